This design comes from an exercise in tuning for small area, a short achievable clock period and few clock cycles on the open sky130 flow, not from production work. Where RTL was checked, it was by simulation tests only, not by an equivalence proof against the original. Order is by start time. A run may have started before the one above it ended, and the first run may already hold edits. Some runs may be left out. An edit can pass the tests and still lose a function that they never use. The RTL of runs 2 to 6 and 14 to 17 was laid out without a check of its function. Power figures rest on the tool's default switching activity, not on a simulated workload.

File: flow/design.v
`default_nettype none
package vaddr_pkg;
  localparam int unsigned AddrWidth = 32;
  typedef logic [AddrWidth-1:0] addr_t;
  localparam int unsigned VlWidth = 16;
  typedef logic [VlWidth-1:0] vlen_t;
  typedef logic signed [AddrWidth-1:0] stride_t;
  localparam int unsigned PageBits = 12;
  localparam int unsigned MaxBurstBeats = 256;
  typedef enum logic [1:0] {
    EW8  = 2'd0,
    EW16 = 2'd1,
    EW32 = 2'd2,
    EW64 = 2'd3
  } vew_e;
  typedef enum logic [1:0] {
    OP_VLE  = 2'd0,
    OP_VSE  = 2'd1,
    OP_VLSE = 2'd2,
    OP_VSSE = 2'd3
  } vop_e;
  typedef struct packed {
    addr_t   addr;
    vlen_t   len;
    stride_t stride;
    vew_e    vew;
    logic    is_load;
    logic    is_burst;
  } mem_req_t;
  typedef struct packed {
    addr_t      addr;
    logic [7:0] len;
    logic [2:0] size;
    logic       is_load;
  } lsu_req_t;
  localparam int unsigned MemReqBits = 2 * AddrWidth + VlWidth + 4;
  localparam int unsigned LsuReqBits = AddrWidth + 12;
endpackage
`default_nettype wire
`timescale 1ns/1ps
`default_nettype none
module vaddr_fifo #(
  parameter int unsigned Depth = 4,
  parameter int unsigned Width = 1
) (
  input  logic clk_i,
  input  logic rst_ni,
  input  logic push_i,
  input  logic [Width-1:0] data_i,
  output logic full_o,
  input  logic pop_i,
  output logic [Width-1:0] data_o,
  output logic empty_o
);
  localparam int unsigned PtrWidth = (Depth > 1) ? $clog2(Depth) : 1;
  localparam int unsigned CntWidth = $clog2(Depth + 1);
  logic [Width-1:0]    mem_q [Depth];
  logic [PtrWidth-1:0] wr_ptr_q;
  logic [PtrWidth-1:0] rd_ptr_q;
  logic [CntWidth-1:0] count_q;
  logic                do_push;
  logic                do_pop;
  function automatic logic [PtrWidth-1:0] ptr_inc(logic [PtrWidth-1:0] ptr);
    if (ptr == PtrWidth'(Depth - 1)) begin
      ptr_inc = '0;
    end else begin
      ptr_inc = ptr + PtrWidth'(1);
    end
  endfunction
  assign full_o  = (count_q == CntWidth'(Depth));
  assign empty_o = (count_q == '0);
  assign do_push = push_i && !full_o;
  assign do_pop  = pop_i && !empty_o;
  assign data_o = mem_q[rd_ptr_q];
  always_ff @(posedge clk_i or negedge rst_ni) begin
    if (!rst_ni) begin
      wr_ptr_q <= '0;
      rd_ptr_q <= '0;
      count_q  <= '0;
    end else begin
      if (do_push) begin
        wr_ptr_q <= ptr_inc(wr_ptr_q);
      end
      if (do_pop) begin
        rd_ptr_q <= ptr_inc(rd_ptr_q);
      end
      case ({do_push, do_pop})
        2'b10:   count_q <= count_q + CntWidth'(1);
        2'b01:   count_q <= count_q - CntWidth'(1);
        default: count_q <= count_q;
      endcase
    end
  end
  always_ff @(posedge clk_i) begin
    if (do_push) begin
      mem_q[wr_ptr_q] <= data_i;
    end
  end
endmodule
`default_nettype wire
`timescale 1ns/1ps
`default_nettype none
module vaddr_req_decode (
  input  logic                clk_i,
  input  logic                rst_ni,
  input  logic                req_valid_i,
  output logic                req_ready_o,
  input  vaddr_pkg::vop_e     req_op_i,
  input  vaddr_pkg::addr_t    req_addr_i,
  input  vaddr_pkg::vlen_t    req_len_i,
  input  vaddr_pkg::stride_t  req_stride_i,
  input  vaddr_pkg::vew_e     req_vew_i,
  output logic                ack_o,
  output logic                ack_error_o,
  input  logic                queue_full_i,
  output logic                queue_push_o,
  output vaddr_pkg::mem_req_t queue_data_o
);
  logic                busy_q;
  vaddr_pkg::mem_req_t entry_q;
  logic                accept;
  assign req_ready_o = !busy_q;
  assign accept      = req_valid_i && req_ready_o;
  always_ff @(posedge clk_i or negedge rst_ni) begin
    if (!rst_ni) begin
      busy_q <= 1'b0;
    end else if (accept) begin
      busy_q <= 1'b1;
    end else if (ack_o) begin
      busy_q <= 1'b0;
    end
  end
  always_ff @(posedge clk_i) begin
    if (accept) begin
      entry_q.addr     <= req_addr_i;
      entry_q.len      <= req_len_i;
      entry_q.stride   <= req_stride_i;
      entry_q.vew      <= req_vew_i;
      entry_q.is_load  <= (req_op_i == vaddr_pkg::OP_VLE) ||
                          (req_op_i == vaddr_pkg::OP_VLSE);
      entry_q.is_burst <= (req_op_i == vaddr_pkg::OP_VLE) ||
                          (req_op_i == vaddr_pkg::OP_VSE);
    end
  end
  vaddr_pkg::addr_t align_mask;
  logic             misaligned;
  logic             zero_len;
  logic             reject;
  assign align_mask = (vaddr_pkg::addr_t'(1) << entry_q.vew) - vaddr_pkg::addr_t'(1);
  assign misaligned = |(entry_q.addr & align_mask);
  assign zero_len   = (entry_q.len == '0);
  assign reject = misaligned || zero_len;
  assign queue_push_o = busy_q && !reject && !queue_full_i;
  assign queue_data_o = entry_q;
  assign ack_o       = busy_q && (reject || !queue_full_i);
  assign ack_error_o = busy_q && misaligned;
endmodule
`default_nettype wire
`timescale 1ns/1ps
`default_nettype none
module vaddr_burst_split #(
  parameter int unsigned BusBytes = 8
) (
  input  logic                 clk_i,
  input  logic                 rst_ni,
  input  logic                 req_empty_i,
  input  vaddr_pkg::mem_req_t  req_data_i,
  output logic                 req_pop_o,
  output logic                 ar_valid_o,
  input  logic                 ar_ready_i,
  output vaddr_pkg::addr_t     ar_addr_o,
  output logic [7:0]           ar_len_o,
  output logic [2:0]           ar_size_o,
  output logic                 aw_valid_o,
  input  logic                 aw_ready_i,
  output vaddr_pkg::addr_t     aw_addr_o,
  output logic [7:0]           aw_len_o,
  output logic [2:0]           aw_size_o,
  input  logic                 lsu_full_i,
  input  logic                 lsu_empty_i,
  input  logic                 lsu_head_is_load_i,
  output logic                 lsu_push_o,
  output vaddr_pkg::lsu_req_t  lsu_data_o
);
  localparam int unsigned ByteOff = $clog2(BusBytes);
  localparam vaddr_pkg::addr_t BeatMask  = vaddr_pkg::addr_t'(BusBytes - 1);
  localparam vaddr_pkg::addr_t BurstSpan =
    vaddr_pkg::addr_t'(vaddr_pkg::MaxBurstBeats * BusBytes);
  typedef enum logic [1:0] {
    ST_IDLE,
    ST_BOUNDS,
    ST_REQ
  } state_e;
  state_e              state_q;
  vaddr_pkg::mem_req_t cur_q;
  vaddr_pkg::addr_t    aligned_start_q;
  vaddr_pkg::addr_t    aligned_end_q;
  vaddr_pkg::addr_t    next_start_q;
  vaddr_pkg::addr_t consumed_bytes;
  vaddr_pkg::addr_t consumed_elems;
  vaddr_pkg::addr_t next_addr;
  vaddr_pkg::vlen_t next_len;
  vaddr_pkg::addr_t bnd_addr;
  vaddr_pkg::vlen_t bnd_len;
  vaddr_pkg::addr_t bnd_bytes;
  vaddr_pkg::addr_t last_byte;
  vaddr_pkg::addr_t page_end;
  vaddr_pkg::addr_t burst_end;
  vaddr_pkg::addr_t end_sel;
  assign consumed_bytes = next_start_q - cur_q.addr;
  assign consumed_elems = consumed_bytes >> cur_q.vew;
  always_comb begin
    if (cur_q.is_burst) begin
      next_addr = next_start_q;
      if (consumed_elems >= vaddr_pkg::addr_t'(cur_q.len)) begin
        next_len = '0;
      end else begin
        next_len = cur_q.len - vaddr_pkg::vlen_t'(consumed_elems);
      end
    end else begin
      next_addr = cur_q.addr + vaddr_pkg::addr_t'(cur_q.stride);
      next_len  = cur_q.len - vaddr_pkg::vlen_t'(1);
    end
  end
  assign bnd_addr = (state_q == ST_REQ) ? next_addr : cur_q.addr;
  assign bnd_len  = (state_q == ST_REQ) ? next_len : cur_q.len;
  assign bnd_bytes = vaddr_pkg::addr_t'(bnd_len) << cur_q.vew;
  assign last_byte = bnd_addr + bnd_bytes - vaddr_pkg::addr_t'(1);
  assign page_end  = {bnd_addr[vaddr_pkg::AddrWidth-1:vaddr_pkg::PageBits],
                      {vaddr_pkg::PageBits{1'b1}}};
  assign burst_end = (bnd_addr & ~BeatMask) + BurstSpan - vaddr_pkg::addr_t'(1);
  always_comb begin
    end_sel = last_byte;
    if (page_end < end_sel) begin
      end_sel = page_end;
    end
    if (burst_end < end_sel) begin
      end_sel = burst_end;
    end
  end
  logic             dir_ok;
  logic             ax_valid;
  logic             ax_ready;
  logic             xfer;
  vaddr_pkg::addr_t beat_span;
  logic [7:0]       ax_len;
  logic [2:0]       ax_size;
  assign dir_ok   = lsu_empty_i || (lsu_head_is_load_i == cur_q.is_load);
  assign ax_valid = (state_q == ST_REQ) && dir_ok && !lsu_full_i;
  assign ax_ready = cur_q.is_load ? ar_ready_i : aw_ready_i;
  assign xfer     = ax_valid && ax_ready;
  assign beat_span = (aligned_end_q - aligned_start_q) >> ByteOff;
  assign ax_len    = cur_q.is_burst ? beat_span[7:0] : 8'd0;
  assign ax_size   = cur_q.is_burst ? 3'(ByteOff) : {1'b0, cur_q.vew};
  assign ar_valid_o = ax_valid && cur_q.is_load;
  assign ar_addr_o  = cur_q.addr;
  assign ar_len_o   = ax_len;
  assign ar_size_o  = ax_size;
  assign aw_valid_o = ax_valid && !cur_q.is_load;
  assign aw_addr_o  = cur_q.addr;
  assign aw_len_o   = ax_len;
  assign aw_size_o  = ax_size;
  assign lsu_push_o         = xfer;
  assign lsu_data_o.addr    = cur_q.addr;
  assign lsu_data_o.len     = ax_len;
  assign lsu_data_o.size    = ax_size;
  assign lsu_data_o.is_load = cur_q.is_load;
  assign req_pop_o = (state_q == ST_IDLE) && !req_empty_i;
  always_ff @(posedge clk_i or negedge rst_ni) begin
    if (!rst_ni) begin
      state_q <= ST_IDLE;
    end else begin
      case (state_q)
        ST_IDLE:   if (req_pop_o) state_q <= ST_BOUNDS;
        ST_BOUNDS: state_q <= ST_REQ;
        ST_REQ:    if (xfer && (next_len == '0)) state_q <= ST_IDLE;
        default:   state_q <= ST_IDLE;
      endcase
    end
  end
  always_ff @(posedge clk_i) begin
    if (req_pop_o) begin
      cur_q <= req_data_i;
    end else if (xfer) begin
      cur_q.addr <= next_addr;
      cur_q.len  <= next_len;
    end
    if ((state_q == ST_BOUNDS) || xfer) begin
      aligned_start_q <= bnd_addr & ~BeatMask;
      aligned_end_q   <= end_sel & ~BeatMask;
      next_start_q    <= (end_sel & ~BeatMask) + vaddr_pkg::addr_t'(BusBytes);
    end
  end
endmodule
`default_nettype wire
`timescale 1ns/1ps
`default_nettype none
module vaddr_gen #(
  parameter int unsigned BusBytes = 8,
  parameter int unsigned ReqDepth = 4,
  parameter int unsigned LsuDepth = 4
) (
  input  logic               clk_i,
  input  logic               rst_ni,
  input  logic               req_valid_i,
  output logic               req_ready_o,
  input  vaddr_pkg::vop_e    req_op_i,
  input  vaddr_pkg::addr_t   req_addr_i,
  input  vaddr_pkg::vlen_t   req_len_i,
  input  vaddr_pkg::stride_t req_stride_i,
  input  vaddr_pkg::vew_e    req_vew_i,
  output logic               ack_o,
  output logic               ack_error_o,
  output logic               ar_valid_o,
  input  logic               ar_ready_i,
  output vaddr_pkg::addr_t   ar_addr_o,
  output logic [7:0]         ar_len_o,
  output logic [2:0]         ar_size_o,
  output logic               aw_valid_o,
  input  logic               aw_ready_i,
  output vaddr_pkg::addr_t   aw_addr_o,
  output logic [7:0]         aw_len_o,
  output logic [2:0]         aw_size_o,
  output logic               lsu_valid_o,
  input  logic               lsu_ready_i,
  output vaddr_pkg::addr_t   lsu_addr_o,
  output logic [7:0]         lsu_len_o,
  output logic [2:0]         lsu_size_o,
  output logic               lsu_is_load_o
);
  logic                req_push;
  logic                req_full;
  vaddr_pkg::mem_req_t req_in;
  logic                req_pop;
  logic                req_empty;
  vaddr_pkg::mem_req_t req_head;
  logic                lsu_push;
  logic                lsu_full;
  logic                lsu_empty;
  vaddr_pkg::lsu_req_t lsu_in;
  vaddr_pkg::lsu_req_t lsu_head;
  vaddr_req_decode u_decode (
    .clk_i        (clk_i),
    .rst_ni       (rst_ni),
    .req_valid_i  (req_valid_i),
    .req_ready_o  (req_ready_o),
    .req_op_i     (req_op_i),
    .req_addr_i   (req_addr_i),
    .req_len_i    (req_len_i),
    .req_stride_i (req_stride_i),
    .req_vew_i    (req_vew_i),
    .ack_o        (ack_o),
    .ack_error_o  (ack_error_o),
    .queue_full_i (req_full),
    .queue_push_o (req_push),
    .queue_data_o (req_in)
  );
  vaddr_fifo #(
    .Depth (ReqDepth),
    .Width (vaddr_pkg::MemReqBits)
  ) u_req_q (
    .clk_i   (clk_i),
    .rst_ni  (rst_ni),
    .push_i  (req_push),
    .data_i  (req_in),
    .full_o  (req_full),
    .pop_i   (req_pop),
    .data_o  (req_head),
    .empty_o (req_empty)
  );
  vaddr_burst_split #(
    .BusBytes (BusBytes)
  ) u_split (
    .clk_i              (clk_i),
    .rst_ni             (rst_ni),
    .req_empty_i        (req_empty),
    .req_data_i         (req_head),
    .req_pop_o          (req_pop),
    .ar_valid_o         (ar_valid_o),
    .ar_ready_i         (ar_ready_i),
    .ar_addr_o          (ar_addr_o),
    .ar_len_o           (ar_len_o),
    .ar_size_o          (ar_size_o),
    .aw_valid_o         (aw_valid_o),
    .aw_ready_i         (aw_ready_i),
    .aw_addr_o          (aw_addr_o),
    .aw_len_o           (aw_len_o),
    .aw_size_o          (aw_size_o),
    .lsu_full_i         (lsu_full),
    .lsu_empty_i        (lsu_empty),
    .lsu_head_is_load_i (lsu_head.is_load),
    .lsu_push_o         (lsu_push),
    .lsu_data_o         (lsu_in)
  );
  vaddr_fifo #(
    .Depth (LsuDepth),
    .Width (vaddr_pkg::LsuReqBits)
  ) u_lsu_q (
    .clk_i   (clk_i),
    .rst_ni  (rst_ni),
    .push_i  (lsu_push),
    .data_i  (lsu_in),
    .full_o  (lsu_full),
    .pop_i   (lsu_ready_i),
    .data_o  (lsu_head),
    .empty_o (lsu_empty)
  );
  assign lsu_valid_o   = !lsu_empty;
  assign lsu_addr_o    = lsu_head.addr;
  assign lsu_len_o     = lsu_head.len;
  assign lsu_size_o    = lsu_head.size;
  assign lsu_is_load_o = lsu_head.is_load;
endmodule
`default_nettype wire
File: flow/run.sh
#!/bin/bash
# synth_recipe.tcl (not shown) runs the flow's synth.tcl, then flattens the netlist and writes it again
# the make line also repeats each setting of config.mk as NAME=value (left out here)
make -C /OpenROAD-flow-scripts/flow DESIGN_CONFIG=/design/flow/config.mk WORK_HOME=/design/flow/orfs CLKGATE_MAP_FILE= SYNTH_SCRIPT=/design/flow/synth_recipe.tcl finish
File: flow/config.mk
export PLATFORM = sky130hd
export DESIGN_NAME = vaddr_gen
export DESIGN_NICKNAME = vaddr_gen
export VERILOG_FILES = /design/flow/design.v
export SDC_FILE = /design/flow/constraint.sdc
export NUM_CORES = 4
export LEC_CHECK = 0
export CAP_MARGIN = 20
export CORE_MARGIN = 2
export CORE_UTILIZATION = 40
export SLEW_MARGIN = 20
File: flow/constraint.sdc
create_clock -name core_clock -period 15.0 [get_ports {clk_i}]
set_input_delay 3.0000 -clock core_clock [delete_from_list [all_inputs] [get_ports {clk_i}]]
set_output_delay 3.0000 -clock core_clock [all_outputs]
set_load 0.01 [all_outputs]
==> results of run 1 <==
[cell type report]
| class | instances | area (µm²) | share of cell area |
|---|---|---|---|
| sequential | 738 | 22100 | 0.467 |
| multi-input combinational | 1885 | 15900 | 0.337 |
| timing repair buffer | 474 | 4150 | 0.0879 |
| clock buffer | 95 | 2130 | 0.0451 |
| tap | 1287 | 1610 | 0.0341 |
| inverter | 198 | 746 | 0.0158 |
| clock inverter | 54 | 603 | 0.0128 |
[per-layer routing]
layer,global-route usage,vias to the layer above,part of all wire
met5,0,-,0
met3,0.0433,173,0.070
met4,0.0745,0,0.033
met2,0.315,846,0.44
met1,0.303,12600,0.46
li1,-,12000,-
[synth_stat cells (12+ instances only)]
cell type / instances
o21ai_0: 161
buf_1: 22
clkbuf_1: 63
nor2b_1: 27
inv_1: 197
o21a_1: 36
ha_1: 209
dfrtp_1: 17
buf_4: 90
mux2i_1: 76
nand2_1: 199
edfxtp_1: 721
nor2_1: 162
nor3_1: 36
o21bai_1: 17
xor2_1: 60
a211oi_1: 14
buf_2: 13
nand3_1: 44
nand4_1: 32
xnor2_1: 117
a21o_1: 69
mux2_2: 38
nor4_1: 12
a21oi_1: 165
a31oi_1: 19
and3_1: 14
nand2b_1: 18
mux4_2: 127
and2_1: 27
or3_1: 14
[worst max-delay path: cells and delay by family, from the launching register on]
kind | cells | cell delay, ns
adders and majority gates | 7 | 1.77
and+or+nand+nor | 18 | 3.85
xor gates and xnor gates | 3 | 0.43
buffers and inverters | 7 | 0.99
muxes | 2 | 0.53
DFF | 1 | 0.36
AOI/OAI and AO/OA | 34 | 6.19
[logic make-up after synthesis]
logic type      count (synthesis)  share of synthesized area
mux                           243                      0.104
fa+ha+maj                     216                     0.0696
flops                         738                      0.561
other cells                     1                  0.0000954
compound gates                598                     0.0968
simple gates                  647                     0.0811
buf+inv                       391                     0.0473
xor+xnor                      178                     0.0398
[sequential cells by signal, indices dropped and copies added, names as in the netlist]
register and count:
u_req_q.wr_ptr_q 2, u_req_q.mem_q 336, u_split.next_start_q 29, u_split.cur_q 84
u_decode.busy_q 1, u_lsu_q.count_q 3, u_lsu_q.wr_ptr_q 2, u_split.aligned_end_q 8
u_lsu_q.mem_q 172, u_req_q.count_q 3, u_split.aligned_start_q 8, u_split.state_q 2
u_req_q.rd_ptr_q 2, u_decode.entry_q 84, u_lsu_q.rd_ptr_q 2
[repair_timing]
item	in CTS	in global routing
gates resized for setup	2	111
cloned	0	1
endpoints found under the setup margin	5	37
setup buffers	0	21
pin swaps	0	36
[through the flow]
stage / setup TNS (ns) / instance area (µm²) / worst slack, ns
floorplan: 0 / 39400 / 0.0141
finish: 0 / 47300 / 0.549
detailed placement: 0 / 43900 / 0.00600
global placement: 0 / 43900 / 0.101
global route: -1.09 / 47300 / -0.145
CTS: 0 / 46600 / 0.00950
[how the worst max path moves through the flow]
stage | slack [ns] | from | end | cells past startpoint
final | 0.55 | u_split.cur_q[55] | u_split.next_start_q[7] | 71
after global routing | -0.15 | u_split.cur_q[55] | u_split.next_start_q[31] | 76
after CTS | 0.009 | u_split.next_start_q[3] | u_split.next_start_q[13] | 71
after detailed placement | 0.006 | u_split.next_start_q[3] | u_split.next_start_q[17] | 65
after global placement | 0.10 | u_split.next_start_q[3] | u_split.next_start_q[21] | 71
after floorplan | 0.01 | u_split.cur_q[62] | u_split.next_start_q[13] | 81
==> flow_summary.yaml, run 1 <==
sta:
  setup_viol: 0
  fmax_ghz: 0.0692
  hold_viol_final: 0
  min_period_over_period: 0.963
  fin_skew_ns: 0.0686
  maxSlewViolCount: 0
  tightest_slew_ns: 1.18
  maxSlewHeadroom: 0.216
  layout_min_cycle_time_ns: 14.45
  hold_slack_ns: 0.467
layout:
  fillCellCount: 8692
  area_delta_synth_final_pct: 20.2
  layoutNonFillerInstCount: 4731
  final_layout_size_suffix_gt1_frac: 0.194
  final_common_cell: "edfxtp_1"
  n_antenna_cell: 0
  finish.utilization: 0.483
  nets: 3682
  final_cell_mix: "721 x edfxtp_1, 244 x buf_4, 222 x clkdlybuf4s50_1"
synthesis:
  ys_types: 99
  synth-seq-cells: 738
  ys.flop_type: "edfxtp_1"
  postSynthCellCount: 3012
  syn_area_um2: 39300
  syn_area_per_cell_um2: 13.1
  synth_area_leaders: "edfxtp_1 55%, mux4_2 7.3%, ha_1 6.6%"
  yosys_warnings: 4
  synth-edff-count: 721
  yosys.area.top_type: "edfxtp_1"
  seq_area_frac_synth: 0.561
  async_flop_share: 0.0230
  synth_top_cell_area_share: 0.551
setup_path:
  r2r_end: "u_split.next_start_q[7]"
  worstSetupPathType: "register to register"
  cpMostUsedCell: "a21o_1"
  r2r_start: "u_split.cur_q[55]"
  worst-r2r-setup-slack_ns: 0.55
  worst-r2r-cell-count: 71
  cp_slowest_stage_delay_ns: 0.63
  start_kind: "register"
  crit_arrival_ns: 14.84
  worstPathRequired_ns: 15.39
  end_kind: "register"
  critPathMaxFanout: 6
  worst_path_max_delay_cell: "or4_1"
placed_design:
  place_inst: 4560
  place_congestion: 0.954
  portBuffers: 222
  hpwl_um: 79800
floorplan:
  die_area_um2: 101000
  initial_core_util: 0.402
  die_h_um: 318
  rows: 115
  die_w_um: 318
  ios: 226
  core_um2: 97800
cts:
  root_buffer: "clkbuf_16"
  hold_buffers: 0
  clockBufferDepth: 3
  cts_tree: "done"
  clk_latency_ns: 0.69
  cts.sinks: 738
  cts-buffers-inserted: 81
  clkTransAtPathRegs_ns: 0.07
  htreeDepth: 3
global_route:
  antenna_found_initial: 4
  grt_start_max_net_pins: 71
  grtUsageTotal: 0.210
  grt_overflow: 0
  grt_pass1_wl_um: 160000
  grt_pass1_vias: 25100
worst_hold_path:
  worst_hold_path.endpoint: "u_lsu_q.count_q[2]"
  hp-start: "u_lsu_q.count_q[2]"
  hold_path.class: "register to register"
  holdPathStages: 1
route:
  avgViaCountPerCell: 5.42
  vias: 25700
  ant_nets: 0
  firstDrtPassIters: 5
  drtIter0Drc: 2458
  routedWlPerCell_um: 22.7
  drc: 0
  wl_um: 107000
job:
  maxCapViolCount: 0
status:
  status: "complete, no violations"
Testbench counts, summed over its fixed seeds: cycles 2,514.
Power of run 1 is not shown: default switching activity piles up to over one toggle a cycle in this logic, so the estimate is an artifact.
==> run 2: changes to the inputs <==
--- a/flow/design.v
+++ b/flow/design.v
@@ -296,9 +296,7 @@
 `timescale 1ns/1ps
 `default_nettype none
 module vaddr_gen #(
-  parameter int unsigned BusBytes = 8,
-  parameter int unsigned ReqDepth = 4,
-  parameter int unsigned LsuDepth = 4
+  parameter int unsigned BusBytes = 8
 ) (
   input  logic               clk_i,
   input  logic               rst_ni,
@@ -328,87 +326,178 @@
   output logic [2:0]         lsu_size_o,
   output logic               lsu_is_load_o
 );
-  logic                req_push;
-  logic                req_full;
-  vaddr_pkg::mem_req_t req_in;
-  logic                req_pop;
-  logic                req_empty;
-  vaddr_pkg::mem_req_t req_head;
-  logic                lsu_push;
-  logic                lsu_full;
-  logic                lsu_empty;
-  vaddr_pkg::lsu_req_t lsu_in;
-  vaddr_pkg::lsu_req_t lsu_head;
-  vaddr_req_decode u_decode (
-    .clk_i        (clk_i),
-    .rst_ni       (rst_ni),
-    .req_valid_i  (req_valid_i),
-    .req_ready_o  (req_ready_o),
-    .req_op_i     (req_op_i),
-    .req_addr_i   (req_addr_i),
-    .req_len_i    (req_len_i),
-    .req_stride_i (req_stride_i),
-    .req_vew_i    (req_vew_i),
-    .ack_o        (ack_o),
-    .ack_error_o  (ack_error_o),
-    .queue_full_i (req_full),
-    .queue_push_o (req_push),
-    .queue_data_o (req_in)
-  );
-  vaddr_fifo #(
-    .Depth (ReqDepth),
-    .Width (vaddr_pkg::MemReqBits)
-  ) u_req_q (
-    .clk_i   (clk_i),
-    .rst_ni  (rst_ni),
-    .push_i  (req_push),
-    .data_i  (req_in),
-    .full_o  (req_full),
-    .pop_i   (req_pop),
-    .data_o  (req_head),
-    .empty_o (req_empty)
-  );
-  vaddr_burst_split #(
-    .BusBytes (BusBytes)
-  ) u_split (
-    .clk_i              (clk_i),
-    .rst_ni             (rst_ni),
-    .req_empty_i        (req_empty),
-    .req_data_i         (req_head),
-    .req_pop_o          (req_pop),
-    .ar_valid_o         (ar_valid_o),
-    .ar_ready_i         (ar_ready_i),
-    .ar_addr_o          (ar_addr_o),
-    .ar_len_o           (ar_len_o),
-    .ar_size_o          (ar_size_o),
-    .aw_valid_o         (aw_valid_o),
-    .aw_ready_i         (aw_ready_i),
-    .aw_addr_o          (aw_addr_o),
-    .aw_len_o           (aw_len_o),
-    .aw_size_o          (aw_size_o),
-    .lsu_full_i         (lsu_full),
-    .lsu_empty_i        (lsu_empty),
-    .lsu_head_is_load_i (lsu_head.is_load),
-    .lsu_push_o         (lsu_push),
-    .lsu_data_o         (lsu_in)
-  );
-  vaddr_fifo #(
-    .Depth (LsuDepth),
-    .Width (vaddr_pkg::LsuReqBits)
-  ) u_lsu_q (
-    .clk_i   (clk_i),
-    .rst_ni  (rst_ni),
-    .push_i  (lsu_push),
-    .data_i  (lsu_in),
-    .full_o  (lsu_full),
-    .pop_i   (lsu_ready_i),
-    .data_o  (lsu_head),
-    .empty_o (lsu_empty)
-  );
-  assign lsu_valid_o   = !lsu_empty;
-  assign lsu_addr_o    = lsu_head.addr;
-  assign lsu_len_o     = lsu_head.len;
-  assign lsu_size_o    = lsu_head.size;
-  assign lsu_is_load_o = lsu_head.is_load;
+  logic take;
+  logic in_misal;
+  logic in_good;
+  logic in_load;
+  logic in_burst;
+  logic s_valid_q;
+  assign req_ready_o = !s_valid_q;
+  assign take        = req_valid_i && !s_valid_q;
+  assign in_misal = |(req_addr_i[2:0] & ((3'd1 << req_vew_i) - 3'd1));
+  assign in_good  = !in_misal && (req_len_i != '0);
+  assign in_load  = !req_op_i[0];
+  assign in_burst = !req_op_i[1];
+  logic ack_q;
+  logic ack_err_q;
+  always_ff @(posedge clk_i or negedge rst_ni) begin
+    if (!rst_ni) begin
+      ack_q <= 1'b0;
+    end else begin
+      ack_q <= take;
+    end
+  end
+  always_ff @(posedge clk_i) begin
+    ack_err_q <= in_misal;
+  end
+  assign ack_o       = ack_q;
+  assign ack_error_o = ack_err_q;
+  vaddr_pkg::addr_t s_addr_q;
+  vaddr_pkg::vlen_t s_len_q;
+  vaddr_pkg::addr_t s_stride_q;
+  logic [1:0]       s_vew_q;
+  logic             s_load_q;
+  logic             s_burst_q;
+  always_ff @(posedge clk_i) begin
+    if (take) begin
+      s_addr_q   <= req_addr_i;
+      s_len_q    <= req_len_i;
+      s_stride_q <= req_stride_i;
+      s_vew_q    <= req_vew_i;
+      s_load_q   <= in_load;
+      s_burst_q  <= in_burst;
+    end
+  end
+  logic             w_valid_q;
+  logic             w_fresh_q;
+  vaddr_pkg::addr_t w_a_q;
+  logic [15:0]      w_r_q;
+  vaddr_pkg::addr_t w_stride_q;
+  logic [1:0]       w_vew_q;
+  logic             w_load_q;
+  logic             w_burst_q;
+  logic [18:0] w_bytes;
+  logic [18:0] w_span;
+  logic [15:0] r_eff;
+  logic [7:0]  lim;
+  logic        last_b;
+  logic [7:0]  len_b;
+  logic        w_last;
+  assign w_bytes = {3'b000, w_r_q} << w_vew_q;
+  assign w_span  = w_bytes + {16'd0, w_a_q[2:0]} - 19'd1;
+  assign r_eff   = w_fresh_q ? w_span[18:3] : w_r_q;
+  assign lim    = w_a_q[11] ? ~w_a_q[10:3] : 8'hFF;
+  assign last_b = (r_eff[15:8] == 8'd0) && (r_eff[7:0] <= lim);
+  assign len_b  = last_b ? r_eff[7:0] : lim;
+  assign w_last = w_burst_q ? last_b : (w_r_q == 16'd1);
+  logic             o_valid_q;
+  logic             o_done_q;    
+  vaddr_pkg::addr_t o_a_q;
+  logic [7:0]       o_len_q;
+  logic [2:0]       o_size_q;
+  logic             o_load_q;
+  logic             l_valid_q;
+  vaddr_pkg::addr_t l_a_q;
+  logic [7:0]       l_len_q;
+  logic [2:0]       l_size_q;
+  logic             l_load_q;
+  logic dir_ok;
+  logic ax_valid;
+  logic hs;
+  logic l_take;
+  logic l_push;
+  logic o_free;
+  logic w_push;
+  logic w_free;
+  assign dir_ok   = !l_valid_q || (l_load_q == o_load_q);
+  assign ax_valid = o_valid_q && !o_done_q && dir_ok;
+  assign hs       = ax_valid && (o_load_q ? ar_ready_i : aw_ready_i);
+  assign l_take   = !l_valid_q || lsu_ready_i;
+  assign l_push   = o_valid_q && (o_done_q || hs) && l_take;
+  assign o_free   = !o_valid_q || l_push;
+  assign w_push   = w_valid_q && o_free;
+  assign w_free   = !w_valid_q || (w_push && w_last);
+  assign ar_valid_o = ax_valid && o_load_q;
+  assign ar_addr_o  = o_a_q;
+  assign ar_len_o   = o_len_q;
+  assign ar_size_o  = o_size_q;
+  assign aw_valid_o = ax_valid && !o_load_q;
+  assign aw_addr_o  = o_a_q;
+  assign aw_len_o   = o_len_q;
+  assign aw_size_o  = o_size_q;
+  assign lsu_valid_o   = l_valid_q;
+  assign lsu_addr_o    = l_a_q;
+  assign lsu_len_o     = l_len_q;
+  assign lsu_size_o    = l_size_q;
+  assign lsu_is_load_o = l_load_q;
+  always_ff @(posedge clk_i or negedge rst_ni) begin
+    if (!rst_ni) begin
+      s_valid_q <= 1'b0;
+      w_valid_q <= 1'b0;
+      o_valid_q <= 1'b0;
+      o_done_q  <= 1'b0;
+      l_valid_q <= 1'b0;
+    end else begin
+      if (s_valid_q) begin
+        s_valid_q <= !w_free;
+      end else begin
+        s_valid_q <= take && in_good && !w_free;
+      end
+      if (w_free) begin
+        w_valid_q <= s_valid_q || (take && in_good);
+      end
+      if (o_free) begin
+        o_valid_q <= w_valid_q;
+        o_done_q  <= 1'b0;
+      end else if (hs) begin
+        o_done_q  <= 1'b1;
+      end
+      if (l_take) begin
+        l_valid_q <= l_push;
+      end
+    end
+  end
+  always_ff @(posedge clk_i) begin
+    if (w_free) begin
+      w_fresh_q <= 1'b1;
+      if (s_valid_q) begin
+        w_a_q      <= s_addr_q;
+        w_r_q      <= s_len_q;
+        w_stride_q <= s_stride_q;
+        w_vew_q    <= s_vew_q;
+        w_load_q   <= s_load_q;
+        w_burst_q  <= s_burst_q;
+      end else begin
+        w_a_q      <= req_addr_i;
+        w_r_q      <= req_len_i;
+        w_stride_q <= req_stride_i;
+        w_vew_q    <= req_vew_i;
+        w_load_q   <= in_load;
+        w_burst_q  <= in_burst;
+      end
+    end else if (w_push) begin
+      w_fresh_q <= 1'b0;
+      if (w_burst_q) begin
+        w_a_q <= w_a_q[11] ? {w_a_q[31:12] + 20'd1, 12'd0}
+                           : {w_a_q[31:12], 1'b1, w_a_q[10:3], 3'd0};
+        w_r_q <= r_eff - {8'd0, lim} - 16'd1;
+      end else begin
+        w_a_q <= w_a_q + w_stride_q;
+        w_r_q <= w_r_q - 16'd1;
+      end
+    end
+    if (o_free) begin
+      o_a_q    <= w_a_q;
+      o_len_q  <= w_burst_q ? len_b : 8'd0;
+      o_size_q <= w_burst_q ? 3'd3 : {1'b0, w_vew_q};
+      o_load_q <= w_load_q;
+    end
+    if (l_push) begin
+      l_a_q    <= o_a_q;
+      l_len_q  <= o_len_q;
+      l_size_q <= o_size_q;
+      l_load_q <= o_load_q;
+    end
+  end
 endmodule
 `default_nettype wire
==> flow_summary.yaml, run 2 <==
status:
  status: "complete, no violations"
placed_design:
  place_area_um2: 17200
  portBuffers: 222
  place_congestion: 0.905
  hpwl_um: 28800
layout:
  final_common_cell: "edfxtp_1"
  final_layout_size_suffix_gt1_frac: 0.0995
  final_area_um2: 18200
  fillCellCount: 3325
  area_delta_synth_final_pct: 21.3
  final_cell_mix: "254 x edfxtp_1, 222 x clkdlybuf4s50_1, 103 x mux2i_1"
  nets: 1588
floorplan:
  ios: 226
  initial_core_util: 0.407
  die_area_um2: 39000
  core_um2: 36800
  rows: 70
  die_w_um: 198
  die_h_um: 198
synthesis:
  synth_top_cell_area_share: 0.509
  synthTopCellsByCount: "254 x edfxtp_1, 103 x mux2i_1, 90 x nand2_1"
  ys_types: 81
  yosysMostFrequentCell: "edfxtp_1"
  synth_area_leaders: "edfxtp_1 51%, mux2i_1 6.9%, ha_1 5.1%"
  synth-edff-count: 254
  syn_area_per_cell_um2: 11.8
  seq_area_frac_synth: 0.522
  synth-seq-cells: 262
  postSynthCellCount: 1269
  syn_area_um2: 15000
  async_flop_share: 0.0229
  ys.flop_type: "edfxtp_1"
  yosys.area.top_type: "edfxtp_1"
  yosys_warnings: 1
route:
  wl_um: 38400
  ant_nets: 0
  top_layer_used: "met4"
  drtIter0Drc: 655
  wl_met2_um: 16500
  wl_met3_um: 2000
  drc: 0
  met1_length_um: 19100
  vias: 10400
  firstDrtPassIters: 5
  avgViaCountPerCell: 5.41
  routedWlPerCell_um: 19.9
worst_hold_path:
  worst_hold_path.endpoint: "o_load_q"
  hold_path.class: "register to register"
  hp-start: "w_load_q"
  holdPathStages: 0
sta:
  min_period_over_period: 0.466
  layout_min_cycle_time_ns: 7.00
  fin_skew_ns: 0.0148
  fin_tns_setup_ns: 0
  hold_viol_final: 0
  rsz0062_at_grt: "no"
  maxSlewViolCount: 0
  maxSlewHeadroom: 0.333
  tightest_slew_ns: 0.998
  fmax_ghz: 0.143
  setup_viol: 0
setup_path:
  r2r_end: "w_a_q[4]"
  r2r_start: "w_vew_q[0]"
  worst-r2r-cell-count: 20
  worst-r2r-setup-slack_ns: 8.00
  worstPathRequired_ns: 15.27
  end_kind: "register"
  start_kind: "register"
  critPathMaxFanout: 66
  worstSetupPathType: "register to register"
  crit_arrival_ns: 7.27
cts:
  cts.sinks: 262
  cts-buffers-inserted: 29
  hold_buffers: 0
  cts_resized: 0
  cts_setup_buffers: 0
  clockBufferDepth: 3
  clk_latency_ns: 0.57
  cts_tree: "done"
  root_buffer: "clkbuf_16"
  clkTransAtPathRegs_ns: 0.06
  htreeDepth: 1
power_and_ir_drop:
  power_density_nw_per_um2: 165
  peakVddDrop_mv: 0.0928
  p_leak_nw: 6.85
global_route:
  grt_overflow: 0
  grt_pass1_wl_um: 58000
  antenna_found_initial: 1
  grt_start_max_net_pins: 67
  grtUsageTotal: 0.192
  grt_pass1_vias: 9887
job:
  maxCapViolCount: 0
## run 2: final cells by class
type,count,area (µm²),share of cell area
clock inverter,17,139,0.00764
timing repair buffer,229,2270,0.125
tap,468,586,0.0322
sequential,262,7820,0.430
multi-input combinational,861,6350,0.349
inverter,52,195,0.0107
antenna,1,2.50,0.000138
clock buffer,37,806,0.0443
## run 2: per-stage QoR
step	std cells	power [mW]	utilization	setup WS [ns]	hold slack, ns
floorplan	1271	1.86	-	6.87	0.400
global placement	1872	2.29	0.468	7.72	0.406
detailed placement	1872	2.29	0.468	7.63	0.405
CTS	1926	3.00	0.494	8.02	0.419
global route	1926	3.16	0.494	7.40	0.428
finish	1927	2.99	0.494	8.00	0.420
## run 2: worst max-delay path by stage
stage / end / start / slack (ns)
2_1_floorplan: w_a_q[10] / aw_ready_i / 6.87
3_3_place_gp: w_a_q[3] / aw_ready_i / 7.72
3_5_place_dp: w_a_q[4] / aw_ready_i / 7.63
4_1_cts: w_a_q[4] / w_vew_q[0] / 8.02
5_1_grt: w_a_q[5] / w_vew_q[1] / 7.40
6_report: w_a_q[4] / w_vew_q[0] / 8.00
## run 2: routing by layer
metal | up-vias | global-route usage
met3 | 48 | 0.0219
met4 | 0 | 0.0479
li1 | 5059 | -
met5 | - | 0
met1 | 5007 | 0.291
met2 | 320 | 0.292
## run 2: critical path, stage by stage (launching register included)
cell	delay, ns
edfxtp_1	0.91
mux2_2	0.42
or2_2	0.26
o21ai_0	0.12
inv_1	0.08
ha_1	0.38
a21oi_1	0.22
o21ai_0	0.15
a21o_1	0.22
or2_2	0.34
xor2_1	0.18
mux2_2	0.29
ha_1	0.36
a21o_1	0.17
a21oi_1	0.18
nand2_1	0.07
a211oi_1	0.22
and4_1	0.58
a31o_4	0.50
buf_4	0.85
mux2i_1	0.18
## run 2: report_power, final
part | leakage [nW] | total [mW] | internal, mW | switching, mW
registers | 2.43 | 1.14 | 0.992 | 0.143
logic | 3.95 | 1.15 | 0.531 | 0.622
clock network | 0.470 | 0.701 | 0.400 | 0.301
total | 6.85 | 2.99 | 1.92 | 1.07
## run 2: logic make-up (layout without fill, tap and decap cells)
group	count (synthesis)	in the layout	synth area share
simple gates	329	329	0.112
flops	262	262	0.522
compound gates	245	245	0.110
mux	155	155	0.108
buf+inv	148	335	0.0564
xor+xnor	66	66	0.0386
fa+ha+maj	63	63	0.0536
other cells	1	4	0.000250
==> run 3: changes to the inputs <==
--- a/flow/design.v
+++ b/flow/design.v
@@ -332,8 +332,9 @@
   logic in_load;
   logic in_burst;
   logic s_valid_q;
-  assign req_ready_o = !s_valid_q;
-  assign take        = req_valid_i && !s_valid_q;
+  logic             w_valid_q;
+  assign req_ready_o = !w_valid_q;
+  assign take        = req_valid_i && !w_valid_q;
   assign in_misal = |(req_addr_i[2:0] & ((3'd1 << req_vew_i) - 3'd1));
   assign in_good  = !in_misal && (req_len_i != '0);
   assign in_load  = !req_op_i[0];
@@ -368,7 +369,6 @@
       s_burst_q  <= in_burst;
     end
   end
-  logic             w_valid_q;
   logic             w_fresh_q;
   vaddr_pkg::addr_t w_a_q;
   logic [15:0]      w_r_q;
@@ -438,13 +438,9 @@
       o_done_q  <= 1'b0;
       l_valid_q <= 1'b0;
     end else begin
-      if (s_valid_q) begin
-        s_valid_q <= !w_free;
-      end else begin
-        s_valid_q <= take && in_good && !w_free;
-      end
+      s_valid_q <= 1'b0;
       if (w_free) begin
-        w_valid_q <= s_valid_q || (take && in_good);
+        w_valid_q <= take && in_good;
       end
       if (o_free) begin
         o_valid_q <= w_valid_q;
@@ -460,14 +456,7 @@
   always_ff @(posedge clk_i) begin
     if (w_free) begin
       w_fresh_q <= 1'b1;
-      if (s_valid_q) begin
-        w_a_q      <= s_addr_q;
-        w_r_q      <= s_len_q;
-        w_stride_q <= s_stride_q;
-        w_vew_q    <= s_vew_q;
-        w_load_q   <= s_load_q;
-        w_burst_q  <= s_burst_q;
-      end else begin
+      begin
         w_a_q      <= req_addr_i;
         w_r_q      <= req_len_i;
         w_stride_q <= req_stride_i;
--- a/flow/config.mk
+++ b/flow/config.mk
@@ -5,6 +5,7 @@
 export SDC_FILE = /design/flow/constraint.sdc
 export NUM_CORES = 4
 export LEC_CHECK = 0
+export ABC_CLOCK_PERIOD_IN_PS = 4000
 export CAP_MARGIN = 20
 export CORE_MARGIN = 2
 export CORE_UTILIZATION = 40
==> flow_summary.yaml, run 3 <==
cts:
  cts-buffers-inserted: 17
  cts_tree: "done"
  clkTransAtPathRegs_ns: 0.07
  root_buffer: "clkbuf_16"
  cts_resized: 0
  clockBufferDepth: 2
  hold_buffers: 0
  htreeDepth: 4
  cts_setup_buffers: 0
  cts.sinks: 177
  clk_latency_ns: 0.44
layout:
  n_antenna_cell: 0
  multiInputGateArea_um2: 5340
  final_cell_mix: "222 x clkdlybuf4s50_1, 170 x edfxtp_1, 83 x nand2_1"
  regArea_um2: 5270
  final_layout_size_suffix_gt1_frac: 0.0965
  fillCellCount: 2575
  area_delta_synth_final_pct: 25.5
  nets: 1384
  final_common_cell: "clkdlybuf4s50_1"
sta:
  min_period_over_period: 0.489
  fin_skew_ns: 0.0113
  fin_tns_setup_ns: 0
  layout_min_cycle_time_ns: 7.34
  maxSlewViolCount: 0
  fmax_ghz: 0.136
  maxSlewHeadroom: 0.335
  hold_viol_final: 0
  rsz0062_at_grt: "no"
  tightest_slew_ns: 0.989
  setup_viol: 0
placed_design:
  hpwl_um: 22200
  place_congestion: 0.874
  portBuffers: 222
synthesis:
  yosysMostFrequentCell: "edfxtp_1"
  synth-edff-count: 170
  syn_area_per_cell_um2: 10.7
  async_flop_share: 0.0282
  synth-seq-cells: 177
  synth_top_cell_area_share: 0.452
  yosys_warnings: 1
  ys_types: 73
  synthTopCellsByCount: "170 x edfxtp_1, 83 x nand2_1, 62 x a21oi_1"
  seq_area_frac_synth: 0.466
  ys.flop_type: "edfxtp_1"
  synth_area_leaders: "edfxtp_1 45%, ha_1 6.8%, mux2_4 3.5%"
  postSynthCellCount: 1058
  syn_area_um2: 11300
  yosys.area.top_type: "edfxtp_1"
setup_path:
  worstSetupPathType: "register to register"
  worstPathRequired_ns: 15.15
  path_buf_inv: 6
  crit_arrival_ns: 7.49
  cpLargestDelayFamily: "buffers and inverters"
  critPathMaxFanout: 53
  worst_path_max_delay_cell: "clkinv_2"
  start_kind: "register"
  cpMostUsedCell: "inv_1"
  crit_path_cell_trace: "inv_1, or2_2, o21ai_0, inv_1, ha_1, nand2_1, or4b_4, o211ai_2, xor2_1, mux2_2, ha_1, and4_1, o21ai_0, a22oi_1, nor3_1, inv_1, nor4_4, nor2_4, buf_4, clkinv_2, o31a_1, buf_4"
  cp_slowest_stage_delay_ns: 0.91
  end_kind: "register"
global_route:
  antenna_found_initial: 0
  grtUsageTotal: 0.200
  grt_pass1_vias: 8322
  grt_start_max_net_pins: 70
  grt_util_met3: 0.0314
  grt_overflow: 0
  grt_pass1_wl_um: 45400
  top_usage_layer: "met2"
  grt_use_met2: 0.302
  met1_usage: 0.291
floorplan:
  core_um2: 27800
  die_h_um: 172
  die_area_um2: 29600
  die_w_um: 172
  initial_core_util: 0.407
  rows: 61
  ios: 226
route:
  drtIter0Drc: 540
  wl_um: 29700
  drc: 0
  routedWlPerCell_um: 18.3
  vias: 8739
  firstDrtPassIters: 5
  avgViaCountPerCell: 5.39
  ant_nets: 0
job:
  maxCapViolCount: 0
status:
  status: "complete, no violations"
worst_hold_path:
  hold_path.class: "register to register"
## run 3: changes by cell type in the layout (fill, tap and decap cells not counted), sizes merged, moves of 12 or more
cell / delta
mux2i: -90
edfxtp: -84
clkbuf: -20
o21ai: +17
o22ai: +16
nor2: -12
## run 3: area by class of cell
| type | count | share of cell area |
|---|---|---|
| multi-input cells | 747 | 0.376 |
| flip-flops and latches | 177 | 0.372 |
| repair buffers | 231 | 0.161 |
| well taps | 378 | 0.0334 |
| clock buffers | 17 | 0.0300 |
| inverters | 57 | 0.0152 |
| clock inverters | 15 | 0.0119 |
## run 3: worst paths after layout
check / from / endpoint / slack [ns] / depth (start not counted)
min in group asynchronous: rst_ni / ack_q / 2.79 / 1
hold / removal: w_load_q / o_load_q / 0.42 / 0
hold reg to reg: w_load_q / o_load_q / 0.42 / 0
setup reg to reg: w_vew_q[1] / w_a_q[28] / 7.66 / 22
max in group asynchronous: rst_ni / o_valid_q / 12.01 / 1
setup / recovery: w_vew_q[1] / w_a_q[28] / 7.66 / 22
## run 3: logic make-up (layout without fill, tap and decap cells)
group | Yosys count | after routing | share of synthesized area
and+or+nand+nor | 301 | 301 | 0.136
AOI/OAI and AO/OA | 242 | 242 | 0.136
DFF | 177 | 177 | 0.466
buffers and inverters | 136 | 320 | 0.0626
xor gates and xnor gates | 76 | 76 | 0.0589
adders and majority gates | 63 | 63 | 0.0711
muxes | 62 | 62 | 0.0690
other | 1 | 3 | 0.000332
## run 3: per-layer routing
layer / vias up / routed length, µm / part of all wire
li1: 4206 / - / -
met1: 4173 / 14300 / 0.48
met2: 310 / 12900 / 0.43
met3: 50 / 1780 / 0.060
met4: 0 / 690 / 0.023
met5: - / 0 / 0
## run 3: metrics by stage
step	utilization	instances	worst slack, ns	hold WS, ns	area, µm²
floorplan	-	1060	6.52	0.400	11300
global placement	0.489	1590	7.38	0.404	13600
detailed placement	0.489	1590	7.25	0.407	13600
CTS	0.510	1622	7.58	0.425	14200
global route	0.510	1622	7.06	0.435	14200
finish	0.510	1622	7.66	0.421	14200
Power of run 3 is not shown: the default activity estimate is doubtful for this run.
==> run 4: changes to the inputs <==
--- a/flow/config.mk
+++ b/flow/config.mk
@@ -5,7 +5,6 @@
 export SDC_FILE = /design/flow/constraint.sdc
 export NUM_CORES = 4
 export LEC_CHECK = 0
-export ABC_CLOCK_PERIOD_IN_PS = 4000
 export CAP_MARGIN = 20
 export CORE_MARGIN = 2
 export CORE_UTILIZATION = 40
==> flow_summary.yaml, run 4 <==
sta:
  maxSlewViolCount: 0
  layout_min_cycle_time_ns: 7.34
  rsz0062_at_grt: "no"
  setup_viol: 0
  tightest_slew_ns: 0.989
  fmax_ghz: 0.136
  min_period_over_period: 0.489
  hold_viol_final: 0
  fin_skew_ns: 0.0113
  maxSlewHeadroom: 0.335
  fin_tns_setup_ns: 0
synthesis:
  yosysMostFrequentCell: "edfxtp_1"
  postSynthCellCount: 1058
  ys_types: 73
  synth-edff-count: 170
  async_flop_share: 0.0282
  synth_top_cell_area_share: 0.452
  seq_area_frac_synth: 0.466
  syn_area_um2: 11300
  synth_area_leaders: "edfxtp_1 45%, ha_1 6.8%, mux2_4 3.5%"
  yosys_warnings: 1
  synth-seq-cells: 177
  syn_area_per_cell_um2: 10.7
  synthTopCellsByCount: "170 x edfxtp_1, 83 x nand2_1, 62 x a21oi_1"
  ys.flop_type: "edfxtp_1"
  yosys.area.top_type: "edfxtp_1"
cts:
  htreeDepth: 4
  clk_latency_ns: 0.44
  hold_buffers: 0
  cts_resized: 0
  clockBufferDepth: 2
  cts-buffers-inserted: 17
  cts_setup_buffers: 0
  clkTransAtPathRegs_ns: 0.07
  root_buffer: "clkbuf_16"
  cts_tree: "done"
  cts.sinks: 177
setup_path:
  critPathLaunch: "w_vew_q[1]"
  start_kind: "register"
  crit_path_cell_trace: "inv_1, or2_2, o21ai_0, inv_1, ha_1, nand2_1, or4b_4, o211ai_2, xor2_1, mux2_2, ha_1, and4_1, o21ai_0, a22oi_1, nor3_1, inv_1, nor4_4, nor2_4, buf_4, clkinv_2, o31a_1, buf_4"
  r2r_start: "w_vew_q[1]"
  crit_arrival_ns: 7.49
  worst_path_max_delay_cell: "clkinv_2"
  worst-r2r-cell-count: 22
  r2r_end: "w_a_q[28]"
  cp.depth: 22
  worstSetupPathType: "register to register"
  worst-r2r-setup-slack_ns: 7.66
  worstPathRequired_ns: 15.15
  cpLargestDelayFamily: "buffers and inverters"
  end_kind: "register"
  path_buf_inv: 6
  cp_slowest_stage_delay_ns: 0.91
  critPathMaxFanout: 53
  cpMostUsedCell: "inv_1"
  crit_path_end: "w_a_q[28]"
floorplan:
  die_area_um2: 29600
  die_w_um: 172
  rows: 61
  core_um2: 27800
  die_h_um: 172
  ios: 226
  initial_core_util: 0.407
placed_design:
  portBuffers: 222
  place_inst: 1590
  place_area_um2: 13600
  place_congestion: 0.874
  hpwl_um: 22200
route:
  drc: 0
  firstDrtPassIters: 5
  ant_nets: 0
  vias: 8739
  wl_um: 29700
  routedWlPerCell_um: 18.3
  drtIter0Drc: 540
  avgViaCountPerCell: 5.39
global_route:
  grtUsageTotal: 0.200
  grt_pass1_wl_um: 45400
  antenna_found_initial: 0
  grt_pass1_vias: 8322
  grt_start_max_net_pins: 70
  grt_overflow: 0
job:
  maxCapViolCount: 0
layout:
  nets: 1384
  finish.utilization: 0.510
  area_delta_synth_final_pct: 25.5
  n_antenna_cell: 0
  final_cell_mix: "222 x clkdlybuf4s50_1, 170 x edfxtp_1, 83 x nand2_1"
  final_common_cell: "clkdlybuf4s50_1"
  final_area_um2: 14200
  final_layout_size_suffix_gt1_frac: 0.0965
  fillCellCount: 2575
  layoutNonFillerInstCount: 1622
status:
  status: "complete, no violations"
worst_hold_path:
  hold_path.class: "register to register"
-- run 4: cell counts after synthesis --
Identical to the previous run, type by type.
-- run 4: worst min-delay path by stage --
| stage | start | to | slack (ns) | cells past startpoint |
|---|---|---|---|---|
| floorplan | w_load_q | o_load_q | 0.40 | 0 |
| detailed placement | w_load_q | o_load_q | 0.41 | 0 |
| global route | w_load_q | o_load_q | 0.44 | 0 |
| global placement | w_load_q | o_load_q | 0.40 | 0 |
| finish | w_load_q | o_load_q | 0.42 | 0 |
| CTS | w_load_q | o_load_q | 0.42 | 0 |
-- run 4: final cells by class --
cell class | count | area (µm²) | area share
clock buffers | 17 | 425 | 0.0300
multi-input cells | 747 | 5340 | 0.376
flip-flops and latches | 177 | 5270 | 0.372
repair buffers | 231 | 2290 | 0.161
clock inverters | 15 | 169 | 0.0119
well taps | 378 | 473 | 0.0334
inverters | 57 | 215 | 0.0152
-- run 4: per-layer routing --
layer / GRT usage / up-vias / wire length, µm
li1: - / 4206 / -
met4: 0.0701 / 0 / 690
met1: 0.291 / 4173 / 14300
met5: 0 / - / 0
met3: 0.0314 / 50 / 1780
met2: 0.302 / 310 / 12900
-- run 4: logic make-up after synthesis --
| group | Yosys count | share of synthesized area |
|---|---|---|
| AO/OA/AOI/OAI | 242 | 0.136 |
| XOR/XNOR | 76 | 0.0589 |
| adder cells (fa/ha/maj) | 63 | 0.0711 |
| buffers and inverters | 136 | 0.0626 |
| flip-flops | 177 | 0.466 |
| multiplexers | 62 | 0.0690 |
| other | 1 | 0.000332 |
| AND/OR/NAND/NOR | 301 | 0.136 |
-- run 4: through the flow --
| stage | worst slack [ns] | hold WS [ns] |
|---|---|---|
| 5_1_grt | 7.06 | 0.435 |
| 3_3_place_gp | 7.38 | 0.404 |
| 4_1_cts | 7.58 | 0.425 |
| 6_report | 7.66 | 0.421 |
| 2_1_floorplan | 6.52 | 0.400 |
| 3_5_place_dp | 7.25 | 0.407 |
-- run 4: worst register-to-register path: stages (launching register included) --
cell	delay, ns
edfxtp_1	0.84
inv_1	0.40
or2_2	0.38
o21ai_0	0.13
inv_1	0.08
ha_1	0.35
nand2_1	0.10
or4b_4	0.53
o211ai_2	0.33
xor2_1	0.11
mux2_2	0.29
ha_1	0.30
and4_1	0.24
o21ai_0	0.09
a22oi_1	0.20
nor3_1	0.10
inv_1	0.10
nor4_4	0.07
nor2_4	0.14
buf_4	0.52
clkinv_2	0.92
o31a_1	0.54
buf_4	0.27
Power of run 4 is not shown: the default activity estimate is doubtful for this run.
==> run 5: changes to the inputs <==
--- a/flow/config.mk
+++ b/flow/config.mk
@@ -5,6 +5,8 @@
 export SDC_FILE = /design/flow/constraint.sdc
 export NUM_CORES = 4
 export LEC_CHECK = 0
+export ABC_AREA = 1
+export ABC_CLOCK_PERIOD_IN_PS = 5000
 export CAP_MARGIN = 20
 export CORE_MARGIN = 2
 export CORE_UTILIZATION = 40
==> flow_summary.yaml, run 5 <==
sta:
  rsz0062_at_grt: "no"
  min_period_over_period: 0.386
  fin_tns_setup_ns: 0
  hold_viol_final: 0
  fin_skew_ns: 0.0171
  timing.final.ws_setup_ns: 9.21
  fmax_ghz: 0.173
  maxSlewHeadroom: 0.286
  tightest_slew_ns: 1.07
  maxSlewViolCount: 0
  setup_viol: 0
  layout_min_cycle_time_ns: 5.79
  hold_slack_ns: 0.440
layout:
  fillCellCount: 2696
  final_common_cell: "nand2_1"
  final_layout_size_suffix_gt1_frac: 0.0437
  layoutNonFillerInstCount: 1936
  final_cell_mix: "385 x nand2_1, 222 x clkdlybuf4s50_1, 170 x edfxtp_1"
  nets: 1697
  area_delta_synth_final_pct: 25.3
synthesis:
  synth-edff-count: 170
  synth-seq-cells: 177
  syn_area_um2: 11400
  synth_comb_area_leader: "simple AND/OR/NAND/NOR gates"
  yosys.area_share.xor_xnor: 0.0223
  syn_area_per_cell_um2: 8.30
  yosys_warnings: 1
  yosysMostFrequentCell: "nand2_1"
  yosys.area.top_type: "edfxtp_1"
  synthTopCellsByCount: "385 x nand2_1, 170 x edfxtp_1, 154 x inv_1"
  synth_compound_area_frac: 0.126
  synth_area_leaders: "edfxtp_1 45%, nand2_1 13%, ha_1 6.7%"
  async_flop_share: 0.0282
  synth_mux_area_frac: 0
  synth_simple_gate_area_frac: 0.222
  synth_fa_ha_area_frac: 0.0705
  ys_types: 51
  ys.flop_type: "edfxtp_1"
  synth_top_cell_area_share: 0.448
  seq_area_frac_synth: 0.462
  postSynthCellCount: 1373
placed_design:
  hpwl_um: 25100
  place_ws_ns: 8.77
  portBuffers: 222
  place_inst: 1903
  place_congestion: 0.879
cts:
  htreeDepth: 4
  hold_buffers: 0
  clkTransAtPathRegs_ns: 0.09
  cts_tree: "done"
  clockBufferDepth: 2
  clk_latency_ns: 0.45
  cts-buffers-inserted: 17
  root_buffer: "clkbuf_16"
  cts.sinks: 177
  cts_resized: 0
  cts_setup_buffers: 0
global_route:
  grt_util_met3: 0.0339
  top_usage_layer: "met2"
  grt_use_met2: 0.332
  met1_usage: 0.321
  grt_overflow: 0
  grtUsageTotal: 0.218
  antenna_found_initial: 2
  grt_pass1_wl_um: 51300
  grt_pass1_vias: 9241
  grt_start_max_net_pins: 102
status:
  status: "complete, no violations"
setup_path:
  path_buf_inv: 5
  worst-r2r-cell-count: 28
  cpMostUsedCell: "o21ai_0"
  crit_path_end: "w_a_q[5]"
  cp.depth: 28
  worstPathRequired_ns: 15.16
  critPathMaxFanout: 101
  crit_arrival_ns: 5.95
  worstSetupPathType: "register to register"
  worst-r2r-setup-slack_ns: 9.21
  end_kind: "register"
  cpLargestDelayFamily: "compound AO/OA/AOI/OAI gates"
  cp_slowest_stage_delay_ns: 0.80
  worst_path_max_delay_cell: "buf_4"
  r2r_start: "w_vew_q[0]"
  start_kind: "register"
  r2r_end: "w_a_q[5]"
  critPathLaunch: "w_vew_q[0]"
floorplan:
  rows: 61
  ios: 226
  initial_core_util: 0.408
  core_um2: 27900
  die_h_um: 173
  die_area_um2: 29900
  die_w_um: 173
route:
  firstDrtPassIters: 5
  routedWlPerCell_um: 16.8
  vias: 9865
  wl_um: 32600
  drtIter0Drc: 796
  avgViaCountPerCell: 5.10
  ant_nets: 0
  drc: 0
job:
  maxCapViolCount: 0
worst_hold_path:
  hold_path.class: "register to register"
==> run 5: cell count changes after synthesis, sizes merged, moves of 29 or more <==
cell / change
xnor2: -29
o21ai: +62
mux2: -49
inv: +102
nand3: +45
nand2: +311
==> run 5: worst min-delay path by stage <==
| stage | startpoint | end | slack (ns) | depth (start not counted) |
|---|---|---|---|---|
| 2_1_floorplan | w_load_q | o_load_q | 0.40 | 0 |
| 3_3_place_gp | w_load_q | o_load_q | 0.41 | 0 |
| 3_5_place_dp | w_load_q | o_load_q | 0.43 | 0 |
| 4_1_cts | w_load_q | o_load_q | 0.44 | 0 |
| 5_1_grt | w_load_q | o_load_q | 0.44 | 0 |
| 6_report | w_load_q | o_load_q | 0.44 | 0 |
==> run 5: routing by layer <==
layer	routed length, µm	vias to the layer above
li1	-	4945
met1	16200	4575
met2	14000	315
met3	1750	30
met4	573	0
met5	0	-
==> run 5: cell type report <==
type / instances / area, µm² / share of cell area
well taps: 378 / 473 / 0.0331
diodes: 1 / 2.50 / 0.000175
repair buffers: 228 / 2270 / 0.159
flip-flops and latches: 177 / 5270 / 0.369
inverters: 159 / 597 / 0.0418
clock inverters: 15 / 218 / 0.0152
clock buffers: 17 / 425 / 0.0298
multi-input cells: 961 / 5030 / 0.352
==> run 5: kinds of logic after synthesis <==
family / after synthesis
adders and majority gates: 63
and+or+nand+nor: 607
AOI/OAI and AO/OA: 259
buffers and inverters: 237
DFF: 177
other: 1
xor gates and xnor gates: 29
==> run 5: per-stage QoR <==
step | utilization | cell area (µm²)
floorplan | - | 11400
global placement | 0.488 | 13600
detailed placement | 0.488 | 13600
CTS | 0.511 | 14300
global route | 0.511 | 14300
finish | 0.511 | 14300
Power of run 5 is not shown: the default activity estimate is doubtful for this run.
==> run 6: changes to the inputs <==
--- a/flow/design.v
+++ b/flow/design.v
@@ -326,19 +326,21 @@
   output logic [2:0]         lsu_size_o,
   output logic               lsu_is_load_o
 );
+  logic             w_valid_q;
+  logic             w_fresh_q;
+  vaddr_pkg::addr_t w_a_q;
+  logic [15:0]      w_r_q;
+  vaddr_pkg::addr_t w_stride_q;
+  logic [1:0]       w_vew_q;
+  logic             w_load_q;
+  logic             w_burst_q;
   logic take;
   logic in_misal;
   logic in_good;
-  logic in_load;
-  logic in_burst;
-  logic s_valid_q;
-  logic             w_valid_q;
   assign req_ready_o = !w_valid_q;
   assign take        = req_valid_i && !w_valid_q;
   assign in_misal = |(req_addr_i[2:0] & ((3'd1 << req_vew_i) - 3'd1));
   assign in_good  = !in_misal && (req_len_i != '0);
-  assign in_load  = !req_op_i[0];
-  assign in_burst = !req_op_i[1];
   logic ack_q;
   logic ack_err_q;
   always_ff @(posedge clk_i or negedge rst_ni) begin
@@ -353,39 +355,14 @@
   end
   assign ack_o       = ack_q;
   assign ack_error_o = ack_err_q;
-  vaddr_pkg::addr_t s_addr_q;
-  vaddr_pkg::vlen_t s_len_q;
-  vaddr_pkg::addr_t s_stride_q;
-  logic [1:0]       s_vew_q;
-  logic             s_load_q;
-  logic             s_burst_q;
-  always_ff @(posedge clk_i) begin
-    if (take) begin
-      s_addr_q   <= req_addr_i;
-      s_len_q    <= req_len_i;
-      s_stride_q <= req_stride_i;
-      s_vew_q    <= req_vew_i;
-      s_load_q   <= in_load;
-      s_burst_q  <= in_burst;
-    end
-  end
-  logic             w_fresh_q;
-  vaddr_pkg::addr_t w_a_q;
-  logic [15:0]      w_r_q;
-  vaddr_pkg::addr_t w_stride_q;
-  logic [1:0]       w_vew_q;
-  logic             w_load_q;
-  logic             w_burst_q;
-  logic [18:0] w_bytes;
   logic [18:0] w_span;
   logic [15:0] r_eff;
   logic [7:0]  lim;
   logic        last_b;
   logic [7:0]  len_b;
   logic        w_last;
-  assign w_bytes = {3'b000, w_r_q} << w_vew_q;
-  assign w_span  = w_bytes + {16'd0, w_a_q[2:0]} - 19'd1;
-  assign r_eff   = w_fresh_q ? w_span[18:3] : w_r_q;
+  assign w_span = ({3'b000, w_r_q} << w_vew_q) + {16'd0, w_a_q[2:0]} - 19'd1;
+  assign r_eff  = w_fresh_q ? w_span[18:3] : w_r_q;
   assign lim    = w_a_q[11] ? ~w_a_q[10:3] : 8'hFF;
   assign last_b = (r_eff[15:8] == 8'd0) && (r_eff[7:0] <= lim);
   assign len_b  = last_b ? r_eff[7:0] : lim;
@@ -394,12 +371,12 @@
   logic             o_done_q;    
   vaddr_pkg::addr_t o_a_q;
   logic [7:0]       o_len_q;
-  logic [2:0]       o_size_q;
+  logic [1:0]       o_size_q;
   logic             o_load_q;
   logic             l_valid_q;
   vaddr_pkg::addr_t l_a_q;
   logic [7:0]       l_len_q;
-  logic [2:0]       l_size_q;
+  logic [1:0]       l_size_q;
   logic             l_load_q;
   logic dir_ok;
   logic ax_valid;
@@ -407,40 +384,36 @@
   logic l_take;
   logic l_push;
   logic o_free;
-  logic w_push;
-  logic w_free;
   assign dir_ok   = !l_valid_q || (l_load_q == o_load_q);
   assign ax_valid = o_valid_q && !o_done_q && dir_ok;
   assign hs       = ax_valid && (o_load_q ? ar_ready_i : aw_ready_i);
   assign l_take   = !l_valid_q || lsu_ready_i;
   assign l_push   = o_valid_q && (o_done_q || hs) && l_take;
   assign o_free   = !o_valid_q || l_push;
-  assign w_push   = w_valid_q && o_free;
-  assign w_free   = !w_valid_q || (w_push && w_last);
   assign ar_valid_o = ax_valid && o_load_q;
   assign ar_addr_o  = o_a_q;
   assign ar_len_o   = o_len_q;
-  assign ar_size_o  = o_size_q;
+  assign ar_size_o  = {1'b0, o_size_q};
   assign aw_valid_o = ax_valid && !o_load_q;
   assign aw_addr_o  = o_a_q;
   assign aw_len_o   = o_len_q;
-  assign aw_size_o  = o_size_q;
+  assign aw_size_o  = {1'b0, o_size_q};
   assign lsu_valid_o   = l_valid_q;
   assign lsu_addr_o    = l_a_q;
   assign lsu_len_o     = l_len_q;
-  assign lsu_size_o    = l_size_q;
+  assign lsu_size_o    = {1'b0, l_size_q};
   assign lsu_is_load_o = l_load_q;
   always_ff @(posedge clk_i or negedge rst_ni) begin
     if (!rst_ni) begin
-      s_valid_q <= 1'b0;
       w_valid_q <= 1'b0;
       o_valid_q <= 1'b0;
       o_done_q  <= 1'b0;
       l_valid_q <= 1'b0;
     end else begin
-      s_valid_q <= 1'b0;
-      if (w_free) begin
+      if (!w_valid_q) begin
         w_valid_q <= take && in_good;
+      end else if (o_free && w_last) begin
+        w_valid_q <= 1'b0;
       end
       if (o_free) begin
         o_valid_q <= w_valid_q;
@@ -454,17 +427,15 @@
     end
   end
   always_ff @(posedge clk_i) begin
-    if (w_free) begin
-      w_fresh_q <= 1'b1;
-      begin
-        w_a_q      <= req_addr_i;
-        w_r_q      <= req_len_i;
-        w_stride_q <= req_stride_i;
-        w_vew_q    <= req_vew_i;
-        w_load_q   <= in_load;
-        w_burst_q  <= in_burst;
-      end
-    end else if (w_push) begin
+    if (!w_valid_q) begin
+      w_fresh_q  <= 1'b1;
+      w_a_q      <= req_addr_i;
+      w_r_q      <= req_len_i;
+      w_stride_q <= req_stride_i;
+      w_vew_q    <= req_vew_i;
+      w_load_q   <= !req_op_i[0];
+      w_burst_q  <= !req_op_i[1];
+    end else if (o_free) begin
       w_fresh_q <= 1'b0;
       if (w_burst_q) begin
         w_a_q <= w_a_q[11] ? {w_a_q[31:12] + 20'd1, 12'd0}
@@ -478,7 +449,7 @@
     if (o_free) begin
       o_a_q    <= w_a_q;
       o_len_q  <= w_burst_q ? len_b : 8'd0;
-      o_size_q <= w_burst_q ? 3'd3 : {1'b0, w_vew_q};
+      o_size_q <= w_burst_q ? 2'd3 : w_vew_q;
       o_load_q <= w_load_q;
     end
     if (l_push) begin
--- a/flow/config.mk
+++ b/flow/config.mk
@@ -5,8 +5,6 @@
 export SDC_FILE = /design/flow/constraint.sdc
 export NUM_CORES = 4
 export LEC_CHECK = 0
-export ABC_AREA = 1
-export ABC_CLOCK_PERIOD_IN_PS = 5000
 export CAP_MARGIN = 20
 export CORE_MARGIN = 2
 export CORE_UTILIZATION = 40
==> flow_summary.yaml, run 6 <==
status:
  status: "complete, no violations"
route:
  avgViaCountPerCell: 5.49
  drtIter0Drc: 635
  drc: 0
  vias: 8978
  firstDrtPassIters: 5
  ant_nets: 0
  routedWlPerCell_um: 19.3
  wl_um: 31500
setup_path:
  worstPathRequired_ns: 15.23
  cp_slowest_stage_delay_ns: 0.89
  cpLargestDelayFamily: "compound AO/OA/AOI/OAI gates"
  critPathMaxFanout: 23
  worst-r2r-cell-count: 20
  critPathLaunch: "w_vew_q[1]"
  worstSetupPathType: "register to register"
  crit_path_cell_trace: "mux2_2, or2_2, o21ai_0, inv_1, ha_1, nand2_1, o31ai_1, a31oi_1, xnor2_1, mux2_2, ha_1, nand2_1, nand2_1, a21o_1, a21oi_1, o21ai_0, a21oi_1, o21ai_0, or3_1, a211oi_1"
  start_kind: "register"
  r2r_start: "w_vew_q[1]"
  worst-r2r-setup-slack_ns: 9.09
  path_buf_inv: 1
  r2r_end: "o_len_q[4]"
  end_kind: "register"
  worst_path_max_delay_cell: "edfxtp_1"
  crit_arrival_ns: 6.14
floorplan:
  die_area_um2: 29300
  ios: 226
  core_um2: 27600
  die_h_um: 171
  initial_core_util: 0.405
  die_w_um: 171
  rows: 61
synthesis:
  synth_top_cell_area_share: 0.457
  synthTopCellsByCount: "170 x edfxtp_1, 87 x nand2_1, 72 x a21oi_1"
  async_flop_share: 0.0282
  ys.flop_type: "edfxtp_1"
  yosysMostFrequentCell: "edfxtp_1"
  synth-edff-count: 170
  syn_area_um2: 11200
  ys_types: 71
  yosys.area.top_type: "edfxtp_1"
  yosys_warnings: 1
  syn_area_per_cell_um2: 10.3
  synth-seq-cells: 177
  synth_area_leaders: "edfxtp_1 46%, ha_1 6.8%, xnor2_1 3.4%"
  seq_area_frac_synth: 0.471
  postSynthCellCount: 1081
cts:
  clkTransAtPathRegs_ns: 0.08
  root_buffer: "clkbuf_16"
  hold_buffers: 0
  clk_latency_ns: 0.44
  cts_resized: 0
  clockBufferDepth: 2
  cts_tree: "done"
  cts-buffers-inserted: 17
  cts.sinks: 177
  htreeDepth: 4
  cts_setup_buffers: 0
layout:
  fillCellCount: 2558
  regArea_um2: 5270
  final_layout_size_suffix_gt1_frac: 0.0661
  final_common_cell: "clkdlybuf4s50_1"
  area_delta_synth_final_pct: 25.8
  nets: 1396
  multiInputGateArea_um2: 5250
  final_cell_mix: "222 x clkdlybuf4s50_1, 170 x edfxtp_1, 87 x nand2_1"
  n_antenna_cell: 0
sta:
  fmax_ghz: 0.169
  rsz0062_at_grt: "no"
  hold_viol_final: 0
  timing.final.ws_setup_ns: 9.09
  maxSlewViolCount: 0
  setup_viol: 0
  layout_min_cycle_time_ns: 5.91
  fin_skew_ns: 0.0164
  fin_tns_setup_ns: 0
  tightest_slew_ns: 0.968
  min_period_over_period: 0.394
  maxSlewHeadroom: 0.348
global_route:
  grt_start_max_net_pins: 49
  grt_pass1_vias: 8855
  grt_pass1_wl_um: 48700
  antenna_found_initial: 0
  grtUsageTotal: 0.215
  grt_overflow: 0
worst_hold_path:
  worst_hold_path.endpoint: "o_load_q"
  hp-start: "w_load_q"
  holdPathStages: 0
  hold_path.class: "register to register"
placed_design:
  place_congestion: 0.904
  place_ws_ns: 9.13
  hpwl_um: 23400
  portBuffers: 222
job:
  maxCapViolCount: 0
[run 6: changes by cell type in the layout (fill, tap and decap cells not counted), moves of 17 or more]
| cell | delta |
|---|---|
| o21ai_0 | -56 |
| nor2_1 | -23 |
| inv_1 | -106 |
| mux2_2 | +17 |
| xnor2_1 | +31 |
| nand2_1 | -298 |
| nand3_1 | -44 |
| a21o_1 | +18 |
[run 6: how the worst max path moves through the flow]
stage,end,slack (ns),cells past startpoint
after CTS,o_len_q[4],9.13,22
after floorplan,w_a_q[10],6.86,6
after global routing,o_len_q[4],8.63,22
final,o_len_q[4],9.09,20
after global placement,o_len_q[3],9.33,20
after detailed placement,o_len_q[4],9.13,22
[run 6: layout make-up]
cell class | instances | area share
Clock buffer | 17 | 0.0303
Clock inverter | 15 | 0.0136
Inverter | 50 | 0.0134
Multi-Input combinational cell | 770 | 0.374
Sequential cell | 177 | 0.375
Tap cell | 378 | 0.0336
Timing Repair Buffer | 227 | 0.161
[run 6: logic make-up (layout without fill, tap and decap cells)]
family,after synthesis,in the layout,synth area share
xor gates and xnor gates,71,71,0.0556
other,1,3,0.000335
buffers and inverters,136,309,0.0610
muxes,25,25,0.0243
DFF,177,177,0.471
adders and majority gates,63,63,0.0719
and+or+nand+nor,332,332,0.153
AOI/OAI and AO/OA,276,276,0.163
[run 6: metrics by stage]
stage	hold slack, ns	util	area [µm²]	instances
3_5_place_dp	0.405	0.487	13400	1602
5_1_grt	0.434	0.509	14100	1634
4_1_cts	0.425	0.509	14100	1634
3_3_place_gp	0.405	0.486	13400	1602
2_1_floorplan	0.400	-	11200	1083
6_report	0.423	0.509	14100	1634
[run 6: metal layers]
layer | vias to the layer above | part of all wire | track usage
met1 | 4352 | 0.47 | 0.291
li1 | 4341 | - | -
met5 | - | 0 | 0
met4 | 0 | 0.012 | 0.0534
met2 | 258 | 0.48 | 0.364
met3 | 27 | 0.040 | 0.0313
Power of run 6 is not shown: the default activity estimate is doubtful for this run.
==> run 7: changes to the inputs <==
--- a/flow/design.v
+++ b/flow/design.v
@@ -327,7 +327,6 @@
   output logic               lsu_is_load_o
 );
   logic             w_valid_q;
-  logic             w_fresh_q;
   vaddr_pkg::addr_t w_a_q;
   logic [15:0]      w_r_q;
   vaddr_pkg::addr_t w_stride_q;
@@ -355,18 +354,20 @@
   end
   assign ack_o       = ack_q;
   assign ack_error_o = ack_err_q;
-  logic [18:0] w_span;
-  logic [15:0] r_eff;
+  logic [11:0] room_bytes;
+  logic [11:0] room_elems;
+  logic [15:0] step;
+  logic [10:0] tail_span;
   logic [7:0]  lim;
-  logic        last_b;
-  logic [7:0]  len_b;
   logic        w_last;
-  assign w_span = ({3'b000, w_r_q} << w_vew_q) + {16'd0, w_a_q[2:0]} - 19'd1;
-  assign r_eff  = w_fresh_q ? w_span[18:3] : w_r_q;
-  assign lim    = w_a_q[11] ? ~w_a_q[10:3] : 8'hFF;
-  assign last_b = (r_eff[15:8] == 8'd0) && (r_eff[7:0] <= lim);
-  assign len_b  = last_b ? r_eff[7:0] : lim;
-  assign w_last = w_burst_q ? last_b : (w_r_q == 16'd1);
+  logic [7:0]  len_b;
+  assign room_bytes = w_a_q[11] ? (~w_a_q[11:0] + 12'd1) : (12'h800 - {9'd0, w_a_q[2:0]});
+  assign room_elems = room_bytes >> w_vew_q;
+  assign step       = w_burst_q ? {4'd0, room_elems} : 16'd1;
+  assign w_last     = (w_r_q <= step);
+  assign lim       = w_a_q[11] ? ~w_a_q[10:3] : 8'hFF;
+  assign tail_span = (w_r_q[10:0] << w_vew_q) + {8'd0, w_a_q[2:0]} - 11'd1;
+  assign len_b     = w_last ? tail_span[10:3] : lim;
   logic             o_valid_q;
   logic             o_done_q;    
   vaddr_pkg::addr_t o_a_q;
@@ -428,7 +429,6 @@
   end
   always_ff @(posedge clk_i) begin
     if (!w_valid_q) begin
-      w_fresh_q  <= 1'b1;
       w_a_q      <= req_addr_i;
       w_r_q      <= req_len_i;
       w_stride_q <= req_stride_i;
@@ -436,14 +436,12 @@
       w_load_q   <= !req_op_i[0];
       w_burst_q  <= !req_op_i[1];
     end else if (o_free) begin
-      w_fresh_q <= 1'b0;
+      w_r_q <= w_r_q - step;
       if (w_burst_q) begin
         w_a_q <= w_a_q[11] ? {w_a_q[31:12] + 20'd1, 12'd0}
                            : {w_a_q[31:12], 1'b1, w_a_q[10:3], 3'd0};
-        w_r_q <= r_eff - {8'd0, lim} - 16'd1;
       end else begin
         w_a_q <= w_a_q + w_stride_q;
-        w_r_q <= w_r_q - 16'd1;
       end
     end
     if (o_free) begin
==> flow/flow/run.sh (new file) <==
#!/bin/bash
set -euo pipefail
bash standard.sh SETUP_SLACK_MARGIN=11 finish > flow_make.log 2>&1
==> flow/standard.sh (new file) <==
#!/bin/bash
# synth_recipe.tcl (not shown) runs the flow's synth.tcl, then flattens the netlist and writes it again
# the make line also repeats each setting of config.mk as NAME=value (left out here)
make -C /OpenROAD-flow-scripts/flow DESIGN_CONFIG=/design/flow/config.mk WORK_HOME=/design/flow/orfs CLKGATE_MAP_FILE= SYNTH_SCRIPT=/design/flow/synth_recipe.tcl "${@:-finish}"
removed: flow/run.sh
==> flow_summary.yaml, run 7 <==
floorplan:
  die_h_um: 163
  rows: 58
  initial_core_util: 0.405
  ios: 226
  core_um2: 25000
  die_w_um: 163
  die_area_um2: 26700
layout:
  n_antenna_cell: 0
  area_delta_synth_final_pct: 36.3
  multiInputGateArea_um2: 4780
  final_cell_mix: "170 x edfxtp_1, 113 x buf_2, 76 x clkdlybuf4s50_1"
  regArea_um2: 5250
  final_common_cell: "edfxtp_1"
  finish.utilization: 0.553
  fillCellCount: 2192
  final_area_um2: 13800
  final_layout_size_suffix_gt1_frac: 0.314
  nets: 1324
placed_design:
  hpwl_um: 19500
  place_area_um2: 12500
  place_congestion: 0.917
  portBuffers: 222
  place_ws_ns: 8.93
global_route:
  grt_overflow: 0
  grt_pass1_wl_um: 43900
  antenna_found_initial: 0
  grtUsageTotal: 0.217
  grt_pass1_vias: 7766
  grt_start_max_net_pins: 55
setup_path:
  critPathMaxFanout: 3
  crit_arrival_ns: 1.32
  r2r_end: "o_len_q[5]"
  cp_slowest_stage_delay_ns: 0.42
  worst-r2r-setup-slack_ns: 10.94
  worstPathRequired_ns: 12.00
  crit_path_cell_trace: "nand2b_4, and4b_1, buf_2"
  worst_path_max_delay_cell: "edfxtp_1"
  crit_path_end: "ar_valid_o"
  worst-r2r-cell-count: 19
  critPathLaunch: "l_load_q"
  worstSetupPathType: "register to output pin"
  r2r_start: "w_a_q[1]"
  end_kind: "output pin"
  start_kind: "register"
route:
  drtIter0Drc: 489
  vias: 8128
  firstDrtPassIters: 5
  ant_nets: 0
  drc: 0
  avgViaCountPerCell: 5.35
  wl_um: 29500
  routedWlPerCell_um: 19.5
synthesis:
  ys_types: 68
  synth_mux_area_frac: 0.0356
  yosys_warnings: 1
  yosys.area.top_type: "edfxtp_1"
  synth_area_leaders: "edfxtp_1 50%, ha_1 6.9%, buf_4 3.4%"
  synth_compound_area_frac: 0.154
  seq_area_frac_synth: 0.517
  async_flop_share: 0.0284
  syn_area_um2: 10200
  synthTopCellsByCount: "170 x edfxtp_1, 63 x nand2_1, 63 x nor2_1"
  yosys.area_share.xor_xnor: 0.0531
  synth_fa_ha_area_frac: 0.0730
  synth-edff-count: 170
  synth_top_cell_area_share: 0.503
  ys.flop_type: "edfxtp_1"
  yosysMostFrequentCell: "edfxtp_1"
  synth_simple_gate_area_frac: 0.110
  synth-seq-cells: 176
  synth_comb_area_leader: "compound AO/OA/AOI/OAI gates"
  postSynthCellCount: 895
  syn_area_per_cell_um2: 11.3
power_and_ir_drop:
  peakVddDrop_mv: 0.0870
  power_mw: 3.44
  power_density_nw_per_um2: 248
  p_leak_nw: 5.67
cts:
  htreeDepth: 4
  clockBufferDepth: 2
  root_buffer: "clkbuf_16"
  cts_tree: "done"
  cts.sinks: 176
  clkTransAtPathRegs_ns: 0.07
  cts-buffers-inserted: 17
  clk_latency_ns: 0.43
sta:
  setup_viol: 0
  timing.final.ws_setup_ns: 10.68
  layout_min_cycle_time_ns: 4.32
  maxSlewHeadroom: 0.489
  fin_skew_ns: 0.0115
  min_period_over_period: 0.288
  rsz0062_at_grt: "yes"
  hold_viol_final: 0
  maxSlewViolCount: 0
  tightest_slew_ns: 0.766
  fin_tns_setup_ns: 0
  fmax_ghz: 0.232
worst_hold_path:
  hold_path.class: "register to register"
  hp-start: "w_load_q"
status:
  status: "complete, no violations"
job:
  maxCapViolCount: 0
[run 7: cell count changes after synthesis, moves of 9 or more]
cell,change
nand2_1,-24
a21oi_1,-18
inv_1,-19
nor4_1,-14
clkbuf_1,-10
o21ai_0,-16
xnor2_1,-10
or3_1,-9
mux2i_1,+9
nand4_1,-10
[run 7: power by group]
group | switching [mW] | internal (mW) | total, mW
combinational | 1.00 | 0.931 | 1.93
sequential | 0.186 | 0.857 | 1.04
clock | 0.220 | 0.241 | 0.462
[run 7: worst min path at each step]
stage,to,cells after the start
after global routing,o_load_q,0
after global placement,o_load_q,0
after CTS,o_load_q,0
final,o_load_q,0
after detailed placement,o_load_q,0
after floorplan,o_load_q,0
[run 7: kinds of logic after synthesis]
| family | Yosys count |
|---|---|
| mux | 34 |
| xor+xnor | 60 |
| compound gates | 230 |
| other cells | 1 |
| flops | 176 |
| simple gates | 233 |
| fa+ha+maj | 58 |
| buf+inv | 103 |
[run 7: critical path: cells and delay by family, from the launching register on]
family        cells  cell delay, ns
flops             1            0.42
simple gates      2            0.33
buf+inv           1            0.14
[run 7: timing repair]
item,CTS,global route
hold endpoints to repair,0,0
resized for setup,595,82
hold buffers,0,0
cloned,8,3
setup buffers,65,27
setup endpoints to repair,283,178
pin swaps,19,29
[run 7: cell type report]
| class | count | share of cell area |
|---|---|---|
| multi-input combinational | 627 | 0.346 |
| clock buffer | 17 | 0.0307 |
| sequential | 176 | 0.380 |
| timing repair buffer | 323 | 0.191 |
| inverter | 31 | 0.00895 |
| tap | 330 | 0.0298 |
| clock inverter | 15 | 0.0139 |
[run 7: routing by layer]
metal	GRT usage	part of all wire
met3	0.0325	0.078
met5	0	0
met1	0.310	0.45
met2	0.344	0.46
met4	0.0603	0.015
[run 7: metrics by stage]
step / cells / hold WS (ns)
floorplan: 897 / 0.400
global placement: 1384 / 0.427
detailed placement: 1384 / 0.422
CTS: 1489 / 0.426
global route: 1519 / 0.444
finish: 1519 / 0.423
Testbench counts for the RTL of run 7, summed over its fixed seeds: cycles 2,065.
==> run 8: changes to the inputs <==
==> flow/flow/run.sh (replaced) <==
#!/bin/bash
# The standard layout (standard.sh) with three changes to how it is made:
#  - timing repair aims at 11 ns of setup slack, so the achieved period is short;
#  - ports are buffered with buf_1 instead of the default delay buffer;
#  - the clock tree uses clkbuf_8 and no dummy loads.
# Everything else, the synthesis included, is the standard flow. The make output goes to
# flow_make.log; ORFS's own per-step logs stay under orfs/logs.
set -euo pipefail
bash standard.sh \
  SETUP_SLACK_MARGIN=11 \
  "BUFFER_PORTS_ARGS=-buffer_cell sky130_fd_sc_hd__buf_1" \
  "CTS_ARGS=-sink_clustering_enable -repair_clock_nets -buf_list sky130_fd_sc_hd__clkbuf_8 -root_buf sky130_fd_sc_hd__clkbuf_8 -dont_use_dummy_load" \
  finish > flow_make.log 2>&1
==> flow_summary.yaml, run 8 <==
status:
  status: "complete, no violations"
sta:
  tightest_slew_ns: 0.945
  setup_viol: 0
  maxSlewViolCount: 0
  layout_min_cycle_time_ns: 4.35
  fin_tns_setup_ns: 0
  rsz0062_at_grt: "yes"
  hold_slack_ns: 0.427
  hold_viol_final: 0
  maxSlewHeadroom: 0.364
  fmax_ghz: 0.230
  fin_skew_ns: 0.0390
  timing.final.ws_setup_ns: 10.65
  min_period_over_period: 0.290
setup_path:
  path_buf_inv: 1
  crit_arrival_ns: 1.35
  start_kind: "register"
  end_kind: "output pin"
  worst_path_max_delay_cell: "dfrtp_2"
  critPathMaxFanout: 3
  cp_slowest_stage_delay_ns: 0.45
  worstSetupPathType: "register to output pin"
  cpLargestDelayFamily: "flip-flops"
  worstPathRequired_ns: 12.00
  crit_path_cell_trace: "nand2_2, nor4bb_2, buf_2"
route:
  wl_met2_um: 13500
  wl_um: 29100
  drtIter0Drc: 746
  top_layer_used: "met5"
  ant_nets: 0
  firstDrtPassIters: 7
  drc: 0
  avgViaCountPerCell: 5.38
  wl_met3_um: 2040
  vias: 7940
  met1_length_um: 13100
  routedWlPerCell_um: 19.7
synthesis:
  yosysMostFrequentCell: "edfxtp_1"
  syn_area_per_cell_um2: 11.3
  ys_types: 68
  synth_area_leaders: "edfxtp_1 50%, ha_1 6.9%, buf_4 3.4%"
  syn_area_um2: 10200
  ys.flop_type: "edfxtp_1"
  postSynthCellCount: 895
  async_flop_share: 0.0284
  synth-edff-count: 170
  yosys.area.top_type: "edfxtp_1"
  synthTopCellsByCount: "170 x edfxtp_1, 63 x nand2_1, 63 x nor2_1"
  yosys_warnings: 1
  synth-seq-cells: 176
  seq_area_frac_synth: 0.517
  synth_top_cell_area_share: 0.503
cts:
  root_buffer: "clkbuf_8"
  clkTransAtPathRegs_ns: 0.08
  clockBufferDepth: 2
  cts_tree: "done"
  cts-buffers-inserted: 17
  cts.sinks: 176
  clk_latency_ns: 0.47
  htreeDepth: 4
  hold_buffers: 0
global_route:
  antenna_found_initial: 1
  grt_pass1_vias: 7336
  grt_start_max_net_pins: 47
  grt_overflow: 0
  grtUsageTotal: 0.212
  grt_pass1_wl_um: 42400
job:
  maxCapViolCount: 0
floorplan:
  ios: 226
  die_area_um2: 26700
  die_w_um: 163
  core_um2: 25000
  die_h_um: 163
  initial_core_util: 0.405
  rows: 58
power_and_ir_drop:
  power_density_nw_per_um2: 250
  power_mw: 3.11
  peakVddDrop_mv: 0.120
  p_leak_nw: 4.91
worst_hold_path:
  hold_path.class: "register to register"
layout:
  final_cell_mix: "170 x edfxtp_1, 121 x buf_1, 89 x clkbuf_2"
  n_antenna_cell: 0
  area_delta_synth_final_pct: 22.5
  final_common_cell: "edfxtp_1"
  final_layout_size_suffix_gt1_frac: 0.250
  layoutNonFillerInstCount: 1477
  nets: 1297
placed_design:
  portBuffers: 222
  place_inst: 1383
  place_congestion: 0.897
  place_ws_ns: 9.33
  hpwl_um: 19200
-- run 8: final timing paths --
| path | startpoint | to | slack, ns | cells past startpoint |
|---|---|---|---|---|
| setup reg to reg | w_a_q[3] | o_len_q[2] | 10.97 | 17 |
| max in group asynchronous | rst_ni | w_valid_q | 12.27 | 1 |
| hold reg to reg | w_load_q | o_load_q | 0.43 | 0 |
| hold / removal | w_load_q | o_load_q | 0.43 | 0 |
| min in group asynchronous | rst_ni | l_valid_q | 2.43 | 1 |
| setup / recovery | l_valid_q | aw_valid_o | 10.65 | 3 |
-- run 8: where the power goes --
| group | internal [mW] | leakage, nW | switching, mW |
|---|---|---|---|
| clock | 0.100 | 0.122 | 0.152 |
| sequential | 0.858 | 1.66 | 0.197 |
| combinational | 0.830 | 3.13 | 0.972 |
| total | 1.79 | 4.91 | 1.32 |
-- run 8: worst register-to-register path, delay by kind of cell (launching register included) --
family                   cells  cell delay (ns)
AND/OR/NAND/NOR              4             0.44
adder cells (fa/ha/maj)      2             0.57
multiplexers                 2             0.43
XOR/XNOR                     1             0.22
buffers and inverters        1             0.07
flip-flops                   1             0.62
AO/OA/AOI/OAI                7             1.39
-- run 8: routing by layer --
metal | up-vias | GRT usage
li1 | 3817 | -
met1 | 3751 | 0.304
met2 | 337 | 0.339
met3 | 33 | 0.0315
met4 | 2 | 0.0543
met5 | - | 0
-- run 8: metrics by stage --
stage / utilization / instance area [µm²]
6_report: 0.497 / 12400
5_1_grt: 0.497 / 12400
4_1_cts: 0.474 / 11900
3_5_place_dp: 0.442 / 11100
3_3_place_gp: 0.442 / 11100
2_1_floorplan: - / 10200
-- run 8: repair_timing --
| item | in CTS | in global routing |
|---|---|---|
| resized for setup | 44 | 140 |
| pin swaps | 11 | 38 |
| cloned | 9 | 1 |
| setup endpoints to repair | 210 | 186 |
| setup buffers | 39 | 28 |
-- run 8: kinds of logic after synthesis --
family                   synth area share
AO/OA/AOI/OAI                       0.154
XOR/XNOR                           0.0531
adder cells (fa/ha/maj)            0.0730
buffers and inverters              0.0558
flip-flops                          0.517
multiplexers                       0.0356
other                            0.000369
AND/OR/NAND/NOR                     0.110
-- run 8: cell type report --
type                            instances  area, µm²
Fill cell                            2288      12600
Clock buffer                           17        234
Timing Repair inverter                  1       8.76
Sequential cell                       176       5260
Multi-Input combinational cell        625       4730
Inverter                               31        131
Tap cell                              330        413
Timing Repair Buffer                  297       1660
==> run 9: changes to the inputs <==
--- a/flow/design.v
+++ b/flow/design.v
@@ -98,6 +98,49 @@
   end
 endmodule
 `default_nettype wire
+module vaddr_add32 (
+  input  logic [31:0] a,
+  input  logic [31:0] b,
+  output logic [31:0] s
+);
+  logic [31:0] p, g;
+  logic [7:0]  bp, bg;    
+  logic [7:0]  bc;        
+  assign p = a ^ b;
+  assign g = a & b;
+  for (genvar k = 0; k < 8; k++) begin : g_blk
+    assign bp[k] = &p[4*k +: 4];
+    assign bg[k] = g[4*k+3] | (p[4*k+3] & (g[4*k+2] | (p[4*k+2] & (g[4*k+1] | (p[4*k+1] & g[4*k])))));
+  end
+  logic [7:0] G1, P1, G2, P2, G3;
+  always_comb begin
+    G1 = bg; P1 = bp;
+    for (int k = 1; k < 8; k += 2) begin
+      G1[k] = bg[k] | (bp[k] & bg[k-1]);
+      P1[k] = bp[k] & bp[k-1];
+    end
+    G2 = G1; P2 = P1;
+    for (int k = 3; k < 8; k += 4) begin
+      G2[k] = G1[k] | (P1[k] & G1[k-2]);
+      P2[k] = P1[k] & P1[k-2];
+    end
+    G3 = G2;
+    G3[7] = G2[7] | (P2[7] & G2[3]);
+    G3[5] = G2[5] | (P2[5] & G2[3]);
+    G3[2] = G2[2] | (bp[2] & G2[1]);
+    G3[4] = G2[4] | (bp[4] & G2[3]);
+    G3[6] = G2[6] | (bp[6] & G3[5]);
+  end
+  assign bc = {G3[6:0], 1'b0};
+  for (genvar k = 0; k < 8; k++) begin : g_rip
+    logic [4:0] c;
+    assign c[0] = bc[k];
+    for (genvar i = 0; i < 4; i++) begin : g_bit
+      assign c[i+1] = g[4*k+i] | (p[4*k+i] & c[i]);
+      assign s[4*k+i] = p[4*k+i] ^ c[i];
+    end
+  end
+endmodule
 `timescale 1ns/1ps
 `default_nettype none
 module vaddr_req_decode (
@@ -336,7 +379,8 @@
   logic take;
   logic in_misal;
   logic in_good;
-  assign req_ready_o = !w_valid_q;
+  logic ready_q;
+  assign req_ready_o = ready_q;
   assign take        = req_valid_i && !w_valid_q;
   assign in_misal = |(req_addr_i[2:0] & ((3'd1 << req_vew_i) - 3'd1));
   assign in_good  = !in_misal && (req_len_i != '0);
@@ -361,6 +405,8 @@
   logic [7:0]  lim;
   logic        w_last;
   logic [7:0]  len_b;
+  vaddr_pkg::addr_t stride_sum;
+  vaddr_add32 u_add (.a(w_a_q), .b(w_stride_q), .s(stride_sum));
   assign room_bytes = w_a_q[11] ? (~w_a_q[11:0] + 12'd1) : (12'h800 - {9'd0, w_a_q[2:0]});
   assign room_elems = room_bytes >> w_vew_q;
   assign step       = w_burst_q ? {4'd0, room_elems} : 16'd1;
@@ -379,6 +425,8 @@
   logic [7:0]       l_len_q;
   logic [1:0]       l_size_q;
   logic             l_load_q;
+  logic ar_valid_q;
+  logic aw_valid_q;
   logic dir_ok;
   logic ax_valid;
   logic hs;
@@ -387,15 +435,31 @@
   logic o_free;
   assign dir_ok   = !l_valid_q || (l_load_q == o_load_q);
   assign ax_valid = o_valid_q && !o_done_q && dir_ok;
-  assign hs       = ax_valid && (o_load_q ? ar_ready_i : aw_ready_i);
+  assign hs       = (ar_valid_q && ar_ready_i) || (aw_valid_q && aw_ready_i);
   assign l_take   = !l_valid_q || lsu_ready_i;
   assign l_push   = o_valid_q && (o_done_q || hs) && l_take;
   assign o_free   = !o_valid_q || l_push;
-  assign ar_valid_o = ax_valid && o_load_q;
+  logic w_valid_n;
+  logic o_valid_n;
+  logic o_done_n;
+  logic o_load_n;
+  logic l_valid_n;
+  logic l_load_n;
+  logic dir_ld_n;
+  logic dir_st_n;
+  assign w_valid_n = !w_valid_q ? (take && in_good) : !(o_free && w_last);
+  assign o_valid_n = o_free ? w_valid_q : o_valid_q;
+  assign o_done_n  = !o_free && (o_done_q || hs);
+  assign o_load_n  = o_free ? w_load_q : o_load_q;
+  assign l_valid_n = l_take ? l_push : l_valid_q;
+  assign l_load_n  = l_push ? o_load_q : l_load_q;
+  assign dir_ld_n  = !l_valid_n || l_load_n;
+  assign dir_st_n  = !l_valid_n || !l_load_n;
+  assign ar_valid_o = ar_valid_q;
   assign ar_addr_o  = o_a_q;
   assign ar_len_o   = o_len_q;
   assign ar_size_o  = {1'b0, o_size_q};
-  assign aw_valid_o = ax_valid && !o_load_q;
+  assign aw_valid_o = aw_valid_q;
   assign aw_addr_o  = o_a_q;
   assign aw_len_o   = o_len_q;
   assign aw_size_o  = {1'b0, o_size_q};
@@ -406,25 +470,26 @@
   assign lsu_is_load_o = l_load_q;
   always_ff @(posedge clk_i or negedge rst_ni) begin
     if (!rst_ni) begin
-      w_valid_q <= 1'b0;
-      o_valid_q <= 1'b0;
-      o_done_q  <= 1'b0;
-      l_valid_q <= 1'b0;
+      w_valid_q  <= 1'b0;
+      o_valid_q  <= 1'b0;
+      o_done_q   <= 1'b0;
+      l_valid_q  <= 1'b0;
+      ar_valid_q <= 1'b0;
+      aw_valid_q <= 1'b0;
     end else begin
-      if (!w_valid_q) begin
-        w_valid_q <= take && in_good;
-      end else if (o_free && w_last) begin
-        w_valid_q <= 1'b0;
-      end
-      if (o_free) begin
-        o_valid_q <= w_valid_q;
-        o_done_q  <= 1'b0;
-      end else if (hs) begin
-        o_done_q  <= 1'b1;
-      end
-      if (l_take) begin
-        l_valid_q <= l_push;
-      end
+      w_valid_q  <= w_valid_n;
+      o_valid_q  <= o_valid_n;
+      o_done_q   <= o_done_n;
+      l_valid_q  <= l_valid_n;
+      ar_valid_q <= o_valid_n && !o_done_n && o_load_n && dir_ld_n;
+      aw_valid_q <= o_valid_n && !o_done_n && !o_load_n && dir_st_n;
+    end
+  end
+  always_ff @(posedge clk_i or negedge rst_ni) begin
+    if (!rst_ni) begin
+      ready_q <= 1'b1;
+    end else begin
+      ready_q <= !w_valid_n;
     end
   end
   always_ff @(posedge clk_i) begin
@@ -441,7 +506,7 @@
         w_a_q <= w_a_q[11] ? {w_a_q[31:12] + 20'd1, 12'd0}
                            : {w_a_q[31:12], 1'b1, w_a_q[10:3], 3'd0};
       end else begin
-        w_a_q <= w_a_q + w_stride_q;
+        w_a_q <= stride_sum;
       end
     end
     if (o_free) begin
==> flow_summary.yaml, run 9 <==
synthesis:
  synth-seq-cells: 179
  synth-edff-count: 168
  syn_area_per_cell_um2: 11.8
  async_flop_share: 0.0447
  yosysMostFrequentCell: "edfxtp_1"
  synth_fa_ha_area_frac: 0.112
  synth_simple_gate_area_frac: 0.102
  yosys_warnings: 2
  ys_types: 68
  synth_mux_area_frac: 0.0247
  seq_area_frac_synth: 0.529
  postSynthCellCount: 849
  ys.flop_type: "edfxtp_1"
  yosys.area.top_type: "edfxtp_1"
  synthTopCellsByCount: "168 x edfxtp_1, 55 x nand2_1, 51 x a21oi_1, 51 x nor2_1, 50 x ha_1"
  synth_top_cell_area_share: 0.502
  syn_area_um2: 10000
  yosys.area_share.xor_xnor: 0.0375
  synth_area_leaders: "edfxtp_1 50%, ha_1 6.2%, fa_1 5.0%"
  synth_comb_area_leader: "compound AO/OA/AOI/OAI gates"
  synth_compound_area_frac: 0.132
placed_design:
  portBuffers: 222
  hpwl_um: 18500
  place_congestion: 0.881
global_route:
  grt_pass1_vias: 7100
  grt_overflow: 0
  grt_start_max_net_pins: 50
  grtUsageTotal: 0.199
  antenna_found_initial: 1
  grt_pass1_wl_um: 40000
layout:
  fillCellCount: 2228
  regArea_um2: 5310
  final_cell_mix: "168 x edfxtp_1, 119 x buf_1, 100 x clkbuf_2"
  area_delta_synth_final_pct: 23.5
  nets: 1266
  final_common_cell: "edfxtp_1"
  final_layout_size_suffix_gt1_frac: 0.283
  multiInputGateArea_um2: 4590
sta:
  rsz0062_at_grt: "yes"
  maxSlewHeadroom: 0.473
  hold_viol_final: 0
  fin_tns_setup_ns: 0
  setup_viol: 0
  min_period_over_period: 0.275
  maxSlewViolCount: 0
  tightest_slew_ns: 0.791
  fin_skew_ns: 0.0403
  layout_min_cycle_time_ns: 4.13
  fmax_ghz: 0.242
floorplan:
  die_h_um: 162
  initial_core_util: 0.410
  ios: 226
  die_area_um2: 26400
  core_um2: 24500
  die_w_um: 162
  rows: 57
setup_path:
  crit_path_cell_trace: "buf_6"
  worstPathRequired_ns: 12.00
  worstSetupPathType: "register to output pin"
  start_kind: "register"
  cpLargestDelayFamily: "flip-flops"
  cp_slowest_stage_delay_ns: 0.58
  critPathMaxFanout: 1
  path_buf_inv: 1
  end_kind: "output pin"
  crit_arrival_ns: 1.13
  worst_path_max_delay_cell: "dfstp_2"
route:
  drtIter0Drc: 586
  drc: 0
  wl_met2_um: 12300
  top_layer_used: "met4"
  firstDrtPassIters: 7
  ant_nets: 0
  wl_met3_um: 1830
  vias: 7668
  met1_length_um: 12800
  routedWlPerCell_um: 19.2
  avgViaCountPerCell: 5.38
  wl_um: 27300
cts:
  cts.sinks: 179
  clkTransAtPathRegs_ns: 0.09
  cts_tree: "done"
  root_buffer: "clkbuf_8"
  cts-buffers-inserted: 17
  htreeDepth: 4
  clk_latency_ns: 0.47
  hold_buffers: 0
  clockBufferDepth: 2
job:
  maxCapViolCount: 0
status:
  status: "complete, no violations"
worst_hold_path:
  hold_path.class: "register to register"
## run 9: worst paths after layout
kind	startpoint	endpoint	slack (ns)	depth (start not counted)
worst max-delay path	ready_q	req_ready_o	10.87	1
worst min-delay path	o_size_q[0]	l_size_q[0]	0.46	0
worst max register to register	w_a_q[5]	w_a_q[27]	11.05	13
worst min register to register	o_size_q[0]	l_size_q[0]	0.46	0
max in group asynchronous	rst_ni	w_valid_q	11.98	1
min in group asynchronous	rst_ni	l_valid_q	2.55	1
## run 9: cell families (layout without fill, tap and decap cells)
kind of cell,after synthesis,in the layout
mux,23,23
simple gates,208,212
other cells,1,4
fa+ha+maj,75,75
flops,179,179
buf+inv,122,365
compound gates,198,199
xor+xnor,43,43
## run 9: repair_timing
| action | in CTS | in global routing |
|---|---|---|
| cloned | 4 | 5 |
| pin swaps | 15 | 38 |
| setup buffers | 38 | 27 |
| setup endpoints to repair | 224 | 212 |
| gates resized for setup | 35 | 191 |
## run 9: final cells by class
class	instances	share of cell area
repair buffers	294	0.133
inverters	51	0.0157
well taps	324	0.0327
clock buffers	17	0.0189
multi-input cells	555	0.370
diodes	1	0.000202
repair inverters	3	0.00182
flip-flops and latches	179	0.428
## run 9: per-stage QoR
stage,std cells,hold slack (ns),util,area [µm²],setup WS [ns]
global placement,1332,0.462,0.447,10900,9.71
global route,1423,0.479,0.507,12400,10.82
detailed placement,1332,0.463,0.447,10900,9.66
finish,1424,0.465,0.507,12400,10.87
floorplan,851,0.466,-,10100,9.99
CTS,1391,0.474,0.474,11600,10.85
## run 9: per-layer routing
layer / GRT usage / vias to the layer above
met4: 0.0547 / 0
met3: 0.0328 / 24
met5: 0 / -
li1: - / 3609
met2: 0.298 / 311
met1: 0.300 / 3724
Testbench counts for the RTL of run 9, summed over its fixed seeds: cycles 2,065.
Power of run 9 is not shown: the default activity estimate is doubtful for this run.
==> run 10: changes to the inputs <==
==> flow/flow/run.sh (replaced) <==
#!/bin/bash
# The standard layout (standard.sh) with three changes to how it is made:
#  - timing repair aims at 10.5 ns of setup slack, so the achieved period is short;
#  - ports are buffered with buf_1 instead of the default delay buffer;
#  - the clock tree uses clkbuf_8 and no dummy loads.
# Everything else, the synthesis included, is the standard flow. The make output goes to
# flow_make.log; ORFS's own per-step logs stay under orfs/logs.
set -euo pipefail
bash standard.sh \
  SETUP_SLACK_MARGIN=10.5 \
  "BUFFER_PORTS_ARGS=-buffer_cell sky130_fd_sc_hd__buf_1" \
  "CTS_ARGS=-sink_clustering_enable -repair_clock_nets -buf_list sky130_fd_sc_hd__clkbuf_8 -root_buf sky130_fd_sc_hd__clkbuf_8 -dont_use_dummy_load" \
  finish > flow_make.log 2>&1
==> flow_summary.yaml, run 10 <==
status:
  status: "complete, no violations"
global_route:
  grtUsageTotal: 0.187
  antenna_found_initial: 1
  grt_start_max_net_pins: 52
  grt_overflow: 0
  grt_pass1_wl_um: 37500
  grt_pass1_vias: 6681
placed_design:
  hpwl_um: 18400
  portBuffers: 222
  place_inst: 1332
  place_congestion: 0.868
worst_hold_path:
  worst_hold_path.endpoint: "l_a_q[7]"
  hp-start: "o_a_q[7]"
  hold_path.class: "register to register"
  holdPathStages: 0
sta:
  maxSlewHeadroom: 0.334
  min_period_over_period: 0.299
  maxSlewViolCount: 0
  rsz0062_at_grt: "yes"
  setup_viol: 0
  layout_min_cycle_time_ns: 4.48
  fin_skew_ns: 0.0488
  fmax_ghz: 0.223
  tightest_slew_ns: 0.996
  fin_tns_setup_ns: 0
  hold_viol_final: 0
synthesis:
  synth-edff-count: 168
  synth-seq-cells: 179
  synthTopCellsByCount: "168 x edfxtp_1, 55 x nand2_1, 51 x a21oi_1, 51 x nor2_1, 50 x ha_1"
  syn_area_um2: 10000
  async_flop_share: 0.0447
  synth_fa_ha_area_frac: 0.112
  yosys_warnings: 2
  synth_mux_area_frac: 0.0247
  synth_area_leaders: "edfxtp_1 50%, ha_1 6.2%, fa_1 5.0%"
  synth_compound_area_frac: 0.132
  yosys.area.top_type: "edfxtp_1"
  seq_area_frac_synth: 0.529
  yosysMostFrequentCell: "edfxtp_1"
  postSynthCellCount: 849
  synth_comb_area_leader: "compound AO/OA/AOI/OAI gates"
  syn_area_per_cell_um2: 11.8
  synth_simple_gate_area_frac: 0.102
  yosys.area_share.xor_xnor: 0.0375
  ys_types: 68
  synth_top_cell_area_share: 0.502
  ys.flop_type: "edfxtp_1"
layout:
  final_cell_mix: "222 x buf_1, 168 x edfxtp_1, 53 x nand2_1"
  nets: 1195
  multiInputGateArea_um2: 4180
  final_common_cell: "buf_1"
  final_layout_size_suffix_gt1_frac: 0.0700
  layoutNonFillerInstCount: 1353
  regArea_um2: 5310
  area_delta_synth_final_pct: 11.8
  fillCellCount: 2323
route:
  routedWlPerCell_um: 18.2
  ant_nets: 0
  vias: 7173
  avgViaCountPerCell: 5.30
  firstDrtPassIters: 5
  wl_um: 24700
  drtIter0Drc: 427
  drc: 0
cts:
  clockBufferDepth: 2
  htreeDepth: 4
  cts_tree: "done"
  cts-buffers-inserted: 17
  cts.sinks: 179
  root_buffer: "clkbuf_8"
  hold_buffers: 0
  clkTransAtPathRegs_ns: 0.08
  clk_latency_ns: 0.47
setup_path:
  r2r_end: "w_a_q[11]"
  worst-r2r-cell-count: 15
  end_kind: "register"
  critPathMaxFanout: 23
  worstSetupPathType: "input pin to register"
  worstPathRequired_ns: 15.36
  r2r_start: "w_a_q[0]"
  start_kind: "input pin"
  worst-r2r-setup-slack_ns: 10.59
  crit_arrival_ns: 4.84
floorplan:
  die_h_um: 162
  core_um2: 24500
  die_area_um2: 26400
  die_w_um: 162
  ios: 226
  initial_core_util: 0.410
  rows: 57
power_and_ir_drop:
  p_leak_nw: 4.01
  power_mw: 2.67
  power_density_nw_per_um2: 238
  peakVddDrop_mv: 0.0908
job:
  maxCapViolCount: 0
run 10: worst max-delay path by stage:
stage | from | to | cells after the start
after CTS | ar_ready_i | ready_q | 7
final | ar_ready_i | ready_q | 7
after floorplan | ar_ready_i | w_a_q[10] | 5
after global routing | w_a_q[0] | w_a_q[11] | 15
after global placement | ar_ready_i | ready_q | 7
after detailed placement | ar_ready_i | ready_q | 7
run 10: per-layer routing:
| metal | routed length (µm) | share of wire | global-route usage |
|---|---|---|---|
| met2 | 10800 | 0.44 | 0.278 |
| met5 | 0 | 0 | 0 |
| met3 | 1390 | 0.056 | 0.0303 |
| met1 | 12000 | 0.49 | 0.285 |
| met4 | 409 | 0.017 | 0.0495 |
run 10: report_power, final:
part / internal (mW) / switching, mW / total [mW] / leakage [nW]
Combinational: 0.547 / 0.800 / 1.35 / 2.19
Clock: 0.101 / 0.156 / 0.257 / 0.122
Sequential: 0.874 / 0.197 / 1.07 / 1.70
Total: 1.52 / 1.15 / 2.67 / 4.01
run 10: worst max-delay path, stage by stage:
cell and delay [ns]:
buf_1 0.07, a221o_1 0.32, nand2_2 0.12, nor2_4 0.05
nor2b_4 0.29, clkinvlp_4 0.55, a31o_2 0.42
run 10: metrics by stage:
step	cell area, µm²	utilization	hold WS [ns]	worst slack [ns]
after floorplan	10100	-	0.466	9.99
after CTS	11200	0.457	0.468	10.50
after detailed placement	10900	0.447	0.462	9.68
after global placement	10900	0.447	0.465	9.74
final	11200	0.459	0.465	10.52
after global routing	11200	0.459	0.475	10.38
run 10: kinds of logic after synthesis:
kind of cell,after synthesis
multiplexers,23
flip-flops,179
adder cells (fa/ha/maj),75
AO/OA/AOI/OAI,198
other,1
AND/OR/NAND/NOR,208
XOR/XNOR,43
buffers and inverters,122
run 10: cell type report:
cell class,count,share of cell area
well taps,324,0.0361
repair inverters,1,0.000669
multi-input cells,550,0.372
diodes,1,0.000223
flip-flops and latches,179,0.473
clock buffers,17,0.0209
inverters,51,0.0174
repair buffers,230,0.0796
run 10: what timing repair did:
item	in CTS	in global routing
setup buffers	0	2
setup endpoints to repair	56	53
gates cloned	1	0
resized for setup	3	10
==> run 11: changes to the inputs <==
==> flow/flow/run.sh (replaced) <==
#!/bin/bash
# The standard layout (standard.sh) with three changes to how it is made:
#  - timing repair aims at 10 ns of setup slack, so the achieved period is short;
#  - ports are buffered with buf_1 instead of the default delay buffer;
#  - the clock tree uses clkbuf_8 and no dummy loads.
# Everything else, the synthesis included, is the standard flow. The make output goes to
# flow_make.log; ORFS's own per-step logs stay under orfs/logs.
set -euo pipefail
bash standard.sh \
  SETUP_SLACK_MARGIN=10 \
  "BUFFER_PORTS_ARGS=-buffer_cell sky130_fd_sc_hd__buf_1" \
  "CTS_ARGS=-sink_clustering_enable -repair_clock_nets -buf_list sky130_fd_sc_hd__clkbuf_8 -root_buf sky130_fd_sc_hd__clkbuf_8 -dont_use_dummy_load" \
  finish > flow_make.log 2>&1
==> flow_summary.yaml, run 11 <==
sta:
  setup_viol: 0
  layout_min_cycle_time_ns: 4.82
  hold_viol_final: 0
  min_period_over_period: 0.321
  hold_slack_ns: 0.468
  tightest_slew_ns: 0.992
  maxSlewHeadroom: 0.337
  rsz0062_at_grt: "yes"
  fin_tns_setup_ns: 0
  fmax_ghz: 0.208
  fin_skew_ns: 0.0422
  maxSlewViolCount: 0
synthesis:
  synth-seq-cells: 179
  ys_types: 68
  syn_area_um2: 10000
  async_flop_share: 0.0447
  yosys_warnings: 2
  yosys.area.top_type: "edfxtp_1"
  postSynthCellCount: 849
  syn_area_per_cell_um2: 11.8
  yosysMostFrequentCell: "edfxtp_1"
  synthTopCellsByCount: "168 x edfxtp_1, 55 x nand2_1, 51 x a21oi_1, 51 x nor2_1, 50 x ha_1"
  seq_area_frac_synth: 0.529
  synth_top_cell_area_share: 0.502
  synth-edff-count: 168
  synth_area_leaders: "edfxtp_1 50%, ha_1 6.2%, fa_1 5.0%"
  ys.flop_type: "edfxtp_1"
route:
  routedWlPerCell_um: 18.1
  avgViaCountPerCell: 5.29
  wl_um: 24400
  drc: 0
  drtIter0Drc: 505
  ant_nets: 0
  vias: 7130
  firstDrtPassIters: 5
cts:
  root_buffer: "clkbuf_8"
  htreeDepth: 4
  cts-buffers-inserted: 17
  cts_resized: 0
  clockBufferDepth: 2
  clk_latency_ns: 0.48
  cts.sinks: 179
  cts_tree: "done"
  cts_setup_buffers: 0
  hold_buffers: 0
  clkTransAtPathRegs_ns: 0.07
worst_hold_path:
  holdPathStages: 0
  hold_path.class: "register to register"
  hp-start: "o_a_q[11]"
  worst_hold_path.endpoint: "l_a_q[11]"
floorplan:
  initial_core_util: 0.410
  die_w_um: 162
  core_um2: 24500
  die_area_um2: 26400
  ios: 226
  rows: 57
  die_h_um: 162
layout:
  nets: 1191
  fillCellCount: 2299
  final_cell_mix: "222 x buf_1, 168 x edfxtp_1, 54 x nand2_1"
  final_common_cell: "buf_1"
  final_layout_size_suffix_gt1_frac: 0.0596
  n_antenna_cell: 0
  area_delta_synth_final_pct: 11.2
  final_area_um2: 11200
setup_path:
  worstPathRequired_ns: 15.37
  critPathMaxFanout: 46
  start_kind: "input pin"
  r2r_end: "o_len_q[6]"
  end_kind: "register"
  crit_arrival_ns: 5.19
  worst-r2r-cell-count: 11
  r2r_start: "w_a_q[5]"
  worstSetupPathType: "input pin to register"
  worst-r2r-setup-slack_ns: 10.37
power_and_ir_drop:
  peakVddDrop_mv: 0.0847
  p_leak_nw: 3.99
  power_density_nw_per_um2: 238
placed_design:
  portBuffers: 222
  place_congestion: 0.868
  hpwl_um: 18400
  place_area_um2: 10900
global_route:
  grtUsageTotal: 0.185
  grt_pass1_vias: 6481
  grt_overflow: 0
  grt_pass1_wl_um: 37100
  antenna_found_initial: 0
  grt_start_max_net_pins: 71
status:
  status: "complete, no violations"
job:
  maxCapViolCount: 0
## run 11: stage by stage
| step | power [mW] | worst slack, ns | util | std cells |
|---|---|---|---|---|
| global route | 2.89 | 10.0 | 0.456 | 1348 |
| finish | 2.65 | 10.18 | 0.456 | 1348 |
| floorplan | 2.06 | 9.99 | - | 851 |
| global placement | 2.38 | 9.73 | 0.447 | 1331 |
| CTS | 2.67 | 10.16 | 0.456 | 1348 |
| detailed placement | 2.41 | 9.69 | 0.447 | 1331 |
## run 11: cells by family after synthesis
kind of cell | Yosys count | share of synthesized area
flops | 179 | 0.529
compound gates | 198 | 0.132
other cells | 1 | 0.000374
fa+ha+maj | 75 | 0.112
mux | 23 | 0.0247
simple gates | 208 | 0.102
buf+inv | 122 | 0.0632
xor+xnor | 43 | 0.0375
## run 11: where the power goes
| group | leakage (nW) | switching [mW] | internal (mW) |
|---|---|---|---|
| sequential | 1.70 | 0.198 | 0.876 |
| clock | 0.122 | 0.153 | 0.100 |
| combinational | 2.17 | 0.787 | 0.540 |
| total | 3.99 | 1.14 | 1.52 |
## run 11: area by class of cell
cell class                 instances  area [µm²]  area share
sequential                       179        5310       0.475
multi-input combinational        550        4150       0.372
timing repair buffer             227         871      0.0780
tap                              324         405      0.0363
clock buffer                      17         234      0.0210
inverter                          51         195      0.0175
## run 11: how the worst max path moves through the flow
stage | from | endpoint | cells past startpoint
finish | ar_ready_i | ready_q | 7
global route | ar_ready_i | ready_q | 7
CTS | ar_ready_i | ready_q | 7
detailed placement | ar_ready_i | ready_q | 7
global placement | ar_ready_i | ready_q | 7
floorplan | ar_ready_i | w_a_q[10] | 5
## run 11: routing by layer
layer	vias to the layer above	track usage	wire length, µm
met5	-	0	0
met4	0	0.0471	221
met3	17	0.0321	1470
met2	260	0.275	10900
met1	3406	0.281	11800
li1	3447	-	-
## run 11: worst max-delay path, stage by stage
cell,delay (ns)
buf_1,0.07
a221o_1,0.33
nand2_2,0.13
nor2_4,0.05
nor2b_4,0.22
clkinvlp_4,0.83
a31o_2,0.54
==> run 12: changes to the inputs <==
==> flow/flow/run.sh (replaced) <==
#!/bin/bash
# The standard layout (standard.sh) with three changes to how it is made:
#  - timing repair aims at 10.5 ns of setup slack, so the achieved period is short;
#  - ports are buffered with buf_1 instead of the default delay buffer;
#  - the clock tree uses clkbuf_8 and no dummy loads.
# Everything else, the synthesis included, is the standard flow. The make output goes to
# flow_make.log; ORFS's own per-step logs stay under orfs/logs.
set -euo pipefail
bash standard.sh \
  SETUP_SLACK_MARGIN=10.5 \
  "BUFFER_PORTS_ARGS=-buffer_cell sky130_fd_sc_hd__buf_1" \
  "CTS_ARGS=-sink_clustering_enable -repair_clock_nets -buf_list sky130_fd_sc_hd__clkbuf_8 -root_buf sky130_fd_sc_hd__clkbuf_8 -dont_use_dummy_load" \
  finish > flow_make.log 2>&1
--- a/flow/config.mk
+++ b/flow/config.mk
@@ -7,5 +7,5 @@
 export LEC_CHECK = 0
 export CAP_MARGIN = 20
 export CORE_MARGIN = 2
-export CORE_UTILIZATION = 40
+export CORE_UTILIZATION = 30
 export SLEW_MARGIN = 20
==> flow_summary.yaml, run 12 <==
synthesis:
  ys.flop_type: "edfxtp_1"
  yosys_warnings: 2
  yosys.area.top_type: "edfxtp_1"
  ys_types: 68
  syn_area_per_cell_um2: 11.8
  yosysMostFrequentCell: "edfxtp_1"
  synth-seq-cells: 179
  synthTopCellsByCount: "168 x edfxtp_1, 55 x nand2_1, 51 x a21oi_1, 51 x nor2_1, 50 x ha_1"
  async_flop_share: 0.0447
  synth_top_cell_area_share: 0.502
  postSynthCellCount: 849
  syn_area_um2: 10000
  synth_area_leaders: "edfxtp_1 50%, ha_1 6.2%, fa_1 5.0%"
  seq_area_frac_synth: 0.529
  synth-edff-count: 168
cts:
  cts-buffers-inserted: 17
  cts.sinks: 179
  clkTransAtPathRegs_ns: 0.10
  htreeDepth: 4
  clk_latency_ns: 0.48
  clockBufferDepth: 2
  cts_tree: "done"
  root_buffer: "clkbuf_8"
status:
  status: "complete, no violations"
sta:
  setup_viol: 0
  min_period_over_period: 0.300
  fmax_ghz: 0.222
  timing.final.ws_setup_ns: 10.50
  fin_tns_setup_ns: 0
  rsz0062_at_grt: "yes"
  hold_slack_ns: 0.468
  fin_skew_ns: 0.0354
  maxSlewViolCount: 0
  hold_viol_final: 0
  maxSlewHeadroom: 0.336
  layout_min_cycle_time_ns: 4.50
  tightest_slew_ns: 0.992
setup_path:
  critPathMaxFanout: 23
  r2r_start: "w_a_q[0]"
  crit_arrival_ns: 4.84
  crit_path_cell_trace: "buf_1, a221o_1, nand2_2, nor2_4, nor2b_4, clkinvlp_4, nand3_2, a211oi_2"
  start_kind: "input pin"
  end_kind: "register"
  crit_path_end: "ar_valid_q"
  r2r_end: "w_a_q[11]"
  worst-r2r-cell-count: 15
  worst_path_max_delay_cell: "clkinvlp_4"
  cp_slowest_stage_delay_ns: 0.62
  worstSetupPathType: "input pin to register"
  worst-r2r-setup-slack_ns: 10.70
  worstPathRequired_ns: 15.34
  critPathLaunch: "ar_ready_i"
layout:
  nets: 1201
  final_cell_mix: "222 x buf_1, 168 x edfxtp_1, 53 x nand2_1"
  final_layout_size_suffix_gt1_frac: 0.0754
  area_delta_synth_final_pct: 13.8
  final_common_cell: "buf_1"
  final_area_um2: 11400
  fillCellCount: 3354
route:
  ant_nets: 0
  drtIter0Drc: 477
  vias: 7161
  routedWlPerCell_um: 17.9
  firstDrtPassIters: 5
  wl_um: 26500
  drc: 0
  avgViaCountPerCell: 4.84
placed_design:
  place_area_um2: 11100
  portBuffers: 222
  place_ws_ns: 9.62
  hpwl_um: 19800
  place_congestion: 0.841
power_and_ir_drop:
  power_mw: 2.69
  peakVddDrop_mv: 0.0737
  p_leak_nw: 4.04
  power_density_nw_per_um2: 235
floorplan:
  rows: 66
  die_area_um2: 34900
  initial_core_util: 0.306
  die_w_um: 187
  ios: 226
  die_h_um: 187
  core_um2: 32800
job:
  maxCapViolCount: 0
global_route:
  grt_pass1_vias: 6881
  antenna_found_initial: 7
  grtUsageTotal: 0.151
  grt_start_max_net_pins: 49
  grt_overflow: 0
  grt_pass1_wl_um: 40300
worst_hold_path:
  hold_path.class: "register to register"
## run 12: cell counts after synthesis
No cell type changed its count.
## run 12: logic make-up (layout without fill, tap and decap cells)
group,after synthesis,in the layout,share of synthesized area
and+or+nand+nor,208,208,0.102
other,1,6,0.000374
xor gates and xnor gates,43,43,0.0375
buffers and inverters,122,305,0.0632
DFF,179,179,0.529
adders and majority gates,75,75,0.112
AOI/OAI and AO/OA,198,198,0.132
muxes,23,23,0.0247
## run 12: power by group
group          internal (mW)  switching (mW)  total (mW)
registers              0.875           0.192        1.07
logic                  0.552           0.811        1.36
clock network          0.100           0.158       0.259
total                   1.53            1.16        2.69
## run 12: per-layer routing
metal / up-vias / global-route usage / routed length (µm)
met5: - / 0 / 54
met4: 8 / 0.0501 / 476
met3: 33 / 0.0336 / 1320
met2: 206 / 0.228 / 11900
met1: 3447 / 0.213 / 12700
li1: 3467 / - / -
## run 12: final cells by class
cell class	count	area, µm²	area share
clock buffers	17	234	0.0205
repair buffers	235	931	0.0815
repair inverters	2	12.5	0.00110
well taps	442	553	0.0484
multi-input cells	550	4180	0.366
diodes	3	7.51	0.000657
flip-flops and latches	179	5310	0.465
inverters	51	195	0.0171
## run 12: repair_timing
item / 4_1_cts / 5_1_grt
resized for setup: 2 / 10
pin swaps: 0 / 1
hold endpoints to repair: 0 / 0
endpoints found under the setup margin: 49 / 60
hold buffers: 0 / 0
setup buffers: 0 / 7
gates cloned: 1 / 1
## run 12: worst max-delay path, delay by kind of cell
family | cells | cell delay (ns)
AO/OA/AOI/OAI | 2 | 0.40
AND/OR/NAND/NOR | 4 | 0.75
buffers and inverters | 2 | 0.69
## run 12: worst min-delay path by stage
stage                         start        end  slack (ns)  depth (start not counted)
after global routing      o_a_q[21]  l_a_q[21]        0.48                          0
after detailed placement  o_a_q[24]  l_a_q[24]        0.47                          0
after floorplan            w_a_q[1]   o_a_q[1]        0.47                          0
after global placement    o_a_q[24]  l_a_q[24]        0.47                          0
after CTS                 o_a_q[21]  l_a_q[21]        0.48                          0
final                     o_a_q[21]  l_a_q[21]        0.47                          0
## run 12: metrics by stage
step / util / std cells
after floorplan: - / 851
after global placement: 0.338 / 1450
after detailed placement: 0.338 / 1450
after CTS: 0.345 / 1468
after global routing: 0.348 / 1477
final: 0.348 / 1479
==> run 13: changes to the inputs <==
--- a/flow/config.mk
+++ b/flow/config.mk
@@ -7,5 +7,5 @@
 export LEC_CHECK = 0
 export CAP_MARGIN = 20
 export CORE_MARGIN = 2
-export CORE_UTILIZATION = 30
+export CORE_UTILIZATION = 60
 export SLEW_MARGIN = 20
==> flow_summary.yaml, run 13 <==
status:
  status: "complete, no violations"
worst_hold_path:
  holdPathStages: 0
  hp-start: "o_len_q[6]"
  worst_hold_path.endpoint: "l_len_q[6]"
  hold_path.class: "register to register"
setup_path:
  cp_slowest_stage_delay_ns: 0.32
  worstSetupPathType: "input pin to register"
  crit_path_cell_trace: "buf_1, a221o_1, nand2_2, nor2_4, buf_6, nor2b_4, buf_12, buf_4, nand2_4"
  path_buf_inv: 4
  crit_arrival_ns: 4.51
  r2r_start: "w_a_q[0]"
  r2r_end: "w_a_q[11]"
  cpLargestDelayFamily: "buffers and inverters"
  start_kind: "input pin"
  worst-r2r-cell-count: 15
  critPathMaxFanout: 44
  end_kind: "register"
  worst_path_max_delay_cell: "a221o_1"
  worst-r2r-setup-slack_ns: 10.63
  worstPathRequired_ns: 15.11
cts:
  hold_buffers: 0
  cts.sinks: 179
  cts_tree: "done"
  root_buffer: "clkbuf_8"
  cts-buffers-inserted: 17
  clkTransAtPathRegs_ns: 0.06
  clockBufferDepth: 2
  htreeDepth: 4
  clk_latency_ns: 0.47
floorplan:
  die_h_um: 133
  core_um2: 16500
  initial_core_util: 0.610
  die_w_um: 133
  ios: 226
  die_area_um2: 17800
  rows: 47
route:
  avgViaCountPerCell: 5.94
  vias: 7468
  routedWlPerCell_um: 19.4
  wl_um: 24400
  drtIter0Drc: 607
  drc: 0
  firstDrtPassIters: 7
  ant_nets: 0
global_route:
  grt_util_met3: 0.0525
  grt_start_max_net_pins: 71
  grt_pass1_vias: 7084
  met1_usage: 0.401
  grtUsageTotal: 0.274
  top_usage_layer: "met2"
  grt_pass1_wl_um: 37500
  grt_use_met2: 0.427
  grt_overflow: 0
  antenna_found_initial: 0
synthesis:
  ys_types: 68
  ys.flop_type: "edfxtp_1"
  synth_area_leaders: "edfxtp_1 50%, ha_1 6.2%, fa_1 5.0%"
  yosysMostFrequentCell: "edfxtp_1"
  synth_top_cell_area_share: 0.502
  synthTopCellsByCount: "168 x edfxtp_1, 55 x nand2_1, 51 x a21oi_1, 51 x nor2_1, 50 x ha_1"
  postSynthCellCount: 849
  yosys_warnings: 2
  synth-seq-cells: 179
  synth-edff-count: 168
  yosys.area.top_type: "edfxtp_1"
  seq_area_frac_synth: 0.529
  syn_area_per_cell_um2: 11.8
  async_flop_share: 0.0447
  syn_area_um2: 10000
sta:
  fin_skew_ns: 0.0305
  rsz0062_at_grt: "yes"
  hold_slack_ns: 0.477
  maxSlewHeadroom: 0.417
  setup_viol: 0
  min_period_over_period: 0.293
  tightest_slew_ns: 0.874
  layout_min_cycle_time_ns: 4.40
  fmax_ghz: 0.227
  hold_viol_final: 0
  fin_tns_setup_ns: 0
  maxSlewViolCount: 0
layout:
  final_layout_size_suffix_gt1_frac: 0.0790
  final_common_cell: "buf_1"
  nets: 1205
  area_delta_synth_final_pct: 11.9
  finish.utilization: 0.682
  n_antenna_cell: 0
  final_area_um2: 11200
  final_cell_mix: "222 x buf_1, 168 x edfxtp_1, 53 x nand2_1"
  fillCellCount: 1249
placed_design:
  portBuffers: 222
  place_congestion: 0.910
  place_area_um2: 10800
  hpwl_um: 17800
job:
  maxCapViolCount: 0
[run 13: cell counts after synthesis]
No cell type changed its count.
[run 13: per-layer routing]
layer  share of wire  vias up  wire, µm
met2            0.47      406     11500
li1                -     3471         -
met3           0.082       32      2010
met4           0.014        0       346
met5               0        -         0
met1            0.43     3559     10600
[run 13: how the worst max path moves through the flow]
stage                          start    endpoint  depth (start not counted)
after floorplan           ar_ready_i   w_a_q[10]                          5
after global placement    ar_ready_i     ready_q                          8
after detailed placement  ar_ready_i     ready_q                          8
after CTS                   w_a_q[6]  o_len_q[6]                         12
after global routing        w_a_q[0]   w_a_q[11]                         15
final                     ar_ready_i    w_r_q[1]                          9
[run 13: area by class of cell]
type / count / area [µm²] / share of cell area
Sequential cell: 179 / 5310 / 0.473
Multi-Input combinational cell: 551 / 4210 / 0.375
Timing Repair Buffer: 237 / 987 / 0.0879
Tap cell: 220 / 275 / 0.0245
Clock buffer: 17 / 234 / 0.0208
Inverter: 51 / 195 / 0.0174
Timing Repair inverter: 3 / 22.5 / 0.00201
[run 13: through the flow]
| step | instances | setup WS [ns] |
|---|---|---|
| floorplan | 851 | 9.99 |
| global placement | 1225 | 9.45 |
| detailed placement | 1225 | 9.34 |
| CTS | 1253 | 10.54 |
| global route | 1258 | 10.45 |
| finish | 1258 | 10.60 |
[run 13: logic make-up (layout without fill, tap and decap cells)]
kind of cell / count (synthesis) / after routing / share of synthesized area
DFF: 179 / 179 / 0.529
other: 1 / 3 / 0.000374
muxes: 23 / 23 / 0.0247
adders and majority gates: 75 / 75 / 0.112
and+or+nand+nor: 208 / 208 / 0.102
buffers and inverters: 122 / 308 / 0.0632
xor gates and xnor gates: 43 / 43 / 0.0375
AOI/OAI and AO/OA: 198 / 199 / 0.132
[run 13: timing repair]
| item | in CTS | in global routing |
|---|---|---|
| gates cloned | 4 | 0 |
| endpoints found under the setup margin | 105 | 29 |
| pin swaps | 1 | 1 |
| gates resized for setup | 10 | 6 |
| setup buffers | 7 | 5 |
Power of run 13 is not shown: the default activity estimate is doubtful for this run.
==> run 14: changes to the inputs <==
--- a/flow/design.v
+++ b/flow/design.v
@@ -405,8 +405,6 @@
   logic [7:0]  lim;
   logic        w_last;
   logic [7:0]  len_b;
-  vaddr_pkg::addr_t stride_sum;
-  vaddr_add32 u_add (.a(w_a_q), .b(w_stride_q), .s(stride_sum));
   assign room_bytes = w_a_q[11] ? (~w_a_q[11:0] + 12'd1) : (12'h800 - {9'd0, w_a_q[2:0]});
   assign room_elems = room_bytes >> w_vew_q;
   assign step       = w_burst_q ? {4'd0, room_elems} : 16'd1;
@@ -506,7 +504,7 @@
         w_a_q <= w_a_q[11] ? {w_a_q[31:12] + 20'd1, 12'd0}
                            : {w_a_q[31:12], 1'b1, w_a_q[10:3], 3'd0};
       end else begin
-        w_a_q <= stride_sum;
+        w_a_q <= w_a_q + w_stride_q;
       end
     end
     if (o_free) begin
--- a/flow/config.mk
+++ b/flow/config.mk
@@ -7,5 +7,5 @@
 export LEC_CHECK = 0
 export CAP_MARGIN = 20
 export CORE_MARGIN = 2
-export CORE_UTILIZATION = 60
+export CORE_UTILIZATION = 40
 export SLEW_MARGIN = 20
==> flow_summary.yaml, run 14 <==
floorplan:
  core_um2: 25200
  die_h_um: 164
  die_w_um: 164
  ios: 226
  die_area_um2: 27000
  rows: 58
  initial_core_util: 0.408
worst_hold_path:
  hp-start: "o_a_q[7]"
  worst_hold_path.endpoint: "l_a_q[7]"
  hold_path.class: "register to register"
  holdPathStages: 0
placed_design:
  place_congestion: 0.878
  portBuffers: 222
  hpwl_um: 20200
sta:
  layout_min_cycle_time_ns: 4.48
  fin_skew_ns: 0.0440
  fin_tns_setup_ns: 0
  maxSlewViolCount: 0
  fmax_ghz: 0.223
  maxSlewHeadroom: 0.294
  setup_viol: 0
  hold_viol_final: 0
  rsz0062_at_grt: "yes"
  min_period_over_period: 0.299
  tightest_slew_ns: 1.06
layout:
  nets: 1270
  area_delta_synth_final_pct: 13.8
  final_common_cell: "buf_1"
  n_antenna_cell: 0
  final_cell_mix: "222 x buf_1, 168 x edfxtp_1, 73 x nand2_1"
  final_layout_size_suffix_gt1_frac: 0.0911
synthesis:
  seq_area_frac_synth: 0.516
  async_flop_share: 0.0447
  yosys_warnings: 1
  yosys.area_share.xor_xnor: 0.0602
  yosysMostFrequentCell: "edfxtp_1"
  syn_area_per_cell_um2: 11.1
  synth_mux_area_frac: 0.0302
  synthTopCellsByCount: "168 x edfxtp_1, 76 x nand2_1, 71 x a21oi_1"
  postSynthCellCount: 929
  synth_compound_area_frac: 0.153
  synth-edff-count: 168
  synth_simple_gate_area_frac: 0.112
  synth_fa_ha_area_frac: 0.0720
  synth_area_leaders: "edfxtp_1 49%, ha_1 6.8%, a21oi_1 3.5%"
  yosys.area.top_type: "edfxtp_1"
  ys.flop_type: "edfxtp_1"
  ys_types: 69
  synth-seq-cells: 179
  syn_area_um2: 10300
  synth_top_cell_area_share: 0.491
  synth_comb_area_leader: "compound AO/OA/AOI/OAI gates"
setup_path:
  worstPathRequired_ns: 15.02
  crit_path_cell_trace: "buf_1, a221o_1, nand2_2, nor2_4, buf_12, nor2b_4, clkinvlp_2"
  start_kind: "input pin"
  worstSetupPathType: "input pin to register"
  crit_arrival_ns: 4.50
  critPathMaxFanout: 22
  worst-r2r-setup-slack_ns: 10.65
  end_kind: "register"
  r2r_end: "o_len_q[0]"
  worst-r2r-cell-count: 15
  r2r_start: "w_a_q[1]"
  cp_slowest_stage_delay_ns: 0.52
  worst_path_max_delay_cell: "clkinvlp_2"
cts:
  cts.sinks: 179
  hold_buffers: 0
  clockBufferDepth: 2
  htreeDepth: 4
  cts-buffers-inserted: 17
  root_buffer: "clkbuf_8"
  clk_latency_ns: 0.46
  cts_tree: "done"
  clkTransAtPathRegs_ns: 0.09
route:
  drc: 0
  drtIter0Drc: 513
  firstDrtPassIters: 5
  wl_um: 27600
  ant_nets: 0
  routedWlPerCell_um: 19.1
  avgViaCountPerCell: 5.45
  vias: 7904
global_route:
  grt_pass1_wl_um: 40100
  grt_overflow: 0
  antenna_found_initial: 0
  grt_pass1_vias: 7046
  grt_start_max_net_pins: 68
  grtUsageTotal: 0.198
status:
  status: "complete, no violations"
job:
  maxCapViolCount: 0
-- run 14: cell count changes after synthesis, moves of 15 or more --
cell | before | now
fa_1 | 25 | 2
inv_1 | 49 | 34
o21ai_0 | 40 | 55
xnor2_1 | 21 | 40
a21oi_1 | 51 | 71
nand2_1 | 55 | 76
-- run 14: cell type report --
type	count	area (µm²)
repair buffers	240	1010
well taps	330	413
fillers	2371	13500
repair inverters	2	12.5
flip-flops and latches	179	5310
multi-input cells	646	4590
clock buffers	17	234
inverters	36	139
-- run 14: cells by family after synthesis --
family                     after synthesis
DFF                                    179
adders and majority gates               58
muxes                                   28
buffers and inverters                  109
xor gates and xnor gates                69
other                                    1
AOI/OAI and AO/OA                      245
and+or+nand+nor                        240
-- run 14: through the flow --
stage	area [µm²]	hold WS, ns	std cells	utilization	worst slack (ns)
CTS	11500	0.479	1444	0.458	10.38
global placement	11200	0.473	1417	0.444	9.17
finish	11700	0.480	1450	0.465	10.52
floorplan	10300	0.459	931	-	9.69
global route	11700	0.489	1450	0.465	10.48
detailed placement	11200	0.474	1417	0.444	9.12
-- run 14: critical path, delay by kind of cell --
kind                   cells  cell delay (ns)
buffers and inverters      3             0.77
AND/OR/NAND/NOR            3             0.40
AO/OA/AOI/OAI              1             0.32
-- run 14: timing repair --
| action | in CTS | in global routing |
|---|---|---|
| gates cloned | 4 | 2 |
| endpoints found under the setup margin | 103 | 96 |
| pin swaps | 0 | 6 |
| gates resized for setup | 7 | 23 |
| hold endpoints to repair | 0 | 0 |
| setup buffers | 6 | 4 |
-- run 14: how the worst max path moves through the flow --
stage / startpoint / to / slack [ns] / cells past startpoint
after floorplan: ar_ready_i / w_a_q[10] / 9.69 / 7
after global placement: ar_ready_i / w_a_q[25] / 9.17 / 9
after detailed placement: ar_ready_i / w_a_q[22] / 9.12 / 9
after CTS: ar_ready_i / o_a_q[3] / 10.38 / 7
after global routing: ar_ready_i / o_a_q[16] / 10.48 / 7
final: ar_ready_i / o_a_q[3] / 10.52 / 7
-- run 14: routing by layer --
| metal | share of wire | global-route usage | wire length, µm |
|---|---|---|---|
| met5 | 0 | 0 | 0 |
| met4 | 0.018 | 0.0606 | 493 |
| met3 | 0.066 | 0.0295 | 1830 |
| met2 | 0.45 | 0.301 | 12300 |
| met1 | 0.47 | 0.292 | 13000 |
Power of run 14 is not shown: the default activity estimate is doubtful for this run.
==> run 15: changes to the inputs <==
--- a/flow/design.v
+++ b/flow/design.v
@@ -372,6 +372,7 @@
   logic             w_valid_q;
   vaddr_pkg::addr_t w_a_q;
   logic [15:0]      w_r_q;
+  logic             w_fresh_q;
   vaddr_pkg::addr_t w_stride_q;
   logic [1:0]       w_vew_q;
   logic             w_load_q;
@@ -401,16 +402,22 @@
   logic [11:0] room_bytes;
   logic [11:0] room_elems;
   logic [15:0] step;
+  logic [16:0] r_diff;
+  logic [10:0] tail_add;
   logic [10:0] tail_span;
   logic [7:0]  lim;
   logic        w_last;
   logic [7:0]  len_b;
+  vaddr_pkg::addr_t stride_sum;
+  vaddr_add32 u_add (.a(w_a_q), .b(w_stride_q), .s(stride_sum));
   assign room_bytes = w_a_q[11] ? (~w_a_q[11:0] + 12'd1) : (12'h800 - {9'd0, w_a_q[2:0]});
   assign room_elems = room_bytes >> w_vew_q;
   assign step       = w_burst_q ? {4'd0, room_elems} : 16'd1;
-  assign w_last     = (w_r_q <= step);
+  assign r_diff     = {1'b0, w_r_q} + {1'b1, ~step} + {16'd0, !w_fresh_q};
+  assign w_last     = r_diff[16];
   assign lim       = w_a_q[11] ? ~w_a_q[10:3] : 8'hFF;
-  assign tail_span = (w_r_q[10:0] << w_vew_q) + {8'd0, w_a_q[2:0]} - 11'd1;
+  assign tail_add  = w_fresh_q ? ({8'd0, w_a_q[2:0]} - 11'd1) : {8'd0, (3'd1 << w_vew_q) - 3'd1};
+  assign tail_span = (w_r_q[10:0] << w_vew_q) + tail_add;
   assign len_b     = w_last ? tail_span[10:3] : lim;
   logic             o_valid_q;
   logic             o_done_q;    
@@ -494,17 +501,19 @@
     if (!w_valid_q) begin
       w_a_q      <= req_addr_i;
       w_r_q      <= req_len_i;
+      w_fresh_q  <= 1'b1;
       w_stride_q <= req_stride_i;
       w_vew_q    <= req_vew_i;
       w_load_q   <= !req_op_i[0];
       w_burst_q  <= !req_op_i[1];
     end else if (o_free) begin
-      w_r_q <= w_r_q - step;
+      w_r_q     <= r_diff[15:0];
+      w_fresh_q <= 1'b0;
       if (w_burst_q) begin
         w_a_q <= w_a_q[11] ? {w_a_q[31:12] + 20'd1, 12'd0}
                            : {w_a_q[31:12], 1'b1, w_a_q[10:3], 3'd0};
       end else begin
-        w_a_q <= w_a_q + w_stride_q;
+        w_a_q <= stride_sum;
       end
     end
     if (o_free) begin
==> flow_summary.yaml, run 15 <==
status:
  status: "complete, no violations"
global_route:
  grt_overflow: 0
  grtUsageTotal: 0.190
  grt_pass1_wl_um: 37200
  grt_pass1_vias: 6420
  grt_start_max_net_pins: 58
  antenna_found_initial: 0
sta:
  layout_min_cycle_time_ns: 4.51
  setup_viol: 0
  fin_skew_ns: 0.0265
  maxSlewHeadroom: 0.270
  fmax_ghz: 0.222
  maxSlewViolCount: 0
  tightest_slew_ns: 1.09
  hold_viol_final: 0
  fin_tns_setup_ns: 0
  min_period_over_period: 0.300
  rsz0062_at_grt: "yes"
layout:
  multiInputGateArea_um2: 4130
  final_common_cell: "buf_1"
  final_layout_size_suffix_gt1_frac: 0.111
  final_area_um2: 11400
  final_cell_mix: "222 x buf_1, 168 x edfxtp_1, 54 x nand2_1"
  fillCellCount: 2262
  area_delta_synth_final_pct: 15.1
  regArea_um2: 5330
  nets: 1169
floorplan:
  die_w_um: 161
  die_area_um2: 26000
  initial_core_util: 0.407
  rows: 57
  die_h_um: 161
  core_um2: 24300
  ios: 226
setup_path:
  worst-r2r-cell-count: 15
  worst-r2r-setup-slack_ns: 10.49
  start_kind: "register"
  cp_slowest_stage_delay_ns: 0.49
  worstSetupPathType: "register to register"
  crit_path_cell_trace: "buf_4, inv_2, ha_4, or4b_4, or4_4, xnor2_2, a21oi_2, nand2_1, a32oi_1, ha_2, a2111o_1, o2111ai_2, a31oi_4, or3b_4, o211a_1"
  crit_arrival_ns: 4.71
  critPathMaxFanout: 5
  end_kind: "register"
  worstPathRequired_ns: 15.21
  worst_path_max_delay_cell: "or4b_4"
  r2r_start: "w_a_q[0]"
  r2r_end: "o_len_q[0]"
power_and_ir_drop:
  p_leak_nw: 4.11
  power_density_nw_per_um2: 235
  p_seq_frac: 0.401
  sw_frac_of_total: 0.420
  internal_power_mw: 1.55
  peakVddDrop_mv: 0.130
  p_sw_mw: 1.12
  power.share.combinational: 0.504
  clockPowerShare: 0.095
worst_hold_path:
  worst_hold_path.endpoint: "l_size_q[1]"
  hp-start: "o_size_q[1]"
  holdPathStages: 0
  hold_path.class: "register to register"
synthesis:
  yosys.area.top_type: "edfxtp_1"
  synth-edff-count: 168
  yosys_warnings: 2
  synth-seq-cells: 180
  ys_types: 68
  synth_top_cell_area_share: 0.510
  syn_area_per_cell_um2: 12.4
  synthTopCellsByCount: "168 x edfxtp_1, 56 x nand2_1, 48 x ha_1"
  async_flop_share: 0.0444
  seq_area_frac_synth: 0.538
  ys.flop_type: "edfxtp_1"
  postSynthCellCount: 796
  syn_area_um2: 9890
  synth_area_leaders: "edfxtp_1 51%, ha_1 6.1%, fa_1 5.3%"
  yosysMostFrequentCell: "edfxtp_1"
route:
  vias: 6891
  ant_nets: 0
  avgViaCountPerCell: 5.19
  drtIter0Drc: 480
  routedWlPerCell_um: 18.6
  drc: 0
  firstDrtPassIters: 5
  wl_um: 24700
cts:
  clkTransAtPathRegs_ns: 0.08
  cts_tree: "done"
  htreeDepth: 4
  clk_latency_ns: 0.47
  cts-buffers-inserted: 17
  clockBufferDepth: 2
  root_buffer: "clkbuf_8"
  cts.sinks: 180
placed_design:
  hpwl_um: 17000
  place_congestion: 0.831
  place_area_um2: 10800
  portBuffers: 222
job:
  maxCapViolCount: 0
-- run 15: cell count changes after synthesis, moves of 15 or more --
cell and delta:
a21oi_1 -31, xnor2_1 -15, fa_1 +24, o21ai_0 -24
nor2_1 -16, nand2_1 -20
-- run 15: layout make-up --
type                    instances  share of cell area
flip-flops and latches        180               0.468
multi-input cells             506               0.362
repair buffers                253              0.0968
well taps                     324              0.0356
clock buffers                  17              0.0205
inverters                      44              0.0148
repair inverters                3             0.00198
diodes                          1            0.000220
-- run 15: cell families (layout without fill, tap and decap cells) --
logic type	Yosys count	count (layout)	synth area share
flops	180	180	0.538
xor+xnor	49	49	0.0434
simple gates	184	186	0.0886
other cells	1	4	0.000379
mux	22	22	0.0320
buf+inv	115	317	0.0632
fa+ha+maj	74	74	0.113
compound gates	171	172	0.121
-- run 15: worst max path at each step --
stage	slack, ns	end	depth (start not counted)	startpoint
after floorplan	9.95	w_valid_q	7	ar_ready_i
after global placement	9.28	o_a_q[9]	7	ar_ready_i
after detailed placement	9.21	o_a_q[5]	7	ar_ready_i
after CTS	10.46	o_len_q[0]	14	w_a_q[0]
after global routing	10.39	w_a_q[31]	18	w_a_q[0]
final	10.49	o_len_q[0]	15	w_a_q[0]
-- run 15: timing repair --
action / CTS / global route
hold buffers: 0 / 0
pin swaps: 10 / 28
resized for setup: 20 / 23
gates cloned: 6 / 0
setup buffers: 19 / 6
endpoints found under the setup margin: 105 / 35
-- run 15: critical path: cells and delay by family (launching register included) --
family	cells	cell delay, ns
simple gates	4	1.50
compound gates	6	1.50
fa+ha+maj	2	0.46
flops	1	0.41
buf+inv	2	0.23
xor+xnor	1	0.17
-- run 15: power by group through the flow --
stage               combinational (mW)  clock (mW)  sequential, mW
finish                            1.35       0.255            1.07
CTS                               1.32       0.263            1.08
detailed placement                1.20           0            1.09
global route                      1.50       0.280            1.11
global placement                  1.18           0            1.08
floorplan                        0.894           0            1.08
-- run 15: routing by layer --
metal  GRT usage  share of wire  vias up
met5           0              0        -
met4      0.0511          0.011        0
met3      0.0303          0.053       19
met2       0.293           0.46      235
met1       0.281           0.48     3329
li1            -              -     3308
-- run 15: stage by stage --
step / setup slack, ns / cells / total power [mW] / hold WS, ns / utilization
after global placement: 9.28 / 1279 / 2.27 / 0.463 / 0.443
after global routing: 10.39 / 1327 / 2.88 / 0.489 / 0.468
after CTS: 10.46 / 1321 / 2.66 / 0.483 / 0.464
final: 10.49 / 1328 / 2.67 / 0.470 / 0.468
after floorplan: 9.95 / 798 / 1.97 / 0.480 / -
after detailed placement: 9.21 / 1279 / 2.29 / 0.466 / 0.443
==> run 16: changes to the inputs <==
--- a/flow/design.v
+++ b/flow/design.v
@@ -370,9 +370,9 @@
   output logic               lsu_is_load_o
 );
   logic             w_valid_q;
+  logic             w_skip_q;
   vaddr_pkg::addr_t w_a_q;
   logic [15:0]      w_r_q;
-  logic             w_fresh_q;
   vaddr_pkg::addr_t w_stride_q;
   logic [1:0]       w_vew_q;
   logic             w_load_q;
@@ -402,8 +402,6 @@
   logic [11:0] room_bytes;
   logic [11:0] room_elems;
   logic [15:0] step;
-  logic [16:0] r_diff;
-  logic [10:0] tail_add;
   logic [10:0] tail_span;
   logic [7:0]  lim;
   logic        w_last;
@@ -413,12 +411,25 @@
   assign room_bytes = w_a_q[11] ? (~w_a_q[11:0] + 12'd1) : (12'h800 - {9'd0, w_a_q[2:0]});
   assign room_elems = room_bytes >> w_vew_q;
   assign step       = w_burst_q ? {4'd0, room_elems} : 16'd1;
-  assign r_diff     = {1'b0, w_r_q} + {1'b1, ~step} + {16'd0, !w_fresh_q};
-  assign w_last     = r_diff[16];
+  assign w_last     = (w_r_q <= step);
   assign lim       = w_a_q[11] ? ~w_a_q[10:3] : 8'hFF;
-  assign tail_add  = w_fresh_q ? ({8'd0, w_a_q[2:0]} - 11'd1) : {8'd0, (3'd1 << w_vew_q) - 3'd1};
-  assign tail_span = (w_r_q[10:0] << w_vew_q) + tail_add;
+  assign tail_span = (w_r_q[10:0] << w_vew_q) + {8'd0, w_a_q[2:0]} - 11'd1;
   assign len_b     = w_last ? tail_span[10:3] : lim;
+  logic        in_burst;
+  logic [11:0] in_room_bytes;
+  logic [11:0] in_room_elems;
+  logic        in_last;
+  logic [10:0] in_tail_span;
+  logic [7:0]  in_lim;
+  logic [7:0]  in_len;
+  assign in_burst      = !req_op_i[1];
+  assign in_room_bytes = req_addr_i[11] ? (~req_addr_i[11:0] + 12'd1)
+                                        : (12'h800 - {9'd0, req_addr_i[2:0]});
+  assign in_room_elems = in_room_bytes >> req_vew_i;
+  assign in_last       = in_burst ? (req_len_i <= {4'd0, in_room_elems}) : (req_len_i == 16'd1);
+  assign in_lim        = req_addr_i[11] ? ~req_addr_i[10:3] : 8'hFF;
+  assign in_tail_span  = (req_len_i[10:0] << req_vew_i) + {8'd0, req_addr_i[2:0]} - 11'd1;
+  assign in_len        = !in_burst ? 8'd0 : (in_last ? in_tail_span[10:3] : in_lim);
   logic             o_valid_q;
   logic             o_done_q;    
   vaddr_pkg::addr_t o_a_q;
@@ -438,12 +449,14 @@
   logic l_take;
   logic l_push;
   logic o_free;
+  logic direct;
   assign dir_ok   = !l_valid_q || (l_load_q == o_load_q);
   assign ax_valid = o_valid_q && !o_done_q && dir_ok;
   assign hs       = (ar_valid_q && ar_ready_i) || (aw_valid_q && aw_ready_i);
   assign l_take   = !l_valid_q || lsu_ready_i;
   assign l_push   = o_valid_q && (o_done_q || hs) && l_take;
   assign o_free   = !o_valid_q || l_push;
+  assign direct   = take && in_good && o_free;
   logic w_valid_n;
   logic o_valid_n;
   logic o_done_n;
@@ -452,10 +465,11 @@
   logic l_load_n;
   logic dir_ld_n;
   logic dir_st_n;
-  assign w_valid_n = !w_valid_q ? (take && in_good) : !(o_free && w_last);
-  assign o_valid_n = o_free ? w_valid_q : o_valid_q;
+  assign w_valid_n = !w_valid_q ? (take && in_good && !(o_free && in_last))
+                               : (w_skip_q || !(o_free && w_last));
+  assign o_valid_n = o_free ? (w_valid_q ? !w_skip_q : direct) : o_valid_q;
   assign o_done_n  = !o_free && (o_done_q || hs);
-  assign o_load_n  = o_free ? w_load_q : o_load_q;
+  assign o_load_n  = o_free ? (w_valid_q ? w_load_q : !req_op_i[0]) : o_load_q;
   assign l_valid_n = l_take ? l_push : l_valid_q;
   assign l_load_n  = l_push ? o_load_q : l_load_q;
   assign dir_ld_n  = !l_valid_n || l_load_n;
@@ -501,14 +515,14 @@
     if (!w_valid_q) begin
       w_a_q      <= req_addr_i;
       w_r_q      <= req_len_i;
-      w_fresh_q  <= 1'b1;
       w_stride_q <= req_stride_i;
       w_vew_q    <= req_vew_i;
       w_load_q   <= !req_op_i[0];
       w_burst_q  <= !req_op_i[1];
-    end else if (o_free) begin
-      w_r_q     <= r_diff[15:0];
-      w_fresh_q <= 1'b0;
+      w_skip_q   <= o_free;
+    end else if (w_skip_q || o_free) begin
+      w_skip_q <= 1'b0;
+      w_r_q <= w_r_q - step;
       if (w_burst_q) begin
         w_a_q <= w_a_q[11] ? {w_a_q[31:12] + 20'd1, 12'd0}
                            : {w_a_q[31:12], 1'b1, w_a_q[10:3], 3'd0};
@@ -517,10 +531,17 @@
       end
     end
     if (o_free) begin
-      o_a_q    <= w_a_q;
-      o_len_q  <= w_burst_q ? len_b : 8'd0;
-      o_size_q <= w_burst_q ? 2'd3 : w_vew_q;
-      o_load_q <= w_load_q;
+      if (w_valid_q) begin
+        o_a_q    <= w_a_q;
+        o_len_q  <= w_burst_q ? len_b : 8'd0;
+        o_size_q <= w_burst_q ? 2'd3 : w_vew_q;
+        o_load_q <= w_load_q;
+      end else begin
+        o_a_q    <= req_addr_i;
+        o_len_q  <= in_len;
+        o_size_q <= in_burst ? 2'd3 : req_vew_i;
+        o_load_q <= !req_op_i[0];
+      end
     end
     if (l_push) begin
       l_a_q    <= o_a_q;
==> flow_summary.yaml, run 16 <==
status:
  status: "complete, no violations"
cts:
  clockBufferDepth: 2
  root_buffer: "clkbuf_8"
  clk_latency_ns: 0.47
  cts_tree: "done"
  hold_buffers: 0
  clkTransAtPathRegs_ns: 0.09
  cts-buffers-inserted: 17
  cts.sinks: 180
  htreeDepth: 4
route:
  avgViaCountPerCell: 5.29
  drtIter0Drc: 540
  wl_um: 30900
  ant_nets: 0
  routedWlPerCell_um: 18.5
  vias: 8824
  firstDrtPassIters: 5
  drc: 0
layout:
  nets: 1475
  layoutNonFillerInstCount: 1669
  final_layout_size_suffix_gt1_frac: 0.131
  fillCellCount: 2773
  regArea_um2: 5330
  multiInputGateArea_um2: 5950
  final_common_cell: "buf_1"
  area_delta_synth_final_pct: 15.3
  finish.utilization: 0.468
  final_cell_mix: "212 x buf_1, 168 x edfxtp_1, 87 x nand2_1"
power_and_ir_drop:
  sw_frac_of_total: 0.440
  clockPowerShare: 0.082
  power_density_nw_per_um2: 233
  p_sw_mw: 1.38
  p_leak_nw: 5.05
  peakVddDrop_mv: 0.0992
  internal_power_mw: 1.75
  p_seq_frac: 0.367
  power.share.combinational: 0.551
worst_hold_path:
  hold_path.class: "register to register"
global_route:
  grt_start_max_net_pins: 54
  grtUsageTotal: 0.200
  grt_overflow: 0
  grt_pass1_wl_um: 47400
  grt_pass1_vias: 8652
  antenna_found_initial: 1
setup_path:
  critPathMaxFanout: 5
  start_kind: "input pin"
  worstSetupPathType: "input pin to register"
  crit_path_cell_trace: "buf_8, or3_4, nor2_2, nand2_2, nand2b_1, a32o_2, mux2i_2, a22oi_2, ha_1, nand4_1, or4_4, o21ai_4, a31o_4, mux2i_1, o22ai_1"
  crit_arrival_ns: 6.05
  end_kind: "register"
  worstPathRequired_ns: 15.18
  cp_slowest_stage_delay_ns: 0.45
  worst_path_max_delay_cell: "or4_4"
synthesis:
  syn_area_um2: 11600
  yosysMostFrequentCell: "edfxtp_1"
  synth-edff-count: 168
  yosys.area.top_type: "edfxtp_1"
  ys.flop_type: "edfxtp_1"
  yosys_warnings: 2
  seq_area_frac_synth: 0.457
  async_flop_share: 0.0444
  synth-seq-cells: 180
  syn_area_per_cell_um2: 10.6
  ys_types: 65
  synthTopCellsByCount: "168 x edfxtp_1, 90 x nand2_1, 75 x a21oi_1"
  postSynthCellCount: 1096
  synth_area_leaders: "edfxtp_1 43%, ha_1 8.0%, fa_1 4.3%"
  synth_top_cell_area_share: 0.433
placed_design:
  place_ws_ns: 8.44
  portBuffers: 222
  hpwl_um: 22400
  place_inst: 1629
  place_congestion: 0.888
sta:
  fmax_ghz: 0.170
  setup_viol: 0
  fin_skew_ns: 0.0370
  hold_viol_final: 0
  timing.final.ws_setup_ns: 9.13
  maxSlewHeadroom: 0.421
  min_period_over_period: 0.391
  tightest_slew_ns: 0.868
  layout_min_cycle_time_ns: 5.87
  maxSlewViolCount: 0
  hold_slack_ns: 0.478
  fin_tns_setup_ns: 0
  rsz0062_at_grt: "yes"
floorplan:
  ios: 226
  core_um2: 28700
  die_w_um: 175
  die_area_um2: 30500
  die_h_um: 175
  initial_core_util: 0.406
  rows: 62
job:
  maxCapViolCount: 0
run 16: layout make-up:
type / instances / share of cell area
Antenna cell: 1 / 0.000186
Clock buffer: 17 / 0.0174
Multi-Input combinational cell: 771 / 0.444
Timing Repair Buffer: 247 / 0.0860
Sequential cell: 180 / 0.397
Timing Repair inverter: 1 / 0.000559
Tap cell: 384 / 0.0358
Inverter: 68 / 0.0196
run 16: power groups by stage:
stage          combinational [mW]  clock, mW  sequential [mW]
3_3_place_gp                 1.61          0             1.15
6_report                     1.72      0.256             1.15
3_5_place_dp                 1.64          0             1.16
2_1_floorplan                1.24          0             1.13
4_1_cts                      1.69      0.266             1.15
5_1_grt                      1.93      0.283             1.19
run 16: critical path, delay by kind of cell:
kind	cells	cell delay, ns
adders and majority gates	1	0.34
AOI/OAI and AO/OA	5	0.84
buffers and inverters	1	0.09
and+or+nand+nor	6	1.35
muxes	2	0.42
run 16: logic make-up after synthesis:
family                   Yosys count  synth area share
AND/OR/NAND/NOR                  291             0.120
AO/OA/AOI/OAI                    259             0.139
flip-flops                       180             0.457
buffers and inverters            148            0.0623
adder cells (fa/ha/maj)           99             0.122
multiplexers                      62            0.0561
XOR/XNOR                          56            0.0421
other                              1          0.000322
run 16: through the flow:
stage          power [mW]  instance area (µm²)
5_1_grt              3.40                13400
4_1_cts              3.11                13200
2_1_floorplan        2.38                11800
3_5_place_dp         2.80                12600
6_report             3.12                13400
3_3_place_gp         2.77                12600
run 16: path summary, 6_finish.rpt:
path,slack [ns],start,depth (start not counted),to
worst max-delay path,9.13,req_addr_i[6],15,o_len_q[0]
worst min-delay path,0.48,o_a_q[2],0,l_a_q[2]
worst max register to register,10.40,w_a_q[1],19,o_len_q[0]
worst min register to register,0.48,o_a_q[2],0,l_a_q[2]
max in group asynchronous,12.16,rst_ni,1,w_valid_q
min in group asynchronous,2.45,rst_ni,1,o_valid_q
run 16: timing repair:
action / CTS / global route
setup buffers: 14 / 4
setup endpoints to repair: 48 / 89
gates resized for setup: 57 / 40
cloned: 3 / 1
pin swaps: 14 / 25
run 16: metal layers:
layer | track usage | wire length, µm | up-vias
met2 | 0.338 | 15000 | 255
met3 | 0.0270 | 1260 | 41
li1 | - | - | 4285
met5 | 0 | 0 | -
met1 | 0.271 | 14100 | 4243
met4 | 0.0545 | 575 | 0
==> run 17: changes to the inputs <==
--- a/flow/design.v
+++ b/flow/design.v
@@ -371,6 +371,7 @@
 );
   logic             w_valid_q;
   logic             w_skip_q;
+  logic             w_bh_q;
   vaddr_pkg::addr_t w_a_q;
   logic [15:0]      w_r_q;
   vaddr_pkg::addr_t w_stride_q;
@@ -411,7 +412,7 @@
   assign room_bytes = w_a_q[11] ? (~w_a_q[11:0] + 12'd1) : (12'h800 - {9'd0, w_a_q[2:0]});
   assign room_elems = room_bytes >> w_vew_q;
   assign step       = w_burst_q ? {4'd0, room_elems} : 16'd1;
-  assign w_last     = (w_r_q <= step);
+  assign w_last     = w_burst_q ? (w_r_q <= step) : (w_r_q == (w_bh_q ? 16'd2 : 16'd1));
   assign lim       = w_a_q[11] ? ~w_a_q[10:3] : 8'hFF;
   assign tail_span = (w_r_q[10:0] << w_vew_q) + {8'd0, w_a_q[2:0]} - 11'd1;
   assign len_b     = w_last ? tail_span[10:3] : lim;
@@ -519,7 +520,8 @@
       w_vew_q    <= req_vew_i;
       w_load_q   <= !req_op_i[0];
       w_burst_q  <= !req_op_i[1];
-      w_skip_q   <= o_free;
+      w_skip_q   <= o_free && !req_op_i[1];
+      w_bh_q     <= o_free && req_op_i[1];
     end else if (w_skip_q || o_free) begin
       w_skip_q <= 1'b0;
       w_r_q <= w_r_q - step;
@@ -532,7 +534,7 @@
     end
     if (o_free) begin
       if (w_valid_q) begin
-        o_a_q    <= w_a_q;
+        o_a_q    <= w_bh_q ? stride_sum : w_a_q;
         o_len_q  <= w_burst_q ? len_b : 8'd0;
         o_size_q <= w_burst_q ? 2'd3 : w_vew_q;
         o_load_q <= w_load_q;
==> flow_summary.yaml, run 17 <==
synthesis:
  ys_types: 76
  postSynthCellCount: 1159
  yosysMostFrequentCell: "edfxtp_1"
  yosys.area.top_type: "edfxtp_1"
  yosys_warnings: 2
  synth_area_leaders: "edfxtp_1 42%, ha_1 7.7%, fa_1 4.1%"
  syn_area_per_cell_um2: 10.4
  ys.flop_type: "edfxtp_1"
  syn_area_um2: 12100
  synth-edff-count: 169
  synthTopCellsByCount: "169 x edfxtp_1, 101 x nand2_1, 90 x o21ai_0"
  synth-seq-cells: 181
  async_flop_share: 0.0442
  seq_area_frac_synth: 0.443
  synth_top_cell_area_share: 0.420
setup_path:
  critPathLaunch: "req_addr_i[3]"
  worst-r2r-cell-count: 19
  end_kind: "register"
  worstPathRequired_ns: 15.19
  worstSetupPathType: "input pin to register"
  crit_arrival_ns: 6.21
  crit_path_end: "o_len_q[0]"
  r2r_start: "w_a_q[1]"
  critPathMaxFanout: 8
  worst-r2r-setup-slack_ns: 9.99
  r2r_end: "o_len_q[1]"
  start_kind: "input pin"
sta:
  maxSlewViolCount: 0
  min_period_over_period: 0.401
  hold_slack_ns: 0.478
  rsz0062_at_grt: "yes"
  layout_min_cycle_time_ns: 6.02
  setup_viol: 0
  fmax_ghz: 0.166
  hold_viol_final: 0
  tightest_slew_ns: 0.934
  maxSlewHeadroom: 0.377
  fin_tns_setup_ns: 0
  fin_skew_ns: 0.0377
layout:
  multiInputGateArea_um2: 6290
  final_area_um2: 13800
  final_layout_size_suffix_gt1_frac: 0.135
  fillCellCount: 2823
  final_common_cell: "buf_1"
  final_cell_mix: "215 x buf_1, 169 x edfxtp_1, 98 x nand2_1"
  regArea_um2: 5360
  area_delta_synth_final_pct: 14.2
  nets: 1536
worst_hold_path:
  hold_path.class: "register to register"
route:
  firstDrtPassIters: 5
  vias: 9425
  drtIter0Drc: 694
  wl_um: 34400
  routedWlPerCell_um: 19.8
  avgViaCountPerCell: 5.43
  ant_nets: 0
  drc: 0
cts:
  htreeDepth: 4
  clk_latency_ns: 0.49
  root_buffer: "clkbuf_8"
  hold_buffers: 0
  clkTransAtPathRegs_ns: 0.08
  clockBufferDepth: 2
  cts_tree: "done"
  cts.sinks: 181
  cts-buffers-inserted: 17
global_route:
  grt_pass1_wl_um: 51600
  grtUsageTotal: 0.217
  antenna_found_initial: 1
  grt_overflow: 0
  grt_pass1_vias: 9013
  grt_start_max_net_pins: 77
placed_design:
  place_congestion: 0.853
  hpwl_um: 24600
  portBuffers: 222
  place_area_um2: 13000
floorplan:
  initial_core_util: 0.407
  ios: 226
  die_w_um: 178
  die_h_um: 178
  rows: 63
  die_area_um2: 31600
  core_um2: 29700
power_and_ir_drop:
  peakVddDrop_mv: 0.0993
  power_density_nw_per_um2: 237
  p_leak_nw: 5.20
status:
  status: "complete, no violations"
job:
  maxCapViolCount: 0
[run 17: layout make-up]
type / count / area share
Inverter: 67 / 0.0190
Multi-Input combinational cell: 825 / 0.456
Timing Repair Buffer: 255 / 0.0849
Tap cell: 390 / 0.0353
Clock buffer: 17 / 0.0169
Sequential cell: 181 / 0.388
Antenna cell: 1 / 0.000181
[run 17: stage by stage]
step / worst slack, ns / instances / util / total power [mW]
2_1_floorplan: 8.76 / 1161 / - / 2.37
3_3_place_gp: 7.89 / 1690 / 0.437 / 2.81
3_5_place_dp: 7.79 / 1690 / 0.437 / 2.83
4_1_cts: 9.03 / 1726 / 0.457 / 3.19
5_1_grt: 8.84 / 1735 / 0.465 / 3.54
6_report: 8.98 / 1736 / 0.465 / 3.27
[run 17: how the worst min path moves through the flow]
stage / from / to / slack [ns] / depth (start not counted)
after detailed placement: o_a_q[18] / l_a_q[18] / 0.47 / 0
after CTS: o_a_q[30] / l_a_q[30] / 0.48 / 0
after floorplan: w_load_q / w_load_q / 0.44 / 2
final: o_a_q[30] / l_a_q[30] / 0.48 / 0
after global placement: o_a_q[22] / l_a_q[22] / 0.46 / 0
after global routing: o_a_q[30] / l_a_q[30] / 0.48 / 0
[run 17: repair_timing]
action / 4_1_cts / 5_1_grt
gates cloned: 3 / 1
resized for setup: 58 / 44
pin swaps: 30 / 26
endpoints found under the setup margin: 70 / 42
setup buffers: 16 / 8
[run 17: logic make-up after synthesis]
| group | share of synthesized area |
|---|---|
| other cells | 0.000310 |
| compound gates | 0.138 |
| simple gates | 0.127 |
| fa+ha+maj | 0.118 |
| xor+xnor | 0.0442 |
| mux | 0.0647 |
| buf+inv | 0.0650 |
| flops | 0.443 |
[run 17: worst max-delay path, cell delays in order]
cell       delay, ns
buf_12          0.11
nor4_4          0.31
nand2_2         0.09
or3_4           0.40
nor2_4          0.13
xnor2_2         0.13
a21oi_2         0.09
a21oi_2         0.16
buf_4           0.12
mux2i_1         0.06
ha_1            0.35
nand4_1         0.11
nor2_2          0.19
a2111oi_4       0.10
a311oi_2        0.25
buf_4           0.19
buf_8           0.14
mux2i_1         0.20
o22ai_1         0.09
[run 17: routing by layer]
layer | routed length (µm) | GRT usage | vias to the layer above | part of all wire
li1 | - | - | 4533 | -
met1 | 16200 | 0.315 | 4515 | 0.47
met2 | 15500 | 0.330 | 337 | 0.45
met3 | 2110 | 0.0396 | 38 | 0.061
met4 | 570 | 0.0652 | 2 | 0.017
met5 | 12 | 0 | - | 0.00035
[run 17: power breakdown]
part	total (mW)	internal [mW]	leakage [nW]	switching, mW
clock	0.268	0.101	0.122	0.167
combinational	1.86	0.765	3.34	1.09
sequential	1.14	0.935	1.74	0.208
total	3.27	1.80	5.20	1.47
==> run 18: changes to the inputs <==
==> flow/design.v: back to that of run 9 <==
--- a/flow/config.mk
+++ b/flow/config.mk
@@ -8,4 +8,5 @@
 export CAP_MARGIN = 20
 export CORE_MARGIN = 2
 export CORE_UTILIZATION = 40
+export GPL_TIMING_DRIVEN = 0
 export SLEW_MARGIN = 20
==> flow_summary.yaml, run 18 <==
layout:
  n_antenna_cell: 0
  nets: 1267
  final_cell_mix: "225 x buf_1, 168 x edfxtp_1, 53 x nand2_1"
  layoutNonFillerInstCount: 1424
  final_layout_size_suffix_gt1_frac: 0.111
  area_delta_synth_final_pct: 16.8
  finish.utilization: 0.479
  final_common_cell: "buf_1"
cts:
  hold_buffers: 0
  cts-buffers-inserted: 17
  clockBufferDepth: 2
  root_buffer: "clkbuf_8"
  cts.sinks: 179
  cts_tree: "done"
  clkTransAtPathRegs_ns: 0.10
  htreeDepth: 4
  clk_latency_ns: 0.48
power_and_ir_drop:
  peakVddDrop_mv: 0.112
  power_density_nw_per_um2: 238
  p_leak_nw: 4.30
sta:
  maxSlewViolCount: 0
  maxSlewHeadroom: 0.305
  fin_tns_setup_ns: 0
  fmax_ghz: 0.216
  layout_min_cycle_time_ns: 4.63
  rsz0062_at_grt: "yes"
  tightest_slew_ns: 1.04
  min_period_over_period: 0.309
  hold_slack_ns: 0.464
  setup_viol: 0
  hold_viol_final: 0
  fin_skew_ns: 0.0416
  timing.final.ws_setup_ns: 10.37
route:
  firstDrtPassIters: 5
  ant_nets: 0
  routedWlPerCell_um: 18.6
  drc: 0
  drtIter0Drc: 494
  vias: 7523
  wl_um: 26400
  avgViaCountPerCell: 5.28
floorplan:
  die_h_um: 162
  die_area_um2: 26400
  core_um2: 24500
  ios: 226
  initial_core_util: 0.410
  die_w_um: 162
  rows: 57
job:
  maxCapViolCount: 0
global_route:
  grt_overflow: 0
  grt_pass1_vias: 6978
  grtUsageTotal: 0.198
  grt_start_max_net_pins: 46
  grt_pass1_wl_um: 39400
  antenna_found_initial: 0
setup_path:
  r2r_start: "w_a_q[5]"
  worstSetupPathType: "input pin to register"
  start_kind: "input pin"
  worst-r2r-setup-slack_ns: 10.59
  critPathMaxFanout: 23
  end_kind: "register"
  r2r_end: "w_r_q[13]"
  worstPathRequired_ns: 15.40
  crit_arrival_ns: 5.03
  worst-r2r-cell-count: 13
synthesis:
  syn_area_um2: 10000
  seq_area_frac_synth: 0.529
  yosys.area.top_type: "edfxtp_1"
  postSynthCellCount: 849
  synth_area_leaders: "edfxtp_1 50%, ha_1 6.2%, fa_1 5.0%"
  yosysMostFrequentCell: "edfxtp_1"
  yosys_warnings: 2
  ys.flop_type: "edfxtp_1"
  synth-edff-count: 168
  ys_types: 68
  synth_top_cell_area_share: 0.502
  synth-seq-cells: 179
  syn_area_per_cell_um2: 11.8
  async_flop_share: 0.0447
  synthTopCellsByCount: "168 x edfxtp_1, 55 x nand2_1, 51 x a21oi_1, 51 x nor2_1, 50 x ha_1"
worst_hold_path:
  worst_hold_path.endpoint: "l_a_q[5]"
  hold_path.class: "register to register"
  hp-start: "o_a_q[5]"
  holdPathStages: 0
placed_design:
  hpwl_um: 20100
  place_inst: 1399
  portBuffers: 222
  place_ws_ns: 9.52
  place_congestion: 0.923
status:
  status: "complete, no violations"
[run 18: cell types whose count changed in the layout (fill, tap and decap cells not counted), moves of 16 or more]
cell and delta:
nand2_1 -45, o21ai_0 -40, mux2i_1 -41, clkbuf_1 +16, buf_4 +24, a21oi_1 -18
ha_1 -23
[run 18: cells by family (layout without fill, tap and decap cells)]
| family | Yosys count | after routing | synth area share |
|---|---|---|---|
| adder cells (fa/ha/maj) | 75 | 75 | 0.112 |
| multiplexers | 23 | 23 | 0.0247 |
| AO/OA/AOI/OAI | 198 | 198 | 0.132 |
| flip-flops | 179 | 179 | 0.529 |
| buffers and inverters | 122 | 371 | 0.0632 |
| other | 1 | 3 | 0.000374 |
| XOR/XNOR | 43 | 43 | 0.0375 |
| AND/OR/NAND/NOR | 208 | 208 | 0.102 |
[run 18: critical path, stage by stage]
cell and delay (ns):
buf_1 0.07, a221o_1 0.33, nand2_2 0.13, nor2_4 0.09, nor2b_4 0.32, clkinvlp_4 0.61
a31o_2 0.47
[run 18: per-stage QoR]
stage	power (mW)	area, µm²
finish	2.79	11700
detailed placement	2.51	11400
floorplan	2.06	10100
global route	3.02	11700
global placement	2.46	11300
CTS	2.78	11700
[run 18: layout make-up]
| class | count | area [µm²] |
|---|---|---|
| tap | 324 | 405 |
| inverter | 51 | 195 |
| timing repair inverter | 1 | 7.51 |
| sequential | 179 | 5310 |
| clock buffer | 17 | 234 |
| timing repair buffer | 231 | 941 |
| fill | 2291 | 12700 |
| buffer | 71 | 447 |
| multi-input combinational | 550 | 4190 |
[run 18: repair_timing]
item / CTS / global route
cloned: 1 / 0
setup buffers: 3 / 4
setup endpoints to repair: 72 / 86
resized for setup: 3 / 8
pin swaps: 0 / 2
[run 18: per-layer routing]
metal | track usage | part of all wire | up-vias
li1 | - | - | 3595
met1 | 0.294 | 0.48 | 3647
met2 | 0.303 | 0.45 | 256
met3 | 0.0308 | 0.054 | 25
met4 | 0.0555 | 0.015 | 0
met5 | 0 | 0 | -
[run 18: power breakdown]
| group | switching (mW) | internal [mW] |
|---|---|---|
| logic | 0.854 | 0.627 |
| clock network | 0.159 | 0.100 |
| registers | 0.178 | 0.874 |
[run 18: worst max-delay path by stage]
stage	startpoint	end	slack [ns]	cells past startpoint
finish	ar_ready_i	ready_q	10.37	7
global route	ar_ready_i	ready_q	10.31	7
global placement	ar_ready_i	ar_valid_q	9.13	8
floorplan	ar_ready_i	w_a_q[10]	9.99	5
CTS	ar_ready_i	ready_q	10.40	7
detailed placement	ar_ready_i	ready_q	9.52	7
Testbench counts for the RTL of run 18, summed over its fixed seeds: cycles 2,065.
==> run 19: changes to the inputs <==
--- a/flow/config.mk
+++ b/flow/config.mk
@@ -8,5 +8,5 @@
 export CAP_MARGIN = 20
 export CORE_MARGIN = 2
 export CORE_UTILIZATION = 40
-export GPL_TIMING_DRIVEN = 0
+export PLACE_DENSITY = 0.7
 export SLEW_MARGIN = 20
==> flow_summary.yaml, run 19 <==
global_route:
  grt_pass1_wl_um: 37000
  grtUsageTotal: 0.183
  grt_pass1_vias: 6746
  grt_start_max_net_pins: 50
  grt_overflow: 0
  antenna_found_initial: 2
sta:
  min_period_over_period: 0.298
  hold_slack_ns: 0.475
  setup_viol: 0
  maxSlewHeadroom: 0.360
  fin_skew_ns: 0.0379
  tightest_slew_ns: 0.956
  fmax_ghz: 0.224
  maxSlewViolCount: 0
  fin_tns_setup_ns: 0
  layout_min_cycle_time_ns: 4.47
  rsz0062_at_grt: "yes"
  timing.final.ws_setup_ns: 10.53
  hold_viol_final: 0
power_and_ir_drop:
  power.share.combinational: 0.504
  power_mw: 2.67
  p_leak_nw: 4.00
  p_sw_mw: 1.15
  internal_power_mw: 1.52
  clockPowerShare: 0.097
  p_seq_frac: 0.399
  sw_frac_of_total: 0.432
  power_density_nw_per_um2: 238
  peakVddDrop_mv: 0.0957
cts:
  clk_latency_ns: 0.48
  clockBufferDepth: 2
  cts.sinks: 179
  cts-buffers-inserted: 17
  htreeDepth: 4
  cts_tree: "done"
  clkTransAtPathRegs_ns: 0.08
  root_buffer: "clkbuf_8"
placed_design:
  hpwl_um: 18300
  place_ws_ns: 9.67
  place_congestion: 0.879
  place_area_um2: 10900
  place_inst: 1331
  portBuffers: 222
floorplan:
  initial_core_util: 0.410
  rows: 57
  die_area_um2: 26400
  die_w_um: 162
  core_um2: 24500
  die_h_um: 162
  ios: 226
layout:
  final_common_cell: "buf_1"
  final_layout_size_suffix_gt1_frac: 0.0681
  final_area_um2: 11200
  layoutNonFillerInstCount: 1353
  final_cell_mix: "222 x buf_1, 168 x edfxtp_1, 53 x nand2_1"
  finish.utilization: 0.458
  nets: 1195
  area_delta_synth_final_pct: 11.7
synthesis:
  ys_types: 68
  syn_area_um2: 10000
  synth-edff-count: 168
  postSynthCellCount: 849
  ys.flop_type: "edfxtp_1"
  seq_area_frac_synth: 0.529
  yosys.area.top_type: "edfxtp_1"
  synth_top_cell_area_share: 0.502
  yosys_warnings: 2
  synthTopCellsByCount: "168 x edfxtp_1, 55 x nand2_1, 51 x a21oi_1, 51 x nor2_1, 50 x ha_1"
  synth-seq-cells: 179
  syn_area_per_cell_um2: 11.8
  yosysMostFrequentCell: "edfxtp_1"
  synth_area_leaders: "edfxtp_1 50%, ha_1 6.2%, fa_1 5.0%"
  async_flop_share: 0.0447
route:
  vias: 7236
  ant_nets: 0
  drtIter0Drc: 490
  wl_um: 24400
  firstDrtPassIters: 7
  routedWlPerCell_um: 18.1
  drc: 0
  avgViaCountPerCell: 5.35
worst_hold_path:
  hold_path.class: "register to register"
setup_path:
  start_kind: "input pin"
  worstSetupPathType: "input pin to register"
  end_kind: "register"
  crit_arrival_ns: 4.51
  critPathMaxFanout: 11
  worstPathRequired_ns: 15.04
  worst-r2r-setup-slack_ns: 10.65
status:
  status: "complete, no violations"
job:
  maxCapViolCount: 0
run 19: cell count changes in the layout (fill, tap and decap cells not counted), moves of 2 or more:
cell,before,now
buf_4,52,7
buf_1,225,222
clkbuf_1,16,0
buf_16,2,0
buf_2,6,0
run 19: what timing repair did:
| action | CTS | global route |
|---|---|---|
| setup buffers | 0 | 2 |
| gates resized for setup | 2 | 7 |
| cloned | 1 | 1 |
| endpoints found under the hold margin | 0 | 0 |
| endpoints found under the setup margin | 47 | 38 |
| hold buffers | 0 | 0 |
run 19: layout make-up:
type,count,area [µm²]
diodes,1,2.50
clock buffers,17,234
fillers,2254,13200
inverters,51,195
multi-input cells,550,4170
flip-flops and latches,179,5310
well taps,324,405
repair buffers,229,886
repair inverters,2,12.5
run 19: critical path, cell delays in order:
cell	delay [ns]
buf_1	0.07
a221o_1	0.32
nand2_2	0.13
nor2_4	0.06
nor2b_4	0.33
clkinvlp_2	0.59
run 19: power by group through the flow:
stage          combinational (mW)  sequential (mW)  clock (mW)
2_1_floorplan               0.996             1.06           0
3_3_place_gp                 1.29             1.07           0
3_5_place_dp                 1.32             1.08           0
4_1_cts                      1.33             1.07       0.263
5_1_grt                      1.52             1.10       0.279
6_report                     1.35             1.07       0.260
run 19: routing by layer:
metal	track usage	vias up	routed length, µm
li1	-	3458	-
met1	0.261	3450	11200
met2	0.278	295	11100
met3	0.0385	31	1640
met4	0.0652	2	473
met5	0	-	12
run 19: cell families after synthesis:
kind of cell / after synthesis / share of synthesized area
and+or+nand+nor: 208 / 0.102
AOI/OAI and AO/OA: 198 / 0.132
DFF: 179 / 0.529
buffers and inverters: 122 / 0.0632
adders and majority gates: 75 / 0.112
xor gates and xnor gates: 43 / 0.0375
muxes: 23 / 0.0247
other: 1 / 0.000374
run 19: final timing paths:
kind,start,cells past startpoint,endpoint
min in group asynchronous,rst_ni,1,aw_valid_q
min,o_a_q[23],0,l_a_q[23]
max reg2reg,w_a_q[5],12,o_len_q[6]
max in group asynchronous,rst_ni,1,w_valid_q
min reg2reg,o_a_q[23],0,l_a_q[23]
max,ar_ready_i,6,o_a_q[9]
==> run 20: changes to the inputs <==
--- a/flow/design.v
+++ b/flow/design.v
@@ -370,6 +370,7 @@
   output logic               lsu_is_load_o
 );
   logic             w_valid_q;
+  logic             w_bh_q;
   vaddr_pkg::addr_t w_a_q;
   logic [15:0]      w_r_q;
   vaddr_pkg::addr_t w_stride_q;
@@ -410,10 +411,14 @@
   assign room_bytes = w_a_q[11] ? (~w_a_q[11:0] + 12'd1) : (12'h800 - {9'd0, w_a_q[2:0]});
   assign room_elems = room_bytes >> w_vew_q;
   assign step       = w_burst_q ? {4'd0, room_elems} : 16'd1;
-  assign w_last     = (w_r_q <= step);
+  assign w_last     = w_burst_q ? (w_r_q <= step) : (w_r_q == (w_bh_q ? 16'd2 : 16'd1));
   assign lim       = w_a_q[11] ? ~w_a_q[10:3] : 8'hFF;
   assign tail_span = (w_r_q[10:0] << w_vew_q) + {8'd0, w_a_q[2:0]} - 11'd1;
   assign len_b     = w_last ? tail_span[10:3] : lim;
+  logic in_strided;
+  logic in_last;
+  assign in_strided = req_op_i[1];
+  assign in_last    = (req_len_i == 16'd1);
   logic             o_valid_q;
   logic             o_done_q;    
   vaddr_pkg::addr_t o_a_q;
@@ -433,12 +438,14 @@
   logic l_take;
   logic l_push;
   logic o_free;
+  logic direct;
   assign dir_ok   = !l_valid_q || (l_load_q == o_load_q);
   assign ax_valid = o_valid_q && !o_done_q && dir_ok;
   assign hs       = (ar_valid_q && ar_ready_i) || (aw_valid_q && aw_ready_i);
   assign l_take   = !l_valid_q || lsu_ready_i;
   assign l_push   = o_valid_q && (o_done_q || hs) && l_take;
   assign o_free   = !o_valid_q || l_push;
+  assign direct   = take && in_good && in_strided && o_free;
   logic w_valid_n;
   logic o_valid_n;
   logic o_done_n;
@@ -447,10 +454,11 @@
   logic l_load_n;
   logic dir_ld_n;
   logic dir_st_n;
-  assign w_valid_n = !w_valid_q ? (take && in_good) : !(o_free && w_last);
-  assign o_valid_n = o_free ? w_valid_q : o_valid_q;
+  assign w_valid_n = !w_valid_q ? (take && in_good && !(direct && in_last))
+                               : !(o_free && w_last);
+  assign o_valid_n = o_free ? (w_valid_q || direct) : o_valid_q;
   assign o_done_n  = !o_free && (o_done_q || hs);
-  assign o_load_n  = o_free ? w_load_q : o_load_q;
+  assign o_load_n  = o_free ? (w_valid_q ? w_load_q : !req_op_i[0]) : o_load_q;
   assign l_valid_n = l_take ? l_push : l_valid_q;
   assign l_load_n  = l_push ? o_load_q : l_load_q;
   assign dir_ld_n  = !l_valid_n || l_load_n;
@@ -500,6 +508,7 @@
       w_vew_q    <= req_vew_i;
       w_load_q   <= !req_op_i[0];
       w_burst_q  <= !req_op_i[1];
+      w_bh_q     <= o_free && req_op_i[1];
     end else if (o_free) begin
       w_r_q <= w_r_q - step;
       if (w_burst_q) begin
@@ -510,10 +519,17 @@
       end
     end
     if (o_free) begin
-      o_a_q    <= w_a_q;
-      o_len_q  <= w_burst_q ? len_b : 8'd0;
-      o_size_q <= w_burst_q ? 2'd3 : w_vew_q;
-      o_load_q <= w_load_q;
+      if (w_valid_q) begin
+        o_a_q    <= w_bh_q ? stride_sum : w_a_q;
+        o_len_q  <= w_burst_q ? len_b : 8'd0;
+        o_size_q <= w_burst_q ? 2'd3 : w_vew_q;
+        o_load_q <= w_load_q;
+      end else begin
+        o_a_q    <= req_addr_i;
+        o_len_q  <= 8'd0;
+        o_size_q <= req_vew_i;
+        o_load_q <= !req_op_i[0];
+      end
     end
     if (l_push) begin
       l_a_q    <= o_a_q;
--- a/flow/config.mk
+++ b/flow/config.mk
@@ -8,5 +8,4 @@
 export CAP_MARGIN = 20
 export CORE_MARGIN = 2
 export CORE_UTILIZATION = 40
-export PLACE_DENSITY = 0.7
 export SLEW_MARGIN = 20
==> flow_summary.yaml, run 20 <==
route:
  avgViaCountPerCell: 5.43
  drtIter0Drc: 678
  firstDrtPassIters: 29
  ant_nets: 0
  drc: 0
  routedWlPerCell_um: 18.5
  wl_um: 27400
  vias: 8014
layout:
  n_antenna_cell: 0
  fillCellCount: 2502
  final_area_um2: 11900
  layoutNonFillerInstCount: 1476
  final_cell_mix: "222 x buf_1, 168 x edfxtp_1, 90 x nand2_1"
  final_common_cell: "buf_1"
  finish.utilization: 0.456
  regArea_um2: 5330
  area_delta_synth_final_pct: 11.8
  nets: 1308
  multiInputGateArea_um2: 4760
  final_layout_size_suffix_gt1_frac: 0.0736
setup_path:
  path_buf_inv: 2
  worst-r2r-cell-count: 13
  critPathMaxFanout: 22
  crit_path_cell_trace: "buf_1, nand2b_1, nand3_2, and2_4, nand2_1, buf_4, o21a_2"
  cp_slowest_stage_delay_ns: 0.51
  worst_path_max_delay_cell: "o21a_2"
  critPathLaunch: "lsu_ready_i"
  worst-r2r-setup-slack_ns: 10.65
  cpLargestDelayFamily: "simple AND/OR/NAND/NOR gates"
  start_kind: "input pin"
  worstPathRequired_ns: 15.10
  worstSetupPathType: "input pin to register"
  end_kind: "register"
  crit_arrival_ns: 4.51
  r2r_end: "o_len_q[7]"
  r2r_start: "w_a_q[5]"
synthesis:
  yosysMostFrequentCell: "edfxtp_1"
  syn_area_um2: 10700
  postSynthCellCount: 961
  ys.flop_type: "edfxtp_1"
  synth-edff-count: 168
  synthTopCellsByCount: "168 x edfxtp_1, 90 x nand2_1, 75 x o21ai_0"
  synth_top_cell_area_share: 0.474
  synth_area_leaders: "edfxtp_1 47%, ha_1 5.9%, fa_1 4.7%"
  yosys_warnings: 2
  seq_area_frac_synth: 0.500
  synth-seq-cells: 180
  syn_area_per_cell_um2: 11.1
  async_flop_share: 0.0444
  ys_types: 74
  yosys.area.top_type: "edfxtp_1"
status:
  status: "complete, no violations"
floorplan:
  die_w_um: 167
  initial_core_util: 0.408
  ios: 226
  core_um2: 26100
  die_h_um: 167
  rows: 59
  die_area_um2: 28000
job:
  maxCapViolCount: 0
placed_design:
  place_inst: 1445
  portBuffers: 222
  place_area_um2: 11500
  hpwl_um: 19400
  place_congestion: 0.869
cts:
  cts-buffers-inserted: 17
  root_buffer: "clkbuf_8"
  clockBufferDepth: 2
  cts_tree: "done"
  cts.sinks: 180
  hold_buffers: 0
  clk_latency_ns: 0.46
  htreeDepth: 4
  clkTransAtPathRegs_ns: 0.08
sta:
  maxSlewViolCount: 0
  fin_tns_setup_ns: 0
  tightest_slew_ns: 1.03
  layout_min_cycle_time_ns: 4.41
  fmax_ghz: 0.227
  setup_viol: 0
  min_period_over_period: 0.294
  hold_viol_final: 0
  maxSlewHeadroom: 0.314
  rsz0062_at_grt: "yes"
  fin_skew_ns: 0.0400
global_route:
  grt_pass1_vias: 7288
  grtUsageTotal: 0.190
  grt_start_max_net_pins: 90
  grt_pass1_wl_um: 41000
  grt_overflow: 0
  antenna_found_initial: 0
worst_hold_path:
  worst_hold_path.endpoint: "l_size_q[1]"
  hold_path.class: "register to register"
  hp-start: "o_size_q[1]"
  holdPathStages: 0
-- run 20: cell types whose count changed in the layout (fill, tap and decap cells not counted), sizes merged, moves of 7 or more --
cell	change
o21ai	+38
nand2	+35
mux2i	+19
a22oi	-10
nor2	+9
buf	+8
o2bb2ai	-8
o211ai	+7
o21bai	+7
-- run 20: repair_timing --
| action | CTS | global route |
|---|---|---|
| pin swaps | 1 | 9 |
| setup buffers | 2 | 8 |
| endpoints found under the setup margin | 50 | 16 |
| gates cloned | 2 | 2 |
| gates resized for setup | 4 | 15 |
-- run 20: metal layers --
layer | track usage | vias up | share of wire
li1 | - | 3823 | -
met1 | 0.273 | 3828 | 0.46
met2 | 0.296 | 335 | 0.45
met3 | 0.0333 | 28 | 0.067
met4 | 0.0560 | 0 | 0.020
met5 | 0 | - | 0
-- run 20: area by class of cell --
cell class                      instances  area share
Sequential cell                       180       0.447
Inverter                               54      0.0173
Multi-Input combinational cell        651       0.400
Timing Repair Buffer                  237      0.0797
Clock buffer                           17      0.0196
Timing Repair inverter                  2     0.00105
Tap cell                              335      0.0352
-- run 20: cell families after synthesis --
logic type,count (synthesis),synth area share
compound gates,232,0.139
other cells,1,0.000352
xor+xnor,44,0.0362
simple gates,256,0.115
buf+inv,134,0.0644
fa+ha+maj,75,0.106
mux,39,0.0390
flops,180,0.500
-- run 20: through the flow --
| stage | setup slack [ns] | hold WS [ns] |
|---|---|---|
| floorplan | 10.19 | 0.437 |
| global placement | 9.66 | 0.466 |
| detailed placement | 9.52 | 0.467 |
| CTS | 10.53 | 0.475 |
| global route | 10.48 | 0.472 |
| finish | 10.59 | 0.472 |
-- run 20: worst max-delay path by stage --
stage / to / slack (ns) / cells after the start
after floorplan: aw_valid_q / 10.19 / 7
after global placement: aw_valid_q / 9.66 / 8
after detailed placement: aw_valid_q / 9.52 / 8
after CTS: o_len_q[7] / 10.53 / 13
after global routing: o_len_q[0] / 10.48 / 13
final: w_a_q[10] / 10.59 / 7
Testbench counts for the RTL of run 20, summed over its fixed seeds: cycles 1,962.
Power of run 20 is not shown: the default activity estimate is doubtful for this run.
==> run 21: changes to the inputs <==
==> flow/flow/run.sh (replaced) <==
#!/bin/bash
# The standard layout (standard.sh) with three changes to how it is made:
#  - timing repair aims at 10 ns of setup slack, so the achieved period is short;
#  - ports are buffered with buf_1 instead of the default delay buffer;
#  - the clock tree uses clkbuf_8 and no dummy loads.
# Everything else, the synthesis included, is the standard flow. The make output goes to
# flow_make.log; ORFS's own per-step logs stay under orfs/logs.
set -euo pipefail
bash standard.sh \
  SETUP_SLACK_MARGIN=10 \
  "BUFFER_PORTS_ARGS=-buffer_cell sky130_fd_sc_hd__buf_1" \
  "CTS_ARGS=-sink_clustering_enable -repair_clock_nets -buf_list sky130_fd_sc_hd__clkbuf_8 -root_buf sky130_fd_sc_hd__clkbuf_8 -dont_use_dummy_load" \
  finish > flow_make.log 2>&1
==> flow_summary.yaml, run 21 <==
sta:
  maxSlewViolCount: 0
  layout_min_cycle_time_ns: 4.92
  timing.final.ws_setup_ns: 10.08
  fin_skew_ns: 0.0321
  hold_viol_final: 0
  maxSlewHeadroom: 0.348
  min_period_over_period: 0.328
  fin_tns_setup_ns: 0
  setup_viol: 0
  rsz0062_at_grt: "yes"
  fmax_ghz: 0.203
  tightest_slew_ns: 0.977
route:
  avgViaCountPerCell: 5.36
  drtIter0Drc: 610
  firstDrtPassIters: 16
  vias: 7864
  wl_um: 27100
  ant_nets: 0
  drc: 0
  routedWlPerCell_um: 18.5
cts:
  htreeDepth: 4
  cts-buffers-inserted: 17
  cts_resized: 0
  cts_tree: "done"
  cts.sinks: 180
  clk_latency_ns: 0.47
  hold_buffers: 0
  root_buffer: "clkbuf_8"
  clockBufferDepth: 2
  clkTransAtPathRegs_ns: 0.10
layout:
  area_delta_synth_final_pct: 10.3
  final_cell_mix: "222 x buf_1, 168 x edfxtp_1, 90 x nand2_1"
  final_area_um2: 11800
  final_common_cell: "buf_1"
  final_layout_size_suffix_gt1_frac: 0.0512
  nets: 1299
  n_antenna_cell: 0
global_route:
  grtUsageTotal: 0.194
  grt_pass1_wl_um: 42000
  grt_pass1_vias: 7536
  grt_start_max_net_pins: 73
  grt_overflow: 0
  antenna_found_initial: 0
setup_path:
  worst-r2r-cell-count: 18
  end_kind: "register"
  path_buf_inv: 2
  r2r_end: "w_a_q[31]"
  crit_arrival_ns: 4.87
  worst-r2r-setup-slack_ns: 10.37
  critPathMaxFanout: 11
  cpLargestDelayFamily: "buffers and inverters"
  r2r_start: "w_a_q[0]"
  worst_path_max_delay_cell: "clkinvlp_2"
  crit_path_end: "o_a_q[27]"
  critPathLaunch: "ar_ready_i"
  cp.depth: 5
  worstSetupPathType: "input pin to register"
  worstPathRequired_ns: 14.96
  crit_path_cell_trace: "buf_1, a221o_1, nand3_1, and2_1, clkinvlp_2"
  start_kind: "input pin"
  cp_slowest_stage_delay_ns: 0.80
floorplan:
  rows: 59
  die_area_um2: 28000
  core_um2: 26100
  initial_core_util: 0.408
  die_h_um: 167
  die_w_um: 167
  ios: 226
synthesis:
  async_flop_share: 0.0444
  synth-edff-count: 168
  yosysMostFrequentCell: "edfxtp_1"
  postSynthCellCount: 961
  ys.flop_type: "edfxtp_1"
  synthTopCellsByCount: "168 x edfxtp_1, 90 x nand2_1, 75 x o21ai_0"
  syn_area_um2: 10700
  synth_area_leaders: "edfxtp_1 47%, ha_1 5.9%, fa_1 4.7%"
  syn_area_per_cell_um2: 11.1
  seq_area_frac_synth: 0.500
  synth_top_cell_area_share: 0.474
  yosys.area.top_type: "edfxtp_1"
  ys_types: 74
  yosys_warnings: 2
  synth-seq-cells: 180
job:
  maxCapViolCount: 0
placed_design:
  place_congestion: 0.911
  hpwl_um: 19600
  place_ws_ns: 9.21
  portBuffers: 222
  place_area_um2: 11500
worst_hold_path:
  hold_path.class: "register to register"
  holdPathStages: 0
status:
  status: "complete, no violations"
## run 21: cell types whose count changed in the layout (fill, tap and decap cells not counted), sizes merged
cell / previous run / this run
inv: 51 / 50
o21a: 11 / 10
clkinv: 2 / 3
buf: 237 / 230
o21ai: 78 / 77
## run 21: per-stage QoR
stage | cells | utilization | hold WS (ns)
after global placement | 1447 | 0.440 | 0.465
after floorplan | 963 | - | 0.437
after global routing | 1467 | 0.450 | 0.479
after detailed placement | 1447 | 0.440 | 0.457
final | 1467 | 0.450 | 0.465
after CTS | 1465 | 0.449 | 0.457
## run 21: routing by layer
layer	GRT usage	vias to the layer above	wire length, µm
li1	-	3811	-
met1	0.281	3738	13000
met2	0.298	283	12000
met3	0.0319	32	1470
met4	0.0639	0	642
met5	0	-	0
## run 21: worst min-delay path by stage
stage / from / to / slack, ns
3_5_place_dp: o_a_q[26] / l_a_q[26] / 0.46
6_report: o_a_q[22] / l_a_q[22] / 0.47
4_1_cts: o_a_q[22] / l_a_q[22] / 0.46
2_1_floorplan: w_load_q / w_load_q / 0.44
5_1_grt: o_a_q[22] / l_a_q[22] / 0.48
3_3_place_gp: o_a_q[26] / l_a_q[26] / 0.46
## run 21: cells by family after synthesis
family | synth area share
fa+ha+maj | 0.106
simple gates | 0.115
compound gates | 0.139
xor+xnor | 0.0362
buf+inv | 0.0644
flops | 0.500
other cells | 0.000352
mux | 0.0390
## run 21: repair_timing
item | 4_1_cts | 5_1_grt
gates cloned | 1 | 1
setup buffers | 0 | 1
setup endpoints to repair | 5 | 5
## run 21: layout make-up
class	count	area, µm²
timing repair inverter	2	12.5
multi-input combinational	649	4660
inverter	54	208
timing repair buffer	230	893
sequential	180	5330
tap	335	419
fill	2558	14400
clock buffer	17	234
## run 21: worst reg2reg max path, delay by kind of cell, from the launching register on
kind	cells	cell delay [ns]
xor gates and xnor gates	2	0.33
DFF	1	0.43
adders and majority gates	7	2.01
AOI/OAI and AO/OA	5	0.88
and+or+nand+nor	3	0.65
buffers and inverters	1	0.06
Power of run 21 is not shown: the default activity estimate is doubtful for this run.

re-timing with driven ports:
Ports are ideal in the flow. The routed layouts listed here were re-timed in OpenROAD.
Step 1 (the two cells are an assumption about what drives the block):
set clk [get_ports {clk_i}]
set_driving_cell -lib_cell sky130_fd_sc_hd__clkbuf_16 $clk
set_driving_cell -lib_cell sky130_fd_sc_hd__buf_2 [delete_from_list [all_inputs] $clk]
Step 2 times the ports against the registers' clock, not the clock port: input delays grow and output delays shrink by t, the midpoint of the rising clock arrivals with the driver on.
Three values: ideal, step 1, step 2; two values: the first two.
run | t, ns | slack for setup (ns) | hold WS [ns] | slew at the worst register clock pin (ns) | worst slew at a driven data input, ns
run 1 | 0.728 | 0.549 / 0.549 / 0.549 | 0.467 / 0.467 / 0.467 | 0.07 / 0.07 | 0.05
run 2 | 0.613 | 8.003 / 8.003 / 7.707 | 0.420 / 0.420 / 0.420 | 0.07 / 0.07 | 0.07
run 3 | 0.476 | 7.661 / 7.661 / 7.261 | 0.421 / 0.421 / 0.421 | 0.08 / 0.08 | 0.08
run 4 | 0.476 | 7.661 / 7.661 / 7.261 | 0.421 / 0.421 / 0.421 | 0.08 / 0.08 | 0.08
run 5 | 0.488 | 9.211 / 9.211 / 8.766 | 0.440 / 0.440 / 0.440 | 0.09 / 0.09 | 0.08
run 6 | 0.475 | 9.086 / 9.086 / 9.086 | 0.423 / 0.423 / 0.423 | 0.08 / 0.08 | 0.07
run 7 | 0.475 | 10.681 / 10.633 / 10.445 | 0.423 / 0.423 / 0.423 | 0.08 / 0.08 | 0.07
run 8 | 0.496 | 10.646 / 10.603 / 10.514 | 0.427 / 0.427 / 0.427 | 0.11 / 0.11 | 0.06
run 9 | 0.494 | 10.870 / 10.827 / 10.427 | 0.465 / 0.465 / 0.465 | 0.11 / 0.11 | 0.07
run 10 | 0.489 | 10.522 / 10.543 / 10.054 | 0.465 / 0.465 / 0.465 | 0.12 / 0.12 | 0.07
run 11 | 0.496 | 10.182 / 10.201 / 9.705 | 0.468 / 0.468 / 0.468 | 0.11 / 0.11 | 0.06
run 12 | 0.506 | 10.496 / 10.516 / 10.010 | 0.468 / 0.468 / 0.468 | 0.10 / 0.10 | 0.08
run 13 | 0.491 | 10.604 / 10.623 / 10.132 | 0.477 / 0.477 / 0.477 | 0.10 / 0.10 | 0.07
run 14 | 0.488 | 10.519 / 10.541 / 10.054 | 0.480 / 0.480 / 0.480 | 0.11 / 0.11 | 0.04
run 15 | 0.497 | 10.495 / 10.495 / 10.116 | 0.470 / 0.470 / 0.470 | 0.10 / 0.10 | 0.07
run 16 | 0.497 | 9.128 / 9.132 / 8.635 | 0.478 / 0.478 / 0.478 | 0.11 / 0.11 | 0.08
run 17 | 0.513 | 8.983 / 8.961 / 8.448 | 0.478 / 0.478 / 0.478 | 0.12 / 0.12 | 0.09
run 18 | 0.504 | 10.371 / 10.392 / 9.889 | 0.464 / 0.464 / 0.464 | 0.12 / 0.12 | 0.09
run 19 | 0.500 | 10.529 / 10.547 / 10.047 | 0.475 / 0.475 / 0.475 | 0.10 / 0.10 | 0.06
run 20 | 0.481 | 10.593 / 10.608 / 10.127 | 0.472 / 0.472 / 0.472 | 0.10 / 0.10 | 0.06
run 21 | 0.492 | 10.083 / 10.106 / 9.614 | 0.465 / 0.465 / 0.465 | 0.11 / 0.11 | 0.06
After both steps setup and hold are still met in every run listed. For run 17, which loses most, drivers alone change the setup slack by -0.022 ns; drivers and shift together by -0.535 ns.
